This design comes from an exercise in tuning for small area, a short achievable clock period and few clock cycles per item on the open sky130 flow, not from production work. Only simulation tests tie the RTL to the original design; equivalence was not proved. Runs are listed by start time; runs that overlapped did not see each other's results, and the first one shown may already differ from the original design. The series may have gaps, and a smaller design here may also do less where the tests do not look.

==> design/flow/run.sh <==
#!/bin/bash
# synth_recipe.tcl (not shown) runs the flow's synth.tcl, then flattens the netlist and writes it again
# the make line also repeats each setting of config.mk as NAME=value (left out here)
make -C /OpenROAD-flow-scripts/flow DESIGN_CONFIG=/design/flow/config.mk WORK_HOME=/design/flow/orfs CLKGATE_MAP_FILE= SYNTH_SCRIPT=/design/flow/synth_recipe.tcl finish
==> design/flow/config.mk <==
export PLATFORM = sky130hd
export DESIGN_NAME = unordered_handle_set
export DESIGN_NICKNAME = unordered_handle_set
export VERILOG_FILES = /design/flow/design.v
export SDC_FILE = /design/flow/constraint.sdc
export NUM_CORES = 4
export LEC_CHECK = 0
export CAP_MARGIN = 20
export CORE_MARGIN = 2
export CORE_UTILIZATION = 40
export SLEW_MARGIN = 20
==> design/flow/constraint.sdc <==
create_clock -name core_clock -period 6.0 [get_ports {clk}]
set_input_delay 1.2000 -clock core_clock [delete_from_list [all_inputs] [get_ports {clk}]]
set_output_delay 1.2000 -clock core_clock [all_outputs]
set_load 0.01 [all_outputs]
==> design/flow/design.v <==
package ush_pkg;
  localparam int CAPACITY  = 16;
  localparam int IDX_W     = $clog2(CAPACITY);
  localparam int CNT_W     = $clog2(CAPACITY + 1);
  localparam int MAX_RUN   = 16;
  localparam int RUN_W     = $clog2(MAX_RUN);
  localparam int HANDLE_W  = 32;
  localparam int REQ_W     = 3;
  localparam int EIDX_W    = 4;
  localparam int KIND_W    = 2;
  localparam logic [REQ_W-1:0] REQ_APPEND   = 3'd0;
  localparam logic [REQ_W-1:0] REQ_DELETE   = 3'd1;
  localparam logic [REQ_W-1:0] REQ_REMOVE   = 3'd2;
  localparam logic [REQ_W-1:0] REQ_CONTAINS = 3'd3;
  localparam logic [REQ_W-1:0] REQ_TAKE     = 3'd4;
  localparam logic [REQ_W-1:0] REQ_CLEAR    = 3'd5;
  localparam logic [KIND_W-1:0] EV_NONE   = 2'd0;
  localparam logic [KIND_W-1:0] EV_INSERT = 2'd1;
  localparam logic [KIND_W-1:0] EV_REMOVE = 2'd2;
  typedef enum logic [2:0] {
    ST_IDLE,
    ST_SCAN,
    ST_MOD,
    ST_RD_ITEM,
    ST_RD_LAST,
    ST_WRITE,
    ST_RESULT
  } seq_state_t;
endpackage
module unordered_handle_set (
  input  logic                         clk,
  input  logic                rst,
  input  logic                req_valid,
  output logic                req_ready,
  input  logic [ush_pkg::REQ_W-1:0]    req_type,
  input  logic [ush_pkg::HANDLE_W-1:0] req_item_value,
  input  logic [ush_pkg::EIDX_W-1:0]   req_entry_index,
  output logic                res_valid,
  input  logic                res_ready,
  output logic                res_status,
  output logic                res_found,
  output logic [ush_pkg::HANDLE_W-1:0] res_item_out,
  output logic [ush_pkg::KIND_W-1:0]   res_event_kind,
  output logic [ush_pkg::EIDX_W-1:0]   res_event_index,
  output logic                res_last_of_run
);
  logic [ush_pkg::HANDLE_W-1:0] mem [ush_pkg::CAPACITY];
  logic [ush_pkg::HANDLE_W-1:0] rdata;
  logic [ush_pkg::IDX_W-1:0]    ra;
  logic                we;
  logic [ush_pkg::IDX_W-1:0]    wa;
  logic [ush_pkg::HANDLE_W-1:0] wd;
  ush_pkg::seq_state_t          state, state_next;
  logic [ush_pkg::REQ_W-1:0]    op, op_next;
  logic [ush_pkg::HANDLE_W-1:0] val, val_next;
  logic [ush_pkg::IDX_W-1:0]    pos, pos_next;
  logic [ush_pkg::CNT_W-1:0]    cnt, cnt_next;
  logic [ush_pkg::CNT_W-1:0]    cursor, cursor_next;
  logic [ush_pkg::CNT_W-1:0]    scan, scan_next;
  logic                pend, pend_next;
  logic [ush_pkg::IDX_W-1:0]    cmp_idx, cmp_idx_next;
  logic [ush_pkg::RUN_W-1:0]    run, run_next;
  logic                r_status, r_status_next;
  logic                r_found, r_found_next;
  logic [ush_pkg::HANDLE_W-1:0] r_item, r_item_next;
  logic [ush_pkg::KIND_W-1:0]   r_kind, r_kind_next;
  logic [ush_pkg::EIDX_W-1:0]   r_idx, r_idx_next;
  logic                r_last, r_last_next;
  logic                o_valid, o_valid_next;
  logic                o_status, o_found, o_last;
  logic [ush_pkg::HANDLE_W-1:0] o_item;
  logic [ush_pkg::KIND_W-1:0]   o_kind;
  logic [ush_pkg::EIDX_W-1:0]   o_idx;
  logic                o_load;
  logic                out_free;
  logic                accept;
  assign out_free  = !o_valid || res_ready;
  assign req_ready = (state == ush_pkg::ST_IDLE);
  assign accept    = req_valid && req_ready;
  always_ff @(posedge clk) begin
    if (we) begin
      mem[wa] <= wd;
    end
    rdata <= mem[ra];
  end
  always_comb begin
    state_next    = state;
    op_next       = op;
    val_next      = val;
    pos_next      = pos;
    cnt_next      = cnt;
    cursor_next   = cursor;
    scan_next     = scan;
    pend_next     = pend;
    cmp_idx_next  = cmp_idx;
    run_next      = run;
    r_status_next = r_status;
    r_found_next  = r_found;
    r_item_next   = r_item;
    r_kind_next   = r_kind;
    r_idx_next    = r_idx;
    r_last_next   = r_last;
    ra            = pos;
    we            = 1'b0;
    wa            = cnt[ush_pkg::IDX_W-1:0];
    wd            = req_item_value;
    o_load        = 1'b0;
    case (state)
      ush_pkg::ST_IDLE: begin
        if (accept) begin
          op_next       = req_type;
          val_next      = req_item_value;
          r_status_next = 1'b1;
          r_found_next  = 1'b0;
          r_item_next   = '0;
          r_kind_next   = ush_pkg::EV_NONE;
          r_idx_next    = '0;
          r_last_next   = 1'b1;
          state_next    = ush_pkg::ST_RESULT;
          case (req_type)
            ush_pkg::REQ_APPEND: begin
              if (int'(cnt) < ush_pkg::CAPACITY) begin
                we            = 1'b1;
                cnt_next      = cnt + 1'b1;
                r_status_next = 1'b0;
                r_item_next   = req_item_value;
                r_kind_next   = ush_pkg::EV_INSERT;
                r_idx_next    = ush_pkg::EIDX_W'(cnt);
              end
            end
            ush_pkg::REQ_DELETE: begin
              if (int'(req_entry_index) < int'(cnt)) begin
                pos_next   = ush_pkg::IDX_W'(req_entry_index);
                state_next = ush_pkg::ST_RD_ITEM;
              end
            end
            ush_pkg::REQ_REMOVE, ush_pkg::REQ_CONTAINS: begin
              scan_next  = '0;
              pend_next  = 1'b0;
              state_next = ush_pkg::ST_SCAN;
            end
            ush_pkg::REQ_TAKE: begin
              if (cnt != '0) begin
                state_next = ush_pkg::ST_MOD;
              end
            end
            ush_pkg::REQ_CLEAR: begin
              cursor_next   = '0;
              run_next      = '0;
              pos_next      = '0;
              r_status_next = 1'b0;
              if (cnt != '0) begin
                state_next = ush_pkg::ST_RD_ITEM;
              end
            end
            default: begin
            end
          endcase
        end
      end
      ush_pkg::ST_SCAN: begin
        ra = scan[ush_pkg::IDX_W-1:0];
        if (pend && rdata == val) begin
          pend_next = 1'b0;
          if (op == ush_pkg::REQ_REMOVE) begin
            pos_next   = cmp_idx;
            state_next = ush_pkg::ST_RD_ITEM;
          end else begin
            r_status_next = 1'b0;
            r_found_next  = 1'b1;
            state_next    = ush_pkg::ST_RESULT;
          end
        end else if (scan < cnt) begin
          pend_next    = 1'b1;
          cmp_idx_next = scan[ush_pkg::IDX_W-1:0];
          scan_next    = scan + 1'b1;
        end else begin
          pend_next     = 1'b0;
          r_status_next = (op == ush_pkg::REQ_REMOVE);
          state_next    = ush_pkg::ST_RESULT;
        end
      end
      ush_pkg::ST_MOD: begin
        if (cursor >= cnt) begin
          cursor_next = cursor - cnt;
        end else begin
          pos_next   = cursor[ush_pkg::IDX_W-1:0];
          state_next = ush_pkg::ST_RD_ITEM;
        end
      end
      ush_pkg::ST_RD_ITEM: begin
        ra         = pos;
        state_next = ush_pkg::ST_RD_LAST;
      end
      ush_pkg::ST_RD_LAST: begin
        r_item_next = rdata;
        ra          = ush_pkg::IDX_W'(cnt - 1'b1);
        state_next  = ush_pkg::ST_WRITE;
      end
      ush_pkg::ST_WRITE: begin
        we            = 1'b1;
        wa            = pos;
        wd            = rdata;
        cnt_next      = cnt - 1'b1;
        r_status_next = 1'b0;
        r_kind_next   = ush_pkg::EV_REMOVE;
        r_idx_next    = ush_pkg::EIDX_W'(pos);
        r_last_next   = 1'b1;
        if (op == ush_pkg::REQ_TAKE) begin
          cursor_next = ush_pkg::CNT_W'(pos) + 1'b1;
        end
        if (op == ush_pkg::REQ_CLEAR) begin
          r_last_next = (cnt == ush_pkg::CNT_W'(1)) || (int'(run) == ush_pkg::MAX_RUN - 1);
        end
        state_next = ush_pkg::ST_RESULT;
      end
      ush_pkg::ST_RESULT: begin
        if (out_free) begin
          o_load = 1'b1;
          if (op == ush_pkg::REQ_CLEAR && !r_last) begin
            run_next   = run + 1'b1;
            pos_next   = '0;
            state_next = ush_pkg::ST_RD_ITEM;
          end else begin
            state_next = ush_pkg::ST_IDLE;
          end
        end
      end
      default: begin
        state_next = ush_pkg::ST_IDLE;
      end
    endcase
  end
  always_comb begin
    o_valid_next = o_valid;
    if (o_load) begin
      o_valid_next = 1'b1;
    end else if (res_ready) begin
      o_valid_next = 1'b0;
    end
  end
  always_ff @(posedge clk) begin
    if (rst) begin
      state   <= ush_pkg::ST_IDLE;
      cnt     <= '0;
      cursor  <= '0;
      pend    <= 1'b0;
      o_valid <= 1'b0;
    end else begin
      state   <= state_next;
      cnt     <= cnt_next;
      cursor  <= cursor_next;
      pend    <= pend_next;
      o_valid <= o_valid_next;
    end
  end
  always_ff @(posedge clk) begin
    op       <= op_next;
    val      <= val_next;
    pos      <= pos_next;
    scan     <= scan_next;
    cmp_idx  <= cmp_idx_next;
    run      <= run_next;
    r_status <= r_status_next;
    r_found  <= r_found_next;
    r_item   <= r_item_next;
    r_kind   <= r_kind_next;
    r_idx    <= r_idx_next;
    r_last   <= r_last_next;
    if (o_load) begin
      o_status <= r_status;
      o_found  <= r_found;
      o_item   <= r_item;
      o_kind   <= r_kind;
      o_idx    <= r_idx;
      o_last   <= r_last;
    end
  end
  assign res_valid       = o_valid;
  assign res_status      = o_status;
  assign res_found       = o_found;
  assign res_item_out    = o_item;
  assign res_event_kind  = o_kind;
  assign res_event_index = o_idx;
  assign res_last_of_run = o_last;
endmodule
==> results of run 1 <==
==> flip-flops by register name (all words and copies together), names as in the netlist, 4 cells and up <==
name	count
o_idx	4
r_item	32
run	4
pos	4
val	32
mem	512
scan	5
cnt	5
r_idx	4
cmp_idx	4
cursor	5
rdata	32
o_item	32
==> layout make-up <==
type	count	area share (%)
clock inverter	33	1.305
clock buffer	102	6.317
inverter	14	0.1646
sequential	693	63.71
antenna	1	0.007838
multi-input combinational	1054	21.49
timing repair buffer	121	3.551
tap	882	3.457
==> cells in the mapped netlist (all sizes together), types with 11 or more instances <==
library cell	count	area (um2)
inv	14	52.55
xor2	16	140.1
nand3	11	55.05
nand2	391	1468
a32oi	65	569.3
edfxtp	646	19400
and3	35	219.0
ha	19	237.7
xnor2	33	289.0
a221oi	32	280.3
nor2	77	291.5
o21ai	47	235.2
a32o	32	320.3
mux2i	160	1602
dfxtp	47	940.9
a21oi	31	155.2
clkbuf	51	191.4
nor3	14	85.08
buf	51	259.0
==> worst max-delay path: stages (launching register included) <==
cell and delay [ps]:
sky130_fd_sc_hd__dfxtp_1 1020, sky130_fd_sc_hd__nor2b_1 390, sky130_fd_sc_hd__nand2_2 510, sky130_fd_sc_hd__inv_2 610
sky130_fd_sc_hd__o21ai_0 240, sky130_fd_sc_hd__nand2b_1 410, sky130_fd_sc_hd__nor2_4 590, sky130_fd_sc_hd__buf_4 300
==> path summary, 6_finish.rpt <==
path	startpoint	to	slack (ps)	cells past startpoint
setup / recovery	state[0]	mem[1][5]	1600	7
hold reg to reg	r_item[19]	o_item[19]	420	0
setup reg to reg	state[0]	mem[1][5]	1600	7
hold / removal	r_item[19]	o_item[19]	420	0
==> stage by stage <==
stage               instance area [um2]  setup WS (ps)  instances
floorplan                         27500           1823       1863
global placement                  29490           1447       2764
detailed placement                29490           1504       2764
CTS                               31920           1740       2899
global route                      31920           1408       2899
finish                            31930           1604       2900
==> logic make-up (layout without fill, tap and decap cells) <==
family / count (synthesis) / after routing
compound gates: 253 / 253
xor+xnor: 49 / 49
fa+ha+maj: 20 / 20
buf+inv: 116 / 270
flops: 693 / 693
mux: 160 / 160
other cells: 0 / 1
simple gates: 572 / 572
==> cell usage in the layout, fill, tap and decap left out, types with 7 or more instances in the layout <==
| cell | Yosys | final |
|---|---|---|
| sky130_fd_sc_hd__a211oi_1 | 8 | 8 |
| sky130_fd_sc_hd__a21oi_1 | 31 | 31 |
| sky130_fd_sc_hd__a221oi_1 | 32 | 32 |
| sky130_fd_sc_hd__a31oi_1 | 7 | 7 |
| sky130_fd_sc_hd__a32o_1 | 32 | 32 |
| sky130_fd_sc_hd__a32oi_1 | 65 | 65 |
| sky130_fd_sc_hd__and3_1 | 35 | 35 |
| sky130_fd_sc_hd__buf_4 | 5 | 35 |
| sky130_fd_sc_hd__bufinv_16 | 0 | 8 |
| sky130_fd_sc_hd__clkbuf_1 | 51 | 22 |
| sky130_fd_sc_hd__clkbuf_16 | 0 | 74 |
| sky130_fd_sc_hd__clkdlybuf4s50_1 | 0 | 85 |
| sky130_fd_sc_hd__clkinv_1 | 0 | 12 |
| sky130_fd_sc_hd__dfxtp_1 | 47 | 47 |
| sky130_fd_sc_hd__edfxtp_1 | 646 | 646 |
| sky130_fd_sc_hd__ha_1 | 19 | 19 |
| sky130_fd_sc_hd__inv_1 | 10 | 9 |
| sky130_fd_sc_hd__mux2i_1 | 160 | 160 |
| sky130_fd_sc_hd__nand2_1 | 391 | 389 |
| sky130_fd_sc_hd__nand2b_1 | 7 | 7 |
| sky130_fd_sc_hd__nand3_1 | 11 | 10 |
| sky130_fd_sc_hd__nand4_1 | 9 | 9 |
| sky130_fd_sc_hd__nor2_1 | 76 | 55 |
| sky130_fd_sc_hd__nor2_4 | 0 | 22 |
| sky130_fd_sc_hd__nor3_1 | 11 | 11 |
| sky130_fd_sc_hd__o21ai_0 | 40 | 40 |
| sky130_fd_sc_hd__o21ai_1 | 7 | 7 |
| sky130_fd_sc_hd__xnor2_1 | 33 | 33 |
| sky130_fd_sc_hd__xor2_1 | 16 | 16 |
==> layer usage <==
metal	GRT usage, %	share of wire, %	vias up
met5	0	0	-
met4	7.789	3.5	0
met3	3.614	6.7	116
met2	32.22	48	652
li1	-	-	7261
met1	27.58	42	8100
==> out/results.tsv, run 1 <==
metric	value	unit
per-cell via count in the routed design	5.562	
Critical Path Sink Type	flip-flop	
outcome	complete, no violations	
Post-Route WL	71490	um
max-cap violations	0	
fill cell instance count of the final layout	5800	
post-CTS setup-driven buffer insertion count	0	
Worst setup SP type	flip-flop	
post-synthesis cell count	1863	
flops & latches, synth	693	
I/O pins	86	
# resized after CTS	0	
TritonCTS clock tree	built	
largest family of logic cells by synthesized area	simple AND/OR/NAND/NOR gates	
Final Max Tran Viols	0	
Top FF cell, synth	sky130_fd_sc_hd__edfxtp_1	
initial core utilization	40.24	%
Total Nets Final	2020	
gr usage total	20.20	%
post-synthesis sequential area ratio	73.96	%
synthesized-area fraction occupied by ao, oa, aoi and oai cells	7.043	%
FF/Latch Area	0.02034	mm2
fraction of the mapped netlist area in adder cells	0.9372	%
startpoint-to-endpoint class of the critical path	reg -> reg	
routed len/inst	24.65	um
setup repair after global routing missed its margin	no	
final setup violation count	0	
Max H-tree Level	3	
Worst slew margin	24.70	%
horizontal die dimension	266.2	um
count of endpoints failing hold in the final timing report	0	
clock buffers created by TritonCTS	73	
buffer cell driving the clock tree root	sky130_fd_sc_hd__clkbuf_16	
maximum number of pins on one net before global-route repair	110	
Data required, critical path	6320	ps
post-synth net total	1926	
Simple-Gate Fraction of Synth Area	8.849	%
final sum of negative setup slack	0	ps
Worst-Margin Slew	1124	ps
Clock Sinks	693	
via count of the first global-routing pass	15611	
number of distinct library cell variants in the gate-level netlist after synthesis	56	
critical path fanouts, max	27	
Tcrit/Tclk final	73.27	%
clock latency reported for the late side of the worst-skew pair	620	ps
Finished Core Util	46.71	%
initial antenna violation count	1	
post-synthesis share of cell area spent on xor and xnor gates	1.561	%
area of the mapped netlist	0.02750	mm2
first-pass GRT wire length	104400	um
DR pass1 iterations	7	
data arrival time of the worst path	4720	ps
share of post-route cells with drive strength above 1	9.073	%
total DRC errors in the routed layout	0	
standard cell core area	0.06835	mm2
vertical die dimension	266.2	um
number of enable flip-flop cells after synthesis	646	
initial detailed-routing violation count	1783	
number of routed nets with antenna violations	0	
leftover overflow at the end of global routing	0	
portion of netlist area occupied by mux cells	5.823	%
Max clock buf depth	3	
min Tclk post-route	4396	ps
async set-or-reset flop fraction in the synthesized netlist	0	%
HPWL reported at the end of detailed placement	46130	um
Placer Congestion	0.8807	
fmax	227.5	MHz
Final Skew	23.49	ps
hold bufs inserted after CTS	0	
multi-input combinational cell area	0.006862	mm2
total of warnings raised by yosys	1	
count of input and output buffers	85	
area growth from synthesis to layout	16.09	%
per-instance average area after synthesis	14.76	um2
vias after detailed routing	16129	
number of core rows	96	
DIE AREA	0.07087	mm2
Hold Path Class	reg -> reg	
Post-Route Hold Slack	416.5	ps
Worst-path clk slew	60	ps
Testbench counts, summed over its fixed seeds: cycles 16,841, requests 3,200.
Power of run 1 is not shown: the default activity estimate is doubtful for this run.
==> run 2: changes to the inputs <==
==> design/flow/design.v (replaced) <==
package ush_pkg;
  localparam int CAPACITY  = 16;
  localparam int IDX_W     = $clog2(CAPACITY);
  localparam int CNT_W     = $clog2(CAPACITY + 1);
  localparam int HANDLE_W  = 32;
  localparam int REQ_W     = 3;
  localparam int EIDX_W    = 4;
  localparam int KIND_W    = 2;
  localparam logic [REQ_W-1:0] REQ_APPEND   = 3'd0;
  localparam logic [REQ_W-1:0] REQ_DELETE   = 3'd1;
  localparam logic [REQ_W-1:0] REQ_REMOVE   = 3'd2;
  localparam logic [REQ_W-1:0] REQ_CONTAINS = 3'd3;
  localparam logic [REQ_W-1:0] REQ_TAKE     = 3'd4;
  localparam logic [REQ_W-1:0] REQ_CLEAR    = 3'd5;
  localparam logic [KIND_W-1:0] EV_NONE   = 2'd0;
  localparam logic [KIND_W-1:0] EV_INSERT = 2'd1;
  localparam logic [KIND_W-1:0] EV_REMOVE = 2'd2;
endpackage
module unordered_handle_set (
  input  logic                         clk,
  input  logic                         rst,
  input  logic                         req_valid,
  output logic                         req_ready,
  input  logic [ush_pkg::REQ_W-1:0]    req_type,
  input  logic [ush_pkg::HANDLE_W-1:0] req_item_value,
  input  logic [ush_pkg::EIDX_W-1:0]   req_entry_index,
  output logic                         res_valid,
  input  logic                         res_ready,
  output logic                         res_status,
  output logic                         res_found,
  output logic [ush_pkg::HANDLE_W-1:0] res_item_out,
  output logic [ush_pkg::KIND_W-1:0]   res_event_kind,
  output logic [ush_pkg::EIDX_W-1:0]   res_event_index,
  output logic                         res_last_of_run
);
  localparam int N  = ush_pkg::CAPACITY;
  localparam int IW = ush_pkg::IDX_W;
  localparam int CW = ush_pkg::CNT_W;
  localparam int HW = ush_pkg::HANDLE_W;
  localparam int TW = ush_pkg::REQ_W;
  localparam int KW = ush_pkg::KIND_W;
  logic [HW-1:0] slot [N];
  logic [IW-1:0] pmap [N];
  logic [CW-1:0] cnt;
  logic [CW-1:0] cursor;
  logic          rdy_q;
  logic          b_valid;
  logic [TW-1:0] b_type;
  logic [HW-1:0] b_val;
  logic [IW-1:0] b_idx;
  logic [N-1:0]  b_smatch;
  logic          o_valid, o_status, o_found, o_last;
  logic [HW-1:0] o_item;
  logic [KW-1:0] o_kind;
  logic [IW-1:0] o_idx;
  logic          s_valid, s_status, s_found, s_last;
  logic [HW-1:0] s_item;
  logic [KW-1:0] s_kind;
  logic [IW-1:0] s_idx;
  logic [N-1:0]  pmatch;    
  logic [N-1:0]  pfirst;    
  logic          found;
  logic [IW-1:0] pfirst_idx;
  always_comb begin
    for (int j = 0; j < N; j++) pmatch[j] = b_smatch[pmap[j]] && (CW'(j) < cnt);
    found = |pmatch;
    for (int j = 0; j < N; j++) begin
      pfirst[j] = pmatch[j];
      for (int k = 0; k < j; k++) if (pmatch[k]) pfirst[j] = 1'b0;
    end
    pfirst_idx = '0;
    for (int j = 0; j < N; j++) if (pfirst[j]) pfirst_idx = pfirst_idx | IW'(j);
  end
  function automatic logic [3:0] mod_tab(input logic [4:0] c, input logic [4:0] n);
    logic [3:0] r;
    case ({c, n})
      {5'd1, 5'd1}: r = 4'd0;
      {5'd2, 5'd1}: r = 4'd0;
      {5'd2, 5'd2}: r = 4'd0;
      {5'd3, 5'd1}: r = 4'd0;
      {5'd3, 5'd2}: r = 4'd1;
      {5'd3, 5'd3}: r = 4'd0;
      {5'd4, 5'd1}: r = 4'd0;
      {5'd4, 5'd2}: r = 4'd0;
      {5'd4, 5'd3}: r = 4'd1;
      {5'd4, 5'd4}: r = 4'd0;
      {5'd5, 5'd1}: r = 4'd0;
      {5'd5, 5'd2}: r = 4'd1;
      {5'd5, 5'd3}: r = 4'd2;
      {5'd5, 5'd4}: r = 4'd1;
      {5'd5, 5'd5}: r = 4'd0;
      {5'd6, 5'd1}: r = 4'd0;
      {5'd6, 5'd2}: r = 4'd0;
      {5'd6, 5'd3}: r = 4'd0;
      {5'd6, 5'd4}: r = 4'd2;
      {5'd6, 5'd5}: r = 4'd1;
      {5'd6, 5'd6}: r = 4'd0;
      {5'd7, 5'd1}: r = 4'd0;
      {5'd7, 5'd2}: r = 4'd1;
      {5'd7, 5'd3}: r = 4'd1;
      {5'd7, 5'd4}: r = 4'd3;
      {5'd7, 5'd5}: r = 4'd2;
      {5'd7, 5'd6}: r = 4'd1;
      {5'd7, 5'd7}: r = 4'd0;
      {5'd8, 5'd1}: r = 4'd0;
      {5'd8, 5'd2}: r = 4'd0;
      {5'd8, 5'd3}: r = 4'd2;
      {5'd8, 5'd4}: r = 4'd0;
      {5'd8, 5'd5}: r = 4'd3;
      {5'd8, 5'd6}: r = 4'd2;
      {5'd8, 5'd7}: r = 4'd1;
      {5'd8, 5'd8}: r = 4'd0;
      {5'd9, 5'd1}: r = 4'd0;
      {5'd9, 5'd2}: r = 4'd1;
      {5'd9, 5'd3}: r = 4'd0;
      {5'd9, 5'd4}: r = 4'd1;
      {5'd9, 5'd5}: r = 4'd4;
      {5'd9, 5'd6}: r = 4'd3;
      {5'd9, 5'd7}: r = 4'd2;
      {5'd9, 5'd8}: r = 4'd1;
      {5'd9, 5'd9}: r = 4'd0;
      {5'd10, 5'd1}: r = 4'd0;
      {5'd10, 5'd2}: r = 4'd0;
      {5'd10, 5'd3}: r = 4'd1;
      {5'd10, 5'd4}: r = 4'd2;
      {5'd10, 5'd5}: r = 4'd0;
      {5'd10, 5'd6}: r = 4'd4;
      {5'd10, 5'd7}: r = 4'd3;
      {5'd10, 5'd8}: r = 4'd2;
      {5'd10, 5'd9}: r = 4'd1;
      {5'd10, 5'd10}: r = 4'd0;
      {5'd11, 5'd1}: r = 4'd0;
      {5'd11, 5'd2}: r = 4'd1;
      {5'd11, 5'd3}: r = 4'd2;
      {5'd11, 5'd4}: r = 4'd3;
      {5'd11, 5'd5}: r = 4'd1;
      {5'd11, 5'd6}: r = 4'd5;
      {5'd11, 5'd7}: r = 4'd4;
      {5'd11, 5'd8}: r = 4'd3;
      {5'd11, 5'd9}: r = 4'd2;
      {5'd11, 5'd10}: r = 4'd1;
      {5'd11, 5'd11}: r = 4'd0;
      {5'd12, 5'd1}: r = 4'd0;
      {5'd12, 5'd2}: r = 4'd0;
      {5'd12, 5'd3}: r = 4'd0;
      {5'd12, 5'd4}: r = 4'd0;
      {5'd12, 5'd5}: r = 4'd2;
      {5'd12, 5'd6}: r = 4'd0;
      {5'd12, 5'd7}: r = 4'd5;
      {5'd12, 5'd8}: r = 4'd4;
      {5'd12, 5'd9}: r = 4'd3;
      {5'd12, 5'd10}: r = 4'd2;
      {5'd12, 5'd11}: r = 4'd1;
      {5'd12, 5'd12}: r = 4'd0;
      {5'd13, 5'd1}: r = 4'd0;
      {5'd13, 5'd2}: r = 4'd1;
      {5'd13, 5'd3}: r = 4'd1;
      {5'd13, 5'd4}: r = 4'd1;
      {5'd13, 5'd5}: r = 4'd3;
      {5'd13, 5'd6}: r = 4'd1;
      {5'd13, 5'd7}: r = 4'd6;
      {5'd13, 5'd8}: r = 4'd5;
      {5'd13, 5'd9}: r = 4'd4;
      {5'd13, 5'd10}: r = 4'd3;
      {5'd13, 5'd11}: r = 4'd2;
      {5'd13, 5'd12}: r = 4'd1;
      {5'd13, 5'd13}: r = 4'd0;
      {5'd14, 5'd1}: r = 4'd0;
      {5'd14, 5'd2}: r = 4'd0;
      {5'd14, 5'd3}: r = 4'd2;
      {5'd14, 5'd4}: r = 4'd2;
      {5'd14, 5'd5}: r = 4'd4;
      {5'd14, 5'd6}: r = 4'd2;
      {5'd14, 5'd7}: r = 4'd0;
      {5'd14, 5'd8}: r = 4'd6;
      {5'd14, 5'd9}: r = 4'd5;
      {5'd14, 5'd10}: r = 4'd4;
      {5'd14, 5'd11}: r = 4'd3;
      {5'd14, 5'd12}: r = 4'd2;
      {5'd14, 5'd13}: r = 4'd1;
      {5'd14, 5'd14}: r = 4'd0;
      {5'd15, 5'd1}: r = 4'd0;
      {5'd15, 5'd2}: r = 4'd1;
      {5'd15, 5'd3}: r = 4'd0;
      {5'd15, 5'd4}: r = 4'd3;
      {5'd15, 5'd5}: r = 4'd0;
      {5'd15, 5'd6}: r = 4'd3;
      {5'd15, 5'd7}: r = 4'd1;
      {5'd15, 5'd8}: r = 4'd7;
      {5'd15, 5'd9}: r = 4'd6;
      {5'd15, 5'd10}: r = 4'd5;
      {5'd15, 5'd11}: r = 4'd4;
      {5'd15, 5'd12}: r = 4'd3;
      {5'd15, 5'd13}: r = 4'd2;
      {5'd15, 5'd14}: r = 4'd1;
      {5'd15, 5'd15}: r = 4'd0;
      {5'd16, 5'd1}: r = 4'd0;
      {5'd16, 5'd2}: r = 4'd0;
      {5'd16, 5'd3}: r = 4'd1;
      {5'd16, 5'd4}: r = 4'd0;
      {5'd16, 5'd5}: r = 4'd1;
      {5'd16, 5'd6}: r = 4'd4;
      {5'd16, 5'd7}: r = 4'd2;
      {5'd16, 5'd8}: r = 4'd0;
      {5'd16, 5'd9}: r = 4'd7;
      {5'd16, 5'd10}: r = 4'd6;
      {5'd16, 5'd11}: r = 4'd5;
      {5'd16, 5'd12}: r = 4'd4;
      {5'd16, 5'd13}: r = 4'd3;
      {5'd16, 5'd14}: r = 4'd2;
      {5'd16, 5'd15}: r = 4'd1;
      {5'd16, 5'd16}: r = 4'd0;
      default: r = c[3:0];
    endcase
    mod_tab = r;
  endfunction
  logic [IW-1:0] tpos;
  logic [IW-1:0] tq;
  logic [IW-1:0] tq_up, tq_dn, tq_take;
  always_comb begin
    tpos    = tq;
    tq_up   = mod_tab(cursor, cnt + 1'b1);
    tq_dn   = mod_tab(cursor, cnt - 1'b1);
    if (CW'(tq) + 2'd2 < cnt) tq_take = tq + 1'b1;
    else if (CW'(tq) + 2'd2 == cnt || cnt == CW'(2)) tq_take = '0;
    else tq_take = IW'(1);
  end
  logic          is_app, is_del, is_rem, is_con, is_take, is_clr;
  logic          not_empty, not_full;
  logic          app_ok, del_ok, rem_ok, take_ok, clr_beat, clr_more;
  logic          rd_ok;           
  logic          rm;              
  logic [IW-1:0] rd_pos;          
  logic [N-1:0]  sel;             
  logic [IW-1:0] last;
  logic [IW-1:0] rd_slot, last_slot, sel_slot, app_slot;
  logic [HW-1:0] rd_item;
  logic          x_status, x_found, x_last;
  logic [HW-1:0] x_item;
  logic [KW-1:0] x_kind;
  logic [IW-1:0] x_idx;
  always_comb begin
    is_app  = (b_type == ush_pkg::REQ_APPEND);
    is_del  = (b_type == ush_pkg::REQ_DELETE);
    is_rem  = (b_type == ush_pkg::REQ_REMOVE);
    is_con  = (b_type == ush_pkg::REQ_CONTAINS);
    is_take = (b_type == ush_pkg::REQ_TAKE);
    is_clr  = (b_type == ush_pkg::REQ_CLEAR);
    not_empty = (cnt != '0);
    not_full  = !cnt[CW-1];
    app_ok   = is_app && not_full;
    del_ok   = is_del && (CW'(b_idx) < cnt);
    rem_ok   = is_rem && found;
    take_ok  = is_take && not_empty;
    clr_beat = is_clr && not_empty;
    clr_more = is_clr && (cnt > CW'(1));
    rd_ok    = del_ok || take_ok || clr_beat;
    rm       = rd_ok || rem_ok;
    rd_pos   = is_del ? b_idx : (is_take ? tpos : '0);
    last     = IW'(cnt - 1'b1);
    sel = '0;
    if (rd_ok) sel[rd_pos] = 1'b1;
    else if (rem_ok) sel = pfirst;
    rd_slot   = pmap[rd_pos];
    rd_item   = slot[rd_slot];
    last_slot = pmap[last];
    app_slot  = pmap[cnt[IW-1:0]];
    sel_slot  = '0;
    for (int j = 0; j < N; j++) if (sel[j]) sel_slot = sel_slot | pmap[j];
    x_status = !(app_ok || rm || is_con || is_clr);
    x_found  = is_con && found;
    x_item   = (app_ok || rem_ok) ? b_val : (rd_ok ? rd_item : '0);
    x_kind   = app_ok ? ush_pkg::EV_INSERT : (rm ? ush_pkg::EV_REMOVE : ush_pkg::EV_NONE);
    x_idx    = app_ok ? cnt[IW-1:0] : (rd_ok ? rd_pos : (rem_ok ? pfirst_idx : '0));
    x_last   = !clr_more;
  end
  logic [N-1:0] a_smatch;
  logic         a_eq_b;
  always_comb begin
    a_eq_b = (req_item_value == b_val);
    for (int s = 0; s < N; s++) a_smatch[s] = (slot[s] == req_item_value);
  end
  logic fire, b_done, o_free;
  logic b_valid_n, s_valid_n, b_clr_n;
  logic [CW-1:0] cnt_n;
  assign o_free    = !o_valid || res_ready;
  assign fire      = b_valid && !s_valid;
  assign b_done    = fire && !clr_more;
  assign req_ready = rdy_q;
  always_comb begin
    b_valid_n = rdy_q ? req_valid : b_valid;
    s_valid_n = s_valid ? !o_free : (fire && !o_free);
    b_clr_n   = rdy_q ? (req_type == ush_pkg::REQ_CLEAR) : is_clr;
    cnt_n     = cnt;
    if (fire) begin
      if (app_ok) cnt_n = cnt + 1'b1;
      else if (rm) cnt_n = cnt - 1'b1;
    end
  end
  always_ff @(posedge clk) begin
    if (rst) begin
      rdy_q   <= 1'b1;
      b_valid <= 1'b0;
      s_valid <= 1'b0;
      o_valid <= 1'b0;
      cnt     <= '0;
      cursor  <= '0;
      tq      <= '0;
      for (int j = 0; j < N; j++) pmap[j] <= IW'(j);
    end else begin
      rdy_q   <= !b_valid_n || (!s_valid_n && !(b_clr_n && cnt_n > CW'(1)));
      b_valid <= b_valid_n;
      s_valid <= s_valid_n;
      if (o_free) o_valid <= s_valid || fire;
      cnt     <= cnt_n;
      if (fire) begin
        if (take_ok) cursor <= CW'(tpos) + 1'b1;
        else if (is_clr) cursor <= '0;
        if (take_ok) tq <= tq_take;
        else if (is_clr) tq <= '0;
        else if (app_ok) tq <= tq_up;
        else if (rm) tq <= tq_dn;
        if (rm) begin
          for (int j = 0; j < N; j++) begin
            if (sel[j]) pmap[j] <= last_slot;
            else if (IW'(j) == last) pmap[j] <= sel_slot;
          end
        end
      end
    end
  end
  always_ff @(posedge clk) begin
    if (rdy_q) begin
      b_type <= req_type;
      b_val  <= req_item_value;
      b_idx  <= req_entry_index;
      for (int s = 0; s < N; s++)
        b_smatch[s] <= (fire && app_ok && app_slot == IW'(s)) ? a_eq_b : a_smatch[s];
    end
    if (!s_valid) begin
      s_status <= x_status;
      s_found  <= x_found;
      s_item   <= x_item;
      s_kind   <= x_kind;
      s_idx    <= x_idx;
      s_last   <= x_last;
    end
    if (o_free) begin
      o_status <= s_valid ? s_status : x_status;
      o_found  <= s_valid ? s_found  : x_found;
      o_item   <= s_valid ? s_item   : x_item;
      o_kind   <= s_valid ? s_kind   : x_kind;
      o_idx    <= s_valid ? s_idx    : x_idx;
      o_last   <= s_valid ? s_last   : x_last;
    end
  end
  for (genvar s = 0; s < N; s++) begin : g_slot
    always_ff @(posedge clk) begin
      if (fire && app_ok && app_slot == IW'(s)) slot[s] <= b_val;
    end
  end
  assign res_valid       = o_valid;
  assign res_status      = o_status;
  assign res_found       = o_found;
  assign res_item_out    = o_item;
  assign res_event_kind  = o_kind;
  assign res_event_index = o_idx;
  assign res_last_of_run = o_last;
endmodule
==> run 2 against run 1 <==
Still clean on timing, DRC and antenna. Setup slack got worse by 1200 ps. Cell area increased by 51%. Global-route usage increased by 18 points. Die area increased by 52%. Count of clock-buffer cells in the layout decreased by 2. Area after synthesis increased by 52%. Synthesized cell count increased by 100%. Fmax decreased by 21%. Worst hold slack improved by 49 ps. Cell count increased by 85%. Via count increased by 130%. Clock skew increased by 43 ps. Highest routed layer is now met5.
==> out/results.tsv, run 2 <==
metric	value	unit	change
commonest non-fill, non-tap cell in the layout	sky130_fd_sc_hd__edfxtp_1		unchanged
Placer Congestion	1.150		was 0.8807
cell types with the highest counts after synthesis	sky130_fd_sc_hd__edfxtp_1, sky130_fd_sc_hd__xnor2_1, sky130_fd_sc_hd__clkbuf_1		was sky130_fd_sc_hd__edfxtp_1, sky130_fd_sc_hd__nand2_1, sky130_fd_sc_hd__mux2i_1
post-synthesis cell count	3818		was 1863
total of warnings raised by yosys	3		was 1
share of post-route cells with drive strength above 1	13.08	%	was 9.073%
Total Nets Final	3963		was 2020
async set-or-reset flop fraction in the synthesized netlist	0	%	unchanged
Most flops, register	slot		was mem
via count of the first global-routing pass	34922		was 15611
cell with the largest stage delay on the worst path	sky130_fd_sc_hd__nor2_2		was sky130_fd_sc_hd__dfxtp_1
# resized after CTS	0		unchanged
TritonCTS clock tree	built		unchanged
Final Max Tran Viols	0		unchanged
post-synth top area cell	sky130_fd_sc_hd__edfxtp_1		unchanged
leftover overflow at the end of global routing	0		unchanged
total DRC errors in the routed layout	0		unchanged
Worst Slack Setup Final	415.7	ps	was 1604 ps
routed len/inst	39.68	um	was 24.65 um
Worst-path clk slew	60	ps	about the same
maximum number of pins on one net before global-route repair	51		was 110
cell repeated most along the worst path	sky130_fd_sc_hd__buf_4		
Hold Path Class	reg -> reg		unchanged
clock latency reported for the late side of the worst-skew pair	710	ps	was 620 ps
fmax	179.1	MHz	was 227.5 MHz
Finished Core Util	46.41	%	was 46.71%
count of input and output buffers	85		unchanged
gr usage total	38.68	%	was 20.20%
Worst setup SP type	flip-flop		unchanged
Data required, critical path	6500	ps	was 6320 ps
Tcrit/Tclk final	93.07	%	was 73.27%
hold bufs inserted after CTS	0		unchanged
non-filler instance count after layout	5354		was 2900
number of distinct library cell variants in the gate-level netlist after synthesis	105		was 56
startpoint-to-endpoint class of the critical path	reg -> reg		unchanged
crit-path cells	nor4bb_1 -> a31o_2 -> inv_1 -> ha_1 -> buf_4 -> inv_1 -> o21ai_0 -> a221oi_1 -> o2111a_1 -> buf_4 -> nand3_1 -> nor2_2 -> buf_4 -> a221o_1 -> nor3_1 -> o21ai_0		was nor2b_1 -> nand2_2 -> inv_2 -> o21ai_0 -> nand2b_1 -> nor2_4 -> buf_4
outcome	complete, no violations		unchanged
number of enable flip-flop cells after synthesis	608		was 646
Critical Path Max Stage Delay	980	ps	was 1020 ps
area of the mapped netlist	0.04194	mm2	was 0.02750 mm2
critical path fanouts, max	17		was 27
fill cell instance count of the final layout	9486		was 5800
initial detailed-routing violation count	7202		was 1783
kind of cell adding the most delay to the critical path	simple AND/OR/NAND/NOR gates		unchanged
Worst-Margin Slew	1218	ps	was 1124 ps
vertical die dimension	327.8	um	was 266.2 um
first-pass GRT wire length	290000	um	was 104400 um
flip-flop count of the largest register after layout	512		unchanged
Clock Sinks	731		was 693
standard cell core area	0.1038	mm2	was 0.06835 mm2
I/O pins	86		unchanged
Post-Route WL	212500	um	was 71490 um
number of routed nets with antenna violations	0		unchanged
post-synthesis sequential area ratio	49.41	%	was 73.96%
vias after detailed routing	37787		was 16129
final setup violation count	0		unchanged
Yosys top cell area share	43.54	%	was 70.54%
per-instance average area after synthesis	10.98	um2	was 14.76 um2
setup repair after global routing missed its margin	no		unchanged
initial core utilization	40.40	%	was 40.24%
number of core rows	118		was 96
final sum of negative setup slack	0	ps	unchanged
Final Skew	66.33	ps	was 23.49 ps
Max H-tree Level	3		unchanged
area growth from synthesis to layout	14.85	%	was 16.09%
Top FF cell, synth	sky130_fd_sc_hd__edfxtp_1		unchanged
initial antenna violation count	14		was 1
Worst slew margin	18.19	%	was 24.70%
clock buffers created by TritonCTS	81		was 73
count of endpoints failing hold in the final timing report	0		unchanged
most frequently used cell type in the post-synthesis netlist	sky130_fd_sc_hd__edfxtp_1		unchanged
flops & latches, synth	731		was 693
leading cell types in the layout, fill and taps excluded	sky130_fd_sc_hd__edfxtp_1, sky130_fd_sc_hd__xnor2_1, sky130_fd_sc_hd__nand2_1, sky130_fd_sc_hd__a22oi_1, sky130_fd_sc_hd__buf_4		was sky130_fd_sc_hd__edfxtp_1, sky130_fd_sc_hd__nand2_1, sky130_fd_sc_hd__mux2i_1, sky130_fd_sc_hd__clkdlybuf4s50_1, sky130_fd_sc_hd__clkbuf_16
Max clock buf depth	3		unchanged
HPWL reported at the end of detailed placement	151200	um	was 46130 um
data arrival time of the worst path	6080	ps	was 4720 ps
DIE AREA	0.1074	mm2	was 0.07087 mm2
buffer cell driving the clock tree root	sky130_fd_sc_hd__clkbuf_16		unchanged
top area cells in the synthesized netlist	sky130_fd_sc_hd__edfxtp_1, sky130_fd_sc_hd__xnor2_1, sky130_fd_sc_hd__dfxtp_1		was sky130_fd_sc_hd__edfxtp_1, sky130_fd_sc_hd__mux2i_1, sky130_fd_sc_hd__nand2_1
total instance count after detailed placement	5197		was 2764
min Tclk post-route	5584	ps	was 4396 ps
max-cap violations	0		unchanged
post-placement worst setup slack	628.0	ps	was 1504 ps
post-synth net total	3881		was 1926
Critical Path Sink Type	flip-flop		unchanged
DR pass1 iterations	11		was 7
per-cell via count in the routed design	7.058		was 5.562
Bufs and invs on worst path	5		was 2
horizontal die dimension	327.8	um	was 266.2 um
post-CTS setup-driven buffer insertion count	0		unchanged
## run 2: cell types whose count changed in the layout (fill, tap and decap cells not counted), sizes merged, moves of 59 or more
cell	change
xnor2	+527
a22oi	+218
buf	+196
nand4	+183
nand2	-162
o21ai	+96
nand3	+88
nor2	+82
dfxtp	+76
a21oi	+60
mux2i	-59
## run 2: area by class of cell
| cell class | count | area [um2] | area share (%) |
|---|---|---|---|
| inverters | 62 | 232.7 | 0.4832 |
| clock inverters | 51 | 654.4 | 1.359 |
| clock buffers | 100 | 2160 | 4.484 |
| well taps | 1380 | 1727 | 3.585 |
| repair buffers | 315 | 2700 | 5.606 |
| flip-flops and latches | 731 | 20730 | 43.03 |
| diodes | 6 | 15.01 | 0.03117 |
| multi-input cells | 2709 | 19950 | 41.42 |
## run 2: logic make-up (layout without fill, tap and decap cells)
family	count (synthesis)	in the layout	synth area share, %
other	0	6	0
and+or+nand+nor	1018	1018	12.82
adders and majority gates	20	20	0.5967
DFF	731	731	49.41
buffers and inverters	378	528	3.604
AOI/OAI and AO/OA	943	943	16.84
xor gates and xnor gates	565	565	11.80
muxes	163	163	4.935
## run 2: per-layer routing
metal | part of all wire [%] | track usage, %
met1 | 35 | 46.98
met2 | 43 | 57.86
met3 | 13 | 11.82
met4 | 9.6 | 28.89
met5 | 0.057 | 0.04437
## run 2: path summary, 6_finish.rpt
path	from	endpoint	slack [ps]	depth (start not counted)
setup / recovery	b_type[0]	o_item[9]	420	16
hold / removal	s_found	s_found	470	2
setup reg to reg	b_type[0]	o_item[9]	420	16
hold reg to reg	s_found	s_found	470	2
## run 2: worst register-to-register path, cell delays in order, from the launching register on
cell and delay [ps]:
sky130_fd_sc_hd__edfxtp_1 590, sky130_fd_sc_hd__nor4bb_1 380, sky130_fd_sc_hd__a31o_2 260, sky130_fd_sc_hd__inv_1 110
sky130_fd_sc_hd__ha_1 350, sky130_fd_sc_hd__buf_4 220, sky130_fd_sc_hd__inv_1 150, sky130_fd_sc_hd__o21ai_0 110
sky130_fd_sc_hd__a221oi_1 430, sky130_fd_sc_hd__o2111a_1 310, sky130_fd_sc_hd__buf_4 350, sky130_fd_sc_hd__nand3_1 290
sky130_fd_sc_hd__nor2_2 980, sky130_fd_sc_hd__buf_4 420, sky130_fd_sc_hd__a221o_1 150, sky130_fd_sc_hd__nor3_1 50
sky130_fd_sc_hd__o21ai_0 250
## run 2: stage by stage
stage / cell area (um2) / hold WS, ps
6_report: 48160 / 466.0
4_1_cts: 48120 / 470.5
5_1_grt: 48150 / 484.9
2_1_floorplan: 41940 / 430.7
3_5_place_dp: 45310 / 455.8
3_3_place_gp: 45290 / 451.7
Testbench counts for the RTL of run 2, summed over its fixed seeds: cycles 3,410, requests 3,200.
Power of run 2 is not shown: the default activity estimate is doubtful for this run.
==> run 3: changes to the inputs <==
--- a/design/flow/design.v
+++ b/design/flow/design.v
@@ -38,5 +38,4 @@
   localparam int CW = ush_pkg::CNT_W;
   localparam int HW = ush_pkg::HANDLE_W;
-  localparam int TW = ush_pkg::REQ_W;
   localparam int KW = ush_pkg::KIND_W;
   logic [HW-1:0] slot [N];
@@ -44,10 +43,16 @@
   logic [CW-1:0] cnt;
   logic [CW-1:0] cursor;
+  logic [IW-1:0] tq;         
   logic          rdy_q;
   logic          b_valid;
-  logic [TW-1:0] b_type;
+  logic          b_app, b_del, b_rem, b_con, b_take, b_clr;
   logic [HW-1:0] b_val;
   logic [IW-1:0] b_idx;
   logic [N-1:0]  b_smatch;
+  logic          c_valid, c_status, c_found, c_last, c_rd;
+  logic [KW-1:0] c_kind;
+  logic [IW-1:0] c_idx;
+  logic [IW-1:0] c_slot;
+  logic [HW-1:0] c_val;
   logic          o_valid, o_status, o_found, o_last;
   logic [HW-1:0] o_item;
@@ -215,16 +220,12 @@
     mod_tab = r;
   endfunction
-  logic [IW-1:0] tpos;
-  logic [IW-1:0] tq;
   logic [IW-1:0] tq_up, tq_dn, tq_take;
   always_comb begin
-    tpos    = tq;
-    tq_up   = mod_tab(cursor, cnt + 1'b1);
-    tq_dn   = mod_tab(cursor, cnt - 1'b1);
+    tq_up = mod_tab(cursor, cnt + 1'b1);
+    tq_dn = mod_tab(cursor, cnt - 1'b1);
     if (CW'(tq) + 2'd2 < cnt) tq_take = tq + 1'b1;
     else if (CW'(tq) + 2'd2 == cnt || cnt == CW'(2)) tq_take = '0;
     else tq_take = IW'(1);
   end
-  logic          is_app, is_del, is_rem, is_con, is_take, is_clr;
   logic          not_empty, not_full;
   logic          app_ok, del_ok, rem_ok, take_ok, clr_beat, clr_more;
@@ -235,27 +236,16 @@
   logic [IW-1:0] last;
   logic [IW-1:0] rd_slot, last_slot, sel_slot, app_slot;
-  logic [HW-1:0] rd_item;
-  logic          x_status, x_found, x_last;
-  logic [HW-1:0] x_item;
-  logic [KW-1:0] x_kind;
-  logic [IW-1:0] x_idx;
   always_comb begin
-    is_app  = (b_type == ush_pkg::REQ_APPEND);
-    is_del  = (b_type == ush_pkg::REQ_DELETE);
-    is_rem  = (b_type == ush_pkg::REQ_REMOVE);
-    is_con  = (b_type == ush_pkg::REQ_CONTAINS);
-    is_take = (b_type == ush_pkg::REQ_TAKE);
-    is_clr  = (b_type == ush_pkg::REQ_CLEAR);
     not_empty = (cnt != '0);
     not_full  = !cnt[CW-1];
-    app_ok   = is_app && not_full;
-    del_ok   = is_del && (CW'(b_idx) < cnt);
-    rem_ok   = is_rem && found;
-    take_ok  = is_take && not_empty;
-    clr_beat = is_clr && not_empty;
-    clr_more = is_clr && (cnt > CW'(1));
+    app_ok   = b_app && not_full;
+    del_ok   = b_del && (CW'(b_idx) < cnt);
+    rem_ok   = b_rem && found;
+    take_ok  = b_take && not_empty;
+    clr_beat = b_clr && not_empty;
+    clr_more = b_clr && (cnt > CW'(1));
     rd_ok    = del_ok || take_ok || clr_beat;
     rm       = rd_ok || rem_ok;
-    rd_pos   = is_del ? b_idx : (is_take ? tpos : '0);
+    rd_pos   = b_del ? b_idx : (b_take ? tq : '0);
     last     = IW'(cnt - 1'b1);
     sel = '0;
@@ -263,15 +253,8 @@
     else if (rem_ok) sel = pfirst;
     rd_slot   = pmap[rd_pos];
-    rd_item   = slot[rd_slot];
     last_slot = pmap[last];
     app_slot  = pmap[cnt[IW-1:0]];
     sel_slot  = '0;
     for (int j = 0; j < N; j++) if (sel[j]) sel_slot = sel_slot | pmap[j];
-    x_status = !(app_ok || rm || is_con || is_clr);
-    x_found  = is_con && found;
-    x_item   = (app_ok || rem_ok) ? b_val : (rd_ok ? rd_item : '0);
-    x_kind   = app_ok ? ush_pkg::EV_INSERT : (rm ? ush_pkg::EV_REMOVE : ush_pkg::EV_NONE);
-    x_idx    = app_ok ? cnt[IW-1:0] : (rd_ok ? rd_pos : (rem_ok ? pfirst_idx : '0));
-    x_last   = !clr_more;
   end
   logic [N-1:0] a_smatch;
@@ -281,15 +264,17 @@
     for (int s = 0; s < N; s++) a_smatch[s] = (slot[s] == req_item_value);
   end
-  logic fire, b_done, o_free;
-  logic b_valid_n, s_valid_n, b_clr_n;
+  logic fire, b_done, c_adv, o_free;
+  logic b_valid_n, c_valid_n, s_valid_n, b_clr_n;
   logic [CW-1:0] cnt_n;
   assign o_free    = !o_valid || res_ready;
-  assign fire      = b_valid && !s_valid;
+  assign c_adv     = c_valid && !s_valid;
+  assign fire      = b_valid && (!c_valid || !s_valid);
   assign b_done    = fire && !clr_more;
   assign req_ready = rdy_q;
   always_comb begin
     b_valid_n = rdy_q ? req_valid : b_valid;
-    s_valid_n = s_valid ? !o_free : (fire && !o_free);
-    b_clr_n   = rdy_q ? (req_type == ush_pkg::REQ_CLEAR) : is_clr;
+    c_valid_n = fire || (c_valid && !c_adv);
+    s_valid_n = s_valid ? !o_free : (c_adv && !o_free);
+    b_clr_n   = rdy_q ? (req_type == ush_pkg::REQ_CLEAR) : b_clr;
     cnt_n     = cnt;
     if (fire) begin
@@ -302,4 +287,5 @@
       rdy_q   <= 1'b1;
       b_valid <= 1'b0;
+      c_valid <= 1'b0;
       s_valid <= 1'b0;
       o_valid <= 1'b0;
@@ -309,14 +295,15 @@
       for (int j = 0; j < N; j++) pmap[j] <= IW'(j);
     end else begin
-      rdy_q   <= !b_valid_n || (!s_valid_n && !(b_clr_n && cnt_n > CW'(1)));
+      rdy_q   <= !b_valid_n || ((!c_valid_n || !s_valid_n) && !(b_clr_n && cnt_n > CW'(1)));
       b_valid <= b_valid_n;
+      c_valid <= c_valid_n;
       s_valid <= s_valid_n;
-      if (o_free) o_valid <= s_valid || fire;
+      if (o_free) o_valid <= s_valid || c_adv;
       cnt     <= cnt_n;
       if (fire) begin
-        if (take_ok) cursor <= CW'(tpos) + 1'b1;
-        else if (is_clr) cursor <= '0;
+        if (take_ok) cursor <= CW'(tq) + 1'b1;
+        else if (b_clr) cursor <= '0;
         if (take_ok) tq <= tq_take;
-        else if (is_clr) tq <= '0;
+        else if (b_clr) tq <= '0;
         else if (app_ok) tq <= tq_up;
         else if (rm) tq <= tq_dn;
@@ -332,5 +319,10 @@
   always_ff @(posedge clk) begin
     if (rdy_q) begin
-      b_type <= req_type;
+      b_app  <= (req_type == ush_pkg::REQ_APPEND);
+      b_del  <= (req_type == ush_pkg::REQ_DELETE);
+      b_rem  <= (req_type == ush_pkg::REQ_REMOVE);
+      b_con  <= (req_type == ush_pkg::REQ_CONTAINS);
+      b_take <= (req_type == ush_pkg::REQ_TAKE);
+      b_clr  <= (req_type == ush_pkg::REQ_CLEAR);
       b_val  <= req_item_value;
       b_idx  <= req_entry_index;
@@ -338,19 +330,33 @@
         b_smatch[s] <= (fire && app_ok && app_slot == IW'(s)) ? a_eq_b : a_smatch[s];
     end
+    if (fire) begin
+      c_status <= !(app_ok || rm || b_con || b_clr);
+      c_found  <= b_con && found;
+      c_kind   <= app_ok ? ush_pkg::EV_INSERT : (rm ? ush_pkg::EV_REMOVE : ush_pkg::EV_NONE);
+      c_idx    <= app_ok ? cnt[IW-1:0] : (rd_ok ? rd_pos : (rem_ok ? pfirst_idx : '0));
+      c_last   <= !clr_more;
+      c_rd     <= rd_ok;
+      c_slot   <= rd_slot;
+      c_val    <= (app_ok || rem_ok) ? b_val : '0;
+    end
+  end
+  logic [HW-1:0] y_item;
+  assign y_item = c_rd ? slot[c_slot] : c_val;
+  always_ff @(posedge clk) begin
     if (!s_valid) begin
-      s_status <= x_status;
-      s_found  <= x_found;
-      s_item   <= x_item;
-      s_kind   <= x_kind;
-      s_idx    <= x_idx;
-      s_last   <= x_last;
+      s_status <= c_status;
+      s_found  <= c_found;
+      s_item   <= y_item;
+      s_kind   <= c_kind;
+      s_idx    <= c_idx;
+      s_last   <= c_last;
     end
     if (o_free) begin
-      o_status <= s_valid ? s_status : x_status;
-      o_found  <= s_valid ? s_found  : x_found;
-      o_item   <= s_valid ? s_item   : x_item;
-      o_kind   <= s_valid ? s_kind   : x_kind;
-      o_idx    <= s_valid ? s_idx    : x_idx;
-      o_last   <= s_valid ? s_last   : x_last;
+      o_status <= s_valid ? s_status : c_status;
+      o_found  <= s_valid ? s_found  : c_found;
+      o_item   <= s_valid ? s_item   : y_item;
+      o_kind   <= s_valid ? s_kind   : c_kind;
+      o_idx    <= s_valid ? s_idx    : c_idx;
+      o_last   <= s_valid ? s_last   : c_last;
     end
   end
--- a/design/flow/config.mk
+++ b/design/flow/config.mk
@@ -9,3 +9,4 @@
 export CORE_MARGIN = 2
 export CORE_UTILIZATION = 40
+export SETUP_SLACK_MARGIN = 3.2
 export SLEW_MARGIN = 20
==> run 3 against run 2 <==
Now fails the layout checks on capacitance limit, slew limit. Largest cell class is now multi-input gates. Clock skew barely moved. Via count grew 8.8%. Synthesized cell count down 0.16%. Worst hold slack gained 2.7 ps. Global-route usage up 3.7 points. Sequential cell count up 50. Register-to-register slack better by 1500 ps. Die area rose by 3.0%. Count of clock-buffer cells in the layout up 19. Highest routed layer unchanged. Routed wire length up 17%.
==> out/results.tsv, run 3 <==
metric	value	unit	change
horizontal die dimension	332.7	um	was 327.8 um
met1 routed wirelength after detailed routing	82040	um	was 73730 um
fill cell instance count of the final layout	8942		was 9486
total DRC errors in the routed layout	0		unchanged
post-synthesis cell count	3812		was 3818
final sum of negative setup slack	0	ps	unchanged
TritonCTS clock tree	built		unchanged
cell with the largest stage delay on the worst path	sky130_fd_sc_hd__xnor2_1		was sky130_fd_sc_hd__nor2_2
flip-flop count of the largest register after layout	512		unchanged
Post-Route WL	248500	um	was 212500 um
Final Skew	66.74	ps	was 66.33 ps
Most flops, register	slot		unchanged
crit-path cells	dlygate4sd2_1 -> xnor2_1 -> nand4_1 -> nor4_1 -> nand2_1 -> mux2i_2		was nor4bb_1 -> a31o_2 -> inv_1 -> ha_1 -> buf_4 -> inv_1 -> o21ai_0 -> a221oi_1 -> o2111a_1 -> buf_4 -> nand3_1 -> nor2_2 -> buf_4 -> a221o_1 -> nor3_1 -> o21ai_0
Finished Core Util	54.87	%	was 46.41%
initial core utilization	40.37	%	was 40.40%
data arrival time of the worst path	4880	ps	was 6080 ps
first-pass GRT wire length	323600	um	was 290000 um
Critical Path Sink Type	flip-flop		unchanged
DR WL met2	104600	um	was 91120 um
leading cell types in the layout, fill and taps excluded	sky130_fd_sc_hd__edfxtp_1, sky130_fd_sc_hd__xnor2_1, sky130_fd_sc_hd__buf_4, sky130_fd_sc_hd__nand4_1, sky130_fd_sc_hd__a22oi_1		was sky130_fd_sc_hd__edfxtp_1, sky130_fd_sc_hd__xnor2_1, sky130_fd_sc_hd__nand2_1, sky130_fd_sc_hd__a22oi_1, sky130_fd_sc_hd__buf_4
Post-Route Hold Slack	468.7	ps	was 466.0 ps
number of routed nets with antenna violations	0		unchanged
fmax	227.4	MHz	was 179.1 MHz
Max H-tree Level	3		unchanged
Total Nets Final	4424		was 3963
area growth from synthesis to layout	35.93	%	was 14.85%
DR pass1 iterations	10		was 11
Worst Slack Setup Final	1603	ps	was 415.7 ps
critical path fanouts, max	13		was 17
HPWL reported at the end of detailed placement	159900	um	was 151200 um
per-cell via count in the routed design	7.031		was 7.058
initial antenna violation count	11		was 14
async set-or-reset flop fraction in the synthesized netlist	0	%	unchanged
area of the mapped netlist	0.04322	mm2	was 0.04194 mm2
max-cap violations	1		was 0
per-instance average area after synthesis	11.34	um2	was 10.98 um2
flops & latches, synth	781		was 731
count of endpoints failing hold in the final timing report	0		unchanged
top metal layer carrying routed signals	met5		unchanged
post-synth net total	3875		was 3881
Clock Sinks	781		was 731
SO Viols	capacitance limit, slew limit		
Hold Path Class	reg -> reg		unchanged
outcome	failed layout checks		was complete, no violations
post-placement worst setup slack	471.4	ps	was 628.0 ps
clock latency reported for the late side of the worst-skew pair	710	ps	about the same
number of enable flip-flop cells after synthesis	656		was 608
top area cells in the synthesized netlist	sky130_fd_sc_hd__edfxtp_1, sky130_fd_sc_hd__xnor2_1, sky130_fd_sc_hd__dfxtp_1		unchanged
commonest non-fill, non-tap cell in the layout	sky130_fd_sc_hd__edfxtp_1		unchanged
share of post-route cells with drive strength above 1	32.09	%	was 13.08%
most frequently used cell type in the post-synthesis netlist	sky130_fd_sc_hd__edfxtp_1		unchanged
Worst slew margin	-18.87	%	was 18.19%
Critical Path Max Stage Delay	1510	ps	was 980 ps
count of input and output buffers	85		unchanged
routed len/inst	42.49	um	was 39.68 um
post-synthesis sequential area ratio	51.37	%	was 49.41%
maximum number of pins on one net before global-route repair	47		was 51
I/O pins	86		unchanged
gr usage total	42.42	%	was 38.68%
vias after detailed routing	41116		was 37787
Data required, critical path	6480	ps	was 6500 ps
vertical die dimension	332.7	um	was 327.8 um
leftover overflow at the end of global routing	0		unchanged
standard cell core area	0.1071	mm2	was 0.1038 mm2
setup repair after global routing missed its margin	yes		was no
post-synth top area cell	sky130_fd_sc_hd__edfxtp_1		unchanged
initial detailed-routing violation count	7597		was 7202
routed wl met3	31780	um	was 27120 um
DIE AREA	0.1107	mm2	was 0.1074 mm2
Final Max Tran Viols	2		was 0
cell types with the highest counts after synthesis	sky130_fd_sc_hd__edfxtp_1, sky130_fd_sc_hd__xnor2_1, sky130_fd_sc_hd__clkbuf_1		unchanged
Worst setup SP type	input port		was flip-flop
via count of the first global-routing pass	37632		was 34922
number of distinct library cell variants in the gate-level netlist after synthesis	101		was 105
buffer cell driving the clock tree root	sky130_fd_sc_hd__clkbuf_16		unchanged
startpoint-to-endpoint class of the critical path	in -> reg		was reg -> reg
hold bufs inserted after CTS	0		unchanged
Worst-Margin Slew	1770	ps	was 1218 ps
final setup violation count	0		unchanged
min Tclk post-route	4397	ps	was 5584 ps
total of warnings raised by yosys	3		unchanged
Worst-path clk slew	60	ps	about the same
Placer Congestion	1.048		was 1.150
Tcrit/Tclk final	73.28	%	was 93.07%
Top FF cell, synth	sky130_fd_sc_hd__edfxtp_1		unchanged
Max clock buf depth	3		unchanged
number of core rows	120		was 118
Yosys top cell area share	45.58	%	was 43.54%
clock buffers created by TritonCTS	88		was 81
## run 3: changes by cell type after synthesis, moves of 26 or more
cell | before | now
sky130_fd_sc_hd__nand2_1 | 229 | 182
sky130_fd_sc_hd__inv_1 | 58 | 95
sky130_fd_sc_hd__buf_2 | 56 | 11
sky130_fd_sc_hd__a21oi_1 | 89 | 143
sky130_fd_sc_hd__and2_1 | 26 | 69
sky130_fd_sc_hd__o221ai_1 | 20 | 49
sky130_fd_sc_hd__nor2b_1 | 47 | 15
sky130_fd_sc_hd__o21ai_1 | 31 | 4
sky130_fd_sc_hd__mux2_2 | 29 | 55
sky130_fd_sc_hd__mux2i_1 | 101 | 65
sky130_fd_sc_hd__edfxtp_1 | 608 | 656
## run 3: path summary, 6_finish.rpt
check,startpoint,end,slack [ps],depth (start not counted)
max,req_item_value[18],b_smatch[3],1600,6
max reg2reg,b_smatch[7],pmap[11][1],1870,13
min reg2reg,s_item[13],s_item[13],470,1
min,s_item[13],s_item[13],470,1
## run 3: critical path: cells and delay by family
kind          cells  cell delay [ps]
buf+inv           1              590
xor+xnor          1             1510
simple gates      3             1290
mux               1              250
## run 3: what timing repair did
item	4_1_cts	5_1_grt
pin swaps	90	180
cloned	30	23
gates resized for setup	522	412
setup endpoints to repair	715	704
setup buffers	315	109
## run 3: per-layer routing
| metal | GRT usage [%] | vias to the layer above |
|---|---|---|
| met1 | 48.99 | 20195 |
| li1 | - | 15957 |
| met3 | 13.46 | 1204 |
| met5 | 0 | - |
| met2 | 63.45 | 3750 |
| met4 | 37.35 | 10 |
## run 3: logic make-up (layout without fill, tap and decap cells)
family / count (synthesis) / after routing / share of synthesized area, %
compound gates: 932 / 934 / 15.60
xor+xnor: 561 / 561 / 11.37
fa+ha+maj: 21 / 21 / 0.6022
buf+inv: 396 / 1012 / 3.578
flops: 781 / 781 / 51.37
mux: 173 / 173 / 5.735
other cells: 0 / 11 / 0
simple gates: 948 / 952 / 11.75
## run 3: cell type report
class | instances | area, um2 | share of cell area [%]
antenna | 11 | 27.53 | 0.04686
tap | 1403 | 1755 | 2.988
inverter | 98 | 404.1 | 0.6880
multi-input combinational | 2641 | 22730 | 38.70
clock buffer | 119 | 2481 | 4.224
sequential | 781 | 22250 | 37.87
timing repair buffer | 751 | 8710 | 14.83
clock inverter | 44 | 385.4 | 0.6560
## run 3: stage by stage
step,std cells,instance area (um2)
after floorplan,3812,44130
after global placement,5193,46830
after detailed placement,5196,46870
after CTS,5704,55530
after global routing,5837,58720
final,5848,58740
Testbench counts for the RTL of run 3, summed over its fixed seeds: cycles 3,418, requests 3,200.
Power of run 3 is not shown: the default activity estimate is doubtful for this run.
==> run 4: changes to the inputs <==
--- a/design/flow/design.v
+++ b/design/flow/design.v
@@ -39,6 +39,5 @@
   localparam int HW = ush_pkg::HANDLE_W;
   localparam int KW = ush_pkg::KIND_W;
-  logic [HW-1:0] slot [N];
-  logic [IW-1:0] pmap [N];
+  logic [HW-1:0] e [N];
   logic [CW-1:0] cnt;
   logic [CW-1:0] cursor;
@@ -49,10 +48,5 @@
   logic [HW-1:0] b_val;
   logic [IW-1:0] b_idx;
-  logic [N-1:0]  b_smatch;
-  logic          c_valid, c_status, c_found, c_last, c_rd;
-  logic [KW-1:0] c_kind;
-  logic [IW-1:0] c_idx;
-  logic [IW-1:0] c_slot;
-  logic [HW-1:0] c_val;
+  logic [N-1:0]  b_pm;
   logic          o_valid, o_status, o_found, o_last;
   logic [HW-1:0] o_item;
@@ -68,5 +62,5 @@
   logic [IW-1:0] pfirst_idx;
   always_comb begin
-    for (int j = 0; j < N; j++) pmatch[j] = b_smatch[pmap[j]] && (CW'(j) < cnt);
+    for (int j = 0; j < N; j++) pmatch[j] = b_pm[j] && (CW'(j) < cnt);
     found = |pmatch;
     for (int j = 0; j < N; j++) begin
@@ -234,6 +228,7 @@
   logic [IW-1:0] rd_pos;          
   logic [N-1:0]  sel;             
+  logic [N-1:0]  app_at;          
   logic [IW-1:0] last;
-  logic [IW-1:0] rd_slot, last_slot, sel_slot, app_slot;
+  logic [HW-1:0] rd_item, e_last, wdata;
   always_comb begin
     not_empty = (cnt != '0);
@@ -252,28 +247,27 @@
     if (rd_ok) sel[rd_pos] = 1'b1;
     else if (rem_ok) sel = pfirst;
-    rd_slot   = pmap[rd_pos];
-    last_slot = pmap[last];
-    app_slot  = pmap[cnt[IW-1:0]];
-    sel_slot  = '0;
-    for (int j = 0; j < N; j++) if (sel[j]) sel_slot = sel_slot | pmap[j];
+    app_at = '0;
+    app_at[cnt[IW-1:0]] = app_ok;
+    rd_item = e[rd_pos];
+    e_last  = e[last];
+    wdata   = b_app ? b_val : e_last;
   end
-  logic [N-1:0] a_smatch;
-  logic         a_eq_b;
+  logic [N-1:0] a_match;
+  logic         a_eq_b, a_eq_last;
   always_comb begin
-    a_eq_b = (req_item_value == b_val);
-    for (int s = 0; s < N; s++) a_smatch[s] = (slot[s] == req_item_value);
+    a_eq_b    = (req_item_value == b_val);
+    a_eq_last = (req_item_value == e_last);
+    for (int j = 0; j < N; j++) a_match[j] = (e[j] == req_item_value);
   end
-  logic fire, b_done, c_adv, o_free;
-  logic b_valid_n, c_valid_n, s_valid_n, b_clr_n;
+  logic fire, b_done, o_free;
+  logic b_valid_n, s_valid_n, b_clr_n;
   logic [CW-1:0] cnt_n;
   assign o_free    = !o_valid || res_ready;
-  assign c_adv     = c_valid && !s_valid;
-  assign fire      = b_valid && (!c_valid || !s_valid);
+  assign fire      = b_valid && !s_valid;
   assign b_done    = fire && !clr_more;
   assign req_ready = rdy_q;
   always_comb begin
     b_valid_n = rdy_q ? req_valid : b_valid;
-    c_valid_n = fire || (c_valid && !c_adv);
-    s_valid_n = s_valid ? !o_free : (c_adv && !o_free);
+    s_valid_n = s_valid ? !o_free : (fire && !o_free);
     b_clr_n   = rdy_q ? (req_type == ush_pkg::REQ_CLEAR) : b_clr;
     cnt_n     = cnt;
@@ -287,5 +281,4 @@
       rdy_q   <= 1'b1;
       b_valid <= 1'b0;
-      c_valid <= 1'b0;
       s_valid <= 1'b0;
       o_valid <= 1'b0;
@@ -293,11 +286,9 @@
       cursor  <= '0;
       tq      <= '0;
-      for (int j = 0; j < N; j++) pmap[j] <= IW'(j);
     end else begin
-      rdy_q   <= !b_valid_n || ((!c_valid_n || !s_valid_n) && !(b_clr_n && cnt_n > CW'(1)));
+      rdy_q   <= !b_valid_n || (!s_valid_n && !(b_clr_n && cnt_n > CW'(1)));
       b_valid <= b_valid_n;
-      c_valid <= c_valid_n;
       s_valid <= s_valid_n;
-      if (o_free) o_valid <= s_valid || c_adv;
+      if (o_free) o_valid <= s_valid || fire;
       cnt     <= cnt_n;
       if (fire) begin
@@ -308,13 +299,12 @@
         else if (app_ok) tq <= tq_up;
         else if (rm) tq <= tq_dn;
-        if (rm) begin
-          for (int j = 0; j < N; j++) begin
-            if (sel[j]) pmap[j] <= last_slot;
-            else if (IW'(j) == last) pmap[j] <= sel_slot;
-          end
-        end
       end
     end
   end
+  for (genvar j = 0; j < N; j++) begin : g_e
+    always_ff @(posedge clk) begin
+      if (fire && (app_at[j] || (rm && sel[j]))) e[j] <= wdata;
+    end
+  end
   always_ff @(posedge clk) begin
     if (rdy_q) begin
@@ -327,41 +317,36 @@
       b_val  <= req_item_value;
       b_idx  <= req_entry_index;
-      for (int s = 0; s < N; s++)
-        b_smatch[s] <= (fire && app_ok && app_slot == IW'(s)) ? a_eq_b : a_smatch[s];
-    end
-    if (fire) begin
-      c_status <= !(app_ok || rm || b_con || b_clr);
-      c_found  <= b_con && found;
-      c_kind   <= app_ok ? ush_pkg::EV_INSERT : (rm ? ush_pkg::EV_REMOVE : ush_pkg::EV_NONE);
-      c_idx    <= app_ok ? cnt[IW-1:0] : (rd_ok ? rd_pos : (rem_ok ? pfirst_idx : '0));
-      c_last   <= !clr_more;
-      c_rd     <= rd_ok;
-      c_slot   <= rd_slot;
-      c_val    <= (app_ok || rem_ok) ? b_val : '0;
+      for (int j = 0; j < N; j++)
+        b_pm[j] <= (fire && rm && sel[j]) ? a_eq_last : ((fire && app_at[j]) ? a_eq_b : a_match[j]);
     end
   end
-  logic [HW-1:0] y_item;
-  assign y_item = c_rd ? slot[c_slot] : c_val;
+  logic          x_status, x_found, x_last;
+  logic [HW-1:0] x_item;
+  logic [KW-1:0] x_kind;
+  logic [IW-1:0] x_idx;
+  always_comb begin
+    x_status = !(app_ok || rm || b_con || b_clr);
+    x_found  = b_con && found;
+    x_item   = (app_ok || rem_ok) ? b_val : (rd_ok ? rd_item : '0);
+    x_kind   = app_ok ? ush_pkg::EV_INSERT : (rm ? ush_pkg::EV_REMOVE : ush_pkg::EV_NONE);
+    x_idx    = app_ok ? cnt[IW-1:0] : (rd_ok ? rd_pos : (rem_ok ? pfirst_idx : '0));
+    x_last   = !clr_more;
+  end
   always_ff @(posedge clk) begin
     if (!s_valid) begin
-      s_status <= c_status;
-      s_found  <= c_found;
-      s_item   <= y_item;
-      s_kind   <= c_kind;
-      s_idx    <= c_idx;
-      s_last   <= c_last;
+      s_status <= x_status;
+      s_found  <= x_found;
+      s_item   <= x_item;
+      s_kind   <= x_kind;
+      s_idx    <= x_idx;
+      s_last   <= x_last;
     end
     if (o_free) begin
-      o_status <= s_valid ? s_status : c_status;
-      o_found  <= s_valid ? s_found  : c_found;
-      o_item   <= s_valid ? s_item   : y_item;
-      o_kind   <= s_valid ? s_kind   : c_kind;
-      o_idx    <= s_valid ? s_idx    : c_idx;
-      o_last   <= s_valid ? s_last   : c_last;
-    end
-  end
-  for (genvar s = 0; s < N; s++) begin : g_slot
-    always_ff @(posedge clk) begin
-      if (fire && app_ok && app_slot == IW'(s)) slot[s] <= b_val;
+      o_status <= s_valid ? s_status : x_status;
+      o_found  <= s_valid ? s_found  : x_found;
+      o_item   <= s_valid ? s_item   : x_item;
+      o_kind   <= s_valid ? s_kind   : x_kind;
+      o_idx    <= s_valid ? s_idx    : x_idx;
+      o_last   <= s_valid ? s_last   : x_last;
     end
   end
==> run 4 against run 3 <==
The run now fails in global routing (5_1_grt). Synthesized cell count rose by 9.5%. Area after synthesis increased by 0.67%.
==> out/results.tsv, run 4 <==
metric	value	unit	change
async set-or-reset flop fraction in the synthesized netlist	0	%	unchanged
post-synthesis cell count	4174		was 3812
HPWL reported at the end of detailed placement	241600	um	was 159900 um
post-synth top area cell	sky130_fd_sc_hd__edfxtp_1		unchanged
Clock Sinks	670		was 781
horizontal die dimension	333.8	um	was 332.7 um
vertical die dimension	333.8	um	was 332.7 um
Max H-tree Level	3		unchanged
area of the mapped netlist	0.04350	mm2	was 0.04322 mm2
number of distinct library cell variants in the gate-level netlist after synthesis	101		unchanged
top area cells in the synthesized netlist	sky130_fd_sc_hd__edfxtp_1, sky130_fd_sc_hd__xnor2_1, sky130_fd_sc_hd__a22oi_1		was sky130_fd_sc_hd__edfxtp_1, sky130_fd_sc_hd__xnor2_1, sky130_fd_sc_hd__dfxtp_1
most frequently used cell type in the post-synthesis netlist	sky130_fd_sc_hd__edfxtp_1		unchanged
buffer cell driving the clock tree root	sky130_fd_sc_hd__clkbuf_16		unchanged
maximum number of pins on one net before global-route repair	85		
count of input and output buffers	85		unchanged
post-synthesis sequential area ratio	44.87	%	was 51.37%
stage at which the flow ended	global routing (5_1_grt)		
leftover overflow at the end of global routing	1		
I/O pins	86		unchanged
clock buffers created by TritonCTS	76		was 88
per-instance average area after synthesis	10.42	um2	was 11.34 um2
post-synth net total	4237		was 3875
flops & latches, synth	670		was 781
total of warnings raised by yosys	2		was 3
cell types with the highest counts after synthesis	sky130_fd_sc_hd__edfxtp_1, sky130_fd_sc_hd__xnor2_1, sky130_fd_sc_hd__clkbuf_1		unchanged
number of core rows	120		unchanged
gr usage total	68.75	%	
hold bufs inserted after CTS	0		unchanged
first error	[ERROR GRT-0232] Routing congestion too high. Check the congestion heatmap in the GUI.		
Yosys top cell area share	42.11	%	was 45.58%
Max clock buf depth	3		unchanged
Placer Congestion	1.236		was 1.048
number of enable flip-flop cells after synthesis	610		was 656
initial core utilization	40.47	%	was 40.37%
outcome	stopped before the end		was failed layout checks
Top FF cell, synth	sky130_fd_sc_hd__edfxtp_1		unchanged
## run 4: cell types whose count changed after synthesis, moves of 31 or more
cell,change
sky130_fd_sc_hd__inv_1,-53
sky130_fd_sc_hd__mux4_2,-41
sky130_fd_sc_hd__edfxtp_1,-46
sky130_fd_sc_hd__a221oi_1,+88
sky130_fd_sc_hd__nor3_1,+39
sky130_fd_sc_hd__dfxtp_1,-65
sky130_fd_sc_hd__o21ai_0,+37
sky130_fd_sc_hd__a22o_1,+111
sky130_fd_sc_hd__a22oi_1,-58
sky130_fd_sc_hd__o211ai_1,+31
sky130_fd_sc_hd__and2_1,-57
sky130_fd_sc_hd__a21oi_1,+33
sky130_fd_sc_hd__buf_2,+48
## run 4: cells by family after synthesis
family	synth area share, %
compound gates	21.80
simple gates	13.22
flops	44.87
xor+xnor	11.35
buf+inv	4.029
mux	4.150
fa+ha+maj	0.5752
## run 4: how the worst max path moves through the flow
stage	to	slack (ps)	cells after the start
after floorplan	b_pm[10]	2180	20
after global placement	b_pm[0]	450	13
after detailed placement	b_pm[0]	360	13
after CTS	tq[3]	1930	15
## run 4: per-layer routing
| metal | global-route usage, % | GRT overflow |
|---|---|---|
| met1 | 70.99 | 0 |
| met2 | 83.06 | 1 |
| met3 | 53.53 | 0 |
| met4 | 65.44 | 0 |
| met5 | 31.39 | 0 |
## run 4: stage by stage
stage	instance area, um2	setup slack, ps	instances
3_3_place_gp	48610	454.8	5604
3_5_place_dp	48620	363.1	5604
4_1_cts	60180	1930	6198
2_1_floorplan	44530	2182	4174
## run 4: timing repair
action,4_1_cts
setup buffers,367
setup endpoints to repair,1155
resized for setup,823
pin swaps,193
cloned,86
Testbench counts for the RTL of run 4, summed over its fixed seeds: cycles 3,410, requests 3,200.
==> run 5: changes to the inputs <==
==> design/flow/design.v (replaced) <==
package ush_pkg;
  localparam int CAPACITY  = 16;
  localparam int IDX_W     = $clog2(CAPACITY);
  localparam int CNT_W     = $clog2(CAPACITY + 1);
  localparam int HANDLE_W  = 32;
  localparam int REQ_W     = 3;
  localparam int EIDX_W    = 4;
  localparam int KIND_W    = 2;
  localparam logic [REQ_W-1:0] REQ_APPEND   = 3'd0;
  localparam logic [REQ_W-1:0] REQ_DELETE   = 3'd1;
  localparam logic [REQ_W-1:0] REQ_REMOVE   = 3'd2;
  localparam logic [REQ_W-1:0] REQ_CONTAINS = 3'd3;
  localparam logic [REQ_W-1:0] REQ_TAKE     = 3'd4;
  localparam logic [REQ_W-1:0] REQ_CLEAR    = 3'd5;
  localparam logic [KIND_W-1:0] EV_NONE   = 2'd0;
  localparam logic [KIND_W-1:0] EV_INSERT = 2'd1;
  localparam logic [KIND_W-1:0] EV_REMOVE = 2'd2;
endpackage
module unordered_handle_set (
  input  logic                         clk,
  input  logic                         rst,
  input  logic                         req_valid,
  output logic                         req_ready,
  input  logic [ush_pkg::REQ_W-1:0]    req_type,
  input  logic [ush_pkg::HANDLE_W-1:0] req_item_value,
  input  logic [ush_pkg::EIDX_W-1:0]   req_entry_index,
  output logic                         res_valid,
  input  logic                         res_ready,
  output logic                         res_status,
  output logic                         res_found,
  output logic [ush_pkg::HANDLE_W-1:0] res_item_out,
  output logic [ush_pkg::KIND_W-1:0]   res_event_kind,
  output logic [ush_pkg::EIDX_W-1:0]   res_event_index,
  output logic                         res_last_of_run
);
  localparam int N  = ush_pkg::CAPACITY;
  localparam int IW = ush_pkg::IDX_W;
  localparam int CW = ush_pkg::CNT_W;
  localparam int HW = ush_pkg::HANDLE_W;
  localparam int KW = ush_pkg::KIND_W;
  logic [HW-1:0] e [N];
  logic [HW-1:0] e_last;     
  logic [CW-1:0] cnt;
  logic [N:0]    cnt_oh;     
  logic [N-1:0]  vmask;      
  logic [CW-1:0] cursor;
  logic [IW-1:0] tq;         
  logic [N-1:0]  tq_oh;      
  logic          rdy_q;
  logic          b_valid;
  logic          b_app, b_del, b_rem, b_con, b_take, b_clr;
  logic [HW-1:0] b_val;
  logic [IW-1:0] b_idx;
  logic [N-1:0]  b_idx_oh;
  logic [N-1:0]  b_pm;
  logic          o_valid, o_status, o_found, o_last;
  logic [HW-1:0] o_item;
  logic [KW-1:0] o_kind;
  logic [IW-1:0] o_idx;
  logic          s_valid, s_status, s_found, s_last;
  logic [HW-1:0] s_item;
  logic [KW-1:0] s_kind;
  logic [IW-1:0] s_idx;
  logic [N-1:0]  pmatch;    
  logic [N-1:0]  pfirst;    
  logic          found;
  logic [IW-1:0] pfirst_idx;
  always_comb begin
    pmatch = b_pm & vmask;
    found  = |pmatch;
    for (int j = 0; j < N; j++) begin
      pfirst[j] = pmatch[j];
      for (int k = 0; k < j; k++) if (pmatch[k]) pfirst[j] = 1'b0;
    end
    pfirst_idx = '0;
    for (int j = 0; j < N; j++) if (pfirst[j]) pfirst_idx = pfirst_idx | IW'(j);
  end
  function automatic logic [3:0] mod_up(input logic [4:0] c, input logic [4:0] n);
    logic [3:0] r;
    case ({c, n})
      {5'd1, 5'd0}: r = 4'd0;
      {5'd2, 5'd0}: r = 4'd0;
      {5'd2, 5'd1}: r = 4'd0;
      {5'd3, 5'd0}: r = 4'd0;
      {5'd3, 5'd1}: r = 4'd1;
      {5'd3, 5'd2}: r = 4'd0;
      {5'd4, 5'd0}: r = 4'd0;
      {5'd4, 5'd1}: r = 4'd0;
      {5'd4, 5'd2}: r = 4'd1;
      {5'd4, 5'd3}: r = 4'd0;
      {5'd5, 5'd0}: r = 4'd0;
      {5'd5, 5'd1}: r = 4'd1;
      {5'd5, 5'd2}: r = 4'd2;
      {5'd5, 5'd3}: r = 4'd1;
      {5'd5, 5'd4}: r = 4'd0;
      {5'd6, 5'd0}: r = 4'd0;
      {5'd6, 5'd1}: r = 4'd0;
      {5'd6, 5'd2}: r = 4'd0;
      {5'd6, 5'd3}: r = 4'd2;
      {5'd6, 5'd4}: r = 4'd1;
      {5'd6, 5'd5}: r = 4'd0;
      {5'd7, 5'd0}: r = 4'd0;
      {5'd7, 5'd1}: r = 4'd1;
      {5'd7, 5'd2}: r = 4'd1;
      {5'd7, 5'd3}: r = 4'd3;
      {5'd7, 5'd4}: r = 4'd2;
      {5'd7, 5'd5}: r = 4'd1;
      {5'd7, 5'd6}: r = 4'd0;
      {5'd8, 5'd0}: r = 4'd0;
      {5'd8, 5'd1}: r = 4'd0;
      {5'd8, 5'd2}: r = 4'd2;
      {5'd8, 5'd3}: r = 4'd0;
      {5'd8, 5'd4}: r = 4'd3;
      {5'd8, 5'd5}: r = 4'd2;
      {5'd8, 5'd6}: r = 4'd1;
      {5'd8, 5'd7}: r = 4'd0;
      {5'd9, 5'd0}: r = 4'd0;
      {5'd9, 5'd1}: r = 4'd1;
      {5'd9, 5'd2}: r = 4'd0;
      {5'd9, 5'd3}: r = 4'd1;
      {5'd9, 5'd4}: r = 4'd4;
      {5'd9, 5'd5}: r = 4'd3;
      {5'd9, 5'd6}: r = 4'd2;
      {5'd9, 5'd7}: r = 4'd1;
      {5'd9, 5'd8}: r = 4'd0;
      {5'd10, 5'd0}: r = 4'd0;
      {5'd10, 5'd1}: r = 4'd0;
      {5'd10, 5'd2}: r = 4'd1;
      {5'd10, 5'd3}: r = 4'd2;
      {5'd10, 5'd4}: r = 4'd0;
      {5'd10, 5'd5}: r = 4'd4;
      {5'd10, 5'd6}: r = 4'd3;
      {5'd10, 5'd7}: r = 4'd2;
      {5'd10, 5'd8}: r = 4'd1;
      {5'd10, 5'd9}: r = 4'd0;
      {5'd11, 5'd0}: r = 4'd0;
      {5'd11, 5'd1}: r = 4'd1;
      {5'd11, 5'd2}: r = 4'd2;
      {5'd11, 5'd3}: r = 4'd3;
      {5'd11, 5'd4}: r = 4'd1;
      {5'd11, 5'd5}: r = 4'd5;
      {5'd11, 5'd6}: r = 4'd4;
      {5'd11, 5'd7}: r = 4'd3;
      {5'd11, 5'd8}: r = 4'd2;
      {5'd11, 5'd9}: r = 4'd1;
      {5'd11, 5'd10}: r = 4'd0;
      {5'd12, 5'd0}: r = 4'd0;
      {5'd12, 5'd1}: r = 4'd0;
      {5'd12, 5'd2}: r = 4'd0;
      {5'd12, 5'd3}: r = 4'd0;
      {5'd12, 5'd4}: r = 4'd2;
      {5'd12, 5'd5}: r = 4'd0;
      {5'd12, 5'd6}: r = 4'd5;
      {5'd12, 5'd7}: r = 4'd4;
      {5'd12, 5'd8}: r = 4'd3;
      {5'd12, 5'd9}: r = 4'd2;
      {5'd12, 5'd10}: r = 4'd1;
      {5'd12, 5'd11}: r = 4'd0;
      {5'd13, 5'd0}: r = 4'd0;
      {5'd13, 5'd1}: r = 4'd1;
      {5'd13, 5'd2}: r = 4'd1;
      {5'd13, 5'd3}: r = 4'd1;
      {5'd13, 5'd4}: r = 4'd3;
      {5'd13, 5'd5}: r = 4'd1;
      {5'd13, 5'd6}: r = 4'd6;
      {5'd13, 5'd7}: r = 4'd5;
      {5'd13, 5'd8}: r = 4'd4;
      {5'd13, 5'd9}: r = 4'd3;
      {5'd13, 5'd10}: r = 4'd2;
      {5'd13, 5'd11}: r = 4'd1;
      {5'd13, 5'd12}: r = 4'd0;
      {5'd14, 5'd0}: r = 4'd0;
      {5'd14, 5'd1}: r = 4'd0;
      {5'd14, 5'd2}: r = 4'd2;
      {5'd14, 5'd3}: r = 4'd2;
      {5'd14, 5'd4}: r = 4'd4;
      {5'd14, 5'd5}: r = 4'd2;
      {5'd14, 5'd6}: r = 4'd0;
      {5'd14, 5'd7}: r = 4'd6;
      {5'd14, 5'd8}: r = 4'd5;
      {5'd14, 5'd9}: r = 4'd4;
      {5'd14, 5'd10}: r = 4'd3;
      {5'd14, 5'd11}: r = 4'd2;
      {5'd14, 5'd12}: r = 4'd1;
      {5'd14, 5'd13}: r = 4'd0;
      {5'd15, 5'd0}: r = 4'd0;
      {5'd15, 5'd1}: r = 4'd1;
      {5'd15, 5'd2}: r = 4'd0;
      {5'd15, 5'd3}: r = 4'd3;
      {5'd15, 5'd4}: r = 4'd0;
      {5'd15, 5'd5}: r = 4'd3;
      {5'd15, 5'd6}: r = 4'd1;
      {5'd15, 5'd7}: r = 4'd7;
      {5'd15, 5'd8}: r = 4'd6;
      {5'd15, 5'd9}: r = 4'd5;
      {5'd15, 5'd10}: r = 4'd4;
      {5'd15, 5'd11}: r = 4'd3;
      {5'd15, 5'd12}: r = 4'd2;
      {5'd15, 5'd13}: r = 4'd1;
      {5'd15, 5'd14}: r = 4'd0;
      {5'd16, 5'd2}: r = 4'd1;
      {5'd16, 5'd4}: r = 4'd1;
      {5'd16, 5'd5}: r = 4'd4;
      {5'd16, 5'd6}: r = 4'd2;
      {5'd16, 5'd8}: r = 4'd7;
      {5'd16, 5'd9}: r = 4'd6;
      {5'd16, 5'd10}: r = 4'd5;
      {5'd16, 5'd11}: r = 4'd4;
      {5'd16, 5'd12}: r = 4'd3;
      {5'd16, 5'd13}: r = 4'd2;
      {5'd16, 5'd14}: r = 4'd1;
      default: r = c[3:0];
    endcase
    mod_up = r;
  endfunction
  function automatic logic [3:0] mod_dn(input logic [4:0] c, input logic [4:0] n);
    logic [3:0] r;
    case ({c, n})
      {5'd1, 5'd2}: r = 4'd0;
      {5'd2, 5'd2}: r = 4'd0;
      {5'd2, 5'd3}: r = 4'd0;
      {5'd3, 5'd2}: r = 4'd0;
      {5'd3, 5'd3}: r = 4'd1;
      {5'd3, 5'd4}: r = 4'd0;
      {5'd4, 5'd2}: r = 4'd0;
      {5'd4, 5'd3}: r = 4'd0;
      {5'd4, 5'd4}: r = 4'd1;
      {5'd4, 5'd5}: r = 4'd0;
      {5'd5, 5'd2}: r = 4'd0;
      {5'd5, 5'd3}: r = 4'd1;
      {5'd5, 5'd4}: r = 4'd2;
      {5'd5, 5'd5}: r = 4'd1;
      {5'd5, 5'd6}: r = 4'd0;
      {5'd6, 5'd2}: r = 4'd0;
      {5'd6, 5'd3}: r = 4'd0;
      {5'd6, 5'd4}: r = 4'd0;
      {5'd6, 5'd5}: r = 4'd2;
      {5'd6, 5'd6}: r = 4'd1;
      {5'd6, 5'd7}: r = 4'd0;
      {5'd7, 5'd2}: r = 4'd0;
      {5'd7, 5'd3}: r = 4'd1;
      {5'd7, 5'd4}: r = 4'd1;
      {5'd7, 5'd5}: r = 4'd3;
      {5'd7, 5'd6}: r = 4'd2;
      {5'd7, 5'd7}: r = 4'd1;
      {5'd7, 5'd8}: r = 4'd0;
      {5'd8, 5'd2}: r = 4'd0;
      {5'd8, 5'd3}: r = 4'd0;
      {5'd8, 5'd4}: r = 4'd2;
      {5'd8, 5'd5}: r = 4'd0;
      {5'd8, 5'd6}: r = 4'd3;
      {5'd8, 5'd7}: r = 4'd2;
      {5'd8, 5'd8}: r = 4'd1;
      {5'd8, 5'd9}: r = 4'd0;
      {5'd9, 5'd2}: r = 4'd0;
      {5'd9, 5'd3}: r = 4'd1;
      {5'd9, 5'd4}: r = 4'd0;
      {5'd9, 5'd5}: r = 4'd1;
      {5'd9, 5'd6}: r = 4'd4;
      {5'd9, 5'd7}: r = 4'd3;
      {5'd9, 5'd8}: r = 4'd2;
      {5'd9, 5'd9}: r = 4'd1;
      {5'd9, 5'd10}: r = 4'd0;
      {5'd10, 5'd2}: r = 4'd0;
      {5'd10, 5'd3}: r = 4'd0;
      {5'd10, 5'd4}: r = 4'd1;
      {5'd10, 5'd5}: r = 4'd2;
      {5'd10, 5'd6}: r = 4'd0;
      {5'd10, 5'd7}: r = 4'd4;
      {5'd10, 5'd8}: r = 4'd3;
      {5'd10, 5'd9}: r = 4'd2;
      {5'd10, 5'd10}: r = 4'd1;
      {5'd10, 5'd11}: r = 4'd0;
      {5'd11, 5'd2}: r = 4'd0;
      {5'd11, 5'd3}: r = 4'd1;
      {5'd11, 5'd4}: r = 4'd2;
      {5'd11, 5'd5}: r = 4'd3;
      {5'd11, 5'd6}: r = 4'd1;
      {5'd11, 5'd7}: r = 4'd5;
      {5'd11, 5'd8}: r = 4'd4;
      {5'd11, 5'd9}: r = 4'd3;
      {5'd11, 5'd10}: r = 4'd2;
      {5'd11, 5'd11}: r = 4'd1;
      {5'd11, 5'd12}: r = 4'd0;
      {5'd12, 5'd2}: r = 4'd0;
      {5'd12, 5'd3}: r = 4'd0;
      {5'd12, 5'd4}: r = 4'd0;
      {5'd12, 5'd5}: r = 4'd0;
      {5'd12, 5'd6}: r = 4'd2;
      {5'd12, 5'd7}: r = 4'd0;
      {5'd12, 5'd8}: r = 4'd5;
      {5'd12, 5'd9}: r = 4'd4;
      {5'd12, 5'd10}: r = 4'd3;
      {5'd12, 5'd11}: r = 4'd2;
      {5'd12, 5'd12}: r = 4'd1;
      {5'd12, 5'd13}: r = 4'd0;
      {5'd13, 5'd2}: r = 4'd0;
      {5'd13, 5'd3}: r = 4'd1;
      {5'd13, 5'd4}: r = 4'd1;
      {5'd13, 5'd5}: r = 4'd1;
      {5'd13, 5'd6}: r = 4'd3;
      {5'd13, 5'd7}: r = 4'd1;
      {5'd13, 5'd8}: r = 4'd6;
      {5'd13, 5'd9}: r = 4'd5;
      {5'd13, 5'd10}: r = 4'd4;
      {5'd13, 5'd11}: r = 4'd3;
      {5'd13, 5'd12}: r = 4'd2;
      {5'd13, 5'd13}: r = 4'd1;
      {5'd13, 5'd14}: r = 4'd0;
      {5'd14, 5'd2}: r = 4'd0;
      {5'd14, 5'd3}: r = 4'd0;
      {5'd14, 5'd4}: r = 4'd2;
      {5'd14, 5'd5}: r = 4'd2;
      {5'd14, 5'd6}: r = 4'd4;
      {5'd14, 5'd7}: r = 4'd2;
      {5'd14, 5'd8}: r = 4'd0;
      {5'd14, 5'd9}: r = 4'd6;
      {5'd14, 5'd10}: r = 4'd5;
      {5'd14, 5'd11}: r = 4'd4;
      {5'd14, 5'd12}: r = 4'd3;
      {5'd14, 5'd13}: r = 4'd2;
      {5'd14, 5'd14}: r = 4'd1;
      {5'd14, 5'd15}: r = 4'd0;
      {5'd15, 5'd2}: r = 4'd0;
      {5'd15, 5'd3}: r = 4'd1;
      {5'd15, 5'd4}: r = 4'd0;
      {5'd15, 5'd5}: r = 4'd3;
      {5'd15, 5'd6}: r = 4'd0;
      {5'd15, 5'd7}: r = 4'd3;
      {5'd15, 5'd8}: r = 4'd1;
      {5'd15, 5'd9}: r = 4'd7;
      {5'd15, 5'd10}: r = 4'd6;
      {5'd15, 5'd11}: r = 4'd5;
      {5'd15, 5'd12}: r = 4'd4;
      {5'd15, 5'd13}: r = 4'd3;
      {5'd15, 5'd14}: r = 4'd2;
      {5'd15, 5'd15}: r = 4'd1;
      {5'd15, 5'd16}: r = 4'd0;
      {5'd16, 5'd4}: r = 4'd1;
      {5'd16, 5'd6}: r = 4'd1;
      {5'd16, 5'd7}: r = 4'd4;
      {5'd16, 5'd8}: r = 4'd2;
      {5'd16, 5'd10}: r = 4'd7;
      {5'd16, 5'd11}: r = 4'd6;
      {5'd16, 5'd12}: r = 4'd5;
      {5'd16, 5'd13}: r = 4'd4;
      {5'd16, 5'd14}: r = 4'd3;
      {5'd16, 5'd15}: r = 4'd2;
      {5'd16, 5'd16}: r = 4'd1;
      default: r = c[3:0];
    endcase
    mod_dn = r;
  endfunction
  logic          not_empty, not_full;
  logic          app_ok, del_ok, rem_ok, take_ok, clr_beat, clr_more;
  logic          rd_ok;           
  logic          rm;              
  logic [IW-1:0] rd_pos;          
  logic [N-1:0]  rd_any;          
  logic [N-1:0]  rd_oh;           
  logic          item_ok;
  logic [N-1:0]  sel;             
  logic [N-1:0]  app_at;          
  logic          hole_is_prev;    
  logic [HW-1:0] rd_item, e_prev, wdata;
  always_comb begin
    not_empty = !cnt_oh[0];
    not_full  = !cnt_oh[N];
    app_ok   = b_app && not_full;
    del_ok   = b_del && |(b_idx_oh & vmask);
    take_ok  = b_take && not_empty;
    clr_beat = b_clr && not_empty;
    clr_more = b_clr && vmask[1];
    rd_ok    = del_ok || take_ok || clr_beat;
    rem_ok   = b_rem && found;
    rm       = rd_ok || rem_ok;
    rd_pos   = b_del ? b_idx : (b_take ? tq : '0);
    rd_any   = b_del ? b_idx_oh : (b_take ? tq_oh : N'(b_clr));
    rd_oh    = rd_ok ? rd_any : '0;
    item_ok  = app_ok || rem_ok || rd_ok;
    sel    = rd_oh | (b_rem ? pfirst : '0);
    app_at = b_app ? cnt_oh[N-1:0] : '0;
    hole_is_prev = |(sel & cnt_oh[N:2]);
    rd_item = '0;
    e_prev  = '0;
    for (int j = 0; j < N; j++) begin
      if (rd_any[j]) rd_item = rd_item | e[j];
      if (j + 2 <= N && cnt_oh[j + 2]) e_prev = e_prev | e[j];
    end
    wdata = b_app ? b_val : e_last;
  end
  logic [N-1:0] a_match;
  logic         a_eq_b, a_eq_last;
  always_comb begin
    a_eq_b    = (req_item_value == b_val);
    a_eq_last = (req_item_value == e_last);
    for (int j = 0; j < N; j++) a_match[j] = (e[j] == req_item_value);
  end
  logic fire, o_free, inc, dec;
  logic b_valid_n, s_valid_n, b_clr_n;
  logic [N-1:0] vmask_n;
  logic [IW-1:0] tq_n;
  assign o_free    = !o_valid || res_ready;
  assign fire      = b_valid && !s_valid;
  assign req_ready = rdy_q;
  assign inc       = fire && app_ok;
  assign dec       = fire && rm;
  always_comb begin
    b_valid_n = rdy_q ? req_valid : b_valid;
    s_valid_n = s_valid ? !o_free : (fire && !o_free);
    b_clr_n   = rdy_q ? (req_type == ush_pkg::REQ_CLEAR) : b_clr;
    vmask_n   = inc ? {vmask[N-2:0], 1'b1} : (dec ? {1'b0, vmask[N-1:1]} : vmask);
    tq_n      = tq;
    if (fire) begin
      if (take_ok) begin
        if (vmask[tq + 2'd2]) tq_n = tq + 1'b1;
        else if (cnt_oh[tq + 2'd2] || cnt_oh[2]) tq_n = '0;
        else tq_n = IW'(1);
      end
      else if (b_clr) tq_n = '0;
      else if (app_ok) tq_n = mod_up(cursor, cnt);
      else if (rm) tq_n = mod_dn(cursor, cnt);
    end
  end
  always_ff @(posedge clk) begin
    if (rst) begin
      rdy_q   <= 1'b1;
      b_valid <= 1'b0;
      s_valid <= 1'b0;
      o_valid <= 1'b0;
      cnt     <= '0;
      cnt_oh  <= (N+1)'(1);
      vmask   <= '0;
      cursor  <= '0;
      tq      <= '0;
      tq_oh   <= N'(1);
    end else begin
      rdy_q   <= !b_valid_n || (!s_valid_n && !(b_clr_n && vmask_n[1]));
      b_valid <= b_valid_n;
      s_valid <= s_valid_n;
      if (o_free) o_valid <= s_valid || fire;
      if (inc) begin
        cnt    <= cnt + 1'b1;
        cnt_oh <= {cnt_oh[N-1:0], 1'b0};
      end else if (dec) begin
        cnt    <= cnt - 1'b1;
        cnt_oh <= {1'b0, cnt_oh[N:1]};
      end
      vmask   <= vmask_n;
      tq      <= tq_n;
      tq_oh   <= N'(1) << tq_n;
      if (fire && take_ok) cursor <= CW'(tq) + 1'b1;
      else if (fire && b_clr) cursor <= '0;
    end
  end
  for (genvar j = 0; j < N; j++) begin : g_e
    always_ff @(posedge clk) begin
      if (fire && (app_at[j] || sel[j])) e[j] <= wdata;
    end
  end
  always_ff @(posedge clk) begin
    if (inc) e_last <= b_val;
    else if (dec && !hole_is_prev) e_last <= e_prev;
  end
  always_ff @(posedge clk) begin
    if (rdy_q) begin
      b_app    <= (req_type == ush_pkg::REQ_APPEND);
      b_del    <= (req_type == ush_pkg::REQ_DELETE);
      b_rem    <= (req_type == ush_pkg::REQ_REMOVE);
      b_con    <= (req_type == ush_pkg::REQ_CONTAINS);
      b_take   <= (req_type == ush_pkg::REQ_TAKE);
      b_clr    <= (req_type == ush_pkg::REQ_CLEAR);
      b_val    <= req_item_value;
      b_idx    <= req_entry_index;
      b_idx_oh <= N'(1) << req_entry_index;
      for (int j = 0; j < N; j++)
        b_pm[j] <= (fire && sel[j]) ? a_eq_last : ((fire && app_at[j]) ? a_eq_b : a_match[j]);
    end
  end
  logic          x_status, x_found, x_last;
  logic [HW-1:0] x_item;
  logic [KW-1:0] x_kind;
  logic [IW-1:0] x_idx;
  always_comb begin
    x_status = !(app_ok || rm || b_con || b_clr);
    x_found  = b_con && found;
    x_item   = ((b_app || b_rem) ? b_val : rd_item) & {HW{item_ok}};
    x_kind   = app_ok ? ush_pkg::EV_INSERT : (rm ? ush_pkg::EV_REMOVE : ush_pkg::EV_NONE);
    x_idx    = app_ok ? cnt[IW-1:0] : (rd_ok ? rd_pos : (b_rem ? pfirst_idx : '0));
    x_last   = !clr_more;
  end
  always_ff @(posedge clk) begin
    if (!s_valid) begin
      s_status <= x_status;
      s_found  <= x_found;
      s_item   <= x_item;
      s_kind   <= x_kind;
      s_idx    <= x_idx;
      s_last   <= x_last;
    end
    if (o_free) begin
      o_status <= s_valid ? s_status : x_status;
      o_found  <= s_valid ? s_found  : x_found;
      o_item   <= s_valid ? s_item   : x_item;
      o_kind   <= s_valid ? s_kind   : x_kind;
      o_idx    <= s_valid ? s_idx    : x_idx;
      o_last   <= s_valid ? s_last   : x_last;
    end
  end
  assign res_valid       = o_valid;
  assign res_status      = o_status;
  assign res_found       = o_found;
  assign res_item_out    = o_item;
  assign res_event_kind  = o_kind;
  assign res_event_index = o_idx;
  assign res_last_of_run = o_last;
endmodule
--- a/design/flow/config.mk
+++ b/design/flow/config.mk
@@ -6,7 +6,7 @@
 export NUM_CORES = 4
 export LEC_CHECK = 0
-export CAP_MARGIN = 20
+export CAP_MARGIN = 30
 export CORE_MARGIN = 2
 export CORE_UTILIZATION = 40
-export SETUP_SLACK_MARGIN = 3.2
-export SLEW_MARGIN = 20
+export SETUP_SLACK_MARGIN = 2.5
+export SLEW_MARGIN = 30
==> run 5 against run 4 <==
Now clean on timing, DRC and antenna. Area after synthesis down 7.7%. Synthesized cell count down 19%.
==> out/results.tsv, run 5 <==
metric	value	unit	change
Tcrit/Tclk final	59.41	%	
Final Skew	41.34	ps	
share of post-route cells with drive strength above 1	14.43	%	
area of the mapped netlist	0.04015	mm2	was 0.04350 mm2
fill cell instance count of the final layout	8987		
vertical die dimension	320.8	um	was 333.8 um
Top FF cell, synth	sky130_fd_sc_hd__edfxtp_1		unchanged
vias after detailed routing	35362		
Worst-path clk slew	70	ps	
post-synth top area cell	sky130_fd_sc_hd__edfxtp_1		unchanged
crit-path cells	clkdlybuf4s50_1 -> buf_4 -> xnor2_1 -> nand4_1 -> nor4_1 -> nand3_1 -> o311a_1 -> a31oi_1		
Max H-tree Level	3		unchanged
DIE AREA	0.1029	mm2	
Final Max Tran Viols	0		
leftover overflow at the end of global routing	0		
post-synthesis cell count	3385		was 4174
number of core rows	116		was 120
Most flops, register	e		
flip-flop count of the largest register after layout	512		
horizontal die dimension	320.8	um	was 333.8 um
post-synth net total	3434		was 4237
count of input and output buffers	85		unchanged
Yosys top cell area share	49.22	%	was 42.11%
total DRC errors in the routed layout	0		
critical path fanouts, max	18		
buffer cell driving the clock tree root	sky130_fd_sc_hd__clkbuf_16		unchanged
first-pass GRT wire length	286000	um	
Worst slew margin	25.52	%	
via count of the first global-routing pass	31564		
most frequently used cell type in the post-synthesis netlist	sky130_fd_sc_hd__edfxtp_1		unchanged
area growth from synthesis to layout	16.40	%	
Worst-Margin Slew	1109	ps	
count of endpoints failing hold in the final timing report	0		
data arrival time of the worst path	4110	ps	
async set-or-reset flop fraction in the synthesized netlist	0	%	unchanged
I/O pins	86		unchanged
per-cell via count in the routed design	7.373		
hold bufs inserted after CTS	0		unchanged
outcome	complete, no violations		was stopped before the end
TritonCTS clock tree	built		
cell types with the highest counts after synthesis	sky130_fd_sc_hd__edfxtp_1, sky130_fd_sc_hd__xnor2_1, sky130_fd_sc_hd__clkbuf_1		unchanged
flops & latches, synth	767		was 670
clock latency reported for the late side of the worst-skew pair	700	ps	
per-instance average area after synthesis	11.86	um2	was 10.42 um2
Placer Congestion	1.149		was 1.236
Total Nets Final	3470		
cell with the largest stage delay on the worst path	sky130_fd_sc_hd__nor4_1		
Post-Route WL	215400	um	
final sum of negative setup slack	0	ps	
min Tclk post-route	3564	ps	
number of enable flip-flop cells after synthesis	658		was 610
standard cell core area	0.09986	mm2	
final setup violation count	0		
kind of cell adding the most delay to the critical path	simple AND/OR/NAND/NOR gates		
Bufs and invs on worst path	2		
initial core utilization	40.21	%	was 40.47%
routed len/inst	44.91	um	
startpoint-to-endpoint class of the critical path	in -> reg		
number of distinct library cell variants in the gate-level netlist after synthesis	81		was 101
setup repair after global routing missed its margin	yes		
leading cell types in the layout, fill and taps excluded	sky130_fd_sc_hd__edfxtp_1, sky130_fd_sc_hd__xnor2_1, sky130_fd_sc_hd__nand2_1, sky130_fd_sc_hd__nand4_1, sky130_fd_sc_hd__xor2_1		
Max clock buf depth	3		unchanged
fmax	280.6	MHz	
Critical Path Max Stage Delay	690	ps	
Hold Path Class	reg -> reg		
Worst setup SP type	input port		
initial detailed-routing violation count	8379		
number of routed nets with antenna violations	0		
top area cells in the synthesized netlist	sky130_fd_sc_hd__edfxtp_1, sky130_fd_sc_hd__xnor2_1, sky130_fd_sc_hd__dfxtp_1		was sky130_fd_sc_hd__edfxtp_1, sky130_fd_sc_hd__xnor2_1, sky130_fd_sc_hd__a22oi_1
flop-to-flop setup slack	2440	ps	
post-synthesis sequential area ratio	54.65	%	was 44.87%
clock buffers created by TritonCTS	85		was 76
HPWL reported at the end of detailed placement	146500	um	was 241600 um
Critical Path Sink Type	flip-flop		
initial antenna violation count	23		
Data required, critical path	6550	ps	
Post-Route Hold Slack	454.6	ps	
Clock Sinks	767		was 670
maximum number of pins on one net before global-route repair	85		
commonest non-fill, non-tap cell in the layout	sky130_fd_sc_hd__edfxtp_1		
total of warnings raised by yosys	3		was 2
DR pass1 iterations	10		
gr usage total	40.69	%	
max-cap violations	0		
-- run 5: cell types whose count changed after synthesis, moves of 48 or more --
cell                       delta
sky130_fd_sc_hd__o21ai_0    -132
sky130_fd_sc_hd__mux2i_1     -74
sky130_fd_sc_hd__xnor2_1    -109
sky130_fd_sc_hd__a21oi_1    -143
sky130_fd_sc_hd__dfxtp_1     +49
sky130_fd_sc_hd__clkbuf_1    -59
sky130_fd_sc_hd__nor3_1      -71
sky130_fd_sc_hd__edfxtp_1    +48
sky130_fd_sc_hd__xor2_1     +138
-- run 5: layout make-up --
cell class	count	area (um2)	share of cell area (%)
antenna	6	15.01	0.03213
tap	1298	1624	3.475
clock inverter	43	524.3	1.122
multi-input combinational	2321	17850	38.20
clock buffer	115	2490	5.328
timing repair buffer	235	2160	4.621
inverter	11	46.29	0.09906
sequential	767	22020	47.12
-- run 5: repair_timing --
action                                  CTS  global route
hold endpoints to repair                  0             0
resized for setup                        65            87
gates cloned                              1             2
setup buffers                            20            34
pin swaps                                 6            17
endpoints found under the setup margin  299           187
-- run 5: tightest hold or removal path, cell delays in order (launching register included) --
cell                      delay [ps]
sky130_fd_sc_hd__dfxtp_1         310
sky130_fd_sc_hd__nand2_1          50
sky130_fd_sc_hd__o31ai_1          70
-- run 5: routing by layer --
metal / up-vias / share of wire, % / track usage [%] / wire length (um)
li1: 13547 / - / - / -
met1: 17333 / 37 / 53.24 / 79200
met2: 3518 / 40 / 56.96 / 85730
met3: 934 / 16 / 17.03 / 33440
met4: 30 / 7.8 / 21.74 / 16800
met5: - / 0.10 / 0 / 215
-- run 5: worst paths after layout --
check,cells after the start,from,end
max,8,req_item_value[3],b_pm[9]
min,2,s_item[7],s_item[7]
max reg2reg,11,cursor[0],tq_oh[9]
min reg2reg,2,s_item[7],s_item[7]
-- run 5: metrics by stage --
| step | setup slack (ps) | util, % | area, um2 | std cells |
|---|---|---|---|---|
| 2_1_floorplan | 2625 | - | 40150 | 3385 |
| 3_3_place_gp | 1150 | 42.48 | 42420 | 4573 |
| 3_5_place_dp | 1274 | 42.51 | 42450 | 4575 |
| 4_1_cts | 2476 | 45.97 | 45900 | 4754 |
| 5_1_grt | 2313 | 46.79 | 46720 | 4791 |
| 6_report | 2436 | 46.80 | 46730 | 4796 |
-- run 5: kinds of logic (layout without fill, tap and decap cells) --
group | count (synthesis) | in the layout | synth area share, %
simple gates | 867 | 869 | 11.58
compound gates | 808 | 808 | 16.12
flops | 767 | 767 | 54.65
xor+xnor | 591 | 591 | 12.89
buf+inv | 299 | 404 | 2.964
mux | 47 | 47 | 1.586
fa+ha+maj | 6 | 6 | 0.2057
other cells | 0 | 6 | 0
Testbench counts for the RTL of run 5, summed over its fixed seeds: cycles 3,410, requests 3,200.
Power of run 5 is not shown: the default activity estimate is doubtful for this run.
==> run 6: changes to the inputs <==
--- a/design/flow/design.v
+++ b/design/flow/design.v
@@ -40,5 +40,4 @@
   localparam int KW = ush_pkg::KIND_W;
   logic [HW-1:0] e [N];
-  logic [HW-1:0] e_last;     
   logic [CW-1:0] cnt;
   logic [N:0]    cnt_oh;     
@@ -47,5 +46,4 @@
   logic [IW-1:0] tq;         
   logic [N-1:0]  tq_oh;      
-  logic          rdy_q;
   logic          b_valid;
   logic          b_app, b_del, b_rem, b_con, b_take, b_clr;
@@ -58,8 +56,4 @@
   logic [KW-1:0] o_kind;
   logic [IW-1:0] o_idx;
-  logic          s_valid, s_status, s_found, s_last;
-  logic [HW-1:0] s_item;
-  logic [KW-1:0] s_kind;
-  logic [IW-1:0] s_idx;
   logic [N-1:0]  pmatch;    
   logic [N-1:0]  pfirst;    
@@ -362,6 +356,5 @@
   logic [N-1:0]  sel;             
   logic [N-1:0]  app_at;          
-  logic          hole_is_prev;    
-  logic [HW-1:0] rd_item, e_prev, wdata;
+  logic [HW-1:0] rd_item, e_last, wdata;
   always_comb begin
     not_empty = !cnt_oh[0];
@@ -381,10 +374,9 @@
     sel    = rd_oh | (b_rem ? pfirst : '0);
     app_at = b_app ? cnt_oh[N-1:0] : '0;
-    hole_is_prev = |(sel & cnt_oh[N:2]);
     rd_item = '0;
-    e_prev  = '0;
+    e_last  = '0;
     for (int j = 0; j < N; j++) begin
       if (rd_any[j]) rd_item = rd_item | e[j];
-      if (j + 2 <= N && cnt_oh[j + 2]) e_prev = e_prev | e[j];
+      if (cnt_oh[j + 1]) e_last = e_last | e[j];
     end
     wdata = b_app ? b_val : e_last;
@@ -397,35 +389,43 @@
     for (int j = 0; j < N; j++) a_match[j] = (e[j] == req_item_value);
   end
-  logic fire, o_free, inc, dec;
-  logic b_valid_n, s_valid_n, b_clr_n;
+  logic fire, o_free, inc, dec, take;
   logic [N-1:0] vmask_n;
   logic [IW-1:0] tq_n;
+  logic [N-1:0]  tq_oh_n, up_oh, dn_oh, take_oh;
+  logic          tq_step, tq_zero;
   assign o_free    = !o_valid || res_ready;
-  assign fire      = b_valid && !s_valid;
-  assign req_ready = rdy_q;
+  assign fire      = b_valid && o_free;
+  assign take      = !b_valid || (o_free && !clr_more);
+  assign req_ready = take;
   assign inc       = fire && app_ok;
   assign dec       = fire && rm;
   always_comb begin
-    b_valid_n = rdy_q ? req_valid : b_valid;
-    s_valid_n = s_valid ? !o_free : (fire && !o_free);
-    b_clr_n   = rdy_q ? (req_type == ush_pkg::REQ_CLEAR) : b_clr;
     vmask_n   = inc ? {vmask[N-2:0], 1'b1} : (dec ? {1'b0, vmask[N-1:1]} : vmask);
-    tq_n      = tq;
+    tq_step = |(tq_oh[N-3:0] & vmask[N-1:2]);
+    tq_zero = |(tq_oh[N-3:0] & cnt_oh[N:2]) || cnt_oh[2];
+    take_oh = tq_step ? {tq_oh[N-2:0], 1'b0} : (tq_zero ? N'(1) : N'(2));
+    up_oh   = N'(1) << mod_up(cursor, cnt);
+    dn_oh   = N'(1) << mod_dn(cursor, cnt);
+    tq_n    = tq;
+    tq_oh_n = tq_oh;
     if (fire) begin
       if (take_ok) begin
-        if (vmask[tq + 2'd2]) tq_n = tq + 1'b1;
-        else if (cnt_oh[tq + 2'd2] || cnt_oh[2]) tq_n = '0;
-        else tq_n = IW'(1);
+        tq_n    = tq_step ? tq + 1'b1 : (tq_zero ? '0 : IW'(1));
+        tq_oh_n = take_oh;
+      end else if (b_clr) begin
+        tq_n    = '0;
+        tq_oh_n = N'(1);
+      end else if (app_ok) begin
+        tq_n    = mod_up(cursor, cnt);
+        tq_oh_n = up_oh;
+      end else if (rm) begin
+        tq_n    = mod_dn(cursor, cnt);
+        tq_oh_n = dn_oh;
       end
-      else if (b_clr) tq_n = '0;
-      else if (app_ok) tq_n = mod_up(cursor, cnt);
-      else if (rm) tq_n = mod_dn(cursor, cnt);
     end
   end
   always_ff @(posedge clk) begin
     if (rst) begin
-      rdy_q   <= 1'b1;
       b_valid <= 1'b0;
-      s_valid <= 1'b0;
       o_valid <= 1'b0;
       cnt     <= '0;
@@ -436,8 +436,6 @@
       tq_oh   <= N'(1);
     end else begin
-      rdy_q   <= !b_valid_n || (!s_valid_n && !(b_clr_n && vmask_n[1]));
-      b_valid <= b_valid_n;
-      s_valid <= s_valid_n;
-      if (o_free) o_valid <= s_valid || fire;
+      if (take) b_valid <= req_valid;
+      if (o_free) o_valid <= fire;
       if (inc) begin
         cnt    <= cnt + 1'b1;
@@ -449,5 +447,5 @@
       vmask   <= vmask_n;
       tq      <= tq_n;
-      tq_oh   <= N'(1) << tq_n;
+      tq_oh   <= tq_oh_n;
       if (fire && take_ok) cursor <= CW'(tq) + 1'b1;
       else if (fire && b_clr) cursor <= '0;
@@ -460,9 +458,5 @@
   end
   always_ff @(posedge clk) begin
-    if (inc) e_last <= b_val;
-    else if (dec && !hole_is_prev) e_last <= e_prev;
-  end
-  always_ff @(posedge clk) begin
-    if (rdy_q) begin
+    if (take) begin
       b_app    <= (req_type == ush_pkg::REQ_APPEND);
       b_del    <= (req_type == ush_pkg::REQ_DELETE);
@@ -491,19 +485,11 @@
   end
   always_ff @(posedge clk) begin
-    if (!s_valid) begin
-      s_status <= x_status;
-      s_found  <= x_found;
-      s_item   <= x_item;
-      s_kind   <= x_kind;
-      s_idx    <= x_idx;
-      s_last   <= x_last;
-    end
-    if (o_free) begin
-      o_status <= s_valid ? s_status : x_status;
-      o_found  <= s_valid ? s_found  : x_found;
-      o_item   <= s_valid ? s_item   : x_item;
-      o_kind   <= s_valid ? s_kind   : x_kind;
-      o_idx    <= s_valid ? s_idx    : x_idx;
-      o_last   <= s_valid ? s_last   : x_last;
+    if (fire) begin
+      o_status <= x_status;
+      o_found  <= x_found;
+      o_item   <= x_item;
+      o_kind   <= x_kind;
+      o_idx    <= x_idx;
+      o_last   <= x_last;
     end
   end
==> run 6 against run 5 <==
Global-route usage grew 1.9 points. Cell count grew 0.25%. First-iteration DRC count shrank 5.2%. Clock skew grew 3.2 ps. Area after synthesis shrank 3.8%. Die area shrank 3.8%. Sequential share of layout area shrank 2.2 points. Critical path depth is the same. Register-to-register slack lost 96 ps. Worst hold slack gained 97 ps. Routed wire length grew 0.77%.
==> out/results.tsv, run 6 <==
metric	value	unit	change
Max H-tree Level	3		unchanged
Bufs and invs on worst path	2		unchanged
count of input and output buffers	85		unchanged
Tcrit/Tclk final	62.61	%	was 59.41%
number of distinct library cell variants in the gate-level netlist after synthesis	93		was 81
Most flops, register	e		unchanged
number of enable flip-flop cells after synthesis	627		was 658
Placer Congestion	1.180		was 1.149
startpoint-to-endpoint class of the critical path	in -> reg		unchanged
Levels on crit path	8		unchanged
cell types with the highest counts after synthesis	sky130_fd_sc_hd__edfxtp_1, sky130_fd_sc_hd__xnor2_1, sky130_fd_sc_hd__a22oi_1		was sky130_fd_sc_hd__edfxtp_1, sky130_fd_sc_hd__xnor2_1, sky130_fd_sc_hd__clkbuf_1
post-synth top area cell	sky130_fd_sc_hd__edfxtp_1		unchanged
startpoint of the worst hold path	tq[3]		was s_item[7]
number of instances on the worst hold path	2		unchanged
most frequently used cell type in the post-synthesis netlist	sky130_fd_sc_hd__edfxtp_1		unchanged
hold bufs inserted after CTS	0		unchanged
Top FF cell, synth	sky130_fd_sc_hd__edfxtp_1		unchanged
initial antenna violation count	16		was 23
Final Skew	44.49	ps	was 41.34 ps
initial core utilization	40.51	%	was 40.21%
flops & latches, synth	692		was 767
standard cell core area	0.09529	mm2	was 0.09986 mm2
first-pass GRT wire length	287000	um	was 286000 um
number of core rows	113		was 116
TritonCTS clock tree	built		unchanged
reg-to-reg startpoint	cnt_oh[14]		was cursor[0]
outcome	complete, no violations		unchanged
Worst-path clk slew	60	ps	was 70 ps
area growth from synthesis to layout	16.27	%	was 16.40%
Worst-Margin Slew	1110	ps	was 1109 ps
data arrival time of the worst path	4300	ps	was 4110 ps
HPWL reported at the end of detailed placement	152200	um	was 146500 um
Hold Path Class	reg -> reg		unchanged
kind of cell adding the most delay to the critical path	simple AND/OR/NAND/NOR gates		unchanged
share of post-route cells with drive strength above 1	13.29	%	was 14.43%
number of routed nets with antenna violations	0		unchanged
DIE AREA	0.09901	mm2	was 0.1029 mm2
min Tclk post-route	3757	ps	was 3564 ps
Critical Path Max Stage Delay	830	ps	was 690 ps
Data required, critical path	6550	ps	about the same
Post-Route WL	217000	um	was 215400 um
top area cells in the synthesized netlist	sky130_fd_sc_hd__edfxtp_1, sky130_fd_sc_hd__xnor2_1, sky130_fd_sc_hd__a22oi_1		was sky130_fd_sc_hd__edfxtp_1, sky130_fd_sc_hd__xnor2_1, sky130_fd_sc_hd__dfxtp_1
max-cap violations	0		unchanged
Worst Slack Setup Final	2243	ps	was 2436 ps
total of warnings raised by yosys	2		was 3
fill cell instance count of the final layout	8602		was 8987
setup repair after global routing missed its margin	yes		unchanged
final setup violation count	0		unchanged
crit-path cells	clkdlybuf4s50_1 -> buf_4 -> xnor2_1 -> nand4_1 -> nor4_2 -> nand3_1 -> o211ai_1 -> o21a_1		was clkdlybuf4s50_1 -> buf_4 -> xnor2_1 -> nand4_1 -> nor4_1 -> nand3_1 -> o311a_1 -> a31oi_1
final sum of negative setup slack	0	ps	unchanged
clock buffers created by TritonCTS	79		was 85
cell with the largest stage delay on the worst path	sky130_fd_sc_hd__xnor2_1		was sky130_fd_sc_hd__nor4_1
DR pass1 iterations	10		unchanged
via count of the first global-routing pass	31854		was 31564
post-synthesis sequential area ratio	52.14	%	was 54.65%
initial detailed-routing violation count	7943		was 8379
Worst setup SP type	input port		unchanged
maximum number of pins on one net before global-route repair	73		was 85
length in cells of the worst reg-to-reg path	10		was 11
total DRC errors in the routed layout	0		unchanged
end of the worst register-to-register path	b_pm[8]		was tq_oh[9]
horizontal die dimension	314.7	um	was 320.8 um
fmax	266.2	MHz	was 280.6 MHz
buffer cell driving the clock tree root	sky130_fd_sc_hd__clkbuf_16		unchanged
Max clock buf depth	3		unchanged
async set-or-reset flop fraction in the synthesized netlist	0	%	unchanged
I/O pins	86		unchanged
Worst slew margin	25.48	%	was 25.52%
vertical die dimension	314.7	um	was 320.8 um
Clock Sinks	692		was 767
post-synth net total	3465		was 3434
vias after detailed routing	35398		was 35362
leftover overflow at the end of global routing	0		unchanged
area of the mapped netlist	0.03860	mm2	was 0.04015 mm2
post-placement worst setup slack	1462	ps	was 1274 ps
leading cell types in the layout, fill and taps excluded	sky130_fd_sc_hd__edfxtp_1, sky130_fd_sc_hd__xnor2_1, sky130_fd_sc_hd__a22oi_1, sky130_fd_sc_hd__nand4_1, sky130_fd_sc_hd__nand2_1		was sky130_fd_sc_hd__edfxtp_1, sky130_fd_sc_hd__xnor2_1, sky130_fd_sc_hd__nand2_1, sky130_fd_sc_hd__nand4_1, sky130_fd_sc_hd__xor2_1
flop-to-flop setup slack	2340	ps	was 2440 ps
gr usage total	42.60	%	was 40.69%
Critical Path Sink Type	flip-flop		unchanged
per-cell via count in the routed design	7.362		was 7.373
count of endpoints failing hold in the final timing report	0		unchanged
hold worst-path end	cursor[4]		was s_item[7]
Yosys top cell area share	48.77	%	was 49.22%
Total Nets Final	3518		was 3470
routed len/inst	45.14	um	was 44.91 um
Finished Core Util	47.10	%	was 46.80%
critical path fanouts, max	19		was 18
clock latency reported for the late side of the worst-skew pair	680	ps	was 700 ps
commonest non-fill, non-tap cell in the layout	sky130_fd_sc_hd__edfxtp_1		unchanged
per-instance average area after synthesis	11.30	um2	was 11.86 um2
flip-flop count of the largest register after layout	512		unchanged
post-synthesis cell count	3417		was 3385
Final Max Tran Viols	0		unchanged
[run 6: cell types whose count changed after synthesis, sizes merged, moves of 43 or more]
cell   delta
a22oi   +103
xor2    -161
nand3    +81
xnor2   +156
nor4     -43
dfxtp    -44
[run 6: layer usage]
layer	up-vias	GRT usage (%)	share of wire [%]
met1	17242	55.10	36
met5	-	4.014	0.23
li1	13507	-	-
met3	980	18.60	16
met4	24	23.63	8.0
met2	3645	58.98	40
[run 6: worst max path at each step]
stage | start | endpoint | slack, ps
5_1_grt | cursor[2] | tq_oh[12] | 2470
3_3_place_gp | req_item_value[24] | b_pm[8] | 1390
4_1_cts | cnt[1] | tq_oh[11] | 2470
3_5_place_dp | res_ready | cnt[4] | 1460
6_report | req_item_value[29] | b_pm[5] | 2240
2_1_floorplan | res_ready | vmask[10] | 2530
[run 6: worst min-delay path, delay by kind of cell (launching register included)]
kind            cells  cell delay (ps)
simple gates        1               90
flops               1              350
compound gates      1               60
[run 6: final cells by class]
type / instances / area (um2) / area share [%]
flip-flops and latches: 692 / 20180 / 44.96
multi-input cells: 2403 / 17990 / 40.07
repair buffers: 251 / 2318 / 5.165
clock buffers: 99 / 2178 / 4.853
well taps: 1265 / 1583 / 3.526
clock inverters: 48 / 452.9 / 1.009
inverters: 43 / 168.9 / 0.3763
diodes: 7 / 17.52 / 0.03903
[run 6: repair_timing]
action                     in CTS  in global routing
pin swaps                       2                  6
setup buffers                   7                 10
setup endpoints to repair     285                141
hold endpoints to repair        0                  0
resized for setup              41                 41
gates cloned                    0                  4
[run 6: cells by family (layout without fill, tap and decap cells)]
family | after synthesis | count (layout) | synth area share, %
xor+xnor | 586 | 586 | 13.30
compound gates | 815 | 816 | 16.39
mux | 39 | 39 | 1.021
simple gates | 954 | 957 | 13.44
buf+inv | 326 | 441 | 3.520
fa+ha+maj | 5 | 5 | 0.1815
flops | 692 | 692 | 52.14
other cells | 0 | 7 | 0
[run 6: metrics by stage]
stage	hold WS [ps]	cells	cell area (um2)
2_1_floorplan	485.6	3417	38610
3_3_place_gp	526.9	4629	41400
3_5_place_dp	523.5	4632	41560
4_1_cts	536.8	4786	44410
5_1_grt	565.5	4806	44880
6_report	551.3	4808	44890
Testbench counts for the RTL of run 6, summed over its fixed seeds: cycles 3,410, requests 3,200.
Power of run 6 is not shown: the default activity estimate is doubtful for this run.
==> run 7: changes to the inputs <==
--- a/design/flow/design.v
+++ b/design/flow/design.v
@@ -383,8 +383,7 @@
   end
   logic [N-1:0] a_match;
-  logic         a_eq_b, a_eq_last;
+  logic         a_eq_w;
   always_comb begin
-    a_eq_b    = (req_item_value == b_val);
-    a_eq_last = (req_item_value == e_last);
+    a_eq_w = (req_item_value == wdata);
     for (int j = 0; j < N; j++) a_match[j] = (e[j] == req_item_value);
   end
@@ -469,5 +468,5 @@
       b_idx_oh <= N'(1) << req_entry_index;
       for (int j = 0; j < N; j++)
-        b_pm[j] <= (fire && sel[j]) ? a_eq_last : ((fire && app_at[j]) ? a_eq_b : a_match[j]);
+        b_pm[j] <= (fire && (sel[j] || app_at[j])) ? a_eq_w : a_match[j];
     end
   end
==> run 7 against run 6 <==
First-iteration DRC count is 8.6% lower. Critical path depth is 4 higher. Synthesized cell count is 4.7% lower. Utilization is 2.0 points higher. Cell count is 0.81% lower. Cell area is 1.9% higher. Sequential share of layout area is 0.75 points lower. Setup slack better by 120 ps. Global-route usage hardly changed. Register-to-register slack better by 20 ps. Die area is 2.6% lower. Non-clock buffer count is 133 higher. Critical path type is now reg -> reg.
==> out/results.tsv, run 7 <==
metric	value	unit	change
number of distinct library cell variants in the gate-level netlist after synthesis	90		was 93
total DRC errors in the routed layout	0		unchanged
Data required, critical path	6570	ps	was 6550 ps
multi-input combinational cell area	0.01739	mm2	was 0.01799 mm2
Critical Path Max Stage Delay	560	ps	was 830 ps
clock latency reported for the late side of the worst-skew pair	680	ps	about the same
number of enable flip-flop cells after synthesis	627		unchanged
cell with the largest stage delay on the worst path	sky130_fd_sc_hd__or4b_4		was sky130_fd_sc_hd__xnor2_1
area of the mapped netlist	0.03760	mm2	was 0.03860 mm2
Yosys top cell area share	50.07	%	was 48.77%
flop-to-flop setup slack	2360	ps	was 2340 ps
post-synthesis cell count	3257		was 3417
count of input and output buffers	85		unchanged
startpoint of the worst hold path	tq_oh[15]		was tq[3]
most frequently used cell type in the post-synthesis netlist	sky130_fd_sc_hd__edfxtp_1		unchanged
flip-flop count of the largest register after layout	512		unchanged
post-synthesis sequential area ratio	53.53	%	was 52.14%
first-pass GRT wire length	283400	um	was 287000 um
Worst setup SP type	flip-flop		was input port
via count of the first global-routing pass	31427		was 31854
setup repair after global routing missed its margin	yes		unchanged
async set-or-reset flop fraction in the synthesized netlist	0	%	unchanged
Tcrit/Tclk final	60.61	%	was 62.61%
cell types with the highest counts after synthesis	sky130_fd_sc_hd__edfxtp_1, sky130_fd_sc_hd__xnor2_1, sky130_fd_sc_hd__nand4_1		was sky130_fd_sc_hd__edfxtp_1, sky130_fd_sc_hd__xnor2_1, sky130_fd_sc_hd__a22oi_1
max-cap violations	0		unchanged
Max clock buf depth	3		unchanged
fill cell instance count of the final layout	8312		was 8602
Worst-Margin Slew	1164	ps	was 1110 ps
post-synth top area cell	sky130_fd_sc_hd__edfxtp_1		unchanged
initial core utilization	40.35	%	was 40.51%
per-cell via count in the routed design	7.293		was 7.362
post-synth net total	3305		was 3465
hold worst-path end	tq_oh[15]		was cursor[4]
length in cells of the worst reg-to-reg path	12		was 10
commonest non-fill, non-tap cell in the layout	sky130_fd_sc_hd__edfxtp_1		unchanged
flops & latches, synth	692		unchanged
Worst-path clk slew	70	ps	was 60 ps
number of instances on the worst hold path	2		unchanged
per-instance average area after synthesis	11.55	um2	was 11.30 um2
fmax	275.0	MHz	was 266.2 MHz
vertical die dimension	310.6	um	was 314.7 um
Post-Route WL	214100	um	was 217000 um
leftover overflow at the end of global routing	0		unchanged
vias after detailed routing	34781		was 35398
standard cell core area	0.09319	mm2	was 0.09529 mm2
number of routed nets with antenna violations	0		unchanged
clock buffers created by TritonCTS	80		was 79
Total Nets Final	3500		was 3518
I/O pins	86		unchanged
final setup violation count	0		unchanged
number of core rows	112		was 113
DIE AREA	0.09648	mm2	was 0.09901 mm2
total of warnings raised by yosys	2		unchanged
initial detailed-routing violation count	7261		was 7943
TritonCTS clock tree	built		unchanged
min Tclk post-route	3636	ps	was 3757 ps
critical path fanouts, max	6		was 19
final sum of negative setup slack	0	ps	unchanged
startpoint-to-endpoint class of the critical path	reg -> reg		was in -> reg
placed cell area	0.04072	mm2	was 0.04156 mm2
Hold Path Class	reg -> reg		unchanged
count of endpoints failing hold in the final timing report	0		unchanged
top area cells in the synthesized netlist	sky130_fd_sc_hd__edfxtp_1, sky130_fd_sc_hd__xnor2_1, sky130_fd_sc_hd__a22oi_1		unchanged
initial antenna violation count	21		was 16
gr usage total	42.56	%	was 42.60%
final std cell area, no fill	0.04575	mm2	was 0.04489 mm2
Placer Congestion	1.127		was 1.180
data arrival time of the worst path	4210	ps	was 4300 ps
FF/Latch Area	0.02023	mm2	was 0.02018 mm2
DR pass1 iterations	9		was 10
Most flops, register	e		unchanged
area growth from synthesis to layout	21.67	%	was 16.27%
maximum number of pins on one net before global-route repair	68		was 73
Worst slew margin	21.82	%	was 25.48%
Final Max Tran Viols	0		unchanged
buffer cell driving the clock tree root	sky130_fd_sc_hd__clkbuf_16		unchanged
hold bufs inserted after CTS	0		unchanged
HPWL reported at the end of detailed placement	146500	um	was 152200 um
share of post-route cells with drive strength above 1	18.34	%	was 13.29%
Max H-tree Level	3		unchanged
reg-to-reg startpoint	cnt[1]		was cnt_oh[14]
outcome	complete, no violations		unchanged
routed len/inst	44.90	um	was 45.14 um
Critical Path Sink Type	flip-flop		unchanged
crit-path cells	buf_6 -> or4b_4 -> or4_4 -> o211ai_1 -> nor4b_1 -> nand4_1 -> nor3_4 -> buf_6 -> a221oi_4 -> inv_2 -> or4b_4 -> a211oi_2		was clkdlybuf4s50_1 -> buf_4 -> xnor2_1 -> nand4_1 -> nor4_2 -> nand3_1 -> o211ai_1 -> o21a_1
Clock Sinks	692		unchanged
end of the worst register-to-register path	tq_oh[12]		was b_pm[8]
Top FF cell, synth	sky130_fd_sc_hd__edfxtp_1		unchanged
horizontal die dimension	310.6	um	was 314.7 um
Final Skew	42.35	ps	was 44.49 ps
leading cell types in the layout, fill and taps excluded	sky130_fd_sc_hd__edfxtp_1, sky130_fd_sc_hd__xnor2_1, sky130_fd_sc_hd__nand4_1, sky130_fd_sc_hd__buf_4, sky130_fd_sc_hd__nand2_1		was sky130_fd_sc_hd__edfxtp_1, sky130_fd_sc_hd__xnor2_1, sky130_fd_sc_hd__a22oi_1, sky130_fd_sc_hd__nand4_1, sky130_fd_sc_hd__nand2_1
==> run 7: per-stage QoR <==
stage | worst slack, ps | instances | hold slack [ps] | util (%)
2_1_floorplan | 2205 | 3257 | 451.5 | -
4_1_cts | 2463 | 4702 | 512.1 | 47.85
3_3_place_gp | 1478 | 4478 | 488.9 | 43.46
6_report | 2364 | 4769 | 515.8 | 49.10
5_1_grt | 2300 | 4765 | 526.8 | 49.08
3_5_place_dp | 1440 | 4487 | 494.0 | 43.69
==> run 7: logic make-up after synthesis <==
| logic type | synth area share, % |
|---|---|
| buffers and inverters | 3.361 |
| AND/OR/NAND/NOR | 12.30 |
| adder cells (fa/ha/maj) | 0.1863 |
| flip-flops | 53.53 |
| multiplexers | 0.9550 |
| XOR/XNOR | 12.93 |
| AO/OA/AOI/OAI | 16.74 |
==> run 7: repair_timing <==
item / CTS / global route
endpoints found under the setup margin: 236 / 167
gates cloned: 5 / 5
hold endpoints to repair: 0 / 0
pin swaps: 30 / 42
gates resized for setup: 161 / 100
setup buffers: 69 / 58
==> run 7: how the worst max path moves through the flow <==
stage / cells past startpoint / endpoint / slack (ps) / from
2_1_floorplan: 5 / b_pm[0] / 2210 / res_ready
3_3_place_gp: 11 / tq_oh[12] / 1480 / cursor[1]
3_5_place_dp: 11 / tq_oh[12] / 1440 / cursor[0]
4_1_cts: 13 / tq_oh[12] / 2460 / cnt[1]
5_1_grt: 12 / tq_oh[12] / 2300 / cnt[1]
6_report: 12 / tq_oh[12] / 2360 / cnt[1]
==> run 7: layout make-up <==
type / instances / share of cell area [%]
Timing Repair Buffer: 384 / 8.396
Sequential cell: 692 / 44.21
Tap cell: 1254 / 3.429
Inverter: 30 / 0.2461
Clock inverter: 50 / 1.135
Clock buffer: 91 / 4.559
Multi-Input combinational cell: 2264 / 38.00
Antenna cell: 4 / 0.02188
==> run 7: routing by layer <==
layer / GRT usage, % / wire (um) / vias to the layer above
met4: 24.89 / 17810 / 32
met2: 61.35 / 87360 / 3432
met3: 15.04 / 31270 / 1000
li1: - / - / 13271
met5: 0 / 202 / -
met1: 55.08 / 77460 / 17046
==> run 7: worst max-delay path: cells and delay by family (launching register included) <==
kind / cells / cell delay (ps)
buf+inv: 3 / 410
flops: 1 / 380
simple gates: 6 / 1930
compound gates: 3 / 820
Testbench counts for the RTL of run 7, summed over its fixed seeds: cycles 3,410, requests 3,200.
Power of run 7 is not shown: the default activity estimate is doubtful for this run.
==> run 8: changes to the inputs <==
--- a/design/flow/config.mk
+++ b/design/flow/config.mk
@@ -9,4 +9,6 @@
 export CORE_MARGIN = 2
 export CORE_UTILIZATION = 40
+export CTS_BUF_LIST = sky130_fd_sc_hd__clkbuf_8
+export CTS_CLUSTER_SIZE = 24
 export SETUP_SLACK_MARGIN = 2.5
 export SLEW_MARGIN = 30
==> run 8 against run 7 <==
First-iteration DRC count grew 4.8%. Register-to-register slack improved by 60 ps. Via count is 1.3% higher. Area after synthesis did not move. Sequential cell count is the same. Clock skew is 58 ps higher. Cell count increased by 2.2%. Non-clock buffer count increased by 30. Critical path depth fell by 6. Sequential share of layout area is 0.17 points lower. Global-route usage is 0.059 points higher. Routed wire length increased by 0.97%. Largest cell class unchanged.
==> out/results.tsv, run 8 <==
metric	value	unit	change
kind of cell adding the most delay to the critical path	XOR/XNOR gates		was simple AND/OR/NAND/NOR gates
clock buffers created by TritonCTS	117		was 80
vias after detailed routing	35227		was 34781
cell with the largest stage delay on the worst path	sky130_fd_sc_hd__xnor2_1		was sky130_fd_sc_hd__or4b_4
total DRC errors in the routed layout	0		unchanged
standard cell core area	0.09319	mm2	unchanged
crit-path cells	clkdlybuf4s50_1 -> xnor2_1 -> nand4_1 -> nor4_1 -> nand2_1 -> mux2i_2		was buf_6 -> or4b_4 -> or4_4 -> o211ai_1 -> nor4b_1 -> nand4_1 -> nor3_4 -> buf_6 -> a221oi_4 -> inv_2 -> or4b_4 -> a211oi_2
buffer cell driving the clock tree root	sky130_fd_sc_hd__clkbuf_8		was sky130_fd_sc_hd__clkbuf_16
Final Max Tran Viols	0		unchanged
first-pass GRT wire length	283400	um	about the same
commonest non-fill, non-tap cell in the layout	sky130_fd_sc_hd__edfxtp_1		unchanged
number of enable flip-flop cells after synthesis	627		unchanged
clock latency reported for the late side of the worst-skew pair	870	ps	was 680 ps
leading cell types in the layout, fill and taps excluded	sky130_fd_sc_hd__edfxtp_1, sky130_fd_sc_hd__xnor2_1, sky130_fd_sc_hd__buf_4, sky130_fd_sc_hd__nand4_1, sky130_fd_sc_hd__nand2_1		was sky130_fd_sc_hd__edfxtp_1, sky130_fd_sc_hd__xnor2_1, sky130_fd_sc_hd__nand4_1, sky130_fd_sc_hd__buf_4, sky130_fd_sc_hd__nand2_1
Clock Sinks	692		unchanged
maximum number of pins on one net before global-route repair	68		unchanged
Critical Path Sink Type	flip-flop		unchanged
number of distinct library cell variants in the gate-level netlist after synthesis	90		unchanged
per-cell via count in the routed design	7.225		was 7.293
post-synth net total	3305		unchanged
startpoint-to-endpoint class of the critical path	in -> reg		was reg -> reg
Hold Path Class	reg -> reg		unchanged
post-synthesis sequential area ratio	53.53	%	unchanged
Placer Congestion	1.127		unchanged
Top FF cell, synth	sky130_fd_sc_hd__edfxtp_1		unchanged
Post-Route WL	216200	um	was 214100 um
gr usage total	42.62	%	was 42.56%
leftover overflow at the end of global routing	0		unchanged
initial antenna violation count	27		was 21
Most flops, register	e		unchanged
Simple-Gate Fraction of Synth Area	12.30	%	unchanged
most frequently used cell type in the post-synthesis netlist	sky130_fd_sc_hd__edfxtp_1		unchanged
flip-flop count of the largest register after layout	512		unchanged
Worst-Margin Slew	1158	ps	was 1164 ps
area growth from synthesis to layout	22.13	%	was 21.67%
setup repair after global routing missed its margin	yes		unchanged
Critical Path Max Stage Delay	1060	ps	was 560 ps
share of post-route cells with drive strength above 1	19.94	%	was 18.34%
fmax	276.3	MHz	was 275.0 MHz
total of warnings raised by yosys	2		unchanged
post-synthesis cell count	3257		unchanged
flops & latches, synth	692		unchanged
hold bufs inserted after CTS	0		unchanged
outcome	complete, no violations		unchanged
min Tclk post-route	3620	ps	was 3636 ps
critical path fanouts, max	12		was 6
number of core rows	112		unchanged
Max clock buf depth	3		unchanged
Worst setup SP type	input port		was flip-flop
largest family of logic cells by synthesized area	compound AO/OA/AOI/OAI gates		unchanged
cell types with the highest counts after synthesis	sky130_fd_sc_hd__edfxtp_1, sky130_fd_sc_hd__xnor2_1, sky130_fd_sc_hd__nand4_1		unchanged
Bufs and invs on worst path	1		was 3
post-synth top area cell	sky130_fd_sc_hd__edfxtp_1		unchanged
post-synthesis share of cell area spent on xor and xnor gates	12.93	%	unchanged
Max H-tree Level	3		unchanged
Total Nets Final	3567		was 3500
Data required, critical path	6720	ps	was 6570 ps
fraction of the mapped netlist area in adder cells	0.1863	%	unchanged
routed len/inst	44.34	um	was 44.90 um
TritonCTS clock tree	built		unchanged
count of endpoints failing hold in the final timing report	0		unchanged
number of routed nets with antenna violations	0		unchanged
Tcrit/Tclk final	60.33	%	was 60.61%
initial detailed-routing violation count	7608		was 7261
final sum of negative setup slack	0	ps	unchanged
DR pass1 iterations	19		was 9
area of the mapped netlist	0.03760	mm2	unchanged
Worst-path clk slew	70	ps	about the same
Yosys top cell area share	50.07	%	unchanged
max-cap violations	0		unchanged
initial core utilization	40.35	%	unchanged
DIE AREA	0.09648	mm2	unchanged
Worst Slack Setup Final	2380	ps	was 2364 ps
HPWL reported at the end of detailed placement	146500	um	unchanged
horizontal die dimension	310.6	um	unchanged
per-instance average area after synthesis	11.55	um2	unchanged
portion of netlist area occupied by mux cells	0.9550	%	unchanged
synthesized-area fraction occupied by ao, oa, aoi and oai cells	16.74	%	unchanged
Worst slew margin	22.23	%	was 21.82%
top area cells in the synthesized netlist	sky130_fd_sc_hd__edfxtp_1, sky130_fd_sc_hd__xnor2_1, sky130_fd_sc_hd__a22oi_1		unchanged
vertical die dimension	310.6	um	unchanged
I/O pins	86		unchanged
data arrival time of the worst path	4340	ps	was 4210 ps
post-placement worst setup slack	1440	ps	unchanged
async set-or-reset flop fraction in the synthesized netlist	0	%	unchanged
Final Skew	100.4	ps	was 42.35 ps
final setup violation count	0		unchanged
via count of the first global-routing pass	31580		was 31427
count of input and output buffers	85		unchanged
run 8: logic make-up (layout without fill, tap and decap cells):
| kind of cell | count (synthesis) | count (layout) |
|---|---|---|
| xor+xnor | 555 | 555 |
| simple gates | 869 | 871 |
| other cells | 0 | 6 |
| buf+inv | 304 | 660 |
| mux | 34 | 34 |
| compound gates | 798 | 799 |
| fa+ha+maj | 5 | 5 |
| flops | 692 | 692 |
run 8: path summary, 6_finish.rpt:
path / endpoint / depth (start not counted) / start / slack (ps)
setup / recovery: b_pm[14] / 6 / req_item_value[11] / 2380
hold / removal: tq_oh[15] / 2 / tq_oh[15] / 520
setup reg to reg: tq_oh[12] / 11 / cnt[4] / 2420
hold reg to reg: tq_oh[15] / 2 / tq_oh[15] / 520
run 8: cell type report:
cell class	count	area, um2
clock inverter	95	670.6
timing repair buffer	414	4242
inverter	30	112.6
fill	8369	47260
multi-input combinational	2264	17420
clock buffer	121	1665
tap	1254	1569
sequential	692	20230
antenna	6	15.01
run 8: what timing repair did:
action,4_1_cts,5_1_grt
pin swaps,18,64
setup buffers,43,113
setup endpoints to repair,211,148
cloned,4,7
resized for setup,119,157
run 8: per-layer routing:
layer | wire (um) | vias up | part of all wire [%] | global-route usage, %
li1 | - | 13443 | - | -
met1 | 78460 | 17261 | 36 | 55.28
met2 | 87680 | 3498 | 41 | 61.50
met3 | 31770 | 991 | 15 | 15.21
met4 | 18060 | 34 | 8.4 | 24.24
met5 | 216 | - | 0.10 | 0
run 8: tightest hold or removal path: cells and delay by family (launching register included):
family | cells | cell delay, ps
DFF | 1 | 310
and+or+nand+nor | 1 | 100
AOI/OAI and AO/OA | 1 | 60
run 8: per-stage QoR:
step / hold WS, ps / cell area, um2 / util, % / cells
floorplan: 451.5 / 37610 / - / 3257
global placement: 488.9 / 40500 / 43.46 / 4478
detailed placement: 494.0 / 40720 / 43.69 / 4487
CTS: 513.5 / 43970 / 47.19 / 4750
global route: 528.5 / 45910 / 49.27 / 4871
finish: 515.3 / 45930 / 49.28 / 4876
Power of run 8 is not shown: the default activity estimate is doubtful for this run.
==> run 9: changes to the inputs <==
==> design/flow/design.v (replaced) <==
package ush_pkg;
  localparam int CAPACITY  = 16;
  localparam int IDX_W     = $clog2(CAPACITY);
  localparam int CNT_W     = $clog2(CAPACITY + 1);
  localparam int HANDLE_W  = 32;
  localparam int REQ_W     = 3;
  localparam int EIDX_W    = 4;
  localparam int KIND_W    = 2;
  localparam logic [REQ_W-1:0] REQ_APPEND   = 3'd0;
  localparam logic [REQ_W-1:0] REQ_DELETE   = 3'd1;
  localparam logic [REQ_W-1:0] REQ_REMOVE   = 3'd2;
  localparam logic [REQ_W-1:0] REQ_CONTAINS = 3'd3;
  localparam logic [REQ_W-1:0] REQ_TAKE     = 3'd4;
  localparam logic [REQ_W-1:0] REQ_CLEAR    = 3'd5;
  localparam logic [KIND_W-1:0] EV_NONE   = 2'd0;
  localparam logic [KIND_W-1:0] EV_INSERT = 2'd1;
  localparam logic [KIND_W-1:0] EV_REMOVE = 2'd2;
endpackage
module unordered_handle_set (
  input  logic                         clk,
  input  logic                         rst,
  input  logic                         req_valid,
  output logic                         req_ready,
  input  logic [ush_pkg::REQ_W-1:0]    req_type,
  input  logic [ush_pkg::HANDLE_W-1:0] req_item_value,
  input  logic [ush_pkg::EIDX_W-1:0]   req_entry_index,
  output logic                         res_valid,
  input  logic                         res_ready,
  output logic                         res_status,
  output logic                         res_found,
  output logic [ush_pkg::HANDLE_W-1:0] res_item_out,
  output logic [ush_pkg::KIND_W-1:0]   res_event_kind,
  output logic [ush_pkg::EIDX_W-1:0]   res_event_index,
  output logic                         res_last_of_run
);
  localparam int N  = ush_pkg::CAPACITY;
  localparam int IW = ush_pkg::IDX_W;
  localparam int CW = ush_pkg::CNT_W;
  localparam int HW = ush_pkg::HANDLE_W;
  localparam int KW = ush_pkg::KIND_W;
  logic [HW-1:0] e [N];
  logic [CW-1:0] cnt;
  logic [N:0]    cnt_oh;     
  logic [N-1:0]  vmask;      
  logic [IW-1:0] rmod [1:N];  
  logic [IW-1:0] tq;         
  logic [N-1:0]  tq_oh;      
  logic          b_valid;
  logic          b_app, b_del, b_rem, b_con, b_take, b_clr;
  logic [HW-1:0] b_val;
  logic [IW-1:0] b_idx;
  logic [N-1:0]  b_idx_oh;
  logic [N-1:0]  b_pm;
  logic          o_valid, o_status, o_found, o_last;
  logic [HW-1:0] o_item;
  logic [KW-1:0] o_kind;
  logic [IW-1:0] o_idx;
  logic [N-1:0]  pmatch;    
  logic [N-1:0]  pfirst;    
  logic          found;
  logic [IW-1:0] pfirst_idx;
  always_comb begin
    pmatch = b_pm & vmask;
    found  = |pmatch;
    for (int j = 0; j < N; j++) begin
      pfirst[j] = pmatch[j];
      for (int k = 0; k < j; k++) if (pmatch[k]) pfirst[j] = 1'b0;
    end
    pfirst_idx = '0;
    for (int j = 0; j < N; j++) if (pfirst[j]) pfirst_idx = pfirst_idx | IW'(j);
  end
  logic [4*N-1:0] rnext;
  always_comb begin
    case (tq)
      4'd0: rnext = 64'h1111111111111110;
      4'd1: rnext = 64'h2222222222222200;
      4'd2: rnext = 64'h3333333333333010;
      4'd3: rnext = 64'h4444444444440100;
      4'd4: rnext = 64'h5555555555501210;
      4'd5: rnext = 64'h6666666666012000;
      4'd6: rnext = 64'h7777777770123110;
      4'd7: rnext = 64'h8888888801230200;
      4'd8: rnext = 64'h9999999012341010;
      4'd9: rnext = 64'haaaaaa0123402100;
      4'd10: rnext = 64'hbbbbb01234513210;
      4'd11: rnext = 64'hcccc012345020000;
      4'd12: rnext = 64'hddd0123456131110;
      4'd13: rnext = 64'hee01234560242200;
      4'd14: rnext = 64'hf012345671303010;
      4'd15: rnext = 64'h0123456702410100;
      default: rnext = '0;
    endcase
  end
  logic          not_empty, not_full;
  logic          app_ok, del_ok, rem_ok, take_ok, clr_beat, clr_more;
  logic          rd_ok;           
  logic          rm;              
  logic [IW-1:0] rd_pos;          
  logic [N-1:0]  rd_any;          
  logic [N-1:0]  rd_oh;           
  logic          item_ok;
  logic [N-1:0]  sel;             
  logic [N-1:0]  app_at;          
  logic [HW-1:0] rd_item, e_last, wdata;
  always_comb begin
    not_empty = !cnt_oh[0];
    not_full  = !cnt_oh[N];
    app_ok   = b_app && not_full;
    del_ok   = b_del && |(b_idx_oh & vmask);
    take_ok  = b_take && not_empty;
    clr_beat = b_clr && not_empty;
    clr_more = b_clr && vmask[1];
    rd_ok    = del_ok || take_ok || clr_beat;
    rem_ok   = b_rem && found;
    rm       = rd_ok || rem_ok;
    rd_pos   = b_del ? b_idx : (b_take ? tq : '0);
    rd_any   = b_del ? b_idx_oh : (b_take ? tq_oh : N'(b_clr));
    rd_oh    = rd_ok ? rd_any : '0;
    item_ok  = app_ok || rem_ok || rd_ok;
    sel    = rd_oh | (b_rem ? pfirst : '0);
    app_at = b_app ? cnt_oh[N-1:0] : '0;
    rd_item = '0;
    e_last  = '0;
    for (int j = 0; j < N; j++) begin
      if (rd_any[j]) rd_item = rd_item | e[j];
      if (cnt_oh[j + 1]) e_last = e_last | e[j];
    end
    wdata = b_app ? b_val : e_last;
  end
  logic [N-1:0] a_match;
  logic         a_eq_w;
  always_comb begin
    a_eq_w = (req_item_value == wdata);
    for (int j = 0; j < N; j++) a_match[j] = (e[j] == req_item_value);
  end
  logic fire, o_free, inc, dec, take;
  logic [IW-1:0] tq_n;
  logic [N-1:0]  take_oh;
  logic          tq_step, tq_zero;
  logic [IW-1:0] tq_up, tq_dn;
  assign o_free    = !o_valid || res_ready;
  assign fire      = b_valid && o_free;
  assign take      = !b_valid || (o_free && !clr_more);
  assign req_ready = take;
  assign inc       = fire && app_ok;
  assign dec       = fire && rm;
  always_comb begin
    tq_step = |(tq_oh[N-3:0] & vmask[N-1:2]);
    tq_zero = |(tq_oh[N-3:0] & cnt_oh[N:2]) || cnt_oh[2];
    tq_up = '0;
    tq_dn = '0;
    for (int k = 0; k < N; k++) if (cnt_oh[k]) tq_up = tq_up | rmod[k + 1];
    for (int k = 2; k <= N; k++) if (cnt_oh[k]) tq_dn = tq_dn | rmod[k - 1];
    tq_n    = tq;
    if (fire) begin
      if (take_ok) tq_n = tq_step ? tq + 1'b1 : (tq_zero ? '0 : IW'(1));
      else if (b_clr) tq_n = '0;
      else if (app_ok) tq_n = tq_up;
      else if (rm) tq_n = tq_dn;
    end
  end
  always_ff @(posedge clk) begin
    if (rst) begin
      b_valid <= 1'b0;
      o_valid <= 1'b0;
      cnt     <= '0;
      cnt_oh  <= (N+1)'(1);
      vmask   <= '0;
      for (int n = 1; n <= N; n++) rmod[n] <= '0;
      tq      <= '0;
      tq_oh   <= N'(1);
    end else begin
      if (take) b_valid <= req_valid;
      if (o_free) o_valid <= fire;
      if (inc) begin
        cnt    <= cnt + 1'b1;
        cnt_oh <= {cnt_oh[N-1:0], 1'b0};
      end else if (dec) begin
        cnt    <= cnt - 1'b1;
        cnt_oh <= {1'b0, cnt_oh[N:1]};
      end
      vmask   <= inc ? {vmask[N-2:0], 1'b1} : (dec ? {1'b0, vmask[N-1:1]} : vmask);
      tq      <= tq_n;
      tq_oh   <= N'(1) << tq_n;
      if (fire && take_ok) begin
        for (int n = 1; n <= N; n++) rmod[n] <= rnext[4*(n-1) +: 4];
      end else if (fire && b_clr) begin
        for (int n = 1; n <= N; n++) rmod[n] <= '0;
      end
    end
  end
  for (genvar j = 0; j < N; j++) begin : g_e
    always_ff @(posedge clk) begin
      if (fire && (app_at[j] || sel[j])) e[j] <= wdata;
    end
  end
  always_ff @(posedge clk) begin
    if (take) begin
      b_app    <= (req_type == ush_pkg::REQ_APPEND);
      b_del    <= (req_type == ush_pkg::REQ_DELETE);
      b_rem    <= (req_type == ush_pkg::REQ_REMOVE);
      b_con    <= (req_type == ush_pkg::REQ_CONTAINS);
      b_take   <= (req_type == ush_pkg::REQ_TAKE);
      b_clr    <= (req_type == ush_pkg::REQ_CLEAR);
      b_val    <= req_item_value;
      b_idx    <= req_entry_index;
      b_idx_oh <= N'(1) << req_entry_index;
      for (int j = 0; j < N; j++)
        b_pm[j] <= (fire && (sel[j] || app_at[j])) ? a_eq_w : a_match[j];
    end
  end
  logic          x_status, x_found, x_last;
  logic [HW-1:0] x_item;
  logic [KW-1:0] x_kind;
  logic [IW-1:0] x_idx;
  always_comb begin
    x_status = !(app_ok || rm || b_con || b_clr);
    x_found  = b_con && found;
    x_item   = ((b_app || b_rem) ? b_val : rd_item) & {HW{item_ok}};
    x_kind   = app_ok ? ush_pkg::EV_INSERT : (rm ? ush_pkg::EV_REMOVE : ush_pkg::EV_NONE);
    x_idx    = app_ok ? cnt[IW-1:0] : (rd_ok ? rd_pos : (b_rem ? pfirst_idx : '0));
    x_last   = !clr_more;
  end
  always_ff @(posedge clk) begin
    if (fire) begin
      o_status <= x_status;
      o_found  <= x_found;
      o_item   <= x_item;
      o_kind   <= x_kind;
      o_idx    <= x_idx;
      o_last   <= x_last;
    end
  end
  assign res_valid       = o_valid;
  assign res_status      = o_status;
  assign res_found       = o_found;
  assign res_item_out    = o_item;
  assign res_event_kind  = o_kind;
  assign res_event_index = o_idx;
  assign res_last_of_run = o_last;
endmodule
--- a/design/flow/config.mk
+++ b/design/flow/config.mk
@@ -9,6 +9,4 @@
 export CORE_MARGIN = 2
 export CORE_UTILIZATION = 40
-export CTS_BUF_LIST = sky130_fd_sc_hd__clkbuf_8
-export CTS_CLUSTER_SIZE = 24
 export SETUP_SLACK_MARGIN = 2.5
 export SLEW_MARGIN = 30
==> run 9 against run 8 <==
Global-route usage decreased by 1.9 points. Synthesized cell count decreased by 2.2%. Setup slack got worse by 43 ps. Utilization decreased by 1.6 points. Sequential cell count increased by 70. Cell area decreased by 1.6%. Area after synthesis increased by 1.6%. Die area increased by 1.5%. Via count decreased by 4.8%.
==> out/results.tsv, run 9 <==
metric	value	unit	change
outcome	complete, no violations		unchanged
flip-flop count of the largest register after layout	512		unchanged
cell types with the highest counts after synthesis	sky130_fd_sc_hd__edfxtp_1, sky130_fd_sc_hd__xor2_1, sky130_fd_sc_hd__a22oi_1		was sky130_fd_sc_hd__edfxtp_1, sky130_fd_sc_hd__xnor2_1, sky130_fd_sc_hd__nand4_1
number of distinct library cell variants in the gate-level netlist after synthesis	74		was 90
Hold Path Class	reg -> reg		unchanged
post-synth top area cell	sky130_fd_sc_hd__edfxtp_1		unchanged
initial core utilization	40.25	%	was 40.35%
Critical Path Max Stage Delay	1000	ps	was 1060 ps
per-cell via count in the routed design	7.191		was 7.225
max-cap violations	0		unchanged
standard cell core area	0.09487	mm2	was 0.09319 mm2
area growth from synthesis to layout	18.36	%	was 22.13%
HPWL reported at the end of detailed placement	143000	um	was 146500 um
cell with the largest stage delay on the worst path	sky130_fd_sc_hd__clkdlybuf4s50_1		was sky130_fd_sc_hd__xnor2_1
flop-to-flop setup slack	2370	ps	was 2420 ps
Final Skew	49.54	ps	was 100.4 ps
first-pass GRT wire length	272900	um	was 283400 um
Clock Sinks	762		was 692
number of instances on the worst hold path	2		unchanged
fmax	273.0	MHz	was 276.3 MHz
Yosys top cell area share	49.30	%	was 50.07%
length in cells of the worst reg-to-reg path	14		was 11
count of input and output buffers	85		unchanged
final setup violation count	0		unchanged
flops & latches, synth	762		was 692
number of routed nets with antenna violations	0		unchanged
number of core rows	113		was 112
Total Nets Final	3380		was 3567
gr usage total	40.74	%	was 42.62%
via count of the first global-routing pass	30023		was 31580
Max clock buf depth	3		unchanged
total DRC errors in the routed layout	0		unchanged
TritonCTS clock tree	built		unchanged
Worst-path clk slew	70	ps	about the same
number of enable flip-flop cells after synthesis	627		unchanged
count of endpoints failing hold in the final timing report	0		unchanged
initial detailed-routing violation count	7098		was 7608
kind of cell adding the most delay to the critical path	simple AND/OR/NAND/NOR gates		was XOR/XNOR gates
horizontal die dimension	313.0	um	was 310.6 um
post-synth net total	3237		was 3305
critical path fanouts, max	12		unchanged
leftover overflow at the end of global routing	0		unchanged
reg-to-reg startpoint	b_pm[0]		was cnt[4]
hold bufs inserted after CTS	0		unchanged
most frequently used cell type in the post-synthesis netlist	sky130_fd_sc_hd__edfxtp_1		unchanged
post-synthesis cell count	3185		was 3257
DIE AREA	0.09796	mm2	was 0.09648 mm2
I/O pins	86		unchanged
maximum number of pins on one net before global-route repair	80		was 68
crit-path cells	clkdlybuf4s50_1 -> xor2_1 -> nor4_1 -> nand4_1 -> nor3_1 -> a31o_2		was clkdlybuf4s50_1 -> xnor2_1 -> nand4_1 -> nor4_1 -> nand2_1 -> mux2i_2
area of the mapped netlist	0.03819	mm2	was 0.03760 mm2
Post-Route WL	205700	um	was 216200 um
top area cells in the synthesized netlist	sky130_fd_sc_hd__edfxtp_1, sky130_fd_sc_hd__xor2_1, sky130_fd_sc_hd__dfxtp_1		was sky130_fd_sc_hd__edfxtp_1, sky130_fd_sc_hd__xnor2_1, sky130_fd_sc_hd__a22oi_1
end of the worst register-to-register path	rnext[17]		was tq_oh[12]
DR pass1 iterations	14		was 19
fill cell instance count of the final layout	8531		was 8369
buffer cell driving the clock tree root	sky130_fd_sc_hd__clkbuf_16		was sky130_fd_sc_hd__clkbuf_8
clock buffers created by TritonCTS	85		was 117
hold worst-path end	rmod[3][0]		was tq_oh[15]
initial antenna violation count	29		was 27
min Tclk post-route	3663	ps	was 3620 ps
commonest non-fill, non-tap cell in the layout	sky130_fd_sc_hd__edfxtp_1		unchanged
routed len/inst	44.09	um	was 44.34 um
leading cell types in the layout, fill and taps excluded	sky130_fd_sc_hd__edfxtp_1, sky130_fd_sc_hd__xor2_1, sky130_fd_sc_hd__a22oi_1, sky130_fd_sc_hd__xnor2_1, sky130_fd_sc_hd__buf_4		was sky130_fd_sc_hd__edfxtp_1, sky130_fd_sc_hd__xnor2_1, sky130_fd_sc_hd__buf_4, sky130_fd_sc_hd__nand4_1, sky130_fd_sc_hd__nand2_1
Bufs and invs on worst path	1		unchanged
Tcrit/Tclk final	61.05	%	was 60.33%
share of post-route cells with drive strength above 1	15.29	%	was 19.94%
per-instance average area after synthesis	11.99	um2	was 11.55 um2
Critical Path Sink Type	flip-flop		unchanged
Most flops, register	e		unchanged
vertical die dimension	313.0	um	was 310.6 um
clock latency reported for the late side of the worst-skew pair	700	ps	was 870 ps
Worst-Margin Slew	1136	ps	was 1158 ps
startpoint-to-endpoint class of the critical path	in -> reg		unchanged
vias after detailed routing	33551		was 35227
startpoint of the worst hold path	rnext[8]		was tq_oh[15]
final sum of negative setup slack	0	ps	unchanged
async set-or-reset flop fraction in the synthesized netlist	0	%	unchanged
Finished Core Util	47.64	%	was 49.28%
post-synthesis sequential area ratio	56.38	%	was 53.53%
Final Max Tran Viols	0		unchanged
data arrival time of the worst path	4230	ps	was 4340 ps
Worst setup SP type	input port		unchanged
Data required, critical path	6560	ps	was 6720 ps
Placer Congestion	1.212		was 1.127
setup repair after global routing missed its margin	yes		unchanged
Max H-tree Level	3		unchanged
total of warnings raised by yosys	3		was 2
Worst slew margin	23.75	%	was 22.23%
Top FF cell, synth	sky130_fd_sc_hd__edfxtp_1		unchanged
-- run 9: cell count changes after synthesis, moves of 17 or more --
cell / delta
sky130_fd_sc_hd__nand4_1: -75
sky130_fd_sc_hd__nand2_1: -51
sky130_fd_sc_hd__nor2_1: +17
sky130_fd_sc_hd__a311oi_1: -30
sky130_fd_sc_hd__nor3_1: -19
sky130_fd_sc_hd__a22oi_1: +52
sky130_fd_sc_hd__nor4_1: +65
sky130_fd_sc_hd__mux2i_1: +19
sky130_fd_sc_hd__nand3_1: -36
sky130_fd_sc_hd__dfxtp_1: +70
sky130_fd_sc_hd__xor2_1: +307
sky130_fd_sc_hd__xnor2_1: -312
sky130_fd_sc_hd__a211oi_1: +18
-- run 9: worst reg2reg max path, delay by kind of cell (launching register included) --
| kind | cells | cell delay (ps) |
|---|---|---|
| AOI/OAI and AO/OA | 6 | 1530 |
| DFF | 1 | 500 |
| buffers and inverters | 4 | 480 |
| adders and majority gates | 1 | 220 |
| and+or+nand+nor | 2 | 370 |
| muxes | 1 | 450 |
-- run 9: logic make-up after synthesis --
group | Yosys count | share of synthesized area (%)
AOI/OAI and AO/OA | 821 | 17.00
DFF | 762 | 56.38
and+or+nand+nor | 695 | 9.167
xor gates and xnor gates | 550 | 12.61
buffers and inverters | 290 | 2.906
muxes | 58 | 1.615
adders and majority gates | 9 | 0.3146
-- run 9: worst max-delay path by stage --
stage	end	cells after the start	startpoint
2_1_floorplan	b_pm[13]	10	vmask[5]
3_3_place_gp	b_pm[14]	6	req_item_value[15]
3_5_place_dp	rnext[17]	12	res_ready
4_1_cts	b_pm[14]	10	cnt_oh[1]
5_1_grt	rnext[17]	14	b_pm[0]
6_report	b_pm[0]	6	req_item_value[10]
-- run 9: layout make-up --
class,count,area [um2],share of cell area [%]
antenna,7,17.52,0.03876
clock buffer,107,2333,5.163
clock inverter,46,481.7,1.066
inverter,32,125.1,0.2768
multi-input combinational,2135,16270,36.00
sequential,762,21580,47.75
tap,1265,1583,3.502
timing repair buffer,312,2804,6.204
-- run 9: through the flow --
stage	cells	setup WS [ps]	hold WS, ps	instance area [um2]
after floorplan	3185	1945	454.3	38280
after global placement	4430	1373	457.7	41320
after detailed placement	4432	1451	474.4	41340
after CTS	4615	2424	464.8	44570
after global routing	4659	2318	510.6	45180
final	4666	2337	469.8	45200
-- run 9: timing repair --
action,4_1_cts,5_1_grt
cloned,2,0
pin swaps,13,18
gates resized for setup,44,54
endpoints found under the setup margin,520,228
setup buffers,28,43
-- run 9: layer usage --
metal / global-route usage (%) / vias to the layer above / wire [um]
met5: 0 / - / 232
met4: 20.12 / 36 / 14240
met3: 16.51 / 815 / 32720
met2: 55.81 / 3304 / 80850
met1: 55.40 / 16577 / 77700
li1: - / 12819 / -
Testbench counts for the RTL of run 9, summed over its fixed seeds: cycles 3,410, requests 3,200.
Power of run 9 is not shown: the default activity estimate is doubtful for this run.

re-timing with driven ports:
How much do the figures lean on ideal ports? The routed layouts below were timed once more, with nothing changed but the port constraints.
Step 1: set_driving_cell puts a clkbuf_16 on clk and a buf_2 on each other input, an assumption about the parent block.
Step 2 also shifts input and output timing later by t, the mid clock arrival at the registers, as if the neighbouring blocks saw the same clock.
a / b / c = ideal ports / drivers / drivers and shift; a / b = the first two.
| run | t (ns) | setup slack, ns | worst setup path at the end | worst slew at a driven data input, ns | cell pins on the clock port's net |
|---|---|---|---|---|---|
| run 1 | 0.671 | 1.604 / 1.604 / 1.399 | input to register | 0.05 | 1 |
| run 2 | 0.751 | 0.416 / 0.416 / 0.416 | register to register | 0.17 | 1 |
| run 3 | 0.754 | 1.603 / 1.665 / 0.910 | input to register | 0.06 | 1 |
| run 5 | 0.756 | 2.436 / 2.443 / 1.732 | input to register | 0.15 | 1 |
| run 6 | 0.740 | 2.243 / 2.298 / 1.558 | input to register | 0.05 | 1 |
| run 7 | 0.726 | 2.364 / 2.364 / 1.719 | input to register | 0.07 | 1 |
| run 8 | 0.892 | 2.380 / 2.417 / 1.531 | input to register | 0.06 | 1 |
| run 9 | 0.741 | 2.337 / 2.372 / 1.634 | input to register | 0.11 | 1 |
For run 8, which loses most, drivers alone change the setup slack by +0.037 ns; drivers and shift together by -0.849 ns.
